This is an optimization exercise on Yosys and OpenROAD, whose aim is small area, a short achievable clock period and few clock cycles per item, not a production implementation. Where RTL was checked, it was by simulation tests only, not by an equivalence proof against the original. Order is by start time. A run may have started before the one above it ended, and the first run may already hold edits. The series may have gaps, and a smaller design here may also do less where the tests do not look. No functional check of the RTL was part of run 1. No activity file was given, so power comes from the tool's default toggle rates.

**flow/config.mk**
```make
export PLATFORM = sky130hd
export DESIGN_NAME = inter_pred_top
export DESIGN_NICKNAME = inter_pred_top
export VERILOG_FILES = /design/flow/design.v
export SDC_FILE = /design/flow/constraint.sdc
export NUM_CORES = 4
export LEC_CHECK = 0
export CAP_MARGIN = 20
export CORE_MARGIN = 2
export CORE_UTILIZATION = 40
export SLEW_MARGIN = 20
```
**flow/constraint.sdc**
```tcl
create_clock -name core_clock -period 8.0 [get_ports {clk}]
set_input_delay 1.6000 -clock core_clock [delete_from_list [all_inputs] [get_ports {clk}]]
set_output_delay 1.6000 -clock core_clock [all_outputs]
set_load 0.01 [all_outputs]
```
**flow/design.v**
```verilog
`default_nettype none
package pred_pkg;
	localparam int PIX_W = 8;  
	localparam int BLK = 4;  
	localparam int WIN = BLK + 1;  
	localparam int FRAC_W = 3;  
	localparam int ROW_W = $clog2(BLK);  
	localparam int ADDR_W = 5;  
	localparam int H_W = PIX_W + FRAC_W;  
	localparam int STEPS = WIN;
	typedef logic [PIX_W-1:0] pixel_t;
	typedef logic [WIN*PIX_W-1:0] win_row_t;
	typedef logic [BLK*PIX_W-1:0] blk_row_t;
	typedef logic [BLK*H_W-1:0] h_row_t;
endpackage
`default_nettype wire
`timescale 1ns/10ps
`default_nettype none
module pred_fsm #(
	parameter int ADDR_W = pred_pkg::ADDR_W
) (
	input wire logic clk,
	input wire logic rst_i,
	input wire logic start_i,
	input wire logic [pred_pkg::FRAC_W-1:0] frac_x_i,
	input wire logic [pred_pkg::FRAC_W-1:0] frac_y_i,
	input wire logic [ADDR_W-1:0] blk_addr_i,
	input wire logic active_i,
	input wire logic last_i,
	output logic launch_o,
	output logic busy_o,
	output logic [ADDR_W-1:0] blk_addr_o,
	output logic [pred_pkg::FRAC_W-1:0] frac_x_o,
	output logic [pred_pkg::FRAC_W-1:0] frac_y_o
);
	localparam int FW = pred_pkg::FRAC_W;
	logic pend_q;
	logic start_acc;
	logic can_launch;
	logic [FW-1:0] pfx_q;
	logic [FW-1:0] pfy_q;
	logic [ADDR_W-1:0] paddr_q;
	logic [FW-1:0] bfx_q;
	logic [FW-1:0] bfy_q;
	logic [ADDR_W-1:0] baddr_q;
	assign start_acc = start_i && !pend_q;
	assign can_launch = !active_i || last_i;  
	assign launch_o = (pend_q || start_acc) && can_launch;
	assign busy_o = pend_q;
	always_ff @(posedge clk) begin
		if (rst_i) begin
			pend_q <= 1'b0;
		end else begin
			pend_q <= (pend_q || start_acc) && !can_launch;
		end
	end
	always_ff @(posedge clk) begin
		if (start_acc) begin
			pfx_q <= frac_x_i;
			pfy_q <= frac_y_i;
			paddr_q <= blk_addr_i;
		end
	end
	always_ff @(posedge clk) begin
		if (launch_o) begin
			bfx_q <= pend_q ? pfx_q : frac_x_i;
			bfy_q <= pend_q ? pfy_q : frac_y_i;
			baddr_q <= pend_q ? paddr_q : blk_addr_i;
		end
	end
	assign blk_addr_o = baddr_q;
	assign frac_x_o = bfx_q;
	assign frac_y_o = bfy_q;
endmodule
`default_nettype wire
`timescale 1ns/10ps
`default_nettype none
module pred_step_counter (
	input wire logic clk,
	input wire logic rst_i,
	input wire logic launch_i,
	output logic active_o,
	output logic first_o,
	output logic last_o,
	output logic [2:0] step_o
);
	logic [2:0] step_q;
	logic active_q;
	assign active_o = active_q;
	assign step_o = step_q;
	assign first_o = active_q && (step_q == 3'd0);
	assign last_o = active_q && (step_q == 3'(pred_pkg::STEPS - 1));
	always_ff @(posedge clk) begin
		if (rst_i) begin
			active_q <= 1'b0;
			step_q <= '0;
		end else if (launch_i) begin
			active_q <= 1'b1;
			step_q <= '0;
		end else begin
			if (last_o) begin
				active_q <= 1'b0;
			end
			step_q <= step_q + 1'b1;
		end
	end
endmodule
`default_nettype wire
`timescale 1ns/10ps
`default_nettype none
module ref_window (
	input wire logic clk,
	input wire logic row_wr_i,
	input wire logic [2:0] row_idx_i,
	input wire pred_pkg::win_row_t row_data_i,
	input wire logic first_i,
	output pred_pkg::win_row_t row_o
);
	localparam int WIN = pred_pkg::WIN;
	pred_pkg::win_row_t rows [WIN];
	pred_pkg::win_row_t copy [1:WIN-1];
	always_ff @(posedge clk) begin
		for (int i = 0; i < WIN; i++) begin
			if (row_wr_i && (row_idx_i == 3'(i))) begin
				rows[i] <= row_data_i;
			end
		end
	end
	always_ff @(posedge clk) begin
		for (int i = 1; i < WIN-1; i++) begin
			copy[i] <= first_i ? rows[i] : copy[i+1];
		end
		copy[WIN-1] <= rows[WIN-1];  
	end
	assign row_o = first_i ? rows[0] : copy[1];
endmodule
`default_nettype wire
`timescale 1ns/10ps
`default_nettype none
module bilinear_interp #(
	parameter int ADDR_W = pred_pkg::ADDR_W
) (
	input wire logic clk,
	input wire logic rst_i,
	input wire logic active_i,
	input wire logic first_i,
	input wire logic [2:0] step_i,
	input wire logic [ADDR_W-1:0] blk_addr_i,
	input wire logic [pred_pkg::FRAC_W-1:0] frac_x_i,
	input wire logic [pred_pkg::FRAC_W-1:0] frac_y_i,
	input wire pred_pkg::win_row_t row_i,
	output logic wr_o,
	output logic [pred_pkg::ROW_W-1:0] wr_row_o,
	output logic [ADDR_W-1:0] wr_blk_addr_o,
	output pred_pkg::blk_row_t wr_pix_o
);
	localparam int PW = pred_pkg::PIX_W;
	localparam int BLK = pred_pkg::BLK;
	localparam int HW = pred_pkg::H_W;
	localparam int VW = HW + 3;
	function automatic logic [HW-1:0] hpass(input logic [PW-1:0] a, input logic [PW-1:0] b,
		input logic [2:0] f);
		hpass = HW'(a) + HW'(f[0] ? b : a) + (HW'(f[1] ? b : a) << 1) + (HW'(f[2] ? b : a) << 2);
	endfunction
	function automatic logic [PW-1:0] vpass(input logic [HW-1:0] a, input logic [HW-1:0] b,
		input logic [2:0] f);
		logic [VW-1:0] s;
		s = VW'(a) + VW'(f[0] ? b : a) + (VW'(f[1] ? b : a) << 1) + (VW'(f[2] ? b : a) << 2)
			+ VW'(32);
		vpass = s[6 +: PW];
	endfunction
	pred_pkg::h_row_t h_new;
	pred_pkg::h_row_t h_q;
	pred_pkg::blk_row_t v;
	always_comb begin
		for (int c = 0; c < BLK; c++) begin
			h_new[c*HW +: HW] = hpass(row_i[c*PW +: PW], row_i[(c+1)*PW +: PW], frac_x_i);
			v[c*PW +: PW] = vpass(h_q[c*HW +: HW], h_new[c*HW +: HW], frac_y_i);
		end
	end
	always_ff @(posedge clk) begin
		h_q <= h_new;
		wr_pix_o <= v;
		wr_row_o <= pred_pkg::ROW_W'(step_i - 3'd1);
		wr_blk_addr_o <= blk_addr_i;
	end
	always_ff @(posedge clk) begin
		if (rst_i) begin
			wr_o <= 1'b0;
		end else begin
			wr_o <= active_i && !first_i;
		end
	end
endmodule
`default_nettype wire
`timescale 1ns/10ps
`default_nettype none
module pred_out_store #(
	parameter int ADDR_W = pred_pkg::ADDR_W
) (
	input wire logic clk,
	input wire logic wr_i,
	input wire logic [pred_pkg::ROW_W-1:0] wr_row_i,
	input wire logic [ADDR_W-1:0] wr_blk_addr_i,
	input wire pred_pkg::blk_row_t wr_pix_i,
	input wire logic [ADDR_W-1:0] rd_addr_i,
	output logic [pred_pkg::BLK*pred_pkg::BLK*pred_pkg::PIX_W-1:0] pred_o
);
	localparam int BLK = pred_pkg::BLK;
	localparam int RW = pred_pkg::ROW_W;
	localparam int DEPTH = 1 << ADDR_W;
	localparam int BW = BLK*BLK*pred_pkg::PIX_W;
	localparam int ROWB = BLK*pred_pkg::PIX_W;
	logic [BW-1:0] mem [DEPTH];
	logic [DEPTH-1:0] rd_sel;
	logic [BW-1:0] rd_data;
	for (genvar a = 0; a < DEPTH; a++) begin : g_blk
		for (genvar r = 0; r < BLK; r++) begin : g_row
			always_ff @(posedge clk) begin
				if (wr_i && (wr_blk_addr_i == ADDR_W'(a)) && (wr_row_i == RW'(r))) begin
					mem[a][r*ROWB +: ROWB] <= wr_pix_i;
				end
			end
		end
		assign rd_sel[a] = (rd_addr_i == ADDR_W'(a));
	end
	always_comb begin
		rd_data = '0;
		for (int a = 0; a < DEPTH; a++) begin
			rd_data = rd_data | ({BW{rd_sel[a]}} & mem[a]);
		end
	end
	always_ff @(posedge clk) begin
		pred_o <= rd_data;  
	end
endmodule
`default_nettype wire
`timescale 1ns/10ps
`default_nettype none
module inter_pred_top #(
	parameter int ADDR_W = pred_pkg::ADDR_W
) (
	input wire logic clk,
	input wire logic rst_i,
	input wire logic ref_row_wr_i,
	input wire logic [2:0] ref_row_idx_i,
	input wire pred_pkg::win_row_t ref_row_i,
	input wire logic start_i,
	input wire logic [ADDR_W-1:0] blk_addr_i,
	input wire logic [pred_pkg::FRAC_W-1:0] frac_x_i,
	input wire logic [pred_pkg::FRAC_W-1:0] frac_y_i,
	output logic busy_o,
	output logic done_o,
	input wire logic [ADDR_W-1:0] rd_addr_i,
	output logic [pred_pkg::BLK*pred_pkg::BLK*pred_pkg::PIX_W-1:0] pred_o
);
	logic launch;
	logic active;
	logic first;
	logic last;
	logic [2:0] step;
	pred_pkg::win_row_t row;
	logic [ADDR_W-1:0] blk_addr;
	logic [pred_pkg::FRAC_W-1:0] frac_x;
	logic [pred_pkg::FRAC_W-1:0] frac_y;
	logic wr;
	logic [pred_pkg::ROW_W-1:0] wr_row;
	logic [ADDR_W-1:0] wr_blk_addr;
	pred_pkg::blk_row_t wr_pix;
	pred_fsm #(.ADDR_W(ADDR_W)) u_fsm (
		.clk(clk),
		.rst_i(rst_i),
		.start_i(start_i),
		.frac_x_i(frac_x_i),
		.frac_y_i(frac_y_i),
		.blk_addr_i(blk_addr_i),
		.active_i(active),
		.last_i(last),
		.launch_o(launch),
		.busy_o(busy_o),
		.blk_addr_o(blk_addr),
		.frac_x_o(frac_x),
		.frac_y_o(frac_y)
	);
	pred_step_counter u_counter (
		.clk(clk),
		.rst_i(rst_i),
		.launch_i(launch),
		.active_o(active),
		.first_o(first),
		.last_o(last),
		.step_o(step)
	);
	always_ff @(posedge clk) begin
		if (rst_i) begin
			done_o <= 1'b0;
		end else begin
			done_o <= wr && (wr_row == pred_pkg::ROW_W'(pred_pkg::BLK - 1));
		end
	end
	ref_window u_window (
		.clk(clk),
		.row_wr_i(ref_row_wr_i),
		.row_idx_i(ref_row_idx_i),
		.row_data_i(ref_row_i),
		.first_i(first),
		.row_o(row)
	);
	bilinear_interp #(.ADDR_W(ADDR_W)) u_interp (
		.clk(clk),
		.rst_i(rst_i),
		.active_i(active),
		.first_i(first),
		.step_i(step),
		.blk_addr_i(blk_addr),
		.frac_x_i(frac_x),
		.frac_y_i(frac_y),
		.row_i(row),
		.wr_o(wr),
		.wr_row_o(wr_row),
		.wr_blk_addr_o(wr_blk_addr),
		.wr_pix_o(wr_pix)
	);
	pred_out_store #(.ADDR_W(ADDR_W)) u_store (
		.clk(clk),
		.wr_i(wr),
		.wr_row_i(wr_row),
		.wr_blk_addr_i(wr_blk_addr),
		.wr_pix_i(wr_pix),
		.rd_addr_i(rd_addr_i),
		.pred_o(pred_o)
	);
endmodule
`default_nettype wire
```
**flow/run.sh**
```bash
#!/bin/bash
# synth_recipe.tcl (not shown) runs the flow's synth.tcl, then flattens the netlist and writes it again
# the make line also repeats each setting of config.mk as NAME=value (left out here)
make -C /OpenROAD-flow-scripts/flow DESIGN_CONFIG=/design/flow/config.mk WORK_HOME=/design/flow/orfs CLKGATE_MAP_FILE= SYNTH_SCRIPT=/design/flow/synth_recipe.tcl finish
```
==> summary.txt, run 1 <==
Global route
  – Largest net degree at the start of global routing: 129
  – Antenna violations before repair: 46
  – First-pass GRT wire length: 801.7 mm
  – Total grt overflow: 0
  – Vias in the first global route: a little under 100k
  – Gr usage total: 0.2629

Clocking
  – Root buf cell: clkbuf_16
  – CTS Buffer Depth: 4
  – TritonCTS clock tree: done
  – Inserted Clock Buffers: between 400 and 500
  – H-tree depth: 5
  – Worst skew pair latency: between 1 and 1.5 ns
  – CTS sink cnt: 4696
  – Clk slew on worst S/H paths: 0.07 ns

Floorplanning
  – DIE AREA: 438600 µm²
  – Placement row count: 241
  – Initial core utilization: 0.4019
  – Chip width: 662.2 µm
  – Die Ht: around 660 µm
  – Top Ports: just under 200
  – Core box area: 431200 µm²

Placement
  – DP HPWL: approximately 300 mm
  – GP Congestion: 0.8544
  – Placed cells: between 15000 and 20000
  – Port Buffers: approximately 190
  – Pre-CTS WS: roughly 0.08 ns

Synth
  – Synthesized instance count: 9967
  – Compound-Gate Fraction of Synth Area: 0.1001
  – Synth top area share: 0.7482
  – Largest family of logic cells by synthesized area: compound AO/OA/AOI/OAI gates
  – #FFs+latches synth: 4696
  – EDFF count, synth: roughly 4300
  – Fraction of synthesized area in multiplexers: 0.02029
  – Mapped Area: roughly 170000 µm²
  – Adder-cell share of the synthesized area: 0.02335
  – Leading area contributor after synthesis: edfxtp_1
  – Synth warn: 9
  – Most used flip-flop cell after synthesis: edfxtp_1
  – Distinct cells, synth: 70
  – Simple-gate share of the synthesized area: 0.04235
  – Top cells by area, synth: edfxtp_1 75%, a22oi_1 8.7%, dfxtp_1 4.4%
  – Async SR Flop Fraction: 0
  – Most numerous cell in the Yosys netlist: edfxtp_1
  – Synth Net Count: ~10000
  – Sequential area share after synthesis: 0.7918
  – Post-Syn Area per Cell: 17.39 µm²
  – Xor and xnor area share after synthesis: 0.004750
  – Top cells by count, synth: 4318 x edfxtp_1, 2019 x a22oi_1, 565 x nand2_1

Timing
  – Final setup vio count: 0
  – Worst Hold Slack: 0.3315 ns
  – Setup repair after global routing missed its margin: yes
  – Worst relative slew slack: 0.1729
  – Final setup margin: 0.4070 ns
  – Setup TNS: 0 ns
  – Measured slew at the worst slew-check pin: between 1 and 1.5 ns
  – Final Cycle Share: 0.9491
  – FMAX: between 100 and 150 MHz
  – Final-report hold violation count: 0
  – Min Clock Period, post-route: 7.593 ns
  – Clk_skew: 0.1042 ns
  – Max-slew violations: 0

Setup path
  – Most Frequent Cell on Critical Path: ha_1
  – Crit. End Element: flip-flop
  – Worst-path fanout max: 8
  – Critical R2R Launch: u_counter.step_q[0]
  – Crit path launch: u_counter.step_q[0]
  – Worst EP arrival: 8.48 ns
  – Nature of the critical path startpoint: flip-flop
  – Setup CP Type: reg2reg
  – Slowest CP cell: fa_1
  – Critical Path RT: 8.89 ns
  – Worst path max stage delay: 0.56 ns

Finish
  – Final core utilization: 0.4644
  – Fraction of final layout cells with drive strength greater than 1: 0.1383
  – Fin nets: 10810
  – Area grow syn2layout: 15.55%
  – Non-filler cells, final: 16650
  – Fillers: approximately 36000
  – Multi-input logic area: ~34000 µm²
  – Register area: between 100000 and 150000 µm²

Status
  – Status: complete, no violations

Worst hold path
  – Hold Path Origin: u_window.rows[4][33]
  – HP Class: reg2reg

Drt
  – Residual DRC: 0
  – TritonRoute pass-1 iters: 8
  – Final wirelength: 594.2 mm
  – DR WL/cell: 35.69 µm
  – Initial DRC count: around 19000
  – DRT antenna net count: 0
  – Avg Vias per Cell: around 6.2
  – Vias after detailed routing: slightly above 100k

Pwr
  – Static leakage: 0.06499 µW
  – Max IR drop VDD: about 1300 µV
  – Power Density: 421.3 nW/µm²

Run
  – Max_cap viols: 0
[power breakdown]
| group | switching [µW] | total (µW) | internal [µW] |
|---|---|---|---|
| sequential | 1880 | 32900 | 31000 |
| combinational | 17200 | 30000 | 12700 |
| clock | 9490 | 21500 | 12000 |
[state kept, by name, indices dropped and copies added, names as in the netlist, 3 cells and up]
signal	cells
u_store.pred_o	128
u_interp.wr_blk_addr_o	5
u_interp.wr_pix_o	32
u_window.rows	200
u_window.copy	160
u_fsm.bfx_q	3
u_fsm.baddr_q	5
u_fsm.pfx_q	3
u_fsm.paddr_q	5
u_interp.h_q	44
u_counter.step_q	3
u_fsm.bfy_q	3
u_fsm.pfy_q	3
u_store.mem	4096
[path summary, 6_finish.rpt]
path | to | cells after the start | slack (ns)
hold / removal | u_window.copy[4][33] | 0 | 0.33
hold reg to reg | u_window.copy[4][33] | 0 | 0.33
setup / recovery | u_interp.wr_pix_o[23] | 33 | 0.41
setup reg to reg | u_interp.wr_pix_o[23] | 33 | 0.41
[cells by family (layout without fill, tap and decap cells)]
family	count (synthesis)	in the layout
buffers and inverters	693	1606
and+or+nand+nor	1541	1542
other	0	58
xor gates and xnor gates	94	94
adders and majority gates	270	270
DFF	4696	4696
AOI/OAI and AO/OA	2344	2344
muxes	329	329
[final cells by class]
| type | instances | area share |
|---|---|---|
| diodes | 58 | 0.0007248 |
| clock buffers | 561 | 0.06064 |
| clock inverters | 303 | 0.01407 |
| inverters | 165 | 0.003093 |
| multi-input cells | 4579 | 0.1722 |
| flip-flops and latches | 4696 | 0.6859 |
| well taps | 5710 | 0.03568 |
| repair buffers | 577 | 0.02766 |
[through the flow]
| step | total power (µW) | instance area [µm²] |
|---|---|---|
| after global routing | 89550 | 200200 |
| after global placement | 61160 | 184900 |
| after floorplan | 53970 | 173300 |
| after detailed placement | 61920 | 184900 |
| after CTS | 83390 | 199800 |
| final | 84360 | 200300 |
[layout by cell type (no fill, tap or decap), types with 17 or more instances in the layout]
cell type and n:
a22oi_1 2019, buf_4 323, clkinv_1 91, nor2_4 154, nand2_1 563, nor2b_1 22, nand4_1 339, xnor2_1 59
diode_2 58, mux2i_1 146, o21ai_0 68, clkdlybuf4s50_1 192, dfxtp_4 32, clkinvlp_4 24, mux2_2 178, clkbuf_1 79
bufinv_16 37, dfxtp_1 346, inv_6 17, xor2_1 32, ha_1 179, nor2_1 170, clkbuf_16 463, clkinv_2 108
a21oi_1 73, fa_1 88, nor3_1 153, inv_1 164, clkbuf_8 19, nand2b_1 25, buf_12 56, a21o_1 26
edfxtp_1 4318
[critical path: cells and delay by family (launching register included)]
| family | cells | cell delay (ns) |
|---|---|---|
| adders and majority gates | 8 | 2.88 |
| AOI/OAI and AO/OA | 12 | 2.28 |
| and+or+nand+nor | 5 | 0.84 |
| muxes | 2 | 0.48 |
| buffers and inverters | 5 | 0.47 |
| DFF | 1 | 0.35 |
| xor gates and xnor gates | 1 | 0.15 |
[layer usage]
metal	part of all wire	vias to the layer above	track usage
li1	-	41350	-
met1	0.37	53100	0.3546
met2	0.46	7959	0.4184
met3	0.13	1270	0.05595
met4	0.043	20	0.1013
met5	0.00022	-	0
[timing repair]
action,in CTS,in global routing
resized for setup,1,52
endpoints found under the setup margin,1,19
hold buffers,0,0
gates cloned,0,1
pin swaps,0,7
setup buffers,0,2
==> run 2, diff against run 1 <==
--- a/flow/design.v
+++ b/flow/design.v
@@ -25,33 +25,40 @@
 	input wire logic [pred_pkg::FRAC_W-1:0] frac_x_i,
 	input wire logic [pred_pkg::FRAC_W-1:0] frac_y_i,
 	input wire logic [ADDR_W-1:0] blk_addr_i,
-	input wire logic active_i,
-	input wire logic last_i,
+	input wire logic [7:0] pos_i,
+	output logic early_o,
 	output logic launch_o,
 	output logic busy_o,
-	output logic [ADDR_W-1:0] blk_addr_o,
-	output logic [pred_pkg::FRAC_W-1:0] frac_x_o,
-	output logic [pred_pkg::FRAC_W-1:0] frac_y_o
+	output logic first_o,
+	output logic [pred_pkg::FRAC_W-1:0] step_frac_x_o,
+	output logic [pred_pkg::FRAC_W-1:0] vert_frac_y_o,
+	output logic [ADDR_W-1:0] wr_blk_addr_o
 );
 	localparam int FW = pred_pkg::FRAC_W;
 	logic pend_q;
 	logic start_acc;
-	logic can_launch;
+	logic stage_busy;
+	logic take;
 	logic [FW-1:0] pfx_q;
 	logic [FW-1:0] pfy_q;
 	logic [ADDR_W-1:0] paddr_q;
 	logic [FW-1:0] bfx_q;
 	logic [FW-1:0] bfy_q;
 	logic [ADDR_W-1:0] baddr_q;
+	logic [FW-1:0] vfy_q;
+	logic [ADDR_W-1:0] waddr_q;
 	assign start_acc = start_i && !pend_q;
-	assign can_launch = !active_i || last_i;  
-	assign launch_o = (pend_q || start_acc) && can_launch;
+	assign stage_busy = |pos_i[4:0];
+	assign early_o = start_acc && !stage_busy;
+	assign launch_o = (pend_q || start_acc) && pos_i[4];
+	assign take = early_o || launch_o;
 	assign busy_o = pend_q;
+	assign first_o = pos_i[0] || early_o;
 	always_ff @(posedge clk) begin
 		if (rst_i) begin
 			pend_q <= 1'b0;
 		end else begin
-			pend_q <= (pend_q || start_acc) && !can_launch;
+			pend_q <= (pend_q || start_acc) && stage_busy && !pos_i[4];
 		end
 	end
 	always_ff @(posedge clk) begin
@@ -62,15 +69,23 @@
 		end
 	end
 	always_ff @(posedge clk) begin
-		if (launch_o) begin
+		if (take) begin
 			bfx_q <= pend_q ? pfx_q : frac_x_i;
 			bfy_q <= pend_q ? pfy_q : frac_y_i;
 			baddr_q <= pend_q ? paddr_q : blk_addr_i;
 		end
 	end
-	assign blk_addr_o = baddr_q;
-	assign frac_x_o = bfx_q;
-	assign frac_y_o = bfy_q;
+	always_ff @(posedge clk) begin
+		if (pos_i[1]) begin
+			vfy_q <= bfy_q;  
+		end
+		if (pos_i[3]) begin
+			waddr_q <= baddr_q;  
+		end
+	end
+	assign step_frac_x_o = early_o ? frac_x_i : bfx_q;
+	assign vert_frac_y_o = vfy_q;
+	assign wr_blk_addr_o = waddr_q;
 endmodule
 `default_nettype wire
 `timescale 1ns/10ps
@@ -78,30 +93,24 @@
 module pred_step_counter (
 	input wire logic clk,
 	input wire logic rst_i,
-	input wire logic launch_i,
-	output logic active_o,
-	output logic first_o,
-	output logic last_o,
-	output logic [2:0] step_o
+	input wire logic launch_i,  
+	input wire logic early_i,  
+	output logic [7:0] pos_o,
+	output logic wr_o,
+	output logic [pred_pkg::ROW_W-1:0] wr_row_o,
+	output logic done_o
 );
-	logic [2:0] step_q;
-	logic active_q;
-	assign active_o = active_q;
-	assign step_o = step_q;
-	assign first_o = active_q && (step_q == 3'd0);
-	assign last_o = active_q && (step_q == 3'(pred_pkg::STEPS - 1));
+	logic [7:0] pos_q;
+	assign pos_o = pos_q;
+	assign wr_o = |pos_q[7:4];
+	assign wr_row_o = {pos_q[6] | pos_q[7], pos_q[5] | pos_q[7]};
 	always_ff @(posedge clk) begin
 		if (rst_i) begin
-			active_q <= 1'b0;
-			step_q <= '0;
-		end else if (launch_i) begin
-			active_q <= 1'b1;
-			step_q <= '0;
+			pos_q <= '0;
+			done_o <= 1'b0;
 		end else begin
-			if (last_o) begin
-				active_q <= 1'b0;
-			end
-			step_q <= step_q + 1'b1;
+			pos_q <= {pos_q[6:1], pos_q[0] | early_i, launch_i};
+			done_o <= pos_q[7];  
 		end
 	end
 endmodule
@@ -137,58 +146,65 @@
 `default_nettype wire
 `timescale 1ns/10ps
 `default_nettype none
-module bilinear_interp #(
-	parameter int ADDR_W = pred_pkg::ADDR_W
-) (
+module bilinear_interp (
 	input wire logic clk,
-	input wire logic rst_i,
-	input wire logic active_i,
-	input wire logic first_i,
-	input wire logic [2:0] step_i,
-	input wire logic [ADDR_W-1:0] blk_addr_i,
 	input wire logic [pred_pkg::FRAC_W-1:0] frac_x_i,
 	input wire logic [pred_pkg::FRAC_W-1:0] frac_y_i,
 	input wire pred_pkg::win_row_t row_i,
-	output logic wr_o,
-	output logic [pred_pkg::ROW_W-1:0] wr_row_o,
-	output logic [ADDR_W-1:0] wr_blk_addr_o,
 	output pred_pkg::blk_row_t wr_pix_o
 );
 	localparam int PW = pred_pkg::PIX_W;
 	localparam int BLK = pred_pkg::BLK;
 	localparam int HW = pred_pkg::H_W;
 	localparam int VW = HW + 3;
-	function automatic logic [HW-1:0] hpass(input logic [PW-1:0] a, input logic [PW-1:0] b,
-		input logic [2:0] f);
-		hpass = HW'(a) + HW'(f[0] ? b : a) + (HW'(f[1] ? b : a) << 1) + (HW'(f[2] ? b : a) << 2);
-	endfunction
-	function automatic logic [PW-1:0] vpass(input logic [HW-1:0] a, input logic [HW-1:0] b,
-		input logic [2:0] f);
-		logic [VW-1:0] s;
-		s = VW'(a) + VW'(f[0] ? b : a) + (VW'(f[1] ? b : a) << 1) + (VW'(f[2] ? b : a) << 2)
-			+ VW'(32);
-		vpass = s[6 +: PW];
+	function automatic logic [2*VW-1:0] csa(input logic [VW-1:0] x, input logic [VW-1:0] y,
+		input logic [VW-1:0] z);
+		logic [VW-1:0] maj;
+		maj = (x & y) | (x & z) | (y & z);
+		csa = {maj << 1, x ^ y ^ z};
 	endfunction
-	pred_pkg::h_row_t h_new;
-	pred_pkg::h_row_t h_q;
-	pred_pkg::blk_row_t v;
-	always_comb begin
+	logic [HW-1:0] hs_q [BLK];
+	logic [HW-1:0] hc_q [BLK];
+	logic [HW-1:0] h_q [BLK];  
+	logic [HW-1:0] h_p [BLK];  
+	logic [PW-1:0] vs_q [BLK];
+	logic [PW-1:0] vc_q [BLK];
+	logic vcin_q [BLK];
+	always_ff @(posedge clk) begin
 		for (int c = 0; c < BLK; c++) begin
-			h_new[c*HW +: HW] = hpass(row_i[c*PW +: PW], row_i[(c+1)*PW +: PW], frac_x_i);
-			v[c*PW +: PW] = vpass(h_q[c*HW +: HW], h_new[c*HW +: HW], frac_y_i);
+			logic [PW-1:0] a;
+			logic [PW-1:0] b;
+			logic [VW-1:0] t [4];
+			logic [2*VW-1:0] l1;
+			logic [2*VW-1:0] l2;
+			logic [6:0] lo;
+			a = row_i[c*PW +: PW];
+			b = row_i[(c+1)*PW +: PW];
+			t[0] = VW'(a);
+			t[1] = VW'(frac_x_i[0] ? b : a);
+			t[2] = (VW'(frac_x_i[1] ? b : a) << 1) | VW'(1);
+			t[3] = (VW'(frac_x_i[2] ? b : a) << 2) | VW'(3);
+			l1 = csa(t[0], t[1], t[2]);
+			l2 = csa(l1[VW-1:0], l1[2*VW-1:VW], t[3]);
+			hs_q[c] <= l2[HW-1:0];
+			hc_q[c] <= l2[VW +: HW];
+			h_q[c] <= hs_q[c] + hc_q[c];
+			h_p[c] <= h_q[c];
+			t[0] = VW'(h_p[c]);
+			t[1] = VW'(frac_y_i[0] ? h_q[c] : h_p[c]);
+			t[2] = VW'(frac_y_i[1] ? h_q[c] : h_p[c]) << 1;
+			t[3] = VW'(frac_y_i[2] ? h_q[c] : h_p[c]) << 2;
+			l1 = csa(t[0], t[1], t[2]);
+			l2 = csa(l1[VW-1:0], l1[2*VW-1:VW], t[3]);
+			lo = 7'(l2[5:0]) + 7'(l2[VW +: 6]);
+			vs_q[c] <= l2[6 +: PW];
+			vc_q[c] <= l2[VW+6 +: PW];
+			vcin_q[c] <= lo[6];
 		end
 	end
-	always_ff @(posedge clk) begin
-		h_q <= h_new;
-		wr_pix_o <= v;
-		wr_row_o <= pred_pkg::ROW_W'(step_i - 3'd1);
-		wr_blk_addr_o <= blk_addr_i;
-	end
-	always_ff @(posedge clk) begin
-		if (rst_i) begin
-			wr_o <= 1'b0;
-		end else begin
-			wr_o <= active_i && !first_i;
+	always_comb begin
+		for (int c = 0; c < BLK; c++) begin
+			wr_pix_o[c*PW +: PW] = vs_q[c] + vc_q[c] + PW'(vcin_q[c]);
 		end
 	end
 endmodule
@@ -255,14 +271,12 @@
 	output logic [pred_pkg::BLK*pred_pkg::BLK*pred_pkg::PIX_W-1:0] pred_o
 );
 	logic launch;
-	logic active;
+	logic early;
 	logic first;
-	logic last;
-	logic [2:0] step;
+	logic [7:0] pos;
 	pred_pkg::win_row_t row;
-	logic [ADDR_W-1:0] blk_addr;
-	logic [pred_pkg::FRAC_W-1:0] frac_x;
-	logic [pred_pkg::FRAC_W-1:0] frac_y;
+	logic [pred_pkg::FRAC_W-1:0] step_frac_x;
+	logic [pred_pkg::FRAC_W-1:0] vert_frac_y;
 	logic wr;
 	logic [pred_pkg::ROW_W-1:0] wr_row;
 	logic [ADDR_W-1:0] wr_blk_addr;
@@ -274,30 +288,25 @@
 		.frac_x_i(frac_x_i),
 		.frac_y_i(frac_y_i),
 		.blk_addr_i(blk_addr_i),
-		.active_i(active),
-		.last_i(last),
+		.pos_i(pos),
+		.early_o(early),
 		.launch_o(launch),
 		.busy_o(busy_o),
-		.blk_addr_o(blk_addr),
-		.frac_x_o(frac_x),
-		.frac_y_o(frac_y)
+		.first_o(first),
+		.step_frac_x_o(step_frac_x),
+		.vert_frac_y_o(vert_frac_y),
+		.wr_blk_addr_o(wr_blk_addr)
 	);
 	pred_step_counter u_counter (
 		.clk(clk),
 		.rst_i(rst_i),
 		.launch_i(launch),
-		.active_o(active),
-		.first_o(first),
-		.last_o(last),
-		.step_o(step)
+		.early_i(early),
+		.pos_o(pos),
+		.wr_o(wr),
+		.wr_row_o(wr_row),
+		.done_o(done_o)
 	);
-	always_ff @(posedge clk) begin
-		if (rst_i) begin
-			done_o <= 1'b0;
-		end else begin
-			done_o <= wr && (wr_row == pred_pkg::ROW_W'(pred_pkg::BLK - 1));
-		end
-	end
 	ref_window u_window (
 		.clk(clk),
 		.row_wr_i(ref_row_wr_i),
@@ -306,19 +315,11 @@
 		.first_i(first),
 		.row_o(row)
 	);
-	bilinear_interp #(.ADDR_W(ADDR_W)) u_interp (
+	bilinear_interp u_interp (
 		.clk(clk),
-		.rst_i(rst_i),
-		.active_i(active),
-		.first_i(first),
-		.step_i(step),
-		.blk_addr_i(blk_addr),
-		.frac_x_i(frac_x),
-		.frac_y_i(frac_y),
+		.frac_x_i(step_frac_x),
+		.frac_y_i(vert_frac_y),
 		.row_i(row),
-		.wr_o(wr),
-		.wr_row_o(wr_row),
-		.wr_blk_addr_o(wr_blk_addr),
 		.wr_pix_o(wr_pix)
 	);
 	pred_out_store #(.ADDR_W(ADDR_W)) u_store (
--- a/flow/config.mk
+++ b/flow/config.mk
@@ -8,4 +8,5 @@
 export CAP_MARGIN = 20
 export CORE_MARGIN = 2
 export CORE_UTILIZATION = 40
+export SETUP_SLACK_MARGIN = 4.7
 export SLEW_MARGIN = 20
==> run 2 against run 1 <==
Power is 0.41% higher. Die area increased by 1.8%. Clock-buffer cell count grew 63. Sequential power increased by 26%. Final cell count rose by 1.7%. Flip-flop and latch count increased by 152. Critical path type unchanged. Largest cell class unchanged.
==> summary.txt, run 2 <==
Status
  – Status: complete, no violations

Pwr
  – Static leakage: 0.07098 µW (+9.2%)
  – Comb pwr share: 0.250 (-0.105)
  – Max IR drop VDD: 820.8 µV (-38%)
  – Seq pwr share: 0.487 (+0.097)
  – Clock network fraction of total power: 0.263 (+0.008)
  – Internal power: 57470 µW (+3.1%)
  – Power Density: 397.5 nW/µm² (-5.7%)
  – Psw: 27240 µW (-4.8%)
  – Switching fraction of total power: 0.3216 (-0.01754)

Setup path
  – Critical Path RT: 8.58 ns (-0.31 ns)
  – CP cell instances: o21ai_0 -> nor3_1 -> nand3_1 -> nor2_4 -> buf_6
  – Worst EP arrival: 4.11 ns (-4.37 ns)
  – Top delay family on crit path: simple AND/OR/NAND/NOR gates
  – Worst path max stage delay: 0.71 ns (+0.15 ns)
  – Crit. End Element: flip-flop
  – Setup CP Type: reg2reg
  – Nature of the critical path startpoint: flip-flop
  – CP Buf/Inv Count: 1 (-4)
  – Slowest CP cell: edfxtp_1
  – Worst-path fanout max: 32 (+24)

Synth
  – Most numerous cell in the Yosys netlist: edfxtp_1
  – Mapped Area: 176500 µm² (+1.8%)
  – Synth top area share: 0.7362 (-0.01200)
  – Top cells by area, synth: edfxtp_1 74%, a22oi_1 6.6%, dfxtp_1 5.9%
  – Synth Net Count: 10180 (-1.2%)
  – Leading area contributor after synthesis: edfxtp_1
  – EDFF count, synth: 4326 (+0.19%)
  – Synth warn: 19 (+10)
  – Most used flip-flop cell after synthesis: edfxtp_1
  – Sequential area share after synthesis: 0.7954 (+0.003561)
  – #FFs+latches synth: 4848 (+3.2%)
  – Async SR Flop Fraction: 0 (unchanged)
  – Post-Syn Area per Cell: 17.85 µm² (+2.6%)
  – Synthesized instance count: 9888 (-0.79%)
  – Top cells by count, synth: 4326 x edfxtp_1, 1549 x a22oi_1, 717 x and3_1
  – Distinct cells, synth: 60 (-14%)

Drt
  – Initial DRC count: 20960 (+12%)
  – Final wirelength: 687.5 mm (+16%)
  – Residual DRC: 0 (unchanged)
  – TritonRoute pass-1 iters: 10 (+2)
  – DRT antenna net count: 0 (unchanged)
  – DR WL/cell: 40.60 µm (+14%)
  – Avg Vias per Cell: 6.546 (+5.1%)
  – Vias after detailed routing: 110900 (+6.9%)

Floorplanning
  – Initial core utilization: 0.4022 (about the same)
  – DIE AREA: 446500 µm² (+1.8%)
  – Placement row count: 243 (+0.83%)
  – Chip width: 668.2 µm (+0.90%)
  – Core box area: 438700 µm² (+1.7%)
  – Die Ht: 668.2 µm (+0.90%)
  – Top Ports: 193 (unchanged)

Global route
  – Vias in the first global route: 104200 (+5.5%)
  – Antenna violations before repair: 72 (+57%)
  – First-pass GRT wire length: 910.5 mm (+14%)
  – Total grt overflow: 0 (unchanged)
  – Largest net degree at the start of global routing: 97 (-25%)
  – Gr usage total: 0.2985 (+0.03560)

Placement
  – Pre-CTS WS: 2.076 ns (+1.995 ns)
  – DP HPWL: 339.1 mm (+14%)
  – GP Congestion: 0.8538 (about the same)
  – Port Buffers: 192 (unchanged)

Finish
  – Most frequent cells in the layout: 4326 x edfxtp_1, 1414 x a22oi_1, 581 x and3_1, 473 x clkbuf_16, 411 x dfxtp_1
  – Fin nets: 10870 (+0.56%)
  – Final core utilization: 0.4858 (+0.02138)
  – Fraction of final layout cells with drive strength greater than 1: 0.2425 (+0.1042)
  – Fillers: 35590 (-1.6%)
  – Area grow syn2layout: 20.78%
  – Commonest non-fill, non-tap cell in the layout: edfxtp_1
  – Number of flip-flops in the largest register: 4096 (unchanged)
  – Biggest registers after layout: u_store.mem: 4096 flops, u_window.rows: 200 flops, u_window.copy: 160 flops
  – Reg with most FFs: u_store.mem

Clocking
  – Root buf cell: clkbuf_16
  – CTS sink cnt: 4848 (+3.2%)
  – H-tree depth: 5 (unchanged)
  – Worst skew pair latency: 1.06 ns (about the same)
  – TritonCTS clock tree: done
  – Clk slew on worst S/H paths: 0.06 ns (about the same)
  – Inserted Clock Buffers: 463 (+0.87%)
  – CTS Buffer Depth: 4 (unchanged)

Worst hold path
  – HP Class: reg2reg

Timing
  – Setup repair after global routing missed its margin: yes
  – Final setup margin: 4.474 ns (+4.067 ns)
  – FMAX: 283.6 MHz (+120%)
  – Measured slew at the worst slew-check pin: 1.275 ns (+0.03415 ns)
  – Final Cycle Share: 0.4408 (-0.5084)
  – Worst relative slew slack: 0.1501 (-0.02277)
  – Final-report hold violation count: 0 (unchanged)
  – Setup TNS: 0 ns (unchanged)
  – Final setup vio count: 0 (unchanged)
  – Max-slew violations: 0 (unchanged)
  – Min Clock Period, post-route: 3.526 ns (-4.067 ns)
  – Clk_skew: 0.1113 ns (+0.007097 ns)

Run
  – Max_cap viols: 0 (unchanged)
-- run 2: final timing paths --
| check | from | to | slack, ns | depth (start not counted) |
|---|---|---|---|---|
| min reg2reg | u_window.rows[4][37] | u_window.copy[4][37] | 0.30 | 0 |
| max reg2reg | u_fsm.waddr_q[4] | u_store.mem[28][68] | 4.47 | 5 |
| max | u_fsm.waddr_q[4] | u_store.mem[28][68] | 4.47 | 5 |
| min | u_window.rows[4][37] | u_window.copy[4][37] | 0.30 | 0 |
-- run 2: area by class of cell --
type	instances	area [µm²]	area share
sequential	4848	140700	0.6602
multi-input combinational	4334	40190	0.1885
clock buffer	624	12780	0.05997
timing repair buffer	795	8827	0.04142
tap	5880	7357	0.03452
clock inverter	250	2577	0.01209
inverter	139	528.0	0.002477
antenna	65	162.7	0.0007632
-- run 2: stage by stage --
stage               hold slack [ns]  area (µm²)  instances  total power [µW]
global placement             0.3143      193000      15740             59810
floorplan                    0.3096      183200       9888             51610
global route                 0.3205      213000      16880             86770
finish                       0.3013      213100      16940             84710
detailed placement           0.3121      193100      15740             60860
CTS                          0.3114      211900      16830             83580
-- run 2: logic make-up after synthesis --
| family | synth area share |
|---|---|
| compound gates | 0.08250 |
| xor+xnor | 0.001985 |
| fa+ha+maj | 0.02246 |
| buf+inv | 0.01633 |
| flops | 0.7954 |
| mux | 0.02421 |
| simple gates | 0.05714 |
-- run 2: repair_timing --
| action | in CTS | in global routing |
|---|---|---|
| endpoints found under the hold margin | 0 | 0 |
| endpoints found under the setup margin | 6040 | 3238 |
| setup buffers | 177 | 35 |
| gates cloned | 38 | 5 |
| resized for setup | 1007 | 184 |
| hold buffers | 0 | 0 |
| pin swaps | 76 | 23 |
-- run 2: layer usage --
layer / track usage / up-vias / share of wire
met4: 0.1696 / 42 / 0.071
met2: 0.4540 / 10150 / 0.44
li1: - / 41830 / -
met3: 0.08024 / 2026 / 0.15
met5: 0 / - / 0.00050
met1: 0.3873 / 56810 / 0.34
-- run 2: power by group through the flow --
stage | Combinational [µW] | Sequential [µW] | Clock (µW)
detailed placement | 19000 | 41900 | 0
global route | 22100 | 41300 | 23300
finish | 21200 | 41300 | 22300
floorplan | 9680 | 41900 | 0
global placement | 18000 | 41800 | 0
CTS | 20000 | 41300 | 22400
Testbench counts for the RTL of run 2, summed over its fixed seeds: cycles 1,600, blocks 256.
==> run 3, diff against run 2 <==
--- a/flow/design.v
+++ b/flow/design.v
@@ -26,18 +26,24 @@
 	input wire logic [pred_pkg::FRAC_W-1:0] frac_y_i,
 	input wire logic [ADDR_W-1:0] blk_addr_i,
 	input wire logic [7:0] pos_i,
+	input wire logic phase_i,
 	output logic early_o,
 	output logic launch_o,
 	output logic busy_o,
 	output logic first_o,
 	output logic [pred_pkg::FRAC_W-1:0] step_frac_x_o,
 	output logic [pred_pkg::FRAC_W-1:0] vert_frac_y_o,
-	output logic [ADDR_W-1:0] wr_blk_addr_o
+	output logic [ADDR_W-1:0] wr_blk_addr_o,
+	output logic wr_early_o
 );
 	localparam int FW = pred_pkg::FRAC_W;
 	logic pend_q;
 	logic start_acc;
 	logic stage_busy;
+	logic stage_free_next;
+	logic a0;
+	logic bearly_q;
+	logic wearly_q;
 	logic take;
 	logic [FW-1:0] pfx_q;
 	logic [FW-1:0] pfy_q;
@@ -49,8 +55,10 @@
 	logic [ADDR_W-1:0] waddr_q;
 	assign start_acc = start_i && !pend_q;
 	assign stage_busy = |pos_i[4:0];
-	assign early_o = start_acc && !stage_busy;
-	assign launch_o = (pend_q || start_acc) && pos_i[4];
+	assign stage_free_next = !(|pos_i[3:0]);
+	assign a0 = pend_q ? paddr_q[0] : blk_addr_i[0];
+	assign early_o = start_acc && !stage_busy && (phase_i != blk_addr_i[0]);
+	assign launch_o = (pend_q || start_acc) && !early_o && stage_free_next && (phase_i == a0);
 	assign take = early_o || launch_o;
 	assign busy_o = pend_q;
 	assign first_o = pos_i[0] || early_o;
@@ -58,7 +66,7 @@
 		if (rst_i) begin
 			pend_q <= 1'b0;
 		end else begin
-			pend_q <= (pend_q || start_acc) && stage_busy && !pos_i[4];
+			pend_q <= (pend_q || start_acc) && !early_o && !launch_o;
 		end
 	end
 	always_ff @(posedge clk) begin
@@ -73,6 +81,7 @@
 			bfx_q <= pend_q ? pfx_q : frac_x_i;
 			bfy_q <= pend_q ? pfy_q : frac_y_i;
 			baddr_q <= pend_q ? paddr_q : blk_addr_i;
+			bearly_q <= early_o;
 		end
 	end
 	always_ff @(posedge clk) begin
@@ -81,11 +90,13 @@
 		end
 		if (pos_i[3]) begin
 			waddr_q <= baddr_q;  
+			wearly_q <= bearly_q;
 		end
 	end
 	assign step_frac_x_o = early_o ? frac_x_i : bfx_q;
 	assign vert_frac_y_o = vfy_q;
 	assign wr_blk_addr_o = waddr_q;
+	assign wr_early_o = wearly_q;
 endmodule
 `default_nettype wire
 `timescale 1ns/10ps
@@ -95,12 +106,14 @@
 	input wire logic rst_i,
 	input wire logic launch_i,  
 	input wire logic early_i,  
+	input wire logic wr_early_i,  
 	output logic [7:0] pos_o,
 	output logic wr_o,
 	output logic [pred_pkg::ROW_W-1:0] wr_row_o,
 	output logic done_o
 );
 	logic [7:0] pos_q;
+	logic done_dly_q;
 	assign pos_o = pos_q;
 	assign wr_o = |pos_q[7:4];
 	assign wr_row_o = {pos_q[6] | pos_q[7], pos_q[5] | pos_q[7]};
@@ -108,9 +121,11 @@
 		if (rst_i) begin
 			pos_q <= '0;
 			done_o <= 1'b0;
+			done_dly_q <= 1'b0;
 		end else begin
 			pos_q <= {pos_q[6:1], pos_q[0] | early_i, launch_i};
-			done_o <= pos_q[7];  
+			done_o <= (pos_q[7] && !wr_early_i) || done_dly_q;
+			done_dly_q <= pos_q[7] && wr_early_i;
 		end
 	end
 endmodule
@@ -220,30 +235,47 @@
 	input wire logic [ADDR_W-1:0] wr_blk_addr_i,
 	input wire pred_pkg::blk_row_t wr_pix_i,
 	input wire logic [ADDR_W-1:0] rd_addr_i,
+	output logic phase_o,
 	output logic [pred_pkg::BLK*pred_pkg::BLK*pred_pkg::PIX_W-1:0] pred_o
 );
 	localparam int BLK = pred_pkg::BLK;
 	localparam int RW = pred_pkg::ROW_W;
-	localparam int DEPTH = 1 << ADDR_W;
+	localparam int NP = 1 << (ADDR_W - 1);
 	localparam int BW = BLK*BLK*pred_pkg::PIX_W;
 	localparam int ROWB = BLK*pred_pkg::PIX_W;
-	logic [BW-1:0] mem [DEPTH];
-	logic [DEPTH-1:0] rd_sel;
+	logic phase_q;
+	logic [BW-1:0] slot_x [NP];
+	logic [BW-1:0] slot_y [NP];
+	logic [NP-1:0] sel_x;
+	logic [NP-1:0] sel_y;
 	logic [BW-1:0] rd_data;
-	for (genvar a = 0; a < DEPTH; a++) begin : g_blk
+	always_ff @(posedge clk) begin
+		phase_q <= ~phase_q;
+	end
+	assign phase_o = phase_q;
+	for (genvar m = 0; m < NP; m++) begin : g_pair
 		for (genvar r = 0; r < BLK; r++) begin : g_row
-			always_ff @(posedge clk) begin
-				if (wr_i && (wr_blk_addr_i == ADDR_W'(a)) && (wr_row_i == RW'(r))) begin
-					mem[a][r*ROWB +: ROWB] <= wr_pix_i;
+			logic ins;
+			assign ins = wr_i && (wr_row_i == RW'(r)) && (wr_blk_addr_i[ADDR_W-1:1] == (ADDR_W-1)'(m));
+			if (r % 2 == 0) begin : g_even
+				always_ff @(posedge clk) begin
+					slot_x[m][r*ROWB +: ROWB] <= ins ? wr_pix_i : slot_y[m][r*ROWB +: ROWB];
+					slot_y[m][r*ROWB +: ROWB] <= slot_x[m][r*ROWB +: ROWB];
+				end
+			end else begin : g_odd
+				always_ff @(posedge clk) begin
+					slot_x[m][r*ROWB +: ROWB] <= slot_y[m][r*ROWB +: ROWB];
+					slot_y[m][r*ROWB +: ROWB] <= ins ? wr_pix_i : slot_x[m][r*ROWB +: ROWB];
 				end
 			end
 		end
-		assign rd_sel[a] = (rd_addr_i == ADDR_W'(a));
+		assign sel_x[m] = (rd_addr_i[ADDR_W-1:1] == (ADDR_W-1)'(m)) && (rd_addr_i[0] == phase_q);
+		assign sel_y[m] = (rd_addr_i[ADDR_W-1:1] == (ADDR_W-1)'(m)) && (rd_addr_i[0] != phase_q);
 	end
 	always_comb begin
 		rd_data = '0;
-		for (int a = 0; a < DEPTH; a++) begin
-			rd_data = rd_data | ({BW{rd_sel[a]}} & mem[a]);
+		for (int m = 0; m < NP; m++) begin
+			rd_data = rd_data | ({BW{sel_x[m]}} & slot_x[m]) | ({BW{sel_y[m]}} & slot_y[m]);
 		end
 	end
 	always_ff @(posedge clk) begin
@@ -274,6 +306,8 @@
 	logic early;
 	logic first;
 	logic [7:0] pos;
+	logic phase;
+	logic wr_early;
 	pred_pkg::win_row_t row;
 	logic [pred_pkg::FRAC_W-1:0] step_frac_x;
 	logic [pred_pkg::FRAC_W-1:0] vert_frac_y;
@@ -289,19 +323,22 @@
 		.frac_y_i(frac_y_i),
 		.blk_addr_i(blk_addr_i),
 		.pos_i(pos),
+		.phase_i(phase),
 		.early_o(early),
 		.launch_o(launch),
 		.busy_o(busy_o),
 		.first_o(first),
 		.step_frac_x_o(step_frac_x),
 		.vert_frac_y_o(vert_frac_y),
-		.wr_blk_addr_o(wr_blk_addr)
+		.wr_blk_addr_o(wr_blk_addr),
+		.wr_early_o(wr_early)
 	);
 	pred_step_counter u_counter (
 		.clk(clk),
 		.rst_i(rst_i),
 		.launch_i(launch),
 		.early_i(early),
+		.wr_early_i(wr_early),
 		.pos_o(pos),
 		.wr_o(wr),
 		.wr_row_o(wr_row),
@@ -329,6 +366,7 @@
 		.wr_blk_addr_i(wr_blk_addr),
 		.wr_pix_i(wr_pix),
 		.rd_addr_i(rd_addr_i),
+		.phase_o(phase),
 		.pred_o(pred_o)
 	);
 endmodule
==> run 3 against run 2 <==
Worst hold slack worse by 0.020 ns. Utilization shrank 1.3 points. Critical path depth grew 3. Register-to-register slack better by 0.13 ns. Combinational power is 41% lower. Wire length is 10% lower. Clock-buffer cell count rose by 68. Design area decreased by 14%. Sequential share of layout area is 11 points lower. Critical endpoint is now u_store.pred_o[41]. Largest cell class unchanged.
==> summary.txt, run 3 <==
Synth
  – Synth Net Count: 14710 (+44%)
  – #FFs+latches synth: 4850 (+0.041%)
  – Synth warn: 20 (+1)
  – Synth top area share: 0.5949 (-0.1413)
  – Top cells by count, synth: 4620 x dfxtp_1, 2339 x nand2_1, 1878 x o21ai_0
  – Post-Syn Area per Cell: 10.79 µm² (-40%)
  – Sequential area share after synthesis: 0.6393 (-0.1561)
  – Most numerous cell in the Yosys netlist: dfxtp_1
  – Async SR Flop Fraction: 0 (unchanged)
  – EDFF count, synth: 230 (-95%)
  – Synthesized instance count: 14420 (+46%)
  – Leading area contributor after synthesis: dfxtp_1
  – Top cells by area, synth: dfxtp_1 59%, a22oi_1 8.8%, o21ai_0 6.0%
  – Most used flip-flop cell after synthesis: dfxtp_1
  – Distinct cells, synth: 53 (-12%)
  – Mapped Area: 155500 µm² (-12%)

Finish
  – Commonest non-fill, non-tap cell in the layout: dfxtp_1
  – Fillers: 35230 (-0.99%)
  – Fraction of final layout cells with drive strength greater than 1: 0.1494 (-0.09313)
  – Fin nets: 14610 (+34%)
  – Non-filler cells, final: 19970 (+18%)
  – Area grow syn2layout: 17.54%
  – Biggest registers after layout: u_store.slot_x: 2048 flops, u_store.slot_y: 2048 flops, u_window.rows: 200 flops
  – Final core utilization: 0.4731 (-0.01265)
  – Most frequent cells in the layout: 4522 x dfxtp_1, 2249 x nand2_1, 1863 x o21ai_0, 1763 x a22oi_1, 474 x clkbuf_16

Floorplanning
  – Chip width: 627.5 µm (-6.1%)
  – Top Ports: 193 (unchanged)
  – DIE AREA: 393700 µm² (-12%)
  – Die Ht: 627.5 µm (-6.1%)
  – Placement row count: 228 (-6.2%)
  – Initial core utilization: 0.4025 (about the same)
  – Core box area: 386300 µm² (-12%)

Timing
  – Worst relative slew slack: 0.1540 (+0.003861)
  – Setup TNS: 0 ns (unchanged)
  – Worst Hold Slack: 0.2810 ns (-0.02038 ns)
  – Measured slew at the worst slew-check pin: 1.269 ns (-0.005792 ns)
  – Final Cycle Share: 0.4249 (-0.01586)
  – Final setup vio count: 0 (unchanged)
  – Max-slew violations: 0 (unchanged)
  – Min Clock Period, post-route: 3.399 ns (-0.1269 ns)
  – FMAX: 294.2 MHz (+3.7%)
  – Final-report hold violation count: 0 (unchanged)
  – Clk_skew: 0.1357 ns (+0.02442 ns)
  – Setup repair after global routing missed its margin: yes

Setup path
  – Worst-path fanout max: 19 (-41%)
  – Crit path launch: rd_addr_i[2]
  – Critical R2R Launch: u_fsm.waddr_q[2]
  – CP Buf/Inv Count: 3 (+2)
  – CP Depth: 8 (+3)
  – CP cell instances: buf_4 -> nor4b_4 -> buf_4 -> and2_4 -> buf_4 -> a22oi_1 -> nand4_1 -> or4_1
  – Most Frequent Cell on Critical Path: buf_4
  – Setup CP Type: in2reg
  – R2r worst-path depth: 5 (unchanged)
  – Crit. End Element: flip-flop
  – Slowest CP cell: and2_4
  – Critical Path RT: 8.95 ns (+0.37 ns)
  – Worst path max stage delay: 0.57 ns (-0.14 ns)
  – Worst EP arrival: 4.35 ns (+0.24 ns)
  – Nature of the critical path startpoint: input pin
  – Top delay family on crit path: buffers and inverters

Clocking
  – Root buf cell: clkbuf_16
  – Hold Buf Count CTS: 0 (unchanged)
  – CTS sink cnt: 4850 (+0.041%)
  – Inserted Clock Buffers: 463 (unchanged)
  – H-tree depth: 5 (unchanged)
  – Clk slew on worst S/H paths: 0.07 ns (about the same)
  – Worst skew pair latency: 1.08 ns (+0.02 ns)
  – TritonCTS clock tree: done
  – CTS Buffer Depth: 4 (unchanged)

Drt
  – Initial DRC count: 16780 (-20%)
  – Vias after detailed routing: 118900 (+7.2%)
  – Final wirelength: 617.9 mm (-10%)
  – Avg Vias per Cell: 5.955 (-9.0%)
  – TritonRoute pass-1 iters: 9 (-1)
  – Residual DRC: 0 (unchanged)
  – DRT antenna net count: 0 (unchanged)
  – DR WL/cell: 30.95 µm (-24%)

Placement
  – GP Congestion: 0.8291 (-2.9%)
  – Placed cells: 18850 (+20%)
  – DP HPWL: 308.9 mm (-8.9%)
  – Port Buffers: 192 (unchanged)

Global route
  – Largest net degree at the start of global routing: 77 (-21%)
  – Gr usage total: 0.3022 (+0.003722)
  – Vias in the first global route: 112300 (+7.8%)
  – Total grt overflow: 0 (unchanged)
  – Antenna violations before repair: 62 (-14%)
  – First-pass GRT wire length: 854.8 mm (-6.1%)

Pwr
  – Static leakage: 0.07056 µW (-0.59%)
  – PnR Total Power: 61980 µW (-27%)
  – Max IR drop VDD: 712.6 µV (-13%)
  – Power Density: 339.1 nW/µm² (-15%)

Run
  – Max_cap viols: 0 (unchanged)

Worst hold path
  – Hold Crit Depth: 0 (unchanged)
  – HP Class: reg2reg
  – Hold Path Origin: u_store.slot_x[14][76]

Status
  – Status: complete, no violations
==> run 3: changes by cell type after synthesis, sizes merged, moves of 125 or more <==
cell / before / now
nand4: 274 / 399
clkbuf: 512 / 976
a22oi: 1549 / 1814
dfxtp: 522 / 4620
edfxtp: 4326 / 230
o21ai: 48 / 1878
nand3: 251 / 123
and3: 717 / 352
nand2: 59 / 2339
==> run 3: path summary, 6_finish.rpt <==
| kind | to | slack [ns] |
|---|---|---|
| worst max-delay path | u_store.pred_o[41] | 4.60 |
| worst max register to register | u_store.slot_y[15][41] | 4.60 |
| worst min register to register | u_store.slot_y[14][76] | 0.28 |
| worst min-delay path | u_store.slot_y[14][76] | 0.28 |
==> run 3: kinds of logic after synthesis <==
logic type | after synthesis | share of synthesized area
flops | 4850 | 0.6393
compound gates | 3985 | 0.1638
simple gates | 3597 | 0.1061
buf+inv | 1302 | 0.03333
mux | 410 | 0.02949
fa+ha+maj | 228 | 0.02549
xor+xnor | 44 | 0.002479
==> run 3: report_power, final <==
group,total [µW],leakage (µW),internal (µW),switching [µW]
combinational,12600,0.0232,3070,9550
clock,23000,0.00786,13200,9820
sequential,26300,0.0395,25600,689
==> run 3: cell type report <==
type                            instances  area (µm²)  area share
Sequential cell                      4850       99680      0.5454
Multi-Input combinational cell       8307       53910      0.2950
Clock buffer                          692       13700     0.07495
Tap cell                             5175        6475     0.03543
Timing Repair Buffer                  562        5918     0.03238
Clock inverter                        171        2384     0.01304
Inverter                              134       503.0    0.002752
Antenna cell                           74       185.2    0.001013
==> run 3: stage by stage <==
stage          worst slack [ns]  instance area (µm²)
2_1_floorplan             4.106               157500
3_3_place_gp              2.096               163500
3_5_place_dp              1.990               163500
4_1_cts                   4.676               181900
5_1_grt                   4.580               182600
6_report                  4.601               182800
==> run 3: routing by layer <==
| metal | track usage | vias up | wire (µm) |
|---|---|---|---|
| li1 | - | 51150 | - |
| met1 | 0.3913 | 57900 | 239700 |
| met2 | 0.4701 | 7971 | 271800 |
| met3 | 0.06593 | 1837 | 69710 |
| met4 | 0.1640 | 34 | 36460 |
| met5 | 0 | - | 233 |
==> run 3: repair_timing <==
action,in CTS,in global routing
endpoints found under the setup margin,454,231
gates resized for setup,744,103
pin swaps,40,22
cloned,55,6
setup buffers,97,24
Testbench counts for the RTL of run 3, summed over its fixed seeds: cycles 1,608, blocks 256.
==> run 4, diff against run 3 <==
--- a/flow/config.mk
+++ b/flow/config.mk
@@ -8,5 +8,7 @@
 export CAP_MARGIN = 20
 export CORE_MARGIN = 2
 export CORE_UTILIZATION = 40
+export CTS_CLUSTER_DIAMETER = 80
+export CTS_CLUSTER_SIZE = 30
 export SETUP_SLACK_MARGIN = 4.7
 export SLEW_MARGIN = 20
==> run 4 against run 3 <==
Clock skew grew 0.0087 ns. Final cell count shrank 3.2%. Flip-flop and latch count is the same. Global-route usage shrank 0.62 points. Clock power shrank 45%. Power shrank 17%. Area after synthesis is the same. Via count shrank 2.6%. Design area shrank 5.7%. Largest cell class unchanged. Largest power group unchanged.
==> summary.txt, run 4 <==
Global route
  – First-pass GRT wire length: 836.7 mm (-2.1%)
  – Gr usage total: 0.2960 (-0.006181)
  – Met1 Use GR: 0.3893 (-0.001994)
  – M3 GR Usage: 0.05674 (-0.009180)
  – Grt met2 use: 0.4651 (-0.004965)
  – Total grt overflow: 0 (unchanged)
  – Vias in the first global route: 108500 (-3.4%)
  – Layer with the highest usage: met2
  – Antenna violations before repair: 61 (-1.6%)
  – Largest net degree at the start of global routing: 86 (+12%)

Setup path
  – Crit. End Element: flip-flop
  – Nature of the critical path startpoint: input pin
  – Worst-path fanout max: 8 (-11)
  – CP cell instances: buf_8 -> nor3b_4 -> buf_4 -> a31o_4 -> buf_6 -> buf_16 -> nand2_4 -> and2_4 -> mux2_4 -> fa_1 -> inv_2 -> fa_2
  – R2r setup slk: 4.64 ns (+0.04 ns)
  – Setup CP Type: in2reg
  – Critical Path RT: 8.87 ns (-0.08 ns)
  – Reg2reg end: u_store.slot_y[15][41]
  – Worst path max stage delay: 0.54 ns (-0.03 ns)
  – Worst EP arrival: 4.26 ns (-0.09 ns)
  – R2r worst-path depth: 5 (unchanged)
  – Critical R2R Launch: u_fsm.waddr_q[1]
  – Slowest CP cell: fa_2

Timing
  – Final-report hold violation count: 0 (unchanged)
  – Worst relative slew slack: 0.1045 (-0.04953)
  – Final Cycle Share: 0.4237 (-0.001216)
  – Min Clock Period, post-route: 3.390 ns (-0.009730 ns)
  – Setup TNS: 0 ns (unchanged)
  – Final setup margin: 4.610 ns (+0.009730 ns)
  – Final setup vio count: 0 (unchanged)
  – Clk_skew: 0.1444 ns (+0.008740 ns)
  – Max-slew violations: 0 (unchanged)
  – Setup repair after global routing missed its margin: yes
  – Measured slew at the worst slew-check pin: 1.343 ns (+0.07429 ns)
  – FMAX: 295.0 MHz (+0.29%)

Synth
  – Mapped Area: 155500 µm² (unchanged)
  – #FFs+latches synth: 4850 (unchanged)
  – Distinct cells, synth: 53 (unchanged)
  – Most numerous cell in the Yosys netlist: dfxtp_1
  – Post-Syn Area per Cell: 10.79 µm² (unchanged)
  – Async SR Flop Fraction: 0 (unchanged)
  – Synth warn: 20 (unchanged)
  – Synth top area share: 0.5949 (unchanged)
  – Top cells by area, synth: dfxtp_1 59%, a22oi_1 8.8%, o21ai_0 6.0%
  – Leading area contributor after synthesis: dfxtp_1
  – Synth Net Count: 14710 (unchanged)
  – Most used flip-flop cell after synthesis: dfxtp_1
  – Top cells by count, synth: 4620 x dfxtp_1, 2339 x nand2_1, 1878 x o21ai_0
  – Synthesized instance count: 14420 (unchanged)
  – Sequential area share after synthesis: 0.6393 (unchanged)
  – EDFF count, synth: 230 (unchanged)

Floorplanning
  – Placement row count: 228 (unchanged)
  – Die Ht: 627.5 µm (unchanged)
  – Top Ports: 193 (unchanged)
  – DIE AREA: 393700 µm² (unchanged)
  – Initial core utilization: 0.4025 (unchanged)
  – Chip width: 627.5 µm (unchanged)
  – Core box area: 386300 µm² (unchanged)

Placement
  – GP Congestion: 0.8291 (unchanged)
  – Dpl cell area: 163500 µm² (unchanged)
  – Port Buffers: 192 (unchanged)
  – DP HPWL: 308.9 mm (unchanged)
  – Pre-CTS WS: 1.990 ns (unchanged)

Finish
  – Multi-input logic area: 54110 µm² (+0.36%)
  – Commonest non-fill, non-tap cell in the layout: dfxtp_1
  – Register area: 99690 µm² (about the same)
  – Area grow syn2layout: 10.85%
  – Final Cell Area: 172400 µm² (-5.7%)
  – Fin nets: 14330 (-1.9%)
  – Biggest registers after layout: u_store.slot_x: 2048 flops, u_store.slot_y: 2048 flops, u_window.rows: 200 flops
  – Fraction of final layout cells with drive strength greater than 1: 0.1200 (-0.02939)
  – Fillers: 36190 (+2.7%)
  – Most frequent cells in the layout: 4522 x dfxtp_1, 2235 x nand2_1, 1861 x o21ai_0, 1764 x a22oi_1, 399 x nand4_1

Drt
  – TritonRoute pass-1 iters: 9 (unchanged)
  – Avg Vias per Cell: 5.987 (+0.54%)
  – Initial DRC count: 16660 (-0.72%)
  – Final wirelength: 605.7 mm (-2.0%)
  – DR WL/cell: 31.33 µm (+1.2%)
  – Vias after detailed routing: 115700 (-2.6%)
  – DRT antenna net count: 0 (unchanged)
  – Residual DRC: 0 (unchanged)

Clocking
  – Worst skew pair latency: 1.06 ns (-0.02 ns)
  – CTS sink cnt: 4850 (unchanged)
  – CTS Buffer Depth: 4 (unchanged)
  – H-tree depth: 4 (-1)
  – Inserted Clock Buffers: 193 (-58%)
  – Root buf cell: clkbuf_16
  – Clk slew on worst S/H paths: 0.11 ns (+0.04 ns)
  – TritonCTS clock tree: done

Status
  – Status: complete, no violations

Worst hold path
  – Hold Crit Depth: 0 (unchanged)
  – Worst Hold End: u_store.slot_y[12][25]
  – Hold Path Origin: u_store.slot_x[12][25]
  – HP Class: reg2reg

Pwr
  – PnR Total Power: 51580 µW (-17%)
  – Max IR drop VDD: 705.7 µV (-0.97%)
  – Static leakage: 0.06552 µW (-7.2%)
  – Power Density: 299.3 nW/µm² (-12%)

Run
  – Max_cap viols: 0 (unchanged)
## run 4: cell types whose count changed in the layout (fill, tap and decap cells not counted), sizes merged, moves of 4 or more
cell | before | now
clkinvlp | 19 | 3
bufinv | 42 | 5
clkbuf | 696 | 218
buf | 414 | 387
diode | 74 | 56
clkinv | 104 | 21
inv | 140 | 152
clkdlybuf4s15 | 65 | 61
dlygate4sd2 | 15 | 34
## run 4: worst max-delay path: cells and delay by family
kind	cells	cell delay [ns]
buffers and inverters	5	0.58
and+or+nand+nor	3	0.47
AOI/OAI and AO/OA	1	0.31
muxes	1	0.26
adders and majority gates	2	1.03
## run 4: area by class of cell
| cell class | instances | area share |
|---|---|---|
| Timing Repair Buffer | 550 | 0.03359 |
| Clock buffer | 214 | 0.02896 |
| Antenna cell | 56 | 0.0008131 |
| Inverter | 134 | 0.002918 |
| Clock inverter | 47 | 0.003848 |
| Multi-Input combinational cell | 8308 | 0.3139 |
| Sequential cell | 4850 | 0.5784 |
| Tap cell | 5175 | 0.03757 |
## run 4: per-layer routing
layer | vias to the layer above | part of all wire
met1 | 56870 | 0.40
li1 | 50200 | -
met4 | 42 | 0.057
met5 | - | 0.00046
met2 | 7042 | 0.44
met3 | 1597 | 0.10
## run 4: metrics by stage
step	utilization	cells	hold slack [ns]
after floorplan	-	14420	0.3096
after global placement	0.4233	18850	0.3119
after detailed placement	0.4233	18850	0.3121
after CTS	0.4433	19240	0.2663
after global routing	0.4459	19290	0.2722
final	0.4462	19330	0.2606
## run 4: power breakdown
part	leakage (µW)	total, µW	switching [µW]	internal (µW)
Sequential	0.0395	26300	685	25600
Clock	0.00275	12600	7840	4780
Combinational	0.0232	12700	9560	3110
Total	0.0655	51600	18100	33500
## run 4: cell families after synthesis
kind of cell,synth area share
muxes,0.02949
DFF,0.6393
AOI/OAI and AO/OA,0.1638
adders and majority gates,0.02549
buffers and inverters,0.03333
and+or+nand+nor,0.1061
xor gates and xnor gates,0.002479
## run 4: worst max-delay path by stage
stage               slack, ns     startpoint  cells after the start                  end
finish                   4.61        start_i                     12  u_interp.hs_q[0][3]
global route             4.57        start_i                     11  u_interp.hs_q[2][3]
CTS                      4.68  blk_addr_i[0]                     13  u_interp.hs_q[0][4]
detailed placement       1.99   rd_addr_i[1]                      7   u_store.pred_o[25]
global placement         2.10   rd_addr_i[1]                      7   u_store.pred_o[84]
floorplan                4.11  blk_addr_i[0]                      9  u_interp.hs_q[0][4]
## run 4: repair_timing
item	in CTS	in global routing
hold buffers	0	0
setup buffers	82	28
pin swaps	37	46
hold endpoints to repair	0	0
cloned	53	8
resized for setup	645	183
setup endpoints to repair	459	184
==> run 5, diff against run 4 <==
--- a/flow/config.mk
+++ b/flow/config.mk
@@ -7,8 +7,8 @@
 export LEC_CHECK = 0
 export CAP_MARGIN = 20
 export CORE_MARGIN = 2
-export CORE_UTILIZATION = 40
+export CORE_UTILIZATION = 55
 export CTS_CLUSTER_DIAMETER = 80
 export CTS_CLUSTER_SIZE = 30
-export SETUP_SLACK_MARGIN = 4.7
+export SETUP_SLACK_MARGIN = 4.8
 export SLEW_MARGIN = 20
==> run 5 against run 4 <==
Non-clock buffer count is 117 higher. Power is 0.63% higher. Die area is 27% lower. Combinational power hardly changed. Worst hold slack better by 0.058 ns. Clock skew is 0.077 ns lower. Clock-buffer cell count is 10 higher.
==> summary.txt, run 5 <==
Status
  – Status: complete, no violations

Clocking
  – H-tree depth: 4 (unchanged)
  – CTS Buffer Depth: 4 (unchanged)
  – Root buf cell: clkbuf_16
  – Worst skew pair latency: 0.98 ns (-0.08 ns)
  – Inserted Clock Buffers: 194 (+0.52%)
  – Clk slew on worst S/H paths: 0.12 ns (about the same)
  – TritonCTS clock tree: done
  – CTS sink cnt: 4850 (unchanged)
  – Hold Buf Count CTS: 0 (unchanged)

Run
  – Max_cap viols: 0 (unchanged)

Placement
  – GP Congestion: 0.8839 (+6.6%)
  – DP HPWL: 322.8 mm (+4.5%)
  – Dpl cell area: 161900 µm² (-0.97%)
  – Port Buffers: 192 (unchanged)

Timing
  – Final setup vio count: 0 (unchanged)
  – Setup TNS: 0 ns (unchanged)
  – FMAX: 293.4 MHz (-0.56%)
  – Worst relative slew slack: 0.1682 (+0.06369)
  – Clk_skew: 0.06749 ns (-0.07695 ns)
  – Min Clock Period, post-route: 3.409 ns (+0.01901 ns)
  – Final-report hold violation count: 0 (unchanged)
  – Measured slew at the worst slew-check pin: 1.248 ns (-0.09554 ns)
  – Setup repair after global routing missed its margin: yes
  – Final Cycle Share: 0.4261 (+0.002376)
  – Max-slew violations: 0 (unchanged)

Synth
  – Synth warn: 20 (unchanged)
  – #FFs+latches synth: 4850 (unchanged)
  – Most used flip-flop cell after synthesis: dfxtp_1
  – Post-Syn Area per Cell: 10.79 µm² (unchanged)
  – Synthesized instance count: 14420 (unchanged)
  – Distinct cells, synth: 53 (unchanged)
  – EDFF count, synth: 230 (unchanged)
  – Most numerous cell in the Yosys netlist: dfxtp_1
  – Top cells by count, synth: 4620 x dfxtp_1, 2339 x nand2_1, 1878 x o21ai_0
  – Mapped Area: 155500 µm² (unchanged)
  – Async SR Flop Fraction: 0 (unchanged)
  – Sequential area share after synthesis: 0.6393 (unchanged)
  – Top cells by area, synth: dfxtp_1 59%, a22oi_1 8.8%, o21ai_0 6.0%
  – Synth Net Count: 14710 (unchanged)
  – Synth top area share: 0.5949 (unchanged)
  – Leading area contributor after synthesis: dfxtp_1

Finish
  – Most frequent cells in the layout: 4523 x dfxtp_1, 2234 x nand2_1, 1863 x o21ai_0, 1760 x a22oi_1, 399 x nand4_1
  – Fin nets: 14450 (+0.82%)
  – Commonest non-fill, non-tap cell in the layout: dfxtp_1
  – Final Cell Area: 172600 µm² (+0.17%)
  – Fraction of final layout cells with drive strength greater than 1: 0.1338 (+0.01387)
  – Biggest registers after layout: u_store.slot_x: 2048 flops, u_store.slot_y: 2048 flops, u_window.rows: 200 flops
  – Area grow syn2layout: 11.04%

Setup path
  – Crit. End Element: flip-flop
  – Worst-path fanout max: 5 (-3)
  – Nature of the critical path startpoint: input pin
  – Setup CP Type: in2reg
  – Worst EP arrival: 4.29 ns (+0.03 ns)
  – R2r worst-path depth: 5 (unchanged)
  – Critical Path RT: 8.88 ns (about the same)

Floorplanning
  – Chip width: 535.7 µm (-15%)
  – Top Ports: 193 (unchanged)
  – Placement row count: 195 (-14%)
  – DIE AREA: 287000 µm² (-27%)
  – Core box area: 281800 µm² (-27%)
  – Die Ht: 535.7 µm (-15%)
  – Initial core utilization: 0.5517 (+0.1492)

Pwr
  – Max IR drop VDD: 988.6 µV (+40%)
  – Static leakage: 0.06652 µW (+1.5%)
  – Power Density: 300.7 nW/µm² (+0.47%)

Global route
  – Total grt overflow: 0 (unchanged)
  – Antenna violations before repair: 61 (unchanged)
  – Vias in the first global route: 113600 (+4.7%)
  – Largest net degree at the start of global routing: 95 (+10%)
  – First-pass GRT wire length: 875.9 mm (+4.7%)
  – Gr usage total: 0.4297 (+0.1337)

Drt
  – Final wirelength: 641.7 mm (+5.9%)
  – TritonRoute pass-1 iters: 9 (unchanged)
  – Avg Vias per Cell: 6.690 (+12%)
  – Vias after detailed routing: 120800 (+4.4%)
  – Residual DRC: 0 (unchanged)
  – Initial DRC count: 19470 (+17%)
  – DR WL/cell: 35.55 µm (+13%)
  – DRT antenna net count: 0 (unchanged)

Worst hold path
  – Hold Crit Depth: 0 (unchanged)
  – HP Class: reg2reg
-- run 5: cell types whose count changed in the layout (fill, tap and decap cells not counted), sizes merged, moves of 2 or more --
cell	before	now
clkinvlp	3	7
clkbuf	218	236
diode	56	78
clkinv	21	23
bufbuf	9	11
buf	387	546
and2	99	102
clkdlybuf4s15	61	37
inv	152	150
dlygate4sd2	34	8
-- run 5: per-stage QoR --
stage	hold WS, ns	std cells	util	total power, µW	setup WS (ns)
2_1_floorplan	0.3096	14420	-	33940	4.106
3_3_place_gp	0.3163	17410	0.5745	38610	2.070
3_5_place_dp	0.3147	17410	0.5746	38790	1.968
4_1_cts	0.3255	17930	0.6084	51400	4.666
5_1_grt	0.3333	18000	0.6121	53730	4.595
6_report	0.3182	18050	0.6126	51910	4.591
-- run 5: where the power goes --
part / leakage, µW / total (µW) / switching, µW / internal, µW
Combinational: 0.0242 / 12900 / 9590 / 3270
Sequential: 0.0395 / 26400 / 746 / 25600
Clock: 0.00283 / 12700 / 7740 / 4940
Total: 0.0665 / 51900 / 18100 / 33800
-- run 5: cell families (layout without fill, tap and decap cells) --
kind of cell    Yosys count  after routing  synth area share
simple gates           3597           3632            0.1061
buf+inv                1302           1076           0.03333
fa+ha+maj               228            228           0.02549
xor+xnor                 44             44          0.002479
other cells               0             78                 0
compound gates         3985           3987            0.1638
flops                  4850           4850            0.6393
mux                     410            416           0.02949
-- run 5: path summary, 6_finish.rpt --
check                         from                      to  slack, ns
max reg2reg       u_fsm.waddr_q[3]  u_store.slot_x[10][73]       4.73
min          u_store.slot_x[15][8]   u_store.slot_y[15][8]       0.32
min reg2reg  u_store.slot_x[15][8]   u_store.slot_y[15][8]       0.32
max                  blk_addr_i[0]     u_interp.hs_q[1][6]       4.59
-- run 5: area by class of cell --
class / count / area (µm²)
Fill cell: 23020 / 109200
Clock buffer: 224 / 5228
Clock inverter: 51 / 566.8
Antenna cell: 78 / 195.2
Multi-Input combinational cell: 8307 / 54530
Timing Repair Buffer: 667 / 7264
Sequential cell: 4850 / 99670
Inverter: 134 / 503.0
Tap cell: 3743 / 4683
-- run 5: critical path, cell delays in order --
cell and delay (ns):
buf_8 0.11, xor2_4 0.15, buf_6 0.14, a31oi_4 0.38, buf_12 0.17, buf_16 0.13
nand2_8 0.06, and2_4 0.16, mux2_4 0.26, fa_1 0.49, inv_2 0.05, fa_2 0.57
-- run 5: metal layers --
metal,wire (µm),vias up,GRT usage
met5,223,-,0
met3,80040,2071,0.1052
met2,269600,8821,0.6329
li1,-,50460,-
met1,246800,59410,0.5749
met4,45120,30,0.2528
-- run 5: repair_timing --
item | CTS | global route
pin swaps | 81 | 49
gates cloned | 67 | 12
setup buffers | 177 | 32
endpoints found under the setup margin | 350 | 199
gates resized for setup | 937 | 133
==> run 6, diff against run 5 <==
--- a/flow/design.v
+++ b/flow/design.v
@@ -25,7 +25,7 @@
 	input wire logic [pred_pkg::FRAC_W-1:0] frac_x_i,
 	input wire logic [pred_pkg::FRAC_W-1:0] frac_y_i,
 	input wire logic [ADDR_W-1:0] blk_addr_i,
-	input wire logic [7:0] pos_i,
+	input wire logic [8:0] pos_i,
 	input wire logic phase_i,
 	output logic early_o,
 	output logic launch_o,
@@ -33,7 +33,7 @@
 	output logic first_o,
 	output logic [pred_pkg::FRAC_W-1:0] step_frac_x_o,
 	output logic [pred_pkg::FRAC_W-1:0] vert_frac_y_o,
-	output logic [ADDR_W-1:0] wr_blk_addr_o,
+	output logic [(1 << (ADDR_W-1))-1:0] wr_pair_o,
 	output logic wr_early_o
 );
 	localparam int FW = pred_pkg::FRAC_W;
@@ -52,16 +52,16 @@
 	logic [FW-1:0] bfy_q;
 	logic [ADDR_W-1:0] baddr_q;
 	logic [FW-1:0] vfy_q;
-	logic [ADDR_W-1:0] waddr_q;
+	logic [(1 << (ADDR_W-1))-1:0] wpair_q;
 	assign start_acc = start_i && !pend_q;
 	assign stage_busy = |pos_i[4:0];
 	assign stage_free_next = !(|pos_i[3:0]);
 	assign a0 = pend_q ? paddr_q[0] : blk_addr_i[0];
-	assign early_o = start_acc && !stage_busy && (phase_i != blk_addr_i[0]);
-	assign launch_o = (pend_q || start_acc) && !early_o && stage_free_next && (phase_i == a0);
+	assign early_o = start_acc && !stage_busy && (phase_i == blk_addr_i[0]);
+	assign launch_o = (pend_q || start_acc) && !early_o && stage_free_next && (phase_i != a0);
 	assign take = early_o || launch_o;
 	assign busy_o = pend_q;
-	assign first_o = pos_i[0] || early_o;
+	assign first_o = pos_i[0] || !stage_busy;
 	always_ff @(posedge clk) begin
 		if (rst_i) begin
 			pend_q <= 1'b0;
@@ -88,14 +88,14 @@
 		if (pos_i[1]) begin
 			vfy_q <= bfy_q;  
 		end
-		if (pos_i[3]) begin
-			waddr_q <= baddr_q;  
+		if (pos_i[4]) begin
+			wpair_q <= (1 << (ADDR_W-1))'(1) << baddr_q[ADDR_W-1:1];
 			wearly_q <= bearly_q;
 		end
 	end
-	assign step_frac_x_o = early_o ? frac_x_i : bfx_q;
+	assign step_frac_x_o = stage_busy ? bfx_q : frac_x_i;
 	assign vert_frac_y_o = vfy_q;
-	assign wr_blk_addr_o = waddr_q;
+	assign wr_pair_o = wpair_q;
 	assign wr_early_o = wearly_q;
 endmodule
 `default_nettype wire
@@ -107,25 +107,23 @@
 	input wire logic launch_i,  
 	input wire logic early_i,  
 	input wire logic wr_early_i,  
-	output logic [7:0] pos_o,
-	output logic wr_o,
-	output logic [pred_pkg::ROW_W-1:0] wr_row_o,
+	output logic [8:0] pos_o,
+	output logic [pred_pkg::BLK-1:0] wr_rows_o,  
 	output logic done_o
 );
-	logic [7:0] pos_q;
+	logic [8:0] pos_q;
 	logic done_dly_q;
 	assign pos_o = pos_q;
-	assign wr_o = |pos_q[7:4];
-	assign wr_row_o = {pos_q[6] | pos_q[7], pos_q[5] | pos_q[7]};
+	assign wr_rows_o = pos_q[8:5];
 	always_ff @(posedge clk) begin
 		if (rst_i) begin
 			pos_q <= '0;
 			done_o <= 1'b0;
 			done_dly_q <= 1'b0;
 		end else begin
-			pos_q <= {pos_q[6:1], pos_q[0] | early_i, launch_i};
-			done_o <= (pos_q[7] && !wr_early_i) || done_dly_q;
-			done_dly_q <= pos_q[7] && wr_early_i;
+			pos_q <= {pos_q[7:1], pos_q[0] | early_i, launch_i};
+			done_o <= (pos_q[8] && !wr_early_i) || done_dly_q;
+			done_dly_q <= pos_q[8] && wr_early_i;
 		end
 	end
 endmodule
@@ -217,11 +215,13 @@
 			vcin_q[c] <= lo[6];
 		end
 	end
-	always_comb begin
+	pred_pkg::blk_row_t pix_n_q;
+	always_ff @(posedge clk) begin
 		for (int c = 0; c < BLK; c++) begin
-			wr_pix_o[c*PW +: PW] = vs_q[c] + vc_q[c] + PW'(vcin_q[c]);
+			pix_n_q[c*PW +: PW] <= ~(vs_q[c] + vc_q[c] + PW'(vcin_q[c]));
 		end
 	end
+	assign wr_pix_o = ~pix_n_q;
 endmodule
 `default_nettype wire
 `timescale 1ns/10ps
@@ -230,16 +230,14 @@
 	parameter int ADDR_W = pred_pkg::ADDR_W
 ) (
 	input wire logic clk,
-	input wire logic wr_i,
-	input wire logic [pred_pkg::ROW_W-1:0] wr_row_i,
-	input wire logic [ADDR_W-1:0] wr_blk_addr_i,
+	input wire logic [pred_pkg::BLK-1:0] wr_rows_i,  
+	input wire logic [(1 << (ADDR_W-1))-1:0] wr_pair_i,  
 	input wire pred_pkg::blk_row_t wr_pix_i,
 	input wire logic [ADDR_W-1:0] rd_addr_i,
 	output logic phase_o,
 	output logic [pred_pkg::BLK*pred_pkg::BLK*pred_pkg::PIX_W-1:0] pred_o
 );
 	localparam int BLK = pred_pkg::BLK;
-	localparam int RW = pred_pkg::ROW_W;
 	localparam int NP = 1 << (ADDR_W - 1);
 	localparam int BW = BLK*BLK*pred_pkg::PIX_W;
 	localparam int ROWB = BLK*pred_pkg::PIX_W;
@@ -256,7 +254,7 @@
 	for (genvar m = 0; m < NP; m++) begin : g_pair
 		for (genvar r = 0; r < BLK; r++) begin : g_row
 			logic ins;
-			assign ins = wr_i && (wr_row_i == RW'(r)) && (wr_blk_addr_i[ADDR_W-1:1] == (ADDR_W-1)'(m));
+			assign ins = wr_rows_i[r] && wr_pair_i[m];
 			if (r % 2 == 0) begin : g_even
 				always_ff @(posedge clk) begin
 					slot_x[m][r*ROWB +: ROWB] <= ins ? wr_pix_i : slot_y[m][r*ROWB +: ROWB];
@@ -305,15 +303,14 @@
 	logic launch;
 	logic early;
 	logic first;
-	logic [7:0] pos;
+	logic [8:0] pos;
 	logic phase;
 	logic wr_early;
 	pred_pkg::win_row_t row;
 	logic [pred_pkg::FRAC_W-1:0] step_frac_x;
 	logic [pred_pkg::FRAC_W-1:0] vert_frac_y;
-	logic wr;
-	logic [pred_pkg::ROW_W-1:0] wr_row;
-	logic [ADDR_W-1:0] wr_blk_addr;
+	logic [pred_pkg::BLK-1:0] wr_rows;
+	logic [(1 << (ADDR_W-1))-1:0] wr_pair;
 	pred_pkg::blk_row_t wr_pix;
 	pred_fsm #(.ADDR_W(ADDR_W)) u_fsm (
 		.clk(clk),
@@ -330,7 +327,7 @@
 		.first_o(first),
 		.step_frac_x_o(step_frac_x),
 		.vert_frac_y_o(vert_frac_y),
-		.wr_blk_addr_o(wr_blk_addr),
+		.wr_pair_o(wr_pair),
 		.wr_early_o(wr_early)
 	);
 	pred_step_counter u_counter (
@@ -340,8 +337,7 @@
 		.early_i(early),
 		.wr_early_i(wr_early),
 		.pos_o(pos),
-		.wr_o(wr),
-		.wr_row_o(wr_row),
+		.wr_rows_o(wr_rows),
 		.done_o(done_o)
 	);
 	ref_window u_window (
@@ -361,9 +357,8 @@
 	);
 	pred_out_store #(.ADDR_W(ADDR_W)) u_store (
 		.clk(clk),
-		.wr_i(wr),
-		.wr_row_i(wr_row),
-		.wr_blk_addr_i(wr_blk_addr),
+		.wr_rows_i(wr_rows),
+		.wr_pair_i(wr_pair),
 		.wr_pix_i(wr_pix),
 		.rd_addr_i(rd_addr_i),
 		.phase_o(phase),
--- a/flow/config.mk
+++ b/flow/config.mk
@@ -7,8 +7,8 @@
 export LEC_CHECK = 0
 export CAP_MARGIN = 20
 export CORE_MARGIN = 2
-export CORE_UTILIZATION = 55
+export CORE_UTILIZATION = 40
 export CTS_CLUSTER_DIAMETER = 80
 export CTS_CLUSTER_SIZE = 30
-export SETUP_SLACK_MARGIN = 4.8
+export SETUP_SLACK_MARGIN = 4.7
 export SLEW_MARGIN = 20
==> run 6 against run 5 <==
Still clean on timing, DRC and antenna. Fmax fell by 0.59%. Utilization fell by 17 points. Global-route usage fell by 15 points. Sequential share of layout area rose by 0.78 points. Combinational power fell by 38%. Die area rose by 38%. Critical path depth fell by 4. Register-to-register slack improved by 0.08 ns. Non-clock buffer count fell by 166. Largest power group unchanged.
==> summary.txt, run 6 <==
Timing
  – Setup repair after global routing missed its margin: no
  – Setup TNS: 0 ns (unchanged)
  – Clk_skew: 0.1235 ns (+0.05600 ns)
  – FMAX: 291.7 MHz (-0.59%)
  – Worst relative slew slack: 0.1496 (-0.01860)
  – Min Clock Period, post-route: 3.429 ns (+0.02013 ns)
  – Final setup vio count: 0 (unchanged)
  – Final-report hold violation count: 0 (unchanged)
  – Measured slew at the worst slew-check pin: 1.276 ns (+0.02790 ns)
  – Final Cycle Share: 0.4286 (+0.002516)
  – Max-slew violations: 0 (unchanged)

Setup path
  – Critical Path RT: 8.88 ns (about the same)
  – Crit. End Element: flip-flop
  – Setup CP Type: in2reg
  – Worst-path fanout max: 37 (+32)
  – Worst EP arrival: 4.31 ns (+0.02 ns)
  – Nature of the critical path startpoint: input pin

Pwr
  – Switching fraction of total power: 0.2929 (-0.05546)
  – Internal power: 34350 µW (+1.6%)
  – Clock network fraction of total power: 0.265 (+0.021)
  – Comb pwr share: 0.165 (-0.083)
  – Static leakage: 0.06538 µW (-1.7%)
  – Max IR drop VDD: 282.8 µV (-71%)
  – Seq pwr share: 0.571 (+0.063)
  – Psw: 14230 µW (-21%)
  – Power Density: 282.1 nW/µm² (-6.2%)

Floorplanning
  – Core box area: 389100 µm² (+38%)
  – Chip width: 629.2 µm (+17%)
  – Placement row count: 229 (+17%)
  – Top Ports: 193 (unchanged)
  – Initial core utilization: 0.4018 (-0.1499)
  – DIE AREA: 395800 µm² (+38%)
  – Die Ht: 629.2 µm (+17%)

Drt
  – Initial DRC count: 16530 (-15%)
  – DR WL/cell: 30.48 µm (-14%)
  – DRT antenna net count: 0 (unchanged)
  – Vias after detailed routing: 114900 (-4.9%)
  – Avg Vias per Cell: 5.987 (-11%)
  – Residual DRC: 0 (unchanged)
  – TritonRoute pass-1 iters: 6 (-3)
  – Final wirelength: 584.8 mm (-8.9%)

Synth
  – Top cells by area, synth: dfxtp_1 60%, a22oi_1 8.6%, a21oi_1 5.0%
  – Most numerous cell in the Yosys netlist: dfxtp_1
  – EDFF count, synth: 242 (+5.2%)
  – Leading area contributor after synthesis: dfxtp_1
  – Synth Net Count: 14630 (-0.56%)
  – Synth warn: 20 (unchanged)
  – Top cells by count, synth: 4653 x dfxtp_1, 1789 x a22oi_1, 1583 x nor2_1
  – Post-Syn Area per Cell: 10.91 µm² (+1.1%)
  – Distinct cells, synth: 58 (+9.4%)
  – Most used flip-flop cell after synthesis: dfxtp_1
  – Synth top area share: 0.5958 (+0.0009693)
  – Mapped Area: 156300 µm² (+0.55%)
  – #FFs+latches synth: 4895 (+0.93%)
  – Synthesized instance count: 14330 (-0.57%)
  – Async SR Flop Fraction: 0 (unchanged)
  – Sequential area share after synthesis: 0.6423 (+0.003031)

Clocking
  – CTS sink cnt: 4895 (+0.93%)
  – H-tree depth: 4 (unchanged)
  – TritonCTS clock tree: done
  – Clk slew on worst S/H paths: 0.12 ns (about the same)
  – Inserted Clock Buffers: 198 (+2.1%)
  – CTS Buffer Depth: 4 (unchanged)
  – Root buf cell: clkbuf_16
  – Worst skew pair latency: 1.01 ns (+0.03 ns)

Finish
  – Fraction of final layout cells with drive strength greater than 1: 0.1034 (-0.03048)
  – Area grow syn2layout: 10.15%
  – Final Cell Area: 172200 µm² (-0.26%)
  – Multi-input logic area: 52990 µm² (-2.8%)
  – Most frequent cells in the layout: 4522 x dfxtp_1, 1737 x a22oi_1, 1580 x nor2_1, 1568 x a21oi_1, 557 x o21ai_0
  – Fin nets: 14140 (-2.1%)
  – Commonest non-fill, non-tap cell in the layout: dfxtp_1
  – Biggest registers after layout: u_store.slot_x: 2048 flops, u_store.slot_y: 2048 flops, u_window.rows: 200 flops
  – Register area: 100800 µm² (+1.1%)
  – Fillers: 36460 (+58%)

Global route
  – First-pass GRT wire length: 816.2 mm (-6.8%)
  – Largest net degree at the start of global routing: 73 (-23%)
  – Antenna violations before repair: 53 (-13%)
  – Total grt overflow: 0 (unchanged)
  – Vias in the first global route: 107900 (-5.0%)
  – Gr usage total: 0.2831 (-0.1466)

Placement
  – DP HPWL: 296.1 mm (-8.3%)
  – GP Congestion: 0.8334 (-5.7%)
  – Dpl cell area: 163900 µm² (+1.2%)
  – Port Buffers: 192 (unchanged)

Run
  – Max_cap viols: 0 (unchanged)

Status
  – Status: complete, no violations

Worst hold path
  – HP Class: reg2reg
## run 6: cell types whose count changed in the layout (fill, tap and decap cells not counted), moves of 71 or more
cell	previous run	this run
nand2_1	2234	544
nor2_1	65	1580
a21oi_1	88	1568
nand2_4	87	16
mux2_2	366	275
o21ai_0	1863	557
buf_4	317	206
## run 6: per-stage QoR
stage               hold slack, ns    util  setup slack (ns)  total power [µW]  instances
finish                      0.2334  0.4425             4.571             48580      19180
global route                0.2520  0.4422             4.697             50590      19130
CTS                         0.2377  0.4417             4.698             48620      19120
detailed placement          0.3121  0.4212             2.236             36090      18710
global placement            0.3131  0.4211             2.313             35960      18710
floorplan                   0.3096       -             4.522             33320      14330
## run 6: cell families after synthesis
| logic type | synth area share |
|---|---|
| buf+inv | 0.03630 |
| mux | 0.02674 |
| xor+xnor | 0.002737 |
| fa+ha+maj | 0.02535 |
| compound gates | 0.1669 |
| flops | 0.6423 |
| simple gates | 0.09967 |
## run 6: timing repair
item / 4_1_cts / 5_1_grt
hold buffers: 0 / 0
endpoints found under the setup margin: 334 / 114
pin swaps: 28 / 3
setup buffers: 93 / 2
gates cloned: 41 / 1
gates resized for setup: 549 / 27
## run 6: cell type report
class | instances | share of cell area
Antenna cell | 64 | 0.0009301
Tap cell | 5197 | 0.03776
Clock inverter | 51 | 0.004403
Multi-Input combinational cell | 8114 | 0.3077
Sequential cell | 4895 | 0.5851
Inverter | 141 | 0.003074
Clock buffer | 220 | 0.02998
Timing Repair Buffer | 501 | 0.03099
## run 6: per-layer routing
| metal | wire [µm] | global-route usage |
|---|---|---|
| met5 | 108 | 0 |
| met4 | 27820 | 0.1202 |
| met3 | 61930 | 0.05023 |
| met2 | 258000 | 0.4428 |
| met1 | 236900 | 0.3849 |
## run 6: worst max-delay path: stages
cell and delay (ns):
buf_4 0.25, and4bb_4 0.30, buf_6 0.24, and2_4 0.32
buf_16 0.22, a2111oi_4 0.45, nand3_1 0.10, or4_1 0.52
## run 6: final timing paths
| kind | start | to | slack (ns) | depth (start not counted) |
|---|---|---|---|---|
| max reg2reg | u_store.phase_q | u_store.pred_o[126] | 4.81 | 8 |
| min reg2reg | u_store.slot_x[0][73] | u_store.slot_y[0][73] | 0.23 | 0 |
| max | rd_addr_i[3] | u_store.pred_o[81] | 4.57 | 8 |
| min | u_store.slot_x[0][73] | u_store.slot_y[0][73] | 0.23 | 0 |
## run 6: power by group through the flow
stage	logic, µW	registers (µW)	clock network, µW
2_1_floorplan	5510	27800	0
3_3_place_gp	7730	28200	0
3_5_place_dp	7840	28200	0
4_1_cts	7970	27700	13000
5_1_grt	8880	27900	13800
6_report	8000	27700	12900
Testbench counts for the RTL of run 6, summed over its fixed seeds: cycles 1,616, blocks 256.
==> run 7, diff against run 6 <==
==> flow/design.v: back to that of run 3 <==
--- a/flow/config.mk
+++ b/flow/config.mk
@@ -5,10 +5,10 @@
 export SDC_FILE = /design/flow/constraint.sdc
 export NUM_CORES = 4
 export LEC_CHECK = 0
-export CAP_MARGIN = 20
+export CAP_MARGIN = 5
 export CORE_MARGIN = 2
 export CORE_UTILIZATION = 40
 export CTS_CLUSTER_DIAMETER = 80
 export CTS_CLUSTER_SIZE = 30
 export SETUP_SLACK_MARGIN = 4.7
-export SLEW_MARGIN = 20
+export SLEW_MARGIN = 5
==> run 7 against run 6 <==
Synthesized cell count up 0.57%. Final cell count grew 0.79%. Combinational power grew 57%. Non-clock buffer count rose by 63. Register-to-register slack worse by 0.18 ns.
==> summary.txt, run 7 <==
Synth
  – Mapped Area: 155500 µm² (-0.55%)
  – Synth top area share: 0.5949 (-0.0009693)
  – Distinct cells, synth: 53 (-8.6%)
  – EDFF count, synth: 230 (-5.0%)
  – Synth warn: 20 (unchanged)
  – Leading area contributor after synthesis: dfxtp_1
  – Synthesized instance count: 14420 (+0.57%)
  – Synth Net Count: 14710 (+0.56%)
  – Async SR Flop Fraction: 0 (unchanged)
  – Most used flip-flop cell after synthesis: dfxtp_1
  – #FFs+latches synth: 4850 (-0.92%)
  – Top cells by area, synth: dfxtp_1 59%, a22oi_1 8.8%, o21ai_0 6.0%
  – Most numerous cell in the Yosys netlist: dfxtp_1
  – Top cells by count, synth: 4620 x dfxtp_1, 2339 x nand2_1, 1878 x o21ai_0
  – Post-Syn Area per Cell: 10.79 µm² (-1.1%)
  – Sequential area share after synthesis: 0.6393 (-0.003031)

Clocking
  – H-tree depth: 4 (unchanged)
  – CTS sink cnt: 4850 (-0.92%)
  – Clk slew on worst S/H paths: 0.12 ns (about the same)
  – TritonCTS clock tree: done
  – Inserted Clock Buffers: 192 (-3.0%)
  – Hold Buf Count CTS: 0 (unchanged)
  – Worst skew pair latency: 1.04 ns (+0.03 ns)
  – CTS Buffer Depth: 4 (unchanged)
  – Root buf cell: clkbuf_16

Global route
  – Total grt overflow: 0 (unchanged)
  – Gr usage total: 0.2972 (+0.01416)
  – Largest net degree at the start of global routing: 77 (+5.5%)
  – First-pass GRT wire length: 838.7 mm (+2.8%)
  – Vias in the first global route: 108500 (+0.53%)
  – Antenna violations before repair: 52 (-1.9%)

Setup path
  – Slowest CP cell: and4b_4
  – Crit. End Element: flip-flop
  – Most Frequent Cell on Critical Path: buf_4
  – Critical Path RT: 8.96 ns (+0.08 ns)
  – Top delay family on crit path: simple AND/OR/NAND/NOR gates
  – Nature of the critical path startpoint: input pin
  – Worst path max stage delay: 0.70 ns (+0.18 ns)
  – CP cell instances: buf_4 -> and4b_4 -> and2_4 -> buf_4 -> a22oi_1 -> nand4_1 -> or4_1
  – Worst-path fanout max: 21 (-43%)
  – Worst EP arrival: 4.41 ns (+0.10 ns)
  – Setup CP Type: in2reg
  – R2r setup slk: 4.63 ns (-0.18 ns)
  – CP Buf/Inv Count: 2 (-1)

Placement
  – Dpl cell area: 163500 µm² (-0.23%)
  – Port Buffers: 192 (unchanged)
  – GP Congestion: 0.8291 (-0.52%)
  – DP HPWL: 308.9 mm (+4.3%)

Pwr
  – PnR Total Power: 51440 µW (+5.9%)
  – Power Density: 298.8 nW/µm² (+5.9%)
  – Static leakage: 0.06549 µW (+0.17%)
  – Max IR drop VDD: 752.2 µV (+170%)

Finish
  – Fraction of final layout cells with drive strength greater than 1: 0.1184 (+0.01504)
  – Most frequent cells in the layout: 4523 x dfxtp_1, 2241 x nand2_1, 1863 x o21ai_0, 1764 x a22oi_1, 399 x nand4_1
  – Fin nets: 14340 (+1.4%)
  – Final Cell Area: 172200 µm² (about the same)
  – Commonest non-fill, non-tap cell in the layout: dfxtp_1
  – Register area: 99700 µm² (-1.1%)
  – Area grow syn2layout: 10.74%
  – Fillers: 36260 (-0.55%)
  – Final core utilization: 0.4458 (+0.003222)
  – Multi-input logic area: 53940 µm² (+1.8%)
  – Biggest registers after layout: u_store.slot_x: 2048 flops, u_store.slot_y: 2048 flops, u_window.rows: 200 flops

Timing
  – Clk_skew: 0.1251 ns (+0.001610 ns)
  – Final Cycle Share: 0.4303 (+0.001717)
  – FMAX: 290.5 MHz (-0.40%)
  – Measured slew at the worst slew-check pin: 1.311 ns (+0.03563 ns)
  – Final-report hold violation count: 0 (unchanged)
  – Max-slew violations: 0 (unchanged)
  – Setup repair after global routing missed its margin: yes
  – Final setup vio count: 0 (unchanged)
  – Min Clock Period, post-route: 3.442 ns (+0.01374 ns)
  – Worst Hold Slack: 0.2866 ns (+0.05321 ns)
  – Worst relative slew slack: 0.1258 (-0.02375)
  – Setup TNS: 0 ns (unchanged)

Floorplanning
  – Placement row count: 228 (-0.44%)
  – Top Ports: 193 (unchanged)
  – Die Ht: 627.5 µm (-0.27%)
  – DIE AREA: 393700 µm² (-0.54%)
  – Core box area: 386300 µm² (-0.73%)
  – Initial core utilization: 0.4025 (+0.0007387)
  – Chip width: 627.5 µm (-0.27%)

Status
  – Status: complete, no violations

Drt
  – Initial DRC count: 16630 (+0.56%)
  – Avg Vias per Cell: 5.988 (about the same)
  – TritonRoute pass-1 iters: 8 (+2)
  – Vias after detailed routing: 115800 (+0.80%)
  – Residual DRC: 0 (unchanged)
  – Final wirelength: 607.7 mm (+3.9%)
  – DRT antenna net count: 0 (unchanged)
  – DR WL/cell: 31.43 µm (+3.1%)

Run
  – Max_cap viols: 0 (unchanged)

Worst hold path
  – HP Class: reg2reg
[run 7: cell count changes after synthesis, sizes merged, moves of 25 or more]
cell and change:
clkbuf +123, o21ai +1321, nand2 +1779, buf -169, mux2i -81, mux2 +108, dfxtp -33, a21oi -1453
and3 -34, a22oi +25, nor2 -1501
[run 7: report_power, final]
part	internal, µW	total (µW)	switching [µW]	leakage [µW]
Combinational	3060	12600	9550	0.0232
Clock	4720	12500	7820	0.00272
Sequential	25600	26300	676	0.0395
Total	33400	51400	18100	0.0655
[run 7: area by class of cell]
| cell class | instances | area share |
|---|---|---|
| diodes | 47 | 0.0006831 |
| clock buffers | 223 | 0.02972 |
| clock inverters | 35 | 0.002725 |
| inverters | 134 | 0.002921 |
| multi-input cells | 8307 | 0.3133 |
| flip-flops and latches | 4850 | 0.5790 |
| well taps | 5175 | 0.03761 |
| repair buffers | 564 | 0.03405 |
[run 7: per-stage QoR]
stage,setup WS (ns),cells
floorplan,4.106,14420
global placement,2.096,18850
detailed placement,2.038,18850
CTS,4.631,19260
global route,4.562,19300
finish,4.558,19340
[run 7: final timing paths]
path | startpoint | cells past startpoint | end
max | rd_addr_i[2] | 7 | u_store.pred_o[75]
min | u_store.slot_x[12][25] | 0 | u_store.slot_y[12][25]
max reg2reg | u_fsm.waddr_q[3] | 5 | u_store.slot_y[5][41]
min reg2reg | u_store.slot_x[12][25] | 0 | u_store.slot_y[12][25]
[run 7: cell families (layout without fill, tap and decap cells)]
family | count (synthesis) | in the layout | share of synthesized area
xor+xnor | 44 | 45 | 0.002479
mux | 410 | 415 | 0.02949
other cells | 0 | 47 | 0
simple gates | 3597 | 3631 | 0.1061
buf+inv | 1302 | 956 | 0.03333
fa+ha+maj | 228 | 228 | 0.02549
flops | 4850 | 4850 | 0.6393
compound gates | 3985 | 3988 | 0.1638
[run 7: metal layers]
metal | routed length, µm | track usage | up-vias
met1 | 240500 | 0.3900 | 57020
met5 | 193 | 0.001605 | -
li1 | - | - | 50200
met4 | 38150 | 0.1568 | 28
met3 | 62930 | 0.05538 | 1613
met2 | 265900 | 0.4652 | 6927
[run 7: what timing repair did]
item                                    CTS  global route
resized for setup                       650           130
gates cloned                             54             6
pin swaps                                40            24
endpoints found under the setup margin  506           138
setup buffers                            97            27
Testbench counts for the RTL of run 7, summed over its fixed seeds: cycles 1,608, blocks 256.
==> run 8, diff against run 7 <==
==> flow/config.mk (replaced) <==
export PLATFORM = sky130hd
export DESIGN_NAME = inter_pred_top
export DESIGN_NICKNAME = inter_pred_top
export VERILOG_FILES = /design/flow/design.v
export SDC_FILE = /design/flow/constraint.sdc
export NUM_CORES = 4
export LEC_CHECK = 0
export CAP_MARGIN = 20
export CORE_MARGIN = 2
export CORE_UTILIZATION = 40
export CTS_CLUSTER_DIAMETER = 80
export CTS_CLUSTER_SIZE = 30
export SETUP_SLACK_MARGIN = 4.5
export SLEW_MARGIN = 20
==> run 8 against run 7 <==
Still clean. Flip-flop and latch count unchanged. Area after synthesis stayed put. Wire length fell by 0.49%. Utilization down 0.40 points. Synthesized cell count is the same. Die area stayed put. First-iteration DRC count increased by 0.57%. Final cell count down 0.17%. Worst setup slack got worse by 0.17 ns. Register-to-register slack got worse by 0.03 ns. Critical endpoint is now u_store.pred_o[20]. Largest power group unchanged. Highest routed layer unchanged.
==> summary.txt, run 8 <==
Drt
  – Initial DRC count: 16720 (+0.57%)
  – Final wirelength: 604.7 mm (-0.49%)
  – Vias after detailed routing: 115700 (-0.055%)
  – DRT antenna net count: 0 (unchanged)
  – DR WL/cell: 31.33 µm (-0.32%)
  – Residual DRC: 0 (unchanged)
  – TritonRoute pass-1 iters: 8 (unchanged)
  – Avg Vias per Cell: 5.995 (+0.12%)

Worst hold path
  – HP Class: reg2reg

Finish
  – Commonest non-fill, non-tap cell in the layout: dfxtp_1
  – Final core utilization: 0.4418 (-0.004004)
  – Area grow syn2layout: 9.749%
  – Biggest registers after layout: u_store.slot_x: 2048 flops, u_store.slot_y: 2048 flops, u_window.rows: 200 flops
  – Most frequent cells in the layout: 4532 x dfxtp_1, 2260 x nand2_1, 1868 x o21ai_0, 1814 x a22oi_1, 399 x nand4_1
  – Fin nets: 14290 (-0.33%)
  – Fillers: 36440 (+0.50%)
  – Fraction of final layout cells with drive strength greater than 1: 0.1019 (-0.01648)

Timing
  – Min Clock Period, post-route: 3.608 ns (+0.1657 ns)
  – FMAX: 277.2 MHz (-4.6%)
  – Final setup vio count: 0 (unchanged)
  – Max-slew violations: 0 (unchanged)
  – Final-report hold violation count: 0 (unchanged)
  – Setup TNS: 0 ns (unchanged)
  – Measured slew at the worst slew-check pin: 1.207 ns (-0.1043 ns)
  – Setup repair after global routing missed its margin: yes
  – Final Cycle Share: 0.4510 (+0.02072)
  – Worst relative slew slack: 0.1954 (+0.06956)
  – Clk_skew: 0.1349 ns (+0.009845 ns)

Clocking
  – CTS sink cnt: 4850 (unchanged)
  – Clk slew on worst S/H paths: 0.12 ns (about the same)
  – H-tree depth: 4 (unchanged)
  – CTS Buffer Depth: 4 (unchanged)
  – Worst skew pair latency: 1.03 ns (about the same)
  – TritonCTS clock tree: done
  – Inserted Clock Buffers: 192 (unchanged)
  – Root buf cell: clkbuf_16

Synth
  – Top cells by area, synth: dfxtp_1 59%, a22oi_1 8.8%, o21ai_0 6.0%
  – #FFs+latches synth: 4850 (unchanged)
  – Synth Net Count: 14710 (unchanged)
  – Synth warn: 20 (unchanged)
  – Synthesized instance count: 14420 (unchanged)
  – Top cells by count, synth: 4620 x dfxtp_1, 2339 x nand2_1, 1878 x o21ai_0
  – Sequential area share after synthesis: 0.6393 (unchanged)
  – Distinct cells, synth: 53 (unchanged)
  – Post-Syn Area per Cell: 10.79 µm² (unchanged)
  – Async SR Flop Fraction: 0 (unchanged)
  – Synth top area share: 0.5949 (unchanged)
  – Most numerous cell in the Yosys netlist: dfxtp_1
  – Mapped Area: 155500 µm² (unchanged)
  – EDFF count, synth: 230 (unchanged)
  – Leading area contributor after synthesis: dfxtp_1
  – Most used flip-flop cell after synthesis: dfxtp_1

Pwr
  – Max IR drop VDD: 774.0 µV (+2.9%)
  – Power Density: 300.4 nW/µm² (+0.54%)
  – Static leakage: 0.06533 µW (-0.25%)

Setup path
  – Crit. End Element: flip-flop
  – Worst EP arrival: 4.51 ns (+0.10 ns)
  – Nature of the critical path startpoint: input pin
  – Critical Path RT: 8.90 ns (-0.06 ns)
  – Worst-path fanout max: 51 (+140%)
  – Setup CP Type: in2reg

Status
  – Status: complete, no violations

Global route
  – Largest net degree at the start of global routing: 81 (+5.2%)
  – Total grt overflow: 0 (unchanged)
  – Vias in the first global route: 108200 (-0.23%)
  – Antenna violations before repair: 64 (+23%)
  – First-pass GRT wire length: 838.8 mm (about the same)
  – Gr usage total: 0.2969 (about the same)

Floorplanning
  – Placement row count: 228 (unchanged)
  – Top Ports: 193 (unchanged)
  – DIE AREA: 393700 µm² (unchanged)
  – Die Ht: 627.5 µm (unchanged)
  – Core box area: 386300 µm² (unchanged)
  – Initial core utilization: 0.4025 (unchanged)
  – Chip width: 627.5 µm (unchanged)

Placement
  – GP Congestion: 0.8470 (+2.2%)
  – DP HPWL: 313.3 mm (+1.4%)
  – Port Buffers: 192 (unchanged)

Run
  – Max_cap viols: 0 (unchanged)
-- run 8: cell counts after synthesis --
No cell type changed its count.
-- run 8: repair_timing --
item / CTS / global route
resized for setup: 397 / 32
setup buffers: 77 / 11
cloned: 48 / 1
pin swaps: 31 / 2
hold buffers: 0 / 0
endpoints found under the setup margin: 437 / 120
-- run 8: metrics by stage --
step	setup WS (ns)	power, µW	instance area, µm²	instances	hold WS [ns]
floorplan	4.025	33980	155900	14420	0.3096
global placement	2.270	38860	162800	18840	0.3146
detailed placement	2.213	38900	162900	18850	0.3121
CTS	4.388	51040	170300	19220	0.2871
global route	4.460	53160	170500	19260	0.2865
finish	4.392	51260	170600	19300	0.2669
-- run 8: area by class of cell --
class	count	area, µm²	area share
Timing Repair Buffer	522	5423	0.03178
Antenna cell	67	167.7	0.0009826
Tap cell	5175	6475	0.03795
Inverter	134	503.0	0.002948
Sequential cell	4850	99640	0.5839
Clock buffer	211	4980	0.02918
Clock inverter	41	543.0	0.003182
Multi-Input combinational cell	8302	52910	0.3101
-- run 8: worst paths after layout --
check	start	end	slack, ns	cells past startpoint
min	u_store.slot_y[14][100]	u_store.slot_x[14][100]	0.27	0
max reg2reg	u_fsm.waddr_q[1]	u_store.slot_x[7][73]	4.60	5
max	rd_addr_i[0]	u_store.pred_o[20]	4.39	8
min reg2reg	u_store.slot_y[14][100]	u_store.slot_x[14][100]	0.27	0
-- run 8: cell families (layout without fill, tap and decap cells) --
kind of cell             Yosys count  after routing  share of synthesized area
buffers and inverters           1302            908                    0.03333
flip-flops                      4850           4850                     0.6393
other                              0             67                          0
XOR/XNOR                          44             44                   0.002479
AO/OA/AOI/OAI                   3985           3989                     0.1638
AND/OR/NAND/NOR                 3597           3629                     0.1061
adder cells (fa/ha/maj)          228            228                    0.02549
multiplexers                     410            412                    0.02949
-- run 8: critical path: stages --
cell	delay [ns]
clkdlybuf4s15_2	0.37
xor2_4	0.25
buf_4	0.47
and2_4	0.64
buf_12	0.54
a22oi_1	0.22
nand4_1	0.16
or4_1	0.11
-- run 8: where the power goes --
group	switching, µW	internal (µW)	leakage [µW]
combinational	9500	3000	0.0231
sequential	663	25600	0.0395
clock	7760	4720	0.00270
-- run 8: metal layers --
metal / wire, µm / GRT usage / vias up
li1: - / - / 50160
met4: 37490 / 0.1575 / 26
met2: 263200 / 0.4598 / 7299
met5: 177 / 0 / -
met1: 238300 / 0.3918 / 56680
met3: 65520 / 0.05825 / 1556
==> run 9, diff against run 8 <==
==> flow/design.v: back to that of run 2 <==
--- a/flow/config.mk
+++ b/flow/config.mk
@@ -10,5 +10,5 @@
 export CORE_UTILIZATION = 40
 export CTS_CLUSTER_DIAMETER = 80
 export CTS_CLUSTER_SIZE = 30
-export SETUP_SLACK_MARGIN = 4.5
+export SETUP_SLACK_MARGIN = 4.7
 export SLEW_MARGIN = 20
==> run 9 against run 8 <==
Wire length up 13%. Die area up 13%. Area after synthesis up 13%. Flip-flop and latch count down 2. Clock-buffer cell count up 91. Still clean on timing, DRC and antenna. Clock power up 4%. Worst hold slack better by 0.046 ns. Power up 47%. Register-to-register slack worse by 0.09 ns. Largest cell class unchanged.
==> summary.txt, run 9 <==
Synth
  – Distinct cells, synth: 60 (+13%)
  – Most used flip-flop cell after synthesis: edfxtp_1
  – Top cells by area, synth: edfxtp_1 74%, a22oi_1 6.6%, dfxtp_1 5.9%
  – Most numerous cell in the Yosys netlist: edfxtp_1
  – Post-Syn Area per Cell: 17.85 µm² (+65%)
  – Synthesized instance count: 9888 (-31%)
  – Synth top area share: 0.7362 (+0.1413)
  – Mapped Area: 176500 µm² (+13%)
  – Sequential area share after synthesis: 0.7954 (+0.1561)
  – Synth Net Count: 10180 (-31%)
  – Async SR Flop Fraction: 0 (unchanged)
  – Top cells by count, synth: 4326 x edfxtp_1, 1549 x a22oi_1, 717 x and3_1
  – Synth warn: 19 (-5.0%)
  – Leading area contributor after synthesis: edfxtp_1
  – EDFF count, synth: 4326 (+1800%)
  – #FFs+latches synth: 4848 (-0.041%)

Finish
  – Fillers: 36440 (-0.014%)
  – Area grow syn2layout: 15.60%
  – Multi-input logic area: 40230 µm² (-24%)
  – Commonest non-fill, non-tap cell in the layout: edfxtp_1
  – Number of flip-flops in the largest register: 4096
  – Most frequent cells in the layout: 4326 x edfxtp_1, 1411 x a22oi_1, 581 x and3_1, 410 x dfxtp_1, 386 x buf_4
  – Register area: 140700 µm² (+41%)
  – Reg with most FFs: u_store.mem
  – Fraction of final layout cells with drive strength greater than 1: 0.2144 (+0.1125)
  – Final Cell Area: 204000 µm² (+20%)
  – Biggest registers after layout: u_store.mem: 4096 flops, u_window.rows: 200 flops, u_window.copy: 160 flops
  – Fin nets: 10610 (-26%)

Worst hold path
  – HP Class: reg2reg
  – Hold Crit Depth: 0 (unchanged)
  – Worst Hold End: u_interp.h_q[3][0]
  – Hold Path Origin: u_interp.hs_q[3][0]

Timing
  – Worst relative slew slack: 0.1323 (-0.06312)
  – FMAX: 281.7 MHz (+1.6%)
  – Clk_skew: 0.1062 ns (-0.02876 ns)
  – Final Cycle Share: 0.4437 (-0.007275)
  – Final setup vio count: 0 (unchanged)
  – Measured slew at the worst slew-check pin: 1.302 ns (+0.09467 ns)
  – Setup repair after global routing missed its margin: yes
  – Max-slew violations: 0 (unchanged)
  – Worst Hold Slack: 0.3125 ns (+0.04561 ns)
  – Final-report hold violation count: 0 (unchanged)
  – Min Clock Period, post-route: 3.550 ns (-0.05820 ns)
  – Setup TNS: 0 ns (unchanged)

Drt
  – Avg Vias per Cell: 6.619 (+10%)
  – Vias after detailed routing: 108600 (-6.1%)
  – DR WL/cell: 41.48 µm (+32%)
  – TritonRoute pass-1 iters: 6 (-2)
  – DRT antenna net count: 0 (unchanged)
  – Residual DRC: 0 (unchanged)
  – Final wirelength: 680.7 mm (+13%)
  – Initial DRC count: 20970 (+25%)

Placement
  – Port Buffers: 192 (unchanged)
  – DP HPWL: 339.1 mm (+8.2%)
  – Dpl cell area: 193100 µm² (+19%)
  – GP Congestion: 0.8538 (+0.80%)

Pwr
  – Static leakage: 0.06644 µW (+1.7%)
  – Max IR drop VDD: 812.8 µV (+5.0%)
  – Power Density: 370.0 nW/µm² (+23%)

Floorplanning
  – Top Ports: 193 (unchanged)
  – Chip width: 668.2 µm (+6.5%)
  – DIE AREA: 446500 µm² (+13%)
  – Core box area: 438700 µm² (+14%)
  – Die Ht: 668.2 µm (+6.5%)
  – Initial core utilization: 0.4022 (about the same)
  – Placement row count: 243 (+6.6%)

Global route
  – Gr usage total: 0.2946 (-0.002313)
  – First-pass GRT wire length: 897.0 mm (+6.9%)
  – Antenna violations before repair: 70 (+9.4%)
  – Vias in the first global route: 101200 (-6.5%)
  – Total grt overflow: 0 (unchanged)
  – Largest net degree at the start of global routing: 97 (+20%)

Clocking
  – Worst skew pair latency: 1.04 ns (about the same)
  – CTS Buffer Depth: 4 (unchanged)
  – TritonCTS clock tree: done
  – CTS sink cnt: 4848 (-0.041%)
  – Hold Buf Count CTS: 0 (unchanged)
  – H-tree depth: 4 (unchanged)
  – Inserted Clock Buffers: 197 (+2.6%)
  – Root buf cell: clkbuf_16
  – Clk slew on worst S/H paths: 0.11 ns (about the same)

Run
  – Max_cap viols: 0 (unchanged)

Setup path
  – Reg2reg end: u_interp.hs_q[0][2]
  – Critical Path RT: 8.94 ns (+0.04 ns)
  – R2r setup slk: 4.51 ns (-0.09 ns)
  – Setup CP Type: in2reg
  – Crit. End Element: flip-flop
  – Nature of the critical path startpoint: input pin
  – Critical R2R Launch: u_counter.pos_q[0]
  – R2r worst-path depth: 12 (+7)
  – Worst-path fanout max: 7 (-86%)
  – Worst EP arrival: 4.49 ns (-0.02 ns)

Status
  – Status: complete, no violations
-- run 9: cell types whose count changed after synthesis, sizes merged, moves of 125 or more --
| cell | before | now |
|---|---|---|
| a22oi | 1814 | 1549 |
| and3 | 352 | 717 |
| edfxtp | 230 | 4326 |
| clkbuf | 976 | 512 |
| nand3 | 123 | 251 |
| o21ai | 1878 | 48 |
| dfxtp | 4620 | 522 |
| nand2 | 2339 | 59 |
| nand4 | 399 | 274 |
-- run 9: repair_timing --
item	4_1_cts	5_1_grt
pin swaps	76	23
hold endpoints to repair	0	0
setup buffers	191	30
resized for setup	1023	139
cloned	35	6
setup endpoints to repair	6040	2855
-- run 9: how the worst max path moves through the flow --
stage                            start             endpoint  slack [ns]  cells past startpoint
floorplan                      start_i  u_interp.hs_q[0][7]        3.71                      8
global placement               start_i  u_interp.hs_q[0][2]        2.12                     10
detailed placement             start_i  u_interp.hs_q[1][3]        2.08                     10
CTS                 u_counter.pos_q[0]  u_interp.hs_q[0][2]        4.51                     12
global route        u_counter.pos_q[1]  u_interp.hs_q[0][2]        4.40                     12
finish                         start_i  u_interp.hs_q[0][6]        4.45                     14
-- run 9: layout make-up --
type                    count  share of cell area
clock buffers             302             0.02707
flip-flops and latches   4848              0.6899
inverters                 139            0.002588
repair buffers            803             0.04333
diodes                     54           0.0006624
well taps                5880             0.03607
multi-input cells        4333              0.1972
clock inverters            49            0.003177
-- run 9: through the flow --
step | total power, µW | util | worst slack, ns | instances
after floorplan | 51610 | - | 3.713 | 9888
after global placement | 59810 | 0.4398 | 2.115 | 15740
after detailed placement | 60860 | 0.4400 | 2.076 | 15740
after CTS | 74330 | 0.4625 | 4.511 | 16320
after global routing | 77370 | 0.4647 | 4.397 | 16360
final | 75480 | 0.4649 | 4.450 | 16410
-- run 9: logic make-up (layout without fill, tap and decap cells) --
logic type,count (synthesis),after routing,share of synthesized area
xor gates and xnor gates,40,42,0.001985
muxes,388,388,0.02421
adders and majority gates,228,228,0.02246
other,0,54,0
DFF,4848,4848,0.7954
AOI/OAI and AO/OA,1923,1927,0.08250
and+or+nand+nor,1731,1748,0.05714
buffers and inverters,730,1293,0.01633
-- run 9: power by group --
group	total (µW)	internal (µW)	switching, µW
clock network	13000	5040	7930
logic	21300	4410	16900
registers	41200	40500	771
total	75500	49900	25600
-- run 9: layer usage --
layer  up-vias  track usage  wire length (µm)  part of all wire
met2      9699       0.4525            301600              0.44
met4        28       0.1603             47720             0.070
met3      1815      0.07276             95910              0.14
met5         -            0               176           0.00026
met1     56110       0.3858            235300              0.35
li1      40950            -                 -                 -
-- run 9: worst max-delay path, cell delays in order --
cell and delay (ns):
buf_6 0.09, nor2b_4 0.12, nor3b_4 0.16, buf_6 0.14
buf_6 0.11, buf_12 0.12, buf_12 0.12, or2_4 0.27
buf_12 0.15, mux2i_4 0.23, mux2_4 0.30, fa_1 0.53
inv_1 0.05, fa_2 0.50
Testbench counts for the RTL of run 9, summed over its fixed seeds: cycles 1,600, blocks 256.
==> run 10, diff against run 9 <==
==> flow/design.v: back to that of run 3 <==
--- a/flow/config.mk
+++ b/flow/config.mk
@@ -10,5 +10,5 @@
 export CORE_UTILIZATION = 40
 export CTS_CLUSTER_DIAMETER = 80
 export CTS_CLUSTER_SIZE = 30
-export SETUP_SLACK_MARGIN = 4.7
+export SETUP_SLACK_MARGIN = 5.0
 export SLEW_MARGIN = 20
==> run 10 against run 9 <==
Highest routed layer unchanged. Global-route usage increased by 1.3 points. Synthesized cell count up 46%. Still clean on timing, DRC and antenna. Largest power group unchanged. Worst hold slack got worse by 0.036 ns. Critical path type unchanged.
==> summary.txt, run 10 <==
Setup path
  – Reg2reg end: u_interp.hs_q[0][6]
  – Worst EP arrival: 4.40 ns (-0.09 ns)
  – R2r setup slk: 4.62 ns (+0.11 ns)
  – R2r worst-path depth: 14 (+2)
  – Worst-path fanout max: 5 (-2)
  – Critical Path RT: 8.88 ns (-0.06 ns)
  – Setup CP Type: in2reg
  – Nature of the critical path startpoint: input pin
  – Critical R2R Launch: u_counter.pos_q[0]
  – Crit. End Element: flip-flop

Global route
  – Gr usage total: 0.3080 (+0.01341)
  – First-pass GRT wire length: 863.8 mm (-3.7%)
  – Layer with the highest usage: met2
  – Largest net degree at the start of global routing: 65 (-33%)
  – M3 GR Usage: 0.06876 (-0.004002)
  – Vias in the first global route: 109700 (+8.4%)
  – Met1 Use GR: 0.4084 (+0.02263)
  – Antenna violations before repair: 49 (-30%)
  – Total grt overflow: 0 (unchanged)
  – Grt met2 use: 0.4657 (+0.01327)

Finish
  – Biggest registers after layout: u_store.slot_x: 2048 flops, u_store.slot_y: 2048 flops, u_window.rows: 200 flops
  – Area grow syn2layout: 13.86%
  – Commonest non-fill, non-tap cell in the layout: dfxtp_1
  – Final Cell Area: 177000 µm² (-13%)
  – Most frequent cells in the layout: 4489 x dfxtp_1, 2227 x nand2_1, 1861 x o21ai_0, 1745 x a22oi_1, 399 x nand4_1
  – Fillers: 35630 (-2.2%)
  – Fin nets: 14520 (+37%)
  – Fraction of final layout cells with drive strength greater than 1: 0.1469 (-0.06750)

Synth
  – EDFF count, synth: 230 (-95%)
  – Largest family of logic cells by synthesized area: compound AO/OA/AOI/OAI gates
  – Leading area contributor after synthesis: dfxtp_1
  – #FFs+latches synth: 4850 (+0.041%)
  – Synth Net Count: 14710 (+44%)
  – Synthesized instance count: 14420 (+46%)
  – Adder-cell share of the synthesized area: 0.02549 (+0.003032)
  – Simple-gate share of the synthesized area: 0.1061 (+0.04897)
  – Xor and xnor area share after synthesis: 0.002479 (+0.0004933)
  – Most used flip-flop cell after synthesis: dfxtp_1
  – Mapped Area: 155500 µm² (-12%)
  – Distinct cells, synth: 53 (-12%)
  – Compound-Gate Fraction of Synth Area: 0.1638 (+0.08130)
  – Synth warn: 20 (+1)
  – Top cells by area, synth: dfxtp_1 59%, a22oi_1 8.8%, o21ai_0 6.0%
  – Fraction of synthesized area in multiplexers: 0.02949 (+0.005287)
  – Top cells by count, synth: 4620 x dfxtp_1, 2339 x nand2_1, 1878 x o21ai_0
  – Post-Syn Area per Cell: 10.79 µm² (-40%)
  – Synth top area share: 0.5949 (-0.1413)
  – Async SR Flop Fraction: 0 (unchanged)
  – Most numerous cell in the Yosys netlist: dfxtp_1
  – Sequential area share after synthesis: 0.6393 (-0.1561)

Pwr
  – Power Density: 294.9 nW/µm² (-20%)
  – Comb pwr share: 0.253 (-0.029)
  – Clock network fraction of total power: 0.243 (+0.071)
  – Static leakage: 0.06740 µW (+1.4%)
  – Max IR drop VDD: 869.5 µV (+7.0%)
  – Switching fraction of total power: 0.3518 (+0.01296)
  – Psw: 18370 µW (-28%)
  – Seq pwr share: 0.505 (-0.041)
  – Internal power: 33840 µW (-32%)

Drt
  – Vias after detailed routing: 117900 (+8.5%)
  – DRT antenna net count: 0 (unchanged)
  – Final wirelength: 634.9 mm (-6.7%)
  – Residual DRC: 0 (unchanged)
  – Initial DRC count: 18450 (-12%)
  – TritonRoute pass-1 iters: 8 (+2)
  – DR WL/cell: 32.52 µm (-22%)
  – Avg Vias per Cell: 6.037 (-8.8%)

Timing
  – FMAX: 284.0 MHz (+0.82%)
  – Final setup margin: 4.479 ns (+0.02873 ns)
  – Clk_skew: 0.1211 ns (+0.01492 ns)
  – Setup TNS: 0 ns (unchanged)
  – Setup repair after global routing missed its margin: yes
  – Final-report hold violation count: 0 (unchanged)
  – Min Clock Period, post-route: 3.521 ns (-0.02873 ns)
  – Final Cycle Share: 0.4401 (-0.003591)
  – Worst Hold Slack: 0.2766 ns (-0.03593 ns)
  – Max-slew violations: 0 (unchanged)
  – Measured slew at the worst slew-check pin: 1.215 ns (-0.08678 ns)
  – Final setup vio count: 0 (unchanged)
  – Worst relative slew slack: 0.1901 (+0.05786)

Floorplanning
  – Chip width: 627.5 µm (-6.1%)
  – Placement row count: 228 (-6.2%)
  – Core box area: 386300 µm² (-12%)
  – Top Ports: 193 (unchanged)
  – DIE AREA: 393700 µm² (-12%)
  – Initial core utilization: 0.4025 (about the same)
  – Die Ht: 627.5 µm (-6.1%)

Clocking
  – Inserted Clock Buffers: 193 (-2.0%)
  – Root buf cell: clkbuf_16
  – H-tree depth: 4 (unchanged)
  – TritonCTS clock tree: done
  – CTS Buffer Depth: 4 (unchanged)
  – Clk slew on worst S/H paths: 0.12 ns (about the same)
  – Hold Buf Count CTS: 0 (unchanged)
  – CTS sink cnt: 4850 (+0.041%)
  – Worst skew pair latency: 1.03 ns (about the same)

Worst hold path
  – Hold Crit Depth: 0 (unchanged)
  – Worst Hold End: u_store.slot_x[2][48]
  – Hold Path Origin: u_store.slot_y[2][48]
  – HP Class: reg2reg

Placement
  – Pre-CTS WS: 2.160 ns (+0.08383 ns)
  – Dpl cell area: 163700 µm² (-15%)
  – DP HPWL: 318.8 mm (-6.0%)
  – Port Buffers: 192 (unchanged)
  – GP Congestion: 0.8582 (+0.52%)

Status
  – Status: complete, no violations

Run
  – Max_cap viols: 0 (unchanged)
## run 10: cell count changes after synthesis, sizes merged, moves of 105 or more
cell / previous run / this run
nand2: 59 / 2339
buf: 79 / 192
and3: 717 / 352
mux2: 280 / 385
edfxtp: 4326 / 230
a2111oi: 238 / 118
o21ai: 48 / 1878
nand3: 251 / 123
dfxtp: 522 / 4620
nor2: 200 / 82
a22oi: 1549 / 1814
clkbuf: 512 / 976
nand4: 274 / 399
## run 10: metrics by stage
stage | utilization | instances | total power (µW)
after floorplan | - | 14420 | 33940
after global placement | 0.4238 | 18860 | 38780
after detailed placement | 0.4238 | 18860 | 38840
after CTS | 0.4534 | 19410 | 51720
after global routing | 0.4580 | 19480 | 54010
final | 0.4583 | 19520 | 52210
## run 10: logic make-up (layout without fill, tap and decap cells)
group           Yosys count  count (layout)
xor+xnor                 44              46
compound gates         3985            3988
simple gates           3597            3629
fa+ha+maj               228             228
other cells               0              48
buf+inv                1302            1141
flops                  4850            4850
mux                     410             417
## run 10: cell type report
| cell class | instances | area, µm² | area share |
|---|---|---|---|
| Clock buffer | 212 | 5004 | 0.02826 |
| Sequential cell | 4850 | 99790 | 0.5637 |
| Inverter | 134 | 508.0 | 0.002869 |
| Clock inverter | 49 | 689.4 | 0.003894 |
| Timing Repair Buffer | 746 | 9190 | 0.05191 |
| Antenna cell | 48 | 120.1 | 0.0006785 |
| Tap cell | 5175 | 6475 | 0.03658 |
| Multi-Input combinational cell | 8308 | 55260 | 0.3121 |
## run 10: worst max-delay path, stage by stage
cell and delay [ns]:
buf_12 0.11, xor2_4 0.19, buf_6 0.13, a31oi_4 0.32
buf_12 0.20, buf_12 0.11, buf_12 0.09, buf_16 0.10
nand2_4 0.05, and2_4 0.14, mux2_4 0.26, fa_2 0.53
inv_2 0.04, fa_2 0.51
## run 10: how the worst max path moves through the flow
stage	cells after the start	startpoint	slack, ns	endpoint
2_1_floorplan	9	blk_addr_i[0]	4.11	u_interp.hs_q[0][4]
3_3_place_gp	8	rd_addr_i[3]	2.24	u_store.pred_o[110]
3_5_place_dp	8	rd_addr_i[3]	2.16	u_store.pred_o[110]
4_1_cts	14	start_i	4.62	u_interp.hs_q[0][6]
5_1_grt	14	blk_addr_i[0]	4.46	u_interp.hs_q[0][6]
6_report	14	blk_addr_i[0]	4.48	u_interp.hs_q[0][6]
## run 10: timing repair
action                      CTS  global route
setup endpoints to repair   778           706
pin swaps                   123            44
setup buffers               220            45
gates cloned                 73            17
gates resized for setup    1430           180
## run 10: metal layers
metal	part of all wire	wire length, µm
met4	0.064	40760
met1	0.39	248800
met5	0.00067	425
met3	0.12	73850
met2	0.43	271000
## run 10: power groups by stage
stage | logic [µW] | clock network (µW) | registers [µW]
6_report | 13200 | 12700 | 26300
5_1_grt | 14000 | 13500 | 26500
4_1_cts | 12700 | 12700 | 26300
3_5_place_dp | 12000 | 0 | 26900
3_3_place_gp | 11900 | 0 | 26800
2_1_floorplan | 7330 | 0 | 26600
Testbench counts for the RTL of run 10, summed over its fixed seeds: cycles 1,608, blocks 256.
==> run 11, diff against run 10 <==
--- a/flow/design.v
+++ b/flow/design.v
@@ -33,7 +33,7 @@
 	output logic first_o,
 	output logic [pred_pkg::FRAC_W-1:0] step_frac_x_o,
 	output logic [pred_pkg::FRAC_W-1:0] vert_frac_y_o,
-	output logic [ADDR_W-1:0] wr_blk_addr_o,
+	output logic [(1 << (ADDR_W-1))-1:0] wr_pair_o,
 	output logic wr_early_o
 );
 	localparam int FW = pred_pkg::FRAC_W;
@@ -52,7 +52,7 @@
 	logic [FW-1:0] bfy_q;
 	logic [ADDR_W-1:0] baddr_q;
 	logic [FW-1:0] vfy_q;
-	logic [ADDR_W-1:0] waddr_q;
+	logic [(1 << (ADDR_W-1))-1:0] wpair_q;
 	assign start_acc = start_i && !pend_q;
 	assign stage_busy = |pos_i[4:0];
 	assign stage_free_next = !(|pos_i[3:0]);
@@ -61,7 +61,7 @@
 	assign launch_o = (pend_q || start_acc) && !early_o && stage_free_next && (phase_i == a0);
 	assign take = early_o || launch_o;
 	assign busy_o = pend_q;
-	assign first_o = pos_i[0] || early_o;
+	assign first_o = pos_i[0] || !stage_busy;
 	always_ff @(posedge clk) begin
 		if (rst_i) begin
 			pend_q <= 1'b0;
@@ -89,13 +89,13 @@
 			vfy_q <= bfy_q;  
 		end
 		if (pos_i[3]) begin
-			waddr_q <= baddr_q;  
+			wpair_q <= (1 << (ADDR_W-1))'(1) << baddr_q[ADDR_W-1:1];
 			wearly_q <= bearly_q;
 		end
 	end
-	assign step_frac_x_o = early_o ? frac_x_i : bfx_q;
+	assign step_frac_x_o = stage_busy ? bfx_q : frac_x_i;
 	assign vert_frac_y_o = vfy_q;
-	assign wr_blk_addr_o = waddr_q;
+	assign wr_pair_o = wpair_q;
 	assign wr_early_o = wearly_q;
 endmodule
 `default_nettype wire
@@ -108,15 +108,13 @@
 	input wire logic early_i,  
 	input wire logic wr_early_i,  
 	output logic [7:0] pos_o,
-	output logic wr_o,
-	output logic [pred_pkg::ROW_W-1:0] wr_row_o,
+	output logic [pred_pkg::BLK-1:0] wr_rows_o,  
 	output logic done_o
 );
 	logic [7:0] pos_q;
 	logic done_dly_q;
 	assign pos_o = pos_q;
-	assign wr_o = |pos_q[7:4];
-	assign wr_row_o = {pos_q[6] | pos_q[7], pos_q[5] | pos_q[7]};
+	assign wr_rows_o = pos_q[7:4];
 	always_ff @(posedge clk) begin
 		if (rst_i) begin
 			pos_q <= '0;
@@ -182,9 +180,7 @@
 	logic [HW-1:0] hc_q [BLK];
 	logic [HW-1:0] h_q [BLK];  
 	logic [HW-1:0] h_p [BLK];  
-	logic [PW-1:0] vs_q [BLK];
-	logic [PW-1:0] vc_q [BLK];
-	logic vcin_q [BLK];
+	pred_pkg::blk_row_t pix_n_q;
 	always_ff @(posedge clk) begin
 		for (int c = 0; c < BLK; c++) begin
 			logic [PW-1:0] a;
@@ -192,7 +188,7 @@
 			logic [VW-1:0] t [4];
 			logic [2*VW-1:0] l1;
 			logic [2*VW-1:0] l2;
-			logic [6:0] lo;
+			logic [VW-1:0] sum;
 			a = row_i[c*PW +: PW];
 			b = row_i[(c+1)*PW +: PW];
 			t[0] = VW'(a);
@@ -211,17 +207,11 @@
 			t[3] = VW'(frac_y_i[2] ? h_q[c] : h_p[c]) << 2;
 			l1 = csa(t[0], t[1], t[2]);
 			l2 = csa(l1[VW-1:0], l1[2*VW-1:VW], t[3]);
-			lo = 7'(l2[5:0]) + 7'(l2[VW +: 6]);
-			vs_q[c] <= l2[6 +: PW];
-			vc_q[c] <= l2[VW+6 +: PW];
-			vcin_q[c] <= lo[6];
-		end
-	end
-	always_comb begin
-		for (int c = 0; c < BLK; c++) begin
-			wr_pix_o[c*PW +: PW] = vs_q[c] + vc_q[c] + PW'(vcin_q[c]);
+			sum = l2[VW-1:0] + l2[2*VW-1:VW];
+			pix_n_q[c*PW +: PW] <= ~sum[6 +: PW];
 		end
 	end
+	assign wr_pix_o = ~pix_n_q;
 endmodule
 `default_nettype wire
 `timescale 1ns/10ps
@@ -230,16 +220,14 @@
 	parameter int ADDR_W = pred_pkg::ADDR_W
 ) (
 	input wire logic clk,
-	input wire logic wr_i,
-	input wire logic [pred_pkg::ROW_W-1:0] wr_row_i,
-	input wire logic [ADDR_W-1:0] wr_blk_addr_i,
+	input wire logic [pred_pkg::BLK-1:0] wr_rows_i,  
+	input wire logic [(1 << (ADDR_W-1))-1:0] wr_pair_i,  
 	input wire pred_pkg::blk_row_t wr_pix_i,
 	input wire logic [ADDR_W-1:0] rd_addr_i,
 	output logic phase_o,
 	output logic [pred_pkg::BLK*pred_pkg::BLK*pred_pkg::PIX_W-1:0] pred_o
 );
 	localparam int BLK = pred_pkg::BLK;
-	localparam int RW = pred_pkg::ROW_W;
 	localparam int NP = 1 << (ADDR_W - 1);
 	localparam int BW = BLK*BLK*pred_pkg::PIX_W;
 	localparam int ROWB = BLK*pred_pkg::PIX_W;
@@ -256,7 +244,7 @@
 	for (genvar m = 0; m < NP; m++) begin : g_pair
 		for (genvar r = 0; r < BLK; r++) begin : g_row
 			logic ins;
-			assign ins = wr_i && (wr_row_i == RW'(r)) && (wr_blk_addr_i[ADDR_W-1:1] == (ADDR_W-1)'(m));
+			assign ins = wr_rows_i[r] && wr_pair_i[m];
 			if (r % 2 == 0) begin : g_even
 				always_ff @(posedge clk) begin
 					slot_x[m][r*ROWB +: ROWB] <= ins ? wr_pix_i : slot_y[m][r*ROWB +: ROWB];
@@ -311,9 +299,8 @@
 	pred_pkg::win_row_t row;
 	logic [pred_pkg::FRAC_W-1:0] step_frac_x;
 	logic [pred_pkg::FRAC_W-1:0] vert_frac_y;
-	logic wr;
-	logic [pred_pkg::ROW_W-1:0] wr_row;
-	logic [ADDR_W-1:0] wr_blk_addr;
+	logic [pred_pkg::BLK-1:0] wr_rows;
+	logic [(1 << (ADDR_W-1))-1:0] wr_pair;
 	pred_pkg::blk_row_t wr_pix;
 	pred_fsm #(.ADDR_W(ADDR_W)) u_fsm (
 		.clk(clk),
@@ -330,7 +317,7 @@
 		.first_o(first),
 		.step_frac_x_o(step_frac_x),
 		.vert_frac_y_o(vert_frac_y),
-		.wr_blk_addr_o(wr_blk_addr),
+		.wr_pair_o(wr_pair),
 		.wr_early_o(wr_early)
 	);
 	pred_step_counter u_counter (
@@ -340,8 +327,7 @@
 		.early_i(early),
 		.wr_early_i(wr_early),
 		.pos_o(pos),
-		.wr_o(wr),
-		.wr_row_o(wr_row),
+		.wr_rows_o(wr_rows),
 		.done_o(done_o)
 	);
 	ref_window u_window (
@@ -361,9 +347,8 @@
 	);
 	pred_out_store #(.ADDR_W(ADDR_W)) u_store (
 		.clk(clk),
-		.wr_i(wr),
-		.wr_row_i(wr_row),
-		.wr_blk_addr_i(wr_blk_addr),
+		.wr_rows_i(wr_rows),
+		.wr_pair_i(wr_pair),
 		.wr_pix_i(wr_pix),
 		.rd_addr_i(rd_addr_i),
 		.phase_o(phase),
--- a/flow/config.mk
+++ b/flow/config.mk
@@ -10,5 +10,5 @@
 export CORE_UTILIZATION = 40
 export CTS_CLUSTER_DIAMETER = 80
 export CTS_CLUSTER_SIZE = 30
-export SETUP_SLACK_MARGIN = 5.0
+export SETUP_SLACK_MARGIN = 4.7
 export SLEW_MARGIN = 20
==> run 11 against run 10 <==
Critical endpoint is now u_interp.pix_n_q[13]. Largest cell class unchanged. Clock skew is 0.0063 ns lower. Clock-buffer cell count increased by 12. Flip-flop and latch count down 16. First-iteration DRC count decreased by 24%. Clock power hardly changed. Design area down 5.5%. Register-to-register slack worse by 0.35 ns.
==> summary.txt, run 11 <==
Clocking
  – Clk slew on worst S/H paths: 0.11 ns (about the same)
  – Worst skew pair latency: 1.01 ns (-0.02 ns)
  – CTS sink cnt: 4834 (-0.33%)
  – Hold Buf Count CTS: 0 (unchanged)
  – Root buf cell: clkbuf_16
  – TritonCTS clock tree: done
  – H-tree depth: 4 (unchanged)
  – CTS Buffer Depth: 4 (unchanged)
  – Inserted Clock Buffers: 194 (+0.52%)

Finish
  – Fillers: 35460 (-0.49%)
  – Area grow syn2layout: 9.705%
  – Most frequent cells in the layout: 4452 x dfxtp_1, 1946 x a22oi_1, 1673 x nor2_1, 1556 x a21oi_1, 626 x nand2_1
  – Biggest registers after layout: u_store.slot_x: 2048 flops, u_store.slot_y: 2048 flops, u_window.rows: 200 flops
  – Commonest non-fill, non-tap cell in the layout: dfxtp_1
  – Fraction of final layout cells with drive strength greater than 1: 0.09142 (-0.05551)
  – Fin nets: 13880 (-4.4%)

Setup path
  – CP cell instances: buf_12 -> buf_12 -> buf_16 -> mux2_2 -> fa_1 -> fa_1 -> ha_4 -> nand4b_1 -> o32ai_4 -> o211ai_1 -> buf_4 -> buf_4 -> buf_4 -> o21ai_2 -> xnor2_1
  – Setup CP Type: reg2reg
  – Worst EP arrival: 4.66 ns (+0.26 ns)
  – Critical R2R Launch: u_fsm.vfy_q[0]
  – R2r setup slk: 4.27 ns (-0.35 ns)
  – Nature of the critical path startpoint: flip-flop
  – CP Depth: 15 (+1)
  – Worst-path fanout max: 5 (unchanged)
  – Worst path max stage delay: 0.51 ns (-0.02 ns)
  – CP Buf/Inv Count: 6 (-1)
  – Most Frequent Cell on Critical Path: buf_4
  – Crit. End Element: flip-flop
  – Reg2reg end: u_interp.pix_n_q[13]
  – Critical Path RT: 8.93 ns (+0.05 ns)
  – Top delay family on crit path: adder cells
  – Slowest CP cell: fa_1
  – R2r worst-path depth: 15 (+1)

Pwr
  – Psw: 16810 µW (-8.5%)
  – PnR Total Power: 53560 µW (+2.6%)
  – Comb pwr share: 0.241 (-0.012)
  – Power Density: 320.3 nW/µm² (+8.6%)
  – Clock network fraction of total power: 0.235 (-0.008)
  – Static leakage: 0.06224 µW (-7.7%)
  – Switching fraction of total power: 0.3139 (-0.03789)
  – Internal power: 36750 µW (+8.6%)
  – Seq pwr share: 0.525 (+0.020)
  – Max IR drop VDD: 418.7 µV (-52%)

Synth
  – Top cells by count, synth: 4592 x dfxtp_1, 1946 x a22oi_1, 1676 x nor2_1
  – #FFs+latches synth: 4834 (-0.33%)
  – Synth Net Count: 14330 (-2.6%)
  – Distinct cells, synth: 54 (+1.9%)
  – Mapped Area: 152400 µm² (-2.0%)
  – Async SR Flop Fraction: 0 (unchanged)
  – Top cells by area, synth: dfxtp_1 60%, a22oi_1 9.6%, a21oi_1 5.1%
  – Sequential area share after synthesis: 0.6507 (+0.01143)
  – Most numerous cell in the Yosys netlist: dfxtp_1
  – Synth warn: 17 (-15%)
  – Synth top area share: 0.6030 (+0.008178)
  – Most used flip-flop cell after synthesis: dfxtp_1
  – Post-Syn Area per Cell: 10.85 µm² (+0.64%)
  – Synthesized instance count: 14040 (-2.6%)
  – EDFF count, synth: 242 (+5.2%)
  – Leading area contributor after synthesis: dfxtp_1

Timing
  – Setup TNS: 0 ns (unchanged)
  – Final-report hold violation count: 0 (unchanged)
  – Worst relative slew slack: 0.1882 (-0.001929)
  – Final Cycle Share: 0.4666 (+0.02649)
  – Min Clock Period, post-route: 3.733 ns (+0.2119 ns)
  – Measured slew at the worst slew-check pin: 1.218 ns (+0.002893 ns)
  – Clk_skew: 0.1148 ns (-0.006295 ns)
  – FMAX: 267.9 MHz (-5.7%)
  – Final setup vio count: 0 (unchanged)
  – Max-slew violations: 0 (unchanged)
  – Setup repair after global routing missed its margin: yes
  – Final setup margin: 4.267 ns (-0.2119 ns)

Global route
  – Largest net degree at the start of global routing: 89 (+37%)
  – Total grt overflow: 0 (unchanged)
  – First-pass GRT wire length: 754.3 mm (-13%)
  – Gr usage total: 0.2634 (-0.04464)
  – Antenna violations before repair: 28 (-43%)
  – Vias in the first global route: 104100 (-5.1%)

Drt
  – Avg Vias per Cell: 5.836 (-3.3%)
  – Residual DRC: 0 (unchanged)
  – Initial DRC count: 13990 (-24%)
  – DRT antenna net count: 0 (unchanged)
  – DR WL/cell: 28.52 µm (-12%)
  – Final wirelength: 533.2 mm (-16%)
  – TritonRoute pass-1 iters: 6 (-2)
  – Vias after detailed routing: 109100 (-7.4%)

Worst hold path
  – Hold Path Origin: u_store.slot_y[1][50]
  – Worst Hold End: u_store.slot_x[1][50]
  – Hold Crit Depth: 0 (unchanged)
  – HP Class: reg2reg

Status
  – Status: complete, no violations

Floorplanning
  – Placement row count: 226 (-0.88%)
  – Chip width: 621.3 µm (-0.98%)
  – Die Ht: 621.3 µm (-0.98%)
  – Top Ports: 193 (unchanged)
  – DIE AREA: 386100 µm² (-1.9%)
  – Initial core utilization: 0.4020 (-0.0005127)
  – Core box area: 379200 µm² (-1.8%)

Placement
  – Pre-CTS WS: 2.634 ns (+0.4738 ns)
  – DP HPWL: 278.3 mm (-13%)
  – Port Buffers: 192 (unchanged)
  – GP Congestion: 0.8162 (-4.9%)

Run
  – Max_cap viols: 0 (unchanged)
-- run 11: changes by cell type in the layout (fill, tap and decap cells not counted), moves of 159 or more --
| cell | before | now |
|---|---|---|
| a21oi_1 | 89 | 1556 |
| a22oi_1 | 1745 | 1946 |
| and3_1 | 332 | 1 |
| buf_6 | 185 | 26 |
| nand2_1 | 2227 | 626 |
| nor2_1 | 56 | 1673 |
| o21ai_0 | 1861 | 537 |
-- run 11: cell families after synthesis --
group,synth area share
AO/OA/AOI/OAI,0.1736
multiplexers,0.02715
adder cells (fa/ha/maj),0.02528
XOR/XNOR,0.003144
buffers and inverters,0.03240
AND/OR/NAND/NOR,0.08775
flip-flops,0.6507
-- run 11: cell type report --
| class | count | area, µm² | share of cell area |
|---|---|---|---|
| Sequential cell | 4834 | 99590 | 0.5955 |
| Multi-Input combinational cell | 7929 | 49630 | 0.2968 |
| Tap cell | 5016 | 6276 | 0.03753 |
| Timing Repair Buffer | 514 | 5498 | 0.03287 |
| Clock buffer | 224 | 5091 | 0.03044 |
| Clock inverter | 42 | 668.1 | 0.003995 |
| Inverter | 119 | 446.7 | 0.002671 |
| Antenna cell | 14 | 35.03 | 0.0002095 |
-- run 11: power groups by stage --
stage          sequential [µW]  clock, µW  combinational (µW)
2_1_floorplan            27800          0                7840
3_3_place_gp             28600          0               10600
3_5_place_dp             28600          0               10700
4_1_cts                  28000      12600               12100
5_1_grt                  28300      13400               14100
6_report                 28100      12600               12900
-- run 11: what timing repair did --
| action | in CTS | in global routing |
|---|---|---|
| gates resized for setup | 663 | 59 |
| endpoints found under the setup margin | 380 | 83 |
| endpoints found under the hold margin | 0 | 0 |
| setup buffers | 67 | 20 |
| cloned | 16 | 3 |
| pin swaps | 32 | 31 |
-- run 11: routing by layer --
metal  wire [µm]  track usage  part of all wire  vias up
li1            -            -                 -    48670
met1      231200       0.3741              0.43    54180
met5          91            0           0.00017        -
met3       46180      0.03290             0.087      860
met2      237500       0.4184              0.45     5364
met4       18100      0.08003             0.034       14
-- run 11: worst max-delay path by stage --
stage	start	to	slack (ns)
2_1_floorplan	frac_x_i[1]	u_interp.hs_q[0][7]	4.45
3_3_place_gp	rd_addr_i[0]	u_store.pred_o[114]	2.67
3_5_place_dp	rd_addr_i[0]	u_store.pred_o[6]	2.63
4_1_cts	u_fsm.vfy_q[0]	u_interp.pix_n_q[4]	4.27
5_1_grt	u_fsm.vfy_q[0]	u_interp.pix_n_q[4]	4.14
6_report	u_fsm.vfy_q[0]	u_interp.pix_n_q[13]	4.27
-- run 11: stage by stage --
stage | area (µm²) | hold slack, ns | util | cells
final | 167200 | 0.2868 | 0.4410 | 18690
after global routing | 167200 | 0.2955 | 0.4410 | 18690
after CTS | 166700 | 0.2793 | 0.4397 | 18650
after detailed placement | 159000 | 0.3121 | 0.4194 | 18310
after global placement | 159000 | 0.3103 | 0.4194 | 18310
after floorplan | 152800 | 0.3096 | - | 14040
Testbench counts for the RTL of run 11, summed over its fixed seeds: cycles 1,608, blocks 256.
==> run 12, diff against run 11 <==
--- a/flow/config.mk
+++ b/flow/config.mk
@@ -10,5 +10,6 @@
 export CORE_UTILIZATION = 40
 export CTS_CLUSTER_DIAMETER = 80
 export CTS_CLUSTER_SIZE = 30
+export PLACE_DENSITY = 0.7
 export SETUP_SLACK_MARGIN = 4.7
 export SLEW_MARGIN = 20
==> run 12 against run 11 <==
Global-route usage is 1.1 points lower. Utilization shrank 0.12 points. Design area down 0.27%. Clock-buffer cell count is 16 lower. Worst setup slack improved by 0.013 ns. Power fell by 0.84%. Highest routed layer unchanged. Clock power decreased by 5%. Wire length down 3.6%. Critical endpoint is now u_interp.pix_n_q[22]. Final cell count down 0.17%. Area after synthesis did not move. Still clean on timing, DRC and antenna. Sequential share of layout area grew 0.16 points.
==> summary.txt, run 12 <==
Timing
  – Final-report hold violation count: 0 (unchanged)
  – Worst relative slew slack: 0.1975 (+0.009341)
  – Clk_skew: 0.1292 ns (+0.01437 ns)
  – Min Clock Period, post-route: 3.720 ns (-0.01289 ns)
  – FMAX: 268.8 MHz (+0.35%)
  – Final setup vio count: 0 (unchanged)
  – Final Cycle Share: 0.4650 (-0.001611)
  – Max-slew violations: 0 (unchanged)
  – Setup TNS: 0 ns (unchanged)
  – Setup repair after global routing missed its margin: yes
  – Measured slew at the worst slew-check pin: 1.204 ns (-0.01401 ns)

Floorplanning
  – Placement row count: 226 (unchanged)
  – Top Ports: 193 (unchanged)
  – Chip width: 621.3 µm (unchanged)
  – Initial core utilization: 0.4020 (unchanged)
  – DIE AREA: 386100 µm² (unchanged)
  – Core box area: 379200 µm² (unchanged)
  – Die Ht: 621.3 µm (unchanged)

Drt
  – Vias after detailed routing: 110900 (+1.7%)
  – DRT antenna net count: 0 (unchanged)
  – TritonRoute pass-1 iters: 7 (+1)
  – Initial DRC count: 16460 (+18%)
  – DR WL/cell: 27.54 µm (-3.5%)
  – Final wirelength: 513.9 mm (-3.6%)
  – Residual DRC: 0 (unchanged)
  – Avg Vias per Cell: 5.945 (+1.9%)

Synth
  – Leading area contributor after synthesis: dfxtp_1
  – Most numerous cell in the Yosys netlist: dfxtp_1
  – Synth Net Count: 14330 (unchanged)
  – Sequential area share after synthesis: 0.6507 (unchanged)
  – Post-Syn Area per Cell: 10.85 µm² (unchanged)
  – Synth warn: 17 (unchanged)
  – Distinct cells, synth: 54 (unchanged)
  – Synth top area share: 0.6030 (unchanged)
  – Async SR Flop Fraction: 0 (unchanged)
  – Synthesized instance count: 14040 (unchanged)
  – Top cells by count, synth: 4592 x dfxtp_1, 1946 x a22oi_1, 1676 x nor2_1
  – EDFF count, synth: 242 (unchanged)
  – #FFs+latches synth: 4834 (unchanged)
  – Most used flip-flop cell after synthesis: dfxtp_1
  – Mapped Area: 152400 µm² (unchanged)
  – Top cells by area, synth: dfxtp_1 60%, a22oi_1 9.6%, a21oi_1 5.1%

Setup path
  – CP Buf/Inv Count: 3 (-3)
  – Critical Path RT: 8.79 ns (-0.14 ns)
  – CP cell instances: buf_12 -> buf_12 -> buf_4 -> mux2_2 -> fa_1 -> fa_1 -> ha_1 -> nand4b_1 -> o32ai_2 -> o211a_4 -> a41oi_2 -> xnor2_4
  – Nature of the critical path startpoint: flip-flop
  – Slowest CP cell: fa_1
  – Crit. End Element: flip-flop
  – Top delay family on crit path: adder cells
  – Worst EP arrival: 4.51 ns (-0.15 ns)
  – Crit path launch: u_fsm.vfy_q[0]
  – Worst path max stage delay: 0.51 ns (about the same)
  – R2r setup slk: 4.28 ns (about the same)
  – Setup CP Type: reg2reg
  – Worst-path fanout max: 6 (+1)
  – Critical R2R Launch: u_fsm.vfy_q[0]

Clocking
  – H-tree depth: 4 (unchanged)
  – Root buf cell: clkbuf_16
  – CTS Buffer Depth: 4 (unchanged)
  – TritonCTS clock tree: done
  – Hold Buf Count CTS: 0 (unchanged)
  – Worst skew pair latency: 1.02 ns (about the same)
  – Clk slew on worst S/H paths: 0.11 ns (about the same)
  – Inserted Clock Buffers: 190 (-2.1%)
  – CTS sink cnt: 4834 (unchanged)

Finish
  – Fillers: 34830 (-1.8%)
  – Fraction of final layout cells with drive strength greater than 1: 0.09045 (-0.0009729)
  – Area grow syn2layout: 9.413%
  – Biggest registers after layout: u_store.slot_x: 2048 flops, u_store.slot_y: 2048 flops, u_window.rows: 200 flops
  – Fin nets: 13870 (-0.10%)
  – Commonest non-fill, non-tap cell in the layout: dfxtp_1
  – Final core utilization: 0.4398 (-0.001175)
  – Most frequent cells in the layout: 4447 x dfxtp_1, 1945 x a22oi_1, 1671 x nor2_1, 1554 x a21oi_1, 626 x nand2_1

Worst hold path
  – HP Class: reg2reg
  – Hold Path Origin: u_store.slot_y[11][33]

Global route
  – Total grt overflow: 0 (unchanged)
  – Vias in the first global route: 105300 (+1.1%)
  – Largest net degree at the start of global routing: 87 (-2.2%)
  – Gr usage total: 0.2525 (-0.01092)
  – First-pass GRT wire length: 731.3 mm (-3.0%)
  – Antenna violations before repair: 29 (+3.6%)

Pwr
  – Static leakage: 0.06213 µW (-0.18%)
  – Max IR drop VDD: 529.5 µV (+26%)
  – Power Density: 318.4 nW/µm² (-0.57%)

Placement
  – GP Congestion: 0.8318 (+1.9%)
  – DP HPWL: 263.8 mm (-5.2%)
  – Port Buffers: 192 (unchanged)

Run
  – Max_cap viols: 0 (unchanged)

Status
  – Status: complete, no violations
## run 12: cells by family after synthesis
| logic type | share of synthesized area |
|---|---|
| compound gates | 0.1736 |
| xor+xnor | 0.003144 |
| fa+ha+maj | 0.02528 |
| buf+inv | 0.03240 |
| flops | 0.6507 |
| mux | 0.02715 |
| simple gates | 0.08775 |
## run 12: worst paths after layout
check / endpoint / cells after the start
min: u_store.slot_x[11][33] / 0
max reg2reg: u_interp.pix_n_q[22] / 12
min reg2reg: u_store.slot_x[11][33] / 0
max: u_interp.pix_n_q[22] / 12
## run 12: through the flow
step                power, µW  setup slack, ns  cells  hold slack, ns  cell area (µm²)
floorplan               35610            4.450  14040          0.3096           152800
global placement        38930            2.914  18290          0.3144           158800
detailed placement      39190            2.848  18290          0.3121           158800
CTS                     51770            4.304  18630          0.2300           166300
global route            55340            4.190  18650          0.2583           166800
finish                  53110            4.280  18660          0.2297           166800
## run 12: metal layers
layer	global-route usage	vias up	wire length [µm]
li1	-	48660	-
met1	0.3437	54100	203400
met2	0.3977	6884	226900
met3	0.04322	1270	58380
met4	0.1036	12	25110
met5	0	-	76
## run 12: report_power, final
group	leakage, µW	internal, µW	switching (µW)
Sequential	0.0397	26500	1440
Clock	0.00260	4530	7490
Combinational	0.0198	5400	7740
## run 12: layout make-up
cell class | instances | area, µm² | area share
multi-input cells | 7929 | 49650 | 0.2977
inverters | 119 | 446.7 | 0.002678
repair buffers | 504 | 5470 | 0.03280
diodes | 23 | 57.56 | 0.0003451
well taps | 5016 | 6276 | 0.03763
flip-flops and latches | 4834 | 99580 | 0.5970
clock inverters | 27 | 411.6 | 0.002468
clock buffers | 208 | 4895 | 0.02935
## run 12: what timing repair did
| item | in CTS | in global routing |
|---|---|---|
| setup endpoints to repair | 387 | 169 |
| pin swaps | 38 | 31 |
| setup buffers | 78 | 9 |
| gates cloned | 24 | 2 |
| endpoints found under the hold margin | 0 | 0 |
| gates resized for setup | 648 | 66 |
==> run 13, diff against run 12 <==
--- a/flow/design.v
+++ b/flow/design.v
@@ -33,7 +33,7 @@
 	output logic first_o,
 	output logic [pred_pkg::FRAC_W-1:0] step_frac_x_o,
 	output logic [pred_pkg::FRAC_W-1:0] vert_frac_y_o,
-	output logic [(1 << (ADDR_W-1))-1:0] wr_pair_o,
+	output logic [ADDR_W-1:0] wr_blk_addr_o,
 	output logic wr_early_o
 );
 	localparam int FW = pred_pkg::FRAC_W;
@@ -52,7 +52,7 @@
 	logic [FW-1:0] bfy_q;
 	logic [ADDR_W-1:0] baddr_q;
 	logic [FW-1:0] vfy_q;
-	logic [(1 << (ADDR_W-1))-1:0] wpair_q;
+	logic [ADDR_W-1:0] waddr_q;
 	assign start_acc = start_i && !pend_q;
 	assign stage_busy = |pos_i[4:0];
 	assign stage_free_next = !(|pos_i[3:0]);
@@ -89,13 +89,13 @@
 			vfy_q <= bfy_q;  
 		end
 		if (pos_i[3]) begin
-			wpair_q <= (1 << (ADDR_W-1))'(1) << baddr_q[ADDR_W-1:1];
+			waddr_q <= baddr_q;  
 			wearly_q <= bearly_q;
 		end
 	end
 	assign step_frac_x_o = stage_busy ? bfx_q : frac_x_i;
 	assign vert_frac_y_o = vfy_q;
-	assign wr_pair_o = wpair_q;
+	assign wr_blk_addr_o = waddr_q;
 	assign wr_early_o = wearly_q;
 endmodule
 `default_nettype wire
@@ -108,13 +108,15 @@
 	input wire logic early_i,  
 	input wire logic wr_early_i,  
 	output logic [7:0] pos_o,
-	output logic [pred_pkg::BLK-1:0] wr_rows_o,  
+	output logic wr_o,
+	output logic [pred_pkg::ROW_W-1:0] wr_row_o,
 	output logic done_o
 );
 	logic [7:0] pos_q;
 	logic done_dly_q;
 	assign pos_o = pos_q;
-	assign wr_rows_o = pos_q[7:4];
+	assign wr_o = |pos_q[7:4];
+	assign wr_row_o = {pos_q[6] | pos_q[7], pos_q[5] | pos_q[7]};
 	always_ff @(posedge clk) begin
 		if (rst_i) begin
 			pos_q <= '0;
@@ -180,7 +182,9 @@
 	logic [HW-1:0] hc_q [BLK];
 	logic [HW-1:0] h_q [BLK];  
 	logic [HW-1:0] h_p [BLK];  
-	pred_pkg::blk_row_t pix_n_q;
+	logic [PW-1:0] vs_q [BLK];
+	logic [PW-1:0] vc_q [BLK];
+	logic vcin_q [BLK];
 	always_ff @(posedge clk) begin
 		for (int c = 0; c < BLK; c++) begin
 			logic [PW-1:0] a;
@@ -188,7 +192,7 @@
 			logic [VW-1:0] t [4];
 			logic [2*VW-1:0] l1;
 			logic [2*VW-1:0] l2;
-			logic [VW-1:0] sum;
+			logic [6:0] lo;
 			a = row_i[c*PW +: PW];
 			b = row_i[(c+1)*PW +: PW];
 			t[0] = VW'(a);
@@ -207,11 +211,17 @@
 			t[3] = VW'(frac_y_i[2] ? h_q[c] : h_p[c]) << 2;
 			l1 = csa(t[0], t[1], t[2]);
 			l2 = csa(l1[VW-1:0], l1[2*VW-1:VW], t[3]);
-			sum = l2[VW-1:0] + l2[2*VW-1:VW];
-			pix_n_q[c*PW +: PW] <= ~sum[6 +: PW];
+			lo = 7'(l2[5:0]) + 7'(l2[VW +: 6]);
+			vs_q[c] <= l2[6 +: PW];
+			vc_q[c] <= l2[VW+6 +: PW];
+			vcin_q[c] <= lo[6];
+		end
+	end
+	always_comb begin
+		for (int c = 0; c < BLK; c++) begin
+			wr_pix_o[c*PW +: PW] = vs_q[c] + vc_q[c] + PW'(vcin_q[c]);
 		end
 	end
-	assign wr_pix_o = ~pix_n_q;
 endmodule
 `default_nettype wire
 `timescale 1ns/10ps
@@ -220,14 +230,16 @@
 	parameter int ADDR_W = pred_pkg::ADDR_W
 ) (
 	input wire logic clk,
-	input wire logic [pred_pkg::BLK-1:0] wr_rows_i,  
-	input wire logic [(1 << (ADDR_W-1))-1:0] wr_pair_i,  
+	input wire logic wr_i,
+	input wire logic [pred_pkg::ROW_W-1:0] wr_row_i,
+	input wire logic [ADDR_W-1:0] wr_blk_addr_i,
 	input wire pred_pkg::blk_row_t wr_pix_i,
 	input wire logic [ADDR_W-1:0] rd_addr_i,
 	output logic phase_o,
 	output logic [pred_pkg::BLK*pred_pkg::BLK*pred_pkg::PIX_W-1:0] pred_o
 );
 	localparam int BLK = pred_pkg::BLK;
+	localparam int RW = pred_pkg::ROW_W;
 	localparam int NP = 1 << (ADDR_W - 1);
 	localparam int BW = BLK*BLK*pred_pkg::PIX_W;
 	localparam int ROWB = BLK*pred_pkg::PIX_W;
@@ -244,7 +256,7 @@
 	for (genvar m = 0; m < NP; m++) begin : g_pair
 		for (genvar r = 0; r < BLK; r++) begin : g_row
 			logic ins;
-			assign ins = wr_rows_i[r] && wr_pair_i[m];
+			assign ins = wr_i && (wr_row_i == RW'(r)) && (wr_blk_addr_i[ADDR_W-1:1] == (ADDR_W-1)'(m));
 			if (r % 2 == 0) begin : g_even
 				always_ff @(posedge clk) begin
 					slot_x[m][r*ROWB +: ROWB] <= ins ? wr_pix_i : slot_y[m][r*ROWB +: ROWB];
@@ -299,8 +311,9 @@
 	pred_pkg::win_row_t row;
 	logic [pred_pkg::FRAC_W-1:0] step_frac_x;
 	logic [pred_pkg::FRAC_W-1:0] vert_frac_y;
-	logic [pred_pkg::BLK-1:0] wr_rows;
-	logic [(1 << (ADDR_W-1))-1:0] wr_pair;
+	logic wr;
+	logic [pred_pkg::ROW_W-1:0] wr_row;
+	logic [ADDR_W-1:0] wr_blk_addr;
 	pred_pkg::blk_row_t wr_pix;
 	pred_fsm #(.ADDR_W(ADDR_W)) u_fsm (
 		.clk(clk),
@@ -317,7 +330,7 @@
 		.first_o(first),
 		.step_frac_x_o(step_frac_x),
 		.vert_frac_y_o(vert_frac_y),
-		.wr_pair_o(wr_pair),
+		.wr_blk_addr_o(wr_blk_addr),
 		.wr_early_o(wr_early)
 	);
 	pred_step_counter u_counter (
@@ -327,7 +340,8 @@
 		.early_i(early),
 		.wr_early_i(wr_early),
 		.pos_o(pos),
-		.wr_rows_o(wr_rows),
+		.wr_o(wr),
+		.wr_row_o(wr_row),
 		.done_o(done_o)
 	);
 	ref_window u_window (
@@ -347,8 +361,9 @@
 	);
 	pred_out_store #(.ADDR_W(ADDR_W)) u_store (
 		.clk(clk),
-		.wr_rows_i(wr_rows),
-		.wr_pair_i(wr_pair),
+		.wr_i(wr),
+		.wr_row_i(wr_row),
+		.wr_blk_addr_i(wr_blk_addr),
 		.wr_pix_i(wr_pix),
 		.rd_addr_i(rd_addr_i),
 		.phase_o(phase),
--- a/flow/config.mk
+++ b/flow/config.mk
@@ -10,6 +10,5 @@
 export CORE_UTILIZATION = 40
 export CTS_CLUSTER_DIAMETER = 80
 export CTS_CLUSTER_SIZE = 30
-export PLACE_DENSITY = 0.7
-export SETUP_SLACK_MARGIN = 4.7
+export SETUP_SLACK_MARGIN = 4.8
 export SLEW_MARGIN = 20
==> run 13 against run 12 <==
Wire length is 19% higher. Power decreased by 1.4%. Sequential power down 6%. Combinational power barely moved. Register-to-register slack gained 0.31 ns.
==> summary.txt, run 13 <==
Status
  – Status: complete, no violations

Synth
  – Compound-Gate Fraction of Synth Area: 0.1601 (-0.01343)
  – Synth top area share: 0.5978 (-0.005292)
  – Fraction of synthesized area in multiplexers: 0.04558 (+0.01842)
  – Most numerous cell in the Yosys netlist: dfxtp_1
  – #FFs+latches synth: 4850 (+0.33%)
  – Async SR Flop Fraction: 0 (unchanged)
  – Largest family of logic cells by synthesized area: compound AO/OA/AOI/OAI gates
  – Synth warn: 20 (+3)
  – Top cells by area, synth: dfxtp_1 60%, a22oi_1 8.9%, o21ai_0 5.9%
  – Top cells by count, synth: 4620 x dfxtp_1, 1889 x nand2_1, 1844 x a22oi_1
  – Post-Syn Area per Cell: 11.14 µm² (+2.6%)
  – Synth Net Count: 14190 (-1.0%)
  – EDFF count, synth: 230 (-5.0%)
  – Adder-cell share of the synthesized area: 0.02562 (+0.0003379)
  – Simple-gate share of the synthesized area: 0.09090 (+0.003150)
  – Distinct cells, synth: 54 (unchanged)
  – Most used flip-flop cell after synthesis: dfxtp_1
  – Synthesized instance count: 13890 (-1.1%)
  – Mapped Area: 154700 µm² (+1.5%)
  – Leading area contributor after synthesis: dfxtp_1
  – Sequential area share after synthesis: 0.6424 (-0.008325)
  – Xor and xnor area share after synthesis: 0.002491 (-0.0006530)

Floorplanning
  – Chip width: 625.9 µm (+0.74%)
  – Top Ports: 193 (unchanged)
  – Core box area: 385400 µm² (+1.6%)
  – Placement row count: 228 (+0.88%)
  – Die Ht: 625.9 µm (+0.74%)
  – DIE AREA: 391800 µm² (+1.5%)
  – Initial core utilization: 0.4015 (-0.0005414)

Clocking
  – H-tree depth: 4 (unchanged)
  – Clk slew on worst S/H paths: 0.12 ns (about the same)
  – Worst skew pair latency: 1.02 ns (about the same)
  – CTS sink cnt: 4850 (+0.33%)
  – Inserted Clock Buffers: 195 (+2.6%)
  – Root buf cell: clkbuf_16
  – Hold Buf Count CTS: 0 (unchanged)
  – TritonCTS clock tree: done
  – CTS Buffer Depth: 4 (unchanged)

Timing
  – Min Clock Period, post-route: 3.406 ns (-0.3140 ns)
  – Final setup vio count: 0 (unchanged)
  – Measured slew at the worst slew-check pin: 1.305 ns (+0.1010 ns)
  – Clk_skew: 0.09685 ns (-0.03233 ns)
  – Worst relative slew slack: 0.1302 (-0.06733)
  – Max-slew violations: 0 (unchanged)
  – FMAX: 293.6 MHz (+9.2%)
  – Final setup margin: 4.594 ns (+0.3140 ns)
  – Final Cycle Share: 0.4258 (-0.03924)
  – Final-report hold violation count: 0 (unchanged)
  – Setup TNS: 0 ns (unchanged)
  – Setup repair after global routing missed its margin: yes

Setup path
  – Worst-path fanout max: 35 (+29)
  – R2r setup slk: 4.59 ns (+0.31 ns)
  – Critical R2R Launch: u_fsm.waddr_q[4]
  – Critical Path RT: 8.87 ns (+0.08 ns)
  – CP cell instances: nand2_1 -> nor2_2 -> nand2_4 -> buf_4 -> mux2_2
  – R2r worst-path depth: 5 (-7)
  – Crit. End Element: flip-flop
  – Worst EP arrival: 4.28 ns (-0.23 ns)
  – Slowest CP cell: edfxtp_1
  – Worst path max stage delay: 0.85 ns (+0.34 ns)
  – Reg2reg end: u_store.slot_x[13][1]
  – Setup CP Type: reg2reg
  – Nature of the critical path startpoint: flip-flop

Pwr
  – PnR Total Power: 52380 µW (-1.4%)
  – Power Density: 301.8 nW/µm² (-5.2%)
  – Max IR drop VDD: 595.3 µV (+12%)
  – Static leakage: 0.06479 µW (+4.3%)

Drt
  – Initial DRC count: 16740 (+1.7%)
  – Vias after detailed routing: 113600 (+2.4%)
  – TritonRoute pass-1 iters: 9 (+2)
  – Avg Vias per Cell: 6.027 (+1.4%)
  – DR WL/cell: 32.35 µm (+17%)
  – DRT antenna net count: 0 (unchanged)
  – Final wirelength: 609.6 mm (+19%)
  – Residual DRC: 0 (unchanged)

Placement
  – Dpl cell area: 164700 µm² (+3.7%)
  – DP HPWL: 318.2 mm (+21%)
  – Pre-CTS WS: 1.963 ns (-0.8853 ns)
  – Port Buffers: 192 (unchanged)
  – GP Congestion: 0.8425 (+1.3%)

Global route
  – Antenna violations before repair: 48 (+66%)
  – Total grt overflow: 0 (unchanged)
  – First-pass GRT wire length: 839.7 mm (+15%)
  – Gr usage total: 0.2995 (+0.04699)
  – Largest net degree at the start of global routing: 65 (-25%)
  – Vias in the first global route: 107200 (+1.8%)

Finish
  – Commonest non-fill, non-tap cell in the layout: dfxtp_1
  – Most frequent cells in the layout: 4498 x dfxtp_1, 1832 x o21ai_0, 1825 x nand2_1, 1601 x a22oi_1, 488 x mux2_2
  – Final Cell Area: 173600 µm² (+4.1%)
  – Biggest registers after layout: u_store.slot_x: 2048 flops, u_store.slot_y: 2048 flops, u_window.rows: 200 flops
  – Fraction of final layout cells with drive strength greater than 1: 0.1525 (+0.06204)
  – Area grow syn2layout: 12.18%
  – Fin nets: 13870 (+0.065%)
  – Final core utilization: 0.4504 (+0.01052)

Worst hold path
  – Hold Crit Depth: 0 (unchanged)
  – Hold Path Origin: u_store.slot_x[13][24]
  – Worst Hold End: u_store.slot_y[13][24]
  – HP Class: reg2reg

Run
  – Max_cap viols: 0 (unchanged)
-- run 13: cell count changes in the layout (fill, tap and decap cells not counted), moves of 242 or more --
cell and delta:
nor2_1 -1629, a21oi_1 -1529, o21ai_0 +1297, nand2_1 +1199, a22oi_1 -344, and3_1 +272
a22oi_2 +242, mux2_2 +242
-- run 13: how the worst max path moves through the flow --
stage,from,end,slack (ns)
2_1_floorplan,frac_x_i[1],u_interp.hs_q[3][6],4.49
5_1_grt,u_fsm.waddr_q[4],u_store.slot_x[12][25],4.64
6_report,u_fsm.waddr_q[4],u_store.slot_x[13][1],4.59
3_5_place_dp,rd_addr_i[4],u_store.pred_o[123],1.96
4_1_cts,u_fsm.waddr_q[1],u_store.slot_x[1][25],4.73
3_3_place_gp,rd_addr_i[4],u_store.pred_o[55],1.71
-- run 13: worst max-delay path: cells and delay by family, from the launching register on --
family	cells	cell delay, ns
and+or+nand+nor	3	1.39
DFF	1	0.85
buffers and inverters	1	0.53
muxes	1	0.39
-- run 13: routing by layer --
metal  vias to the layer above  global-route usage  routed length, µm
li1                      48820                   -                  -
met1                     56300              0.3999             242100
met2                      6893              0.4596             262700
met3                      1541             0.05442              65290
met4                        20              0.1621              39390
met5                         -                   0                134
-- run 13: stage by stage --
stage / hold slack [ns] / cells
final: 0.2668 / 18850
after global routing: 0.2762 / 18830
after CTS: 0.2610 / 18780
after detailed placement: 0.3128 / 18370
after global placement: 0.3108 / 18370
after floorplan: 0.3096 / 13890
-- run 13: kinds of logic after synthesis --
family,after synthesis
AO/OA/AOI/OAI,3858
adder cells (fa/ha/maj),228
multiplexers,638
buffers and inverters,1268
XOR/XNOR,44
flip-flops,4850
AND/OR/NAND/NOR,3008
-- run 13: what timing repair did --
action	CTS	global route
resized for setup	918	79
setup buffers	105	35
gates cloned	43	8
pin swaps	38	9
setup endpoints to repair	675	617
-- run 13: layout make-up --
type | instances | area (µm²)
Antenna cell | 23 | 57.56
Sequential cell | 4850 | 99790
Tap cell | 5175 | 6475
Multi-Input combinational cell | 7811 | 54870
Fill cell | 35560 | 211800
Timing Repair Buffer | 592 | 6150
Clock inverter | 40 | 636.9
Inverter | 133 | 499.2
Clock buffer | 221 | 5091
-- run 13: where the power goes --
group          switching, µW  internal (µW)  total (µW)
Sequential               676          25600       26300
Combinational          10200           3260       13400
Clock                   7880           4770       12700
Total                  18700          33600       52400
Testbench counts for the RTL of run 13, summed over its fixed seeds: cycles 1,608, blocks 256.
==> run 14, diff against run 13 <==
--- a/flow/config.mk
+++ b/flow/config.mk
@@ -10,5 +10,5 @@
 export CORE_UTILIZATION = 40
 export CTS_CLUSTER_DIAMETER = 80
 export CTS_CLUSTER_SIZE = 30
-export SETUP_SLACK_MARGIN = 4.8
+export SETUP_SLACK_MARGIN = 4.7
 export SLEW_MARGIN = 20
==> run 14 against run 13 <==
Still clean on timing, DRC and antenna. Final cell count down 0.10%. Design area down 0.58%. Clock-buffer cell count down 1. Wire length down 0.57%. Register-to-register slack better by 0.096 ns. Die area unchanged. Combinational power about the same. Synthesized cell count unchanged. Sequential power about the same. Global-route usage down 0.10 points. Critical endpoint is now u_store.pred_o[94]. Largest power group unchanged.
==> summary.txt, run 14 <==
Setup path
  – Slowest CP cell: a2111oi_2
  – Crit path launch: rd_addr_i[0]
  – Most Frequent Cell on Critical Path: buf_12
  – Worst path max stage delay: 0.61 ns (-0.24 ns)
  – Worst EP arrival: 4.48 ns (+0.20 ns)
  – Crit. End Element: flip-flop
  – R2r worst-path depth: 8 (+3)
  – Reg2reg end: u_store.pred_o[94]
  – Setup CP Type: in2reg
  – CP cell instances: buf_6 -> xor2_4 -> buf_12 -> buf_4 -> and2_4 -> buf_12 -> a2111oi_2 -> nand3_1 -> or4_1
  – CP Buf/Inv Count: 4 (+3)
  – Worst setup endpoint: u_store.pred_o[94]
  – Critical R2R Launch: u_store.phase_q
  – Nature of the critical path startpoint: input pin
  – Top delay family on crit path: simple AND/OR/NAND/NOR gates
  – Worst-path fanout max: 68 (+94%)
  – R2r setup slk: 4.69 ns (+0.10 ns)
  – CP Depth: 9 (+4)
  – Critical Path RT: 8.93 ns (+0.06 ns)

Synth
  – Sequential area share after synthesis: 0.6424 (unchanged)
  – #FFs+latches synth: 4850 (unchanged)
  – Synth Net Count: 14190 (unchanged)
  – Most used flip-flop cell after synthesis: dfxtp_1
  – Mapped Area: 154700 µm² (unchanged)
  – Top cells by count, synth: 4620 x dfxtp_1, 1889 x nand2_1, 1844 x a22oi_1
  – Distinct cells, synth: 54 (unchanged)
  – EDFF count, synth: 230 (unchanged)
  – Synth top area share: 0.5978 (unchanged)
  – Leading area contributor after synthesis: dfxtp_1
  – Synth warn: 20 (unchanged)
  – Most numerous cell in the Yosys netlist: dfxtp_1
  – Top cells by area, synth: dfxtp_1 60%, a22oi_1 8.9%, o21ai_0 5.9%
  – Synthesized instance count: 13890 (unchanged)
  – Async SR Flop Fraction: 0 (unchanged)
  – Post-Syn Area per Cell: 11.14 µm² (unchanged)

Finish
  – Fraction of final layout cells with drive strength greater than 1: 0.1402 (-0.01231)
  – Commonest non-fill, non-tap cell in the layout: dfxtp_1
  – Non-filler cells, final: 18830 (-0.10%)
  – Fin nets: 13820 (-0.39%)
  – Most frequent cells in the layout: 4510 x dfxtp_1, 1832 x o21ai_0, 1825 x nand2_1, 1643 x a22oi_1, 490 x mux2_2
  – Biggest registers after layout: u_store.slot_x: 2048 flops, u_store.slot_y: 2048 flops, u_window.rows: 200 flops
  – Fillers: 35830 (+0.77%)
  – Area grow syn2layout: 11.53%

Clocking
  – Inserted Clock Buffers: 193 (-1.0%)
  – Clk slew on worst S/H paths: 0.12 ns (about the same)
  – TritonCTS clock tree: done
  – Worst skew pair latency: 1.04 ns (+0.02 ns)
  – Hold Buf Count CTS: 0 (unchanged)
  – CTS sink cnt: 4850 (unchanged)
  – CTS Buffer Depth: 4 (unchanged)
  – Root buf cell: clkbuf_16
  – H-tree depth: 4 (unchanged)

Placement
  – Pre-CTS WS: 2.080 ns (+0.1174 ns)
  – GP Congestion: 0.8511 (+1.0%)
  – Placed cells: 18350 (-0.087%)
  – DP HPWL: 316.1 mm (-0.68%)
  – Port Buffers: 192 (unchanged)

Timing
  – Setup repair after global routing missed its margin: yes
  – Worst relative slew slack: 0.1633 (+0.03307)
  – Final setup margin: 4.445 ns (-0.1484 ns)
  – Final-report hold violation count: 0 (unchanged)
  – Final setup vio count: 0 (unchanged)
  – Setup TNS: 0 ns (unchanged)
  – Min Clock Period, post-route: 3.555 ns (+0.1484 ns)
  – Clk_skew: 0.1391 ns (+0.04228 ns)
  – Max-slew violations: 0 (unchanged)
  – Measured slew at the worst slew-check pin: 1.255 ns (-0.04960 ns)
  – Final Cycle Share: 0.4443 (+0.01855)
  – FMAX: 281.3 MHz (-4.2%)

Floorplanning
  – Top Ports: 193 (unchanged)
  – Placement row count: 228 (unchanged)
  – Die Ht: 625.9 µm (unchanged)
  – DIE AREA: 391800 µm² (unchanged)
  – Initial core utilization: 0.4015 (unchanged)
  – Core box area: 385400 µm² (unchanged)
  – Chip width: 625.9 µm (unchanged)

Drt
  – DR WL/cell: 32.19 µm (-0.47%)
  – TritonRoute pass-1 iters: 6 (-3)
  – Final wirelength: 606.1 mm (-0.57%)
  – Initial DRC count: 16240 (-3.0%)
  – Vias after detailed routing: 113400 (-0.18%)
  – DRT antenna net count: 0 (unchanged)
  – Avg Vias per Cell: 6.022 (about the same)
  – Residual DRC: 0 (unchanged)

Status
  – Status: complete, no violations

Global route
  – Antenna violations before repair: 59 (+23%)
  – Largest net degree at the start of global routing: 74 (+14%)
  – First-pass GRT wire length: 836.7 mm (-0.36%)
  – Total grt overflow: 0 (unchanged)
  – Vias in the first global route: 107400 (+0.12%)
  – Gr usage total: 0.2984 (-0.001028)

Worst hold path
  – HP Class: reg2reg

Pwr
  – Power Density: 302.2 nW/µm² (+0.14%)
  – Max IR drop VDD: 698.8 µV (+17%)
  – Static leakage: 0.06443 µW (-0.55%)

Run
  – Max_cap viols: 0 (unchanged)
## run 14: worst min path at each step
stage | start | to | slack (ns) | cells past startpoint
after floorplan | u_interp.hs_q[0][0] | u_interp.h_q[0][0] | 0.31 | 0
after global placement | u_interp.hs_q[1][0] | u_interp.h_q[1][0] | 0.31 | 0
after detailed placement | u_interp.hs_q[3][0] | u_interp.h_q[3][0] | 0.31 | 0
after CTS | u_store.slot_x[0][23] | u_store.slot_y[0][23] | 0.23 | 0
after global routing | u_store.slot_x[6][23] | u_store.slot_y[6][23] | 0.24 | 0
final | u_store.slot_x[0][24] | u_store.slot_y[0][24] | 0.23 | 0
## run 14: what timing repair did
action / CTS / global route
resized for setup: 661 / 40
gates cloned: 44 / 5
setup buffers: 75 / 32
setup endpoints to repair: 444 / 189
pin swaps: 34 / 16
## run 14: layout make-up
| type | count | area (µm²) | share of cell area |
|---|---|---|---|
| sequential | 4850 | 99750 | 0.5780 |
| antenna | 54 | 135.1 | 0.0007830 |
| multi-input combinational | 7808 | 54390 | 0.3151 |
| inverter | 133 | 499.2 | 0.002893 |
| tap | 5175 | 6475 | 0.03752 |
| clock inverter | 43 | 580.6 | 0.003364 |
| timing repair buffer | 543 | 5714 | 0.03311 |
| clock buffer | 220 | 5032 | 0.02916 |
## run 14: per-stage QoR
stage / instance area, µm² / power, µW / hold WS [ns] / utilization
floorplan: 158700 / 34170 / 0.3096 / -
global placement: 164300 / 39630 / 0.3121 / 0.4262
detailed placement: 164300 / 39660 / 0.3121 / 0.4264
CTS: 171900 / 51900 / 0.2300 / 0.4459
global route: 172500 / 53960 / 0.2384 / 0.4475
finish: 172600 / 52150 / 0.2269 / 0.4478
## run 14: cells by family after synthesis
family | count (synthesis) | synth area share
adder cells (fa/ha/maj) | 228 | 0.02562
buffers and inverters | 1268 | 0.03290
AND/OR/NAND/NOR | 3008 | 0.09090
multiplexers | 638 | 0.04558
XOR/XNOR | 44 | 0.002491
flip-flops | 4850 | 0.6424
AO/OA/AOI/OAI | 3858 | 0.1601
## run 14: per-layer routing
| layer | wire length (µm) | track usage |
|---|---|---|
| met5 | 195 | 0 |
| met4 | 34300 | 0.1470 |
| met1 | 241300 | 0.3952 |
| met3 | 65580 | 0.06002 |
| met2 | 264800 | 0.4643 |
## run 14: power breakdown
| group | internal, µW | total, µW | switching (µW) |
|---|---|---|---|
| Combinational | 3120 | 13300 | 10200 |
| Sequential | 25600 | 26300 | 676 |
| Clock | 4740 | 12600 | 7860 |
| Total | 33500 | 52200 | 18700 |
==> run 15, diff against run 14 <==
--- a/flow/design.v
+++ b/flow/design.v
@@ -61,7 +61,7 @@
 	assign launch_o = (pend_q || start_acc) && !early_o && stage_free_next && (phase_i == a0);
 	assign take = early_o || launch_o;
 	assign busy_o = pend_q;
-	assign first_o = pos_i[0] || !stage_busy;
+	assign first_o = pos_i[0] || early_o;
 	always_ff @(posedge clk) begin
 		if (rst_i) begin
 			pend_q <= 1'b0;
@@ -93,7 +93,7 @@
 			wearly_q <= bearly_q;
 		end
 	end
-	assign step_frac_x_o = stage_busy ? bfx_q : frac_x_i;
+	assign step_frac_x_o = early_o ? frac_x_i : bfx_q;
 	assign vert_frac_y_o = vfy_q;
 	assign wr_blk_addr_o = waddr_q;
 	assign wr_early_o = wearly_q;
@@ -278,9 +278,11 @@
 			rd_data = rd_data | ({BW{sel_x[m]}} & slot_x[m]) | ({BW{sel_y[m]}} & slot_y[m]);
 		end
 	end
+	logic [BW-1:0] pred_n_q;
 	always_ff @(posedge clk) begin
-		pred_o <= rd_data;  
+		pred_n_q <= ~rd_data;
 	end
+	assign pred_o = ~pred_n_q;
 endmodule
 `default_nettype wire
 `timescale 1ns/10ps
==> run 15 against run 14 <==
Still clean. Wire length is 1.4% higher. Final cell count up 3.7%. First-iteration DRC count grew 7.0%. Critical path depth decreased by 3. Non-clock buffer count up 30. Clock power hardly changed. Worst setup slack improved by 0.14 ns. Die area increased by 1.1%. Clock skew rose by 0.021 ns. Register-to-register slack better by 0.07 ns. Combinational power is 5% lower. Largest cell class unchanged.
==> summary.txt, run 15 <==
Placement
  – Placed cells: 19040 (+3.7%)
  – DP HPWL: 322.3 mm (+2.0%)
  – Port Buffers: 192 (unchanged)
  – GP Congestion: 0.8529 (+0.21%)
  – Pre-CTS WS: 2.232 ns (+0.1515 ns)

Synth
  – Mapped Area: 156500 µm² (+1.1%)
  – Largest family of logic cells by synthesized area: compound AO/OA/AOI/OAI gates
  – Fraction of synthesized area in multiplexers: 0.02931 (-0.01627)
  – Synthesized instance count: 14590 (+5.0%)
  – Simple-gate share of the synthesized area: 0.1074 (+0.01647)
  – Async SR Flop Fraction: 0 (unchanged)
  – Top cells by area, synth: dfxtp_1 59%, a22oi_1 8.5%, o21ai_0 6.0%
  – EDFF count, synth: 230 (unchanged)
  – Distinct cells, synth: 58 (+7.4%)
  – Post-Syn Area per Cell: 10.72 µm² (-3.7%)
  – Synth Net Count: 14880 (+4.9%)
  – Xor and xnor area share after synthesis: 0.002463 (-0.00002745)
  – Most numerous cell in the Yosys netlist: dfxtp_1
  – Synth top area share: 0.5912 (-0.006587)
  – Most used flip-flop cell after synthesis: dfxtp_1
  – Adder-cell share of the synthesized area: 0.02534 (-0.0002823)
  – Synth warn: 20 (unchanged)
  – Sequential area share after synthesis: 0.6353 (-0.007079)
  – Compound-Gate Fraction of Synth Area: 0.1626 (+0.002498)
  – Leading area contributor after synthesis: dfxtp_1
  – Top cells by count, synth: 4620 x dfxtp_1, 2339 x nand2_1, 1878 x o21ai_0
  – #FFs+latches synth: 4850 (unchanged)

Floorplanning
  – Core box area: 389100 µm² (+0.96%)
  – Chip width: 629.4 µm (+0.55%)
  – Placement row count: 229 (+0.44%)
  – Die Ht: 629.4 µm (+0.55%)
  – Initial core utilization: 0.4021 (+0.0006176)
  – DIE AREA: 396100 µm² (+1.1%)
  – Top Ports: 193 (unchanged)

Finish
  – Fraction of final layout cells with drive strength greater than 1: 0.1155 (-0.02466)
  – Biggest registers after layout: u_store.slot_x: 2048 flops, u_store.slot_y: 2048 flops, u_window.rows: 200 flops
  – Fin nets: 14520 (+5.1%)
  – Most frequent cells in the layout: 4503 x dfxtp_1, 2241 x nand2_1, 1867 x o21ai_0, 1772 x a22oi_1, 414 x and3_1
  – Non-filler cells, final: 19530 (+3.7%)
  – Area grow syn2layout: 9.981%
  – Commonest non-fill, non-tap cell in the layout: dfxtp_1

Setup path
  – Reg2reg end: u_interp.hs_q[0][7]
  – Worst-path fanout max: 19 (-72%)
  – R2r worst-path depth: 10 (+2)
  – Crit. End Element: flip-flop
  – R2r setup slk: 4.76 ns (+0.07 ns)
  – Critical Path RT: 8.86 ns (-0.07 ns)
  – Worst EP arrival: 4.27 ns (-0.21 ns)
  – Nature of the critical path startpoint: input pin
  – Critical R2R Launch: u_counter.pos_q[3]
  – Setup CP Type: in2reg

Drt
  – Residual DRC: 0 (unchanged)
  – TritonRoute pass-1 iters: 8 (+2)
  – Initial DRC count: 17380 (+7.0%)
  – DR WL/cell: 31.46 µm (-2.3%)
  – DRT antenna net count: 0 (unchanged)
  – Final wirelength: 614.5 mm (+1.4%)
  – Avg Vias per Cell: 6.007 (-0.24%)
  – Vias after detailed routing: 117300 (+3.5%)

Global route
  – First-pass GRT wire length: 849.9 mm (+1.6%)
  – Gr usage total: 0.2976 (-0.0008436)
  – Total grt overflow: 0 (unchanged)
  – Antenna violations before repair: 59 (unchanged)
  – Largest net degree at the start of global routing: 70 (-5.4%)
  – Vias in the first global route: 109800 (+2.3%)

Worst hold path
  – HP Class: reg2reg
  – Worst Hold End: u_store.slot_y[14][19]
  – Hold Crit Depth: 0 (unchanged)
  – Hold Path Origin: u_store.slot_x[14][19]

Clocking
  – CTS Buffer Depth: 4 (unchanged)
  – Worst skew pair latency: 1.05 ns (about the same)
  – CTS sink cnt: 4850 (unchanged)
  – H-tree depth: 4 (unchanged)
  – Inserted Clock Buffers: 191 (-1.0%)
  – TritonCTS clock tree: done
  – Root buf cell: clkbuf_16
  – Clk slew on worst S/H paths: 0.11 ns (about the same)

Pwr
  – Power Density: 299.2 nW/µm² (-0.99%)
  – Max IR drop VDD: 803.0 µV (+15%)
  – Static leakage: 0.06627 µW (+2.9%)

Timing
  – Final setup vio count: 0 (unchanged)
  – Final-report hold violation count: 0 (unchanged)
  – Setup repair after global routing missed its margin: yes
  – Max-slew violations: 0 (unchanged)
  – Final setup margin: 4.589 ns (+0.1438 ns)
  – Final Cycle Share: 0.4264 (-0.01798)
  – Worst relative slew slack: 0.08768 (-0.07559)
  – Measured slew at the worst slew-check pin: 1.368 ns (+0.1134 ns)
  – FMAX: 293.2 MHz (+4.2%)
  – Clk_skew: 0.1602 ns (+0.02110 ns)
  – Setup TNS: 0 ns (unchanged)
  – Min Clock Period, post-route: 3.411 ns (-0.1438 ns)

Run
  – Max_cap viols: 0 (unchanged)

Status
  – Status: complete, no violations
==> run 15: cell count changes after synthesis, sizes merged, moves of 90 or more <==
cell   change
nand2    +450
nor4     +128
inv      +129
and3     +108
or4      -128
mux2     -147
a21oi     +90
==> run 15: repair_timing <==
action,4_1_cts,5_1_grt
pin swaps,43,15
setup buffers,122,12
setup endpoints to repair,425,84
gates resized for setup,826,82
gates cloned,55,4
hold buffers,0,0
==> run 15: how the worst max path moves through the flow <==
| stage | to | startpoint | slack, ns |
|---|---|---|---|
| global route | u_interp.hs_q[0][4] | start_i | 4.65 |
| floorplan | u_interp.hs_q[1][2] | start_i | 4.14 |
| CTS | u_store.slot_x[8][81] | u_fsm.waddr_q[3] | 4.65 |
| global placement | u_store.pred_n_q[20] | rd_addr_i[2] | 2.01 |
| finish | u_store.pred_n_q[120] | rd_addr_i[4] | 4.59 |
| detailed placement | u_store.pred_n_q[83] | rd_addr_i[3] | 2.23 |
==> run 15: cells by family after synthesis <==
logic type | after synthesis
multiplexers | 410
AND/OR/NAND/NOR | 3660
buffers and inverters | 1435
XOR/XNOR | 44
AO/OA/AOI/OAI | 3964
flip-flops | 4850
adder cells (fa/ha/maj) | 228
==> run 15: worst max-delay path, stage by stage <==
cell and delay (ns):
buf_4 0.33, and4b_4 0.74, and2_2 1.12, a22oi_1 0.19, nand4_1 0.18, nor4_1 0.06
==> run 15: where the power goes <==
group / internal, µW / switching (µW) / leakage (µW) / total, µW
combinational: 3050 / 9640 / 0.0241 / 12700
sequential: 25600 / 671 / 0.0394 / 26300
clock: 4730 / 7780 / 0.00271 / 12500
total: 33400 / 18100 / 0.0663 / 51500
==> run 15: through the flow <==
stage | instance area (µm²) | hold WS, ns | power (µW) | util
finish | 172100 | 0.2424 | 51480 | 0.4422
floorplan | 156700 | 0.3096 | 33950 | -
detailed placement | 163600 | 0.3121 | 38990 | 0.4205
global placement | 163600 | 0.3123 | 38930 | 0.4203
global route | 172000 | 0.2743 | 53330 | 0.4419
CTS | 171500 | 0.2614 | 51180 | 0.4408
==> run 15: metal layers <==
layer | wire length (µm) | part of all wire | track usage
met1 | 242700 | 0.39 | 0.3925
met2 | 266200 | 0.43 | 0.4612
met3 | 65580 | 0.11 | 0.05483
met4 | 39950 | 0.065 | 0.1639
met5 | 94 | 0.00015 | 0
==> run 15: final cells by class <==
cell class / count / area (µm²)
Antenna cell: 51 / 127.6
Clock buffer: 215 / 5036
Clock inverter: 32 / 528.0
Fill cell: 36590 / 217000
Inverter: 262 / 1016
Multi-Input combinational cell: 8351 / 53250
Sequential cell: 4850 / 99730
Tap cell: 5197 / 6502
Timing Repair Buffer: 573 / 5873
Testbench counts for the RTL of run 15, summed over its fixed seeds: cycles 1,608, blocks 256.
==> run 16, diff against run 15 <==
--- a/flow/config.mk
+++ b/flow/config.mk
@@ -10,5 +10,5 @@
 export CORE_UTILIZATION = 40
 export CTS_CLUSTER_DIAMETER = 80
 export CTS_CLUSTER_SIZE = 30
-export SETUP_SLACK_MARGIN = 4.7
+export SETUP_SLACK_MARGIN = 4.8
 export SLEW_MARGIN = 20
==> run 16 against run 15 <==
Final cell count grew 0.27%. Sequential power is essentially flat. Wire length grew 0.85%. Clock-buffer cell count shrank 1. Synthesized cell count is the same. Power grew 0.31%. Clock skew shrank 0.0066 ns. Worst hold slack gained 0.0055 ns. Critical endpoint is now u_store.pred_n_q[45].
==> summary.txt, run 16 <==
Timing
  – Max-slew violations: 0 (unchanged)
  – Final-report hold violation count: 0 (unchanged)
  – Clk_skew: 0.1536 ns (-0.006610 ns)
  – Measured slew at the worst slew-check pin: 1.177 ns (-0.1915 ns)
  – Setup TNS: 0 ns (unchanged)
  – Min Clock Period, post-route: 3.381 ns (-0.03030 ns)
  – Final setup vio count: 0 (unchanged)
  – Setup repair after global routing missed its margin: yes
  – Worst relative slew slack: 0.2154 (+0.1277)
  – Final Cycle Share: 0.4226 (-0.003787)
  – FMAX: 295.8 MHz (+0.90%)
  – Final setup margin: 4.619 ns (+0.03030 ns)

Global route
  – Antenna violations before repair: 56 (-5.1%)
  – First-pass GRT wire length: 855.9 mm (+0.71%)
  – Largest net degree at the start of global routing: 85 (+21%)
  – Total grt overflow: 0 (unchanged)
  – Gr usage total: 0.2997 (+0.002136)
  – Vias in the first global route: 110400 (+0.49%)

Floorplanning
  – DIE AREA: 396100 µm² (unchanged)
  – Placement row count: 229 (unchanged)
  – Core box area: 389100 µm² (unchanged)
  – Die Ht: 629.4 µm (unchanged)
  – Chip width: 629.4 µm (unchanged)
  – Initial core utilization: 0.4021 (unchanged)
  – Top Ports: 193 (unchanged)

Synth
  – Leading area contributor after synthesis: dfxtp_1
  – Synth warn: 20 (unchanged)
  – Most numerous cell in the Yosys netlist: dfxtp_1
  – #FFs+latches synth: 4850 (unchanged)
  – Post-Syn Area per Cell: 10.72 µm² (unchanged)
  – Sequential area share after synthesis: 0.6353 (unchanged)
  – Distinct cells, synth: 58 (unchanged)
  – Top cells by count, synth: 4620 x dfxtp_1, 2339 x nand2_1, 1878 x o21ai_0
  – Synth top area share: 0.5912 (unchanged)
  – Mapped Area: 156500 µm² (unchanged)
  – Async SR Flop Fraction: 0 (unchanged)
  – Top cells by area, synth: dfxtp_1 59%, a22oi_1 8.5%, o21ai_0 6.0%
  – Most used flip-flop cell after synthesis: dfxtp_1
  – Synthesized instance count: 14590 (unchanged)
  – EDFF count, synth: 230 (unchanged)
  – Synth Net Count: 14880 (unchanged)

Setup path
  – Worst setup endpoint: u_store.pred_n_q[45]
  – R2r worst-path depth: 5 (-5)
  – Crit path launch: rd_addr_i[4]
  – Worst-path fanout max: 66 (+47)
  – Crit. End Element: flip-flop
  – Reg2reg end: u_store.slot_x[15][65]
  – Worst EP arrival: 4.24 ns (-0.03 ns)
  – Critical R2R Launch: u_fsm.waddr_q[1]
  – R2r setup slk: 4.74 ns (-0.02 ns)
  – Nature of the critical path startpoint: input pin
  – Setup CP Type: in2reg
  – Critical Path RT: 8.86 ns (about the same)

Clocking
  – Worst skew pair latency: 1.06 ns (about the same)
  – Hold Buf Count CTS: 0 (unchanged)
  – H-tree depth: 4 (unchanged)
  – Clk slew on worst S/H paths: 0.12 ns (about the same)
  – CTS sink cnt: 4850 (unchanged)
  – TritonCTS clock tree: done
  – Inserted Clock Buffers: 193 (+1.0%)
  – Root buf cell: clkbuf_16
  – CTS Buffer Depth: 4 (unchanged)

Finish
  – Commonest non-fill, non-tap cell in the layout: dfxtp_1
  – Biggest registers after layout: u_store.slot_x: 2048 flops, u_store.slot_y: 2048 flops, u_window.rows: 200 flops
  – Fin nets: 14560 (+0.28%)
  – Area grow syn2layout: 10.79%
  – Final Cell Area: 173300 µm² (+0.74%)
  – Most frequent cells in the layout: 4493 x dfxtp_1, 2228 x nand2_1, 1861 x o21ai_0, 1772 x a22oi_1, 414 x and3_1
  – Fraction of final layout cells with drive strength greater than 1: 0.1295 (+0.01402)

Placement
  – Pre-CTS WS: 2.184 ns (-0.04780 ns)
  – GP Congestion: 0.8604 (+0.88%)
  – Port Buffers: 192 (unchanged)
  – Dpl cell area: 163700 µm² (about the same)
  – DP HPWL: 323.1 mm (+0.26%)

Drt
  – TritonRoute pass-1 iters: 7 (-1)
  – Residual DRC: 0 (unchanged)
  – Avg Vias per Cell: 6.023 (+0.25%)
  – Vias after detailed routing: 117900 (+0.53%)
  – Final wirelength: 619.8 mm (+0.85%)
  – Initial DRC count: 17070 (-1.8%)
  – DR WL/cell: 31.65 µm (+0.58%)
  – DRT antenna net count: 0 (unchanged)

Status
  – Status: complete, no violations

Run
  – Max_cap viols: 0 (unchanged)

Pwr
  – Max IR drop VDD: 872.8 µV (+8.7%)
  – Static leakage: 0.06656 µW (+0.44%)
  – Power Density: 297.9 nW/µm² (-0.43%)

Worst hold path
  – HP Class: reg2reg
==> run 16: cell types whose count changed in the layout (fill, tap and decap cells not counted), moves of 18 or more <==
cell             change
clkdlybuf4s15_1     -19
a2111oi_0           -18
a2111oi_1           +19
inv_1               -59
buf_6               +82
inv_2               +58
buf_4               +22
buf_2               -31
==> run 16: kinds of logic (layout without fill, tap and decap cells) <==
kind of cell / count (synthesis) / in the layout / synth area share
compound gates: 3964 / 3969 / 0.1626
xor+xnor: 44 / 44 / 0.002463
fa+ha+maj: 228 / 228 / 0.02534
buf+inv: 1435 / 1130 / 0.03758
flops: 4850 / 4850 / 0.6353
mux: 410 / 415 / 0.02931
other cells: 0 / 60 / 0
simple gates: 3660 / 3691 / 0.1074
==> run 16: where the power goes <==
part           switching, µW  internal, µW
clock                   7840          4750
combinational           9590          3160
sequential               698         25600
==> run 16: how the worst min path moves through the flow <==
| stage | startpoint | endpoint | slack, ns | cells after the start |
|---|---|---|---|---|
| 3_3_place_gp | u_interp.hs_q[3][0] | u_interp.h_q[3][0] | 0.31 | 0 |
| 4_1_cts | u_store.slot_y[6][38] | u_store.slot_x[6][38] | 0.26 | 0 |
| 6_report | u_store.slot_y[6][38] | u_store.slot_x[6][38] | 0.25 | 0 |
| 3_5_place_dp | u_interp.hs_q[3][0] | u_interp.h_q[3][0] | 0.31 | 0 |
| 2_1_floorplan | u_interp.hs_q[0][0] | u_interp.h_q[0][0] | 0.31 | 0 |
| 5_1_grt | u_store.slot_y[6][38] | u_store.slot_x[6][38] | 0.27 | 0 |
==> run 16: cell type report <==
cell class,instances,area (µm²)
multi-input combinational,8347,53670
timing repair buffer,615,6633
fill,36580,215800
clock buffer,214,5045
antenna,60,150.1
sequential,4850,99760
clock inverter,39,553.0
tap,5197,6502
inverter,262,1018
==> run 16: timing repair <==
action,in CTS,in global routing
gates cloned,55,5
pin swaps,79,25
setup buffers,158,9
gates resized for setup,1198,102
endpoints found under the setup margin,485,272
==> run 16: worst max-delay path, cell delays in order <==
cell	delay, ns
buf_4	0.35
and4b_2	0.37
buf_6	0.43
and2_4	0.29
buf_16	0.43
a22oi_1	0.21
nand4_1	0.16
nor4_1	0.06
==> run 16: layer usage <==
metal,global-route usage,vias up,share of wire
li1,-,50730,-
met1,0.3939,57800,0.39
met2,0.4640,7615,0.44
met3,0.05844,1787,0.11
met4,0.1646,20,0.063
met5,0,-,0.00023
==> run 16: stage by stage <==
step / hold slack, ns / instances / util / power [µW]
after detailed placement: 0.3121 / 19040 / 0.4206 / 38890
after global routing: 0.2664 / 19540 / 0.4452 / 53550
after CTS: 0.2606 / 19510 / 0.4438 / 51320
after global placement: 0.3134 / 19040 / 0.4205 / 38800
after floorplan: 0.3096 / 14590 / - / 33950
final: 0.2479 / 19580 / 0.4455 / 51640
==> run 17, diff against run 16 <==
--- a/flow/design.v
+++ b/flow/design.v
@@ -61,7 +61,7 @@
 	assign launch_o = (pend_q || start_acc) && !early_o && stage_free_next && (phase_i == a0);
 	assign take = early_o || launch_o;
 	assign busy_o = pend_q;
-	assign first_o = pos_i[0] || early_o;
+	assign first_o = pos_i[0] || !stage_busy;
 	always_ff @(posedge clk) begin
 		if (rst_i) begin
 			pend_q <= 1'b0;
@@ -93,7 +93,7 @@
 			wearly_q <= bearly_q;
 		end
 	end
-	assign step_frac_x_o = early_o ? frac_x_i : bfx_q;
+	assign step_frac_x_o = stage_busy ? bfx_q : frac_x_i;
 	assign vert_frac_y_o = vfy_q;
 	assign wr_blk_addr_o = waddr_q;
 	assign wr_early_o = wearly_q;
--- a/flow/config.mk
+++ b/flow/config.mk
@@ -10,5 +10,5 @@
 export CORE_UTILIZATION = 40
 export CTS_CLUSTER_DIAMETER = 80
 export CTS_CLUSTER_SIZE = 30
-export SETUP_SLACK_MARGIN = 4.8
+export SETUP_SLACK_MARGIN = 4.7
 export SLEW_MARGIN = 20
==> run 17 against run 16 <==
Critical path depth down 1. Power up 1.6%. Highest routed layer unchanged. Worst hold slack better by 0.021 ns. Sequential share of layout area up 0.63 points. Largest cell class unchanged. Register-to-register slack about the same. Non-clock buffer count down 57. Critical endpoint is now u_store.pred_n_q[17]. Combinational power up 8%. Sequential power about the same. Die area down 0.20%.
==> summary.txt, run 17 <==
Status
  – Status: complete, no violations

Placement
  – Port Buffers: 192 (unchanged)
  – GP Congestion: 0.8490 (-1.3%)
  – DP HPWL: 316.4 mm (-2.1%)
  – Placed cells: 18590 (-2.4%)
  – Pre-CTS WS: 2.213 ns (+0.02883 ns)

Clocking
  – Clk slew on worst S/H paths: 0.12 ns (about the same)
  – Root buf cell: clkbuf_16
  – Hold Buf Count CTS: 0 (unchanged)
  – Worst skew pair latency: 1.04 ns (-0.02 ns)
  – CTS Buffer Depth: 4 (unchanged)
  – CTS sink cnt: 4850 (unchanged)
  – Inserted Clock Buffers: 191 (-1.0%)
  – H-tree depth: 4 (unchanged)
  – TritonCTS clock tree: done

Finish
  – Non-filler cells, final: 19080 (-2.6%)
  – Commonest non-fill, non-tap cell in the layout: dfxtp_1
  – Biggest registers after layout: u_store.slot_x: 2048 flops, u_store.slot_y: 2048 flops, u_window.rows: 200 flops
  – Final core utilization: 0.4410 (-0.004467)
  – Fraction of final layout cells with drive strength greater than 1: 0.1234 (-0.006149)
  – Most frequent cells in the layout: 4503 x dfxtp_1, 1832 x o21ai_0, 1825 x nand2_1, 1784 x a22oi_1, 530 x mux2_2
  – Fin nets: 14030 (-3.7%)
  – Register area: 99770 µm² (about the same)
  – Multi-input logic area: 52830 µm² (-1.6%)
  – Area grow syn2layout: 9.825%
  – Fillers: 36430 (-0.42%)

Synth
  – Distinct cells, synth: 56 (-3.4%)
  – Synthesized instance count: 14100 (-3.4%)
  – Top cells by count, synth: 4620 x dfxtp_1, 1889 x nand2_1, 1832 x o21ai_0
  – Top cells by area, synth: dfxtp_1 59%, a22oi_1 8.6%, o21ai_0 5.9%
  – Sequential area share after synthesis: 0.6366 (+0.001293)
  – Mapped Area: 156100 µm² (-0.20%)
  – Async SR Flop Fraction: 0 (unchanged)
  – Post-Syn Area per Cell: 11.08 µm² (+3.3%)
  – Synth Net Count: 14390 (-3.3%)
  – #FFs+latches synth: 4850 (unchanged)
  – Leading area contributor after synthesis: dfxtp_1
  – Synth warn: 20 (unchanged)
  – Synth top area share: 0.5924 (+0.001203)
  – EDFF count, synth: 230 (unchanged)
  – Most used flip-flop cell after synthesis: dfxtp_1
  – Most numerous cell in the Yosys netlist: dfxtp_1

Worst hold path
  – HP Class: reg2reg
  – Hold Path Origin: u_store.slot_y[7][99]

Drt
  – DRT antenna net count: 0 (unchanged)
  – Final wirelength: 603.2 mm (-2.7%)
  – Avg Vias per Cell: 6.020 (about the same)
  – Residual DRC: 0 (unchanged)
  – Vias after detailed routing: 114900 (-2.6%)
  – Initial DRC count: 18070 (+5.8%)
  – DR WL/cell: 31.62 µm (about the same)
  – TritonRoute pass-1 iters: 12 (+5)

Timing
  – Final-report hold violation count: 0 (unchanged)
  – Max-slew violations: 0 (unchanged)
  – FMAX: 296.9 MHz (+0.36%)
  – Final setup vio count: 0 (unchanged)
  – Worst relative slew slack: 0.1374 (-0.07797)
  – Measured slew at the worst slew-check pin: 1.294 ns (+0.1170 ns)
  – Clk_skew: 0.1056 ns (-0.04801 ns)
  – Setup TNS: 0 ns (unchanged)
  – Worst Hold Slack: 0.2685 ns (+0.02058 ns)
  – Final Cycle Share: 0.4211 (-0.001513)
  – Setup repair after global routing missed its margin: no
  – Final setup margin: 4.632 ns (+0.01210 ns)
  – Min Clock Period, post-route: 3.368 ns (-0.01210 ns)

Global route
  – Vias in the first global route: 108000 (-2.1%)
  – Gr usage total: 0.2930 (-0.006748)
  – Antenna violations before repair: 60 (+7.1%)
  – First-pass GRT wire length: 836.3 mm (-2.3%)
  – Total grt overflow: 0 (unchanged)
  – Largest net degree at the start of global routing: 65 (-24%)

Setup path
  – Critical Path RT: 8.92 ns (+0.06 ns)
  – Crit. End Element: flip-flop
  – Crit path launch: rd_addr_i[2]
  – Worst EP arrival: 4.29 ns (+0.05 ns)
  – Top delay family on crit path: simple AND/OR/NAND/NOR gates
  – Worst-path fanout max: 20 (-70%)
  – Critical R2R Launch: u_fsm.waddr_q[1]
  – Slowest CP cell: and2_2
  – Nature of the critical path startpoint: input pin
  – CP cell instances: clkbuf_4 -> nor4bb_4 -> buf_4 -> and2_2 -> a22oi_1 -> nand4_1 -> nor4_1
  – Setup CP Type: in2reg
  – Worst path max stage delay: 1.01 ns (+0.58 ns)
  – CP Buf/Inv Count: 2 (-1)

Floorplanning
  – DIE AREA: 395300 µm² (-0.20%)
  – Die Ht: 628.8 µm (-0.10%)
  – Core box area: 388800 µm² (about the same)
  – Top Ports: 193 (unchanged)
  – Initial core utilization: 0.4016 (-0.0005211)
  – Chip width: 628.8 µm (-0.10%)
  – Placement row count: 229 (unchanged)

Pwr
  – Static leakage: 0.06514 µW (-2.1%)
  – Power Density: 305.9 nW/µm² (+2.7%)
  – Max IR drop VDD: 902.9 µV (+3.5%)

Run
  – Max_cap viols: 0 (unchanged)
## run 17: changes by cell type after synthesis, moves of 18 or more
cell	change
buf_2	+51
clkbuf_1	-86
and2_1	-34
mux2i_1	+81
a2111oi_0	-22
nand2_1	-450
mux2_2	+147
or2_2	-22
and3_1	-18
a21oi_1	-90
o21ai_0	-46
nor2_1	-32
## run 17: cell type report
cell class,count,area share
inverter,261,0.005888
multi-input combinational,7874,0.3081
sequential,4850,0.5818
tap,5197,0.03792
timing repair buffer,558,0.03289
antenna,82,0.001197
clock inverter,35,0.002751
clock buffer,223,0.02942
## run 17: worst paths after layout
kind | end | slack, ns | cells past startpoint
worst min register to register | u_store.slot_x[7][99] | 0.27 | 0
worst max register to register | u_store.slot_x[13][9] | 4.73 | 5
worst max-delay path | u_store.pred_n_q[17] | 4.63 | 7
worst min-delay path | u_store.slot_x[7][99] | 0.27 | 0
## run 17: kinds of logic (layout without fill, tap and decap cells)
| group | after synthesis | count (layout) | synth area share |
|---|---|---|---|
| flops | 4850 | 4850 | 0.6366 |
| compound gates | 3828 | 3828 | 0.1598 |
| simple gates | 3098 | 3134 | 0.09313 |
| buf+inv | 1410 | 1077 | 0.03739 |
| mux | 638 | 638 | 0.04517 |
| fa+ha+maj | 228 | 228 | 0.02539 |
| xor+xnor | 44 | 46 | 0.002468 |
| other cells | 0 | 82 | 0 |
## run 17: power by group
part           internal, µW  switching [µW]
registers             25600             661
clock network          4730            7760
logic                  3160           10500
## run 17: repair_timing
action                                  CTS  global route
gates cloned                             46             1
resized for setup                       779            63
hold endpoints to repair                  0             0
pin swaps                                36             8
setup buffers                            99             7
endpoints found under the setup margin  463           224
## run 17: layer usage
| layer | wire, µm | track usage | vias to the layer above |
|---|---|---|---|
| met1 | 241300 | 0.3930 | 56620 |
| met4 | 35210 | 0.1520 | 8 |
| met2 | 261400 | 0.4506 | 7383 |
| li1 | - | - | 49250 |
| met3 | 65280 | 0.05394 | 1611 |
| met5 | 47 | 0 | - |
## run 17: stage by stage
stage / total power [µW] / instance area, µm²
after global placement: 39820 / 163300
after global routing: 54140 / 171300
final: 52460 / 171500
after floorplan: 34080 / 156300
after CTS: 52160 / 170900
after detailed placement: 39840 / 163300
## run 17: worst register-to-register path, cell delays in order, from the launching register on
cell and delay, ns:
edfxtp_1 0.79, nand2b_1 0.25, nor2_1 0.66, nand2_4 0.55, buf_4 0.53, mux2_2 0.42
Testbench counts for the RTL of run 17, summed over its fixed seeds: cycles 1,608, blocks 256.

[port drivers added, routing unchanged]
No port has a modelled driver above. Below, the same layouts with a new extraction and two added sets of constraints. Step 1 assumes that a clkbuf_16 drives the clock port and a buf_2 every other input. Step 2 also shifts input and output timing later by t, the mid clock arrival at the registers, as if the neighbouring blocks saw the same clock. Three values: ideal, step 1, step 2; two values: the first two.
| run | t (ns) | slack for setup (ns) | cell pins on the clock port's net |
|---|---|---|---|
| run 1 | 1.104 | 0.407 / 0.407 / 0.407 | 1 |
| run 2 | 1.123 | 4.474 / 4.474 / 3.392 | 1 |
| run 3 | 1.126 | 4.601 / 4.528 / 3.402 | 1 |
| run 4 | 1.100 | 4.610 / 4.594 / 3.494 | 1 |
| run 5 | 1.069 | 4.591 / 4.665 / 3.597 | 1 |
| run 6 | 1.059 | 4.571 / 4.518 / 3.459 | 1 |
| run 7 | 1.087 | 4.558 / 4.493 / 3.406 | 1 |
| run 8 | 1.076 | 4.392 / 4.448 / 3.374 | 1 |
| run 9 | 1.091 | 4.450 / 4.513 / 3.435 | 1 |
| run 10 | 1.073 | 4.479 / 4.545 / 3.471 | 1 |
| run 11 | 1.064 | 4.267 / 4.267 / 3.572 | 1 |
| run 12 | 1.056 | 4.280 / 4.280 / 3.593 | 1 |
| run 13 | 1.071 | 4.594 / 4.594 / 3.654 | 1 |
| run 14 | 1.071 | 4.445 / 4.524 / 3.453 | 1 |
| run 15 | 1.090 | 4.589 / 4.517 / 3.427 | 1 |
| run 16 | 1.103 | 4.619 / 4.579 / 3.497 | 1 |
| run 17 | 1.065 | 4.632 / 4.613 / 3.548 | 1 |
After both steps setup and hold are still met in every run listed. The setup slack of run 3, which loses most, moves by -0.073 ns with the drivers and by -1.199 ns with both steps.
